This design comes from an exercise in tuning for small area on the open sky130 flow, not from production work.
At most, simulation tests tie the RTL to the original design; equivalence was not proved.
Runs are listed by start time; runs that overlapped did not see each other's results, and the first one shown may already differ from the original design.
Not every run is shown, and edits may drop behaviour that the tests do not exercise.
No functional check of the RTL was part of runs 1, 8 to 10 and 12.
Power and IR drop assume default switching activity.

==> flow/design.v <==
package pci_lite_pkg;
    localparam int ad_width    = 32;    
    localparam int cbe_width   = 4;     
    localparam int n_req       = 5;     
    localparam int count_width = 3;     
    typedef logic [ad_width-1:0]  ad_t;
    typedef logic [cbe_width-1:0] cbe_t;
    localparam cbe_t cmd_write = 4'b1000;
    localparam cbe_t cmd_read  = 4'b0000;
    localparam int  mem_words   = 10;
    localparam int  idx_width   = 4;         
    localparam ad_t target_base = 32'd10;    
    localparam int devsel_timeout = 4;
    localparam int tmo_width      = 3;
    typedef enum logic [2:0] {
        st_idle,
        st_request,
        st_address,
        st_data,
        st_finish
    } bus_state_t;
endpackage
`timescale 1ns/1ns
module bus_arbiter (
    input  logic                          clk,
    input  logic                          arst_n,
    input  logic [pci_lite_pkg::n_req-1:0] req,
    output logic [pci_lite_pkg::n_req-1:0] gnt,
    input  logic                          bus_frame,
    input  logic                          bus_irdy
);
    logic [pci_lite_pkg::n_req-1:0] next_gnt;
    logic             bus_idle;
    assign bus_idle = !bus_frame && !bus_irdy;    
    always_comb
    begin
        next_gnt = '0;
        for (int i = 0; i < pci_lite_pkg::n_req; i++)
        begin
            if (req[i])
            begin
                next_gnt    = '0;
                next_gnt[i] = 1'b1;
            end
        end
    end
    always_ff @(posedge clk or negedge arst_n)
    begin
        if (!arst_n)
            gnt <= '0;
        else if (bus_idle)
            gnt <= next_gnt;    
    end
endmodule
`timescale 1ns/1ns
module bus_initiator (
    input  logic                                 clk,
    input  logic                                 arst_n,
    input  logic                                 start,
    input  logic                                 write,
    input  pci_lite_pkg::ad_t                    addr,
    input  logic [pci_lite_pkg::count_width-1:0] count,
    input  pci_lite_pkg::ad_t                    wdata,
    output logic                                 word_taken,
    output pci_lite_pkg::ad_t                    rdata,
    output logic                                 rdata_valid,
    output logic                                 busy,
    output logic                                 done,
    output logic                                 abort,
    output logic                                 local_req,
    input  logic                                 local_gnt,
    output logic                                 bus_frame,
    output logic                                 bus_irdy,
    output pci_lite_pkg::cbe_t                   bus_cbe,
    output pci_lite_pkg::ad_t                    bus_ad_init,
    input  logic                                 bus_devsel,
    input  logic                                 bus_trdy,
    input  pci_lite_pkg::ad_t                    bus_ad_targ
);
    pci_lite_pkg::bus_state_t                  state;
    logic                                      write_q;       
    pci_lite_pkg::ad_t                         addr_q;        
    logic [pci_lite_pkg::count_width-1:0]      words_left;    
    logic [pci_lite_pkg::tmo_width-1:0]        tmo_cnt;       
    logic                                      abort_q;
    logic                                      last_phase;
    logic                                      word_moved;
    logic                                      can_start;
    assign can_start  = (state == pci_lite_pkg::st_idle) || (state == pci_lite_pkg::st_finish);
    assign last_phase = (words_left == '0);
    assign word_moved = (state == pci_lite_pkg::st_data) && bus_trdy;    
    always_ff @(posedge clk or negedge arst_n)
    begin
        if (!arst_n)
        begin
            state       <= pci_lite_pkg::st_idle;
            write_q     <= 1'b0;
            words_left  <= '0;
            tmo_cnt     <= '0;
            abort_q     <= 1'b0;
            rdata_valid <= 1'b0;
        end
        else
        begin
            rdata_valid <= word_moved && !write_q;    
            case (state)
                pci_lite_pkg::st_idle, pci_lite_pkg::st_finish:
                begin
                    if (start)
                    begin
                        state      <= pci_lite_pkg::st_request;
                        write_q    <= write;
                        words_left <= count;
                    end
                    else
                        state <= pci_lite_pkg::st_idle;
                end
                pci_lite_pkg::st_request:
                    if (local_gnt)
                        state <= pci_lite_pkg::st_address;    
                pci_lite_pkg::st_address:
                begin
                    state   <= pci_lite_pkg::st_data;
                    tmo_cnt <= '0;       
                    abort_q <= 1'b0;
                end
                pci_lite_pkg::st_data:
                begin
                    if (word_moved)
                    begin
                        if (last_phase)
                            state <= pci_lite_pkg::st_finish;
                        else
                            words_left <= words_left - 1'b1;
                    end
                    else if (!bus_devsel)
                    begin
                        if (tmo_cnt == pci_lite_pkg::tmo_width'(pci_lite_pkg::devsel_timeout - 1))
                        begin
                            state   <= pci_lite_pkg::st_finish;
                            abort_q <= 1'b1;
                        end
                        else
                            tmo_cnt <= tmo_cnt + 1'b1;
                    end
                end
                default:
                    state <= pci_lite_pkg::st_idle;
            endcase
        end
    end
    always_ff @(posedge clk)
    begin
        if (start && can_start)
            addr_q <= addr;
        if (word_moved && !write_q)
            rdata <= bus_ad_targ;
    end
    assign busy       = (state == pci_lite_pkg::st_request) || (state == pci_lite_pkg::st_address) ||
                        (state == pci_lite_pkg::st_data);
    assign local_req  = (state == pci_lite_pkg::st_request);    
    assign done       = (state == pci_lite_pkg::st_finish);
    assign abort      = done && abort_q;
    assign word_taken = word_moved && write_q;    
    assign bus_frame   = (state == pci_lite_pkg::st_address) ||
                         ((state == pci_lite_pkg::st_data) && !last_phase);
    assign bus_irdy    = (state == pci_lite_pkg::st_data);
    assign bus_cbe     = (state == pci_lite_pkg::st_address) ?
                         (write_q ? pci_lite_pkg::cmd_write : pci_lite_pkg::cmd_read) : '0;
    assign bus_ad_init = (state == pci_lite_pkg::st_address)                   ? addr_q :
                         ((state == pci_lite_pkg::st_data) && write_q) ? wdata  : '0;
endmodule
`timescale 1ns/1ns
module target_memory (
    input  logic               clk,
    input  logic               arst_n,
    output logic               bus_devsel,
    output logic               bus_trdy,
    output pci_lite_pkg::ad_t  bus_ad_targ,
    input  logic               bus_frame,
    input  logic               bus_irdy,
    input  pci_lite_pkg::cbe_t bus_cbe,
    input  pci_lite_pkg::ad_t  bus_ad_init
);
    pci_lite_pkg::ad_t                  mem [pci_lite_pkg::mem_words];
    logic [pci_lite_pkg::idx_width-1:0] idx;         
    logic [pci_lite_pkg::idx_width-1:0] idx_next;
    logic                               write_q;     
    logic                               addr_phase;
    logic                               in_window;
    logic                               known_cmd;
    pci_lite_pkg::ad_t                  offset;
    logic                               word_moved;
    assign addr_phase = bus_frame && !bus_irdy;    
    assign offset     = bus_ad_init - pci_lite_pkg::target_base;
    assign in_window  = (bus_ad_init >= pci_lite_pkg::target_base) &&
                        (bus_ad_init < pci_lite_pkg::target_base + pci_lite_pkg::ad_t'(pci_lite_pkg::mem_words));
    assign known_cmd  = (bus_cbe == pci_lite_pkg::cmd_write) || (bus_cbe == pci_lite_pkg::cmd_read);
    assign word_moved = bus_devsel && bus_irdy && bus_trdy;
    assign idx_next = (idx == pci_lite_pkg::idx_width'(pci_lite_pkg::mem_words - 1)) ? '0 : idx + 1'b1;
    always_ff @(posedge clk or negedge arst_n)
    begin
        if (!arst_n)
        begin
            bus_devsel  <= 1'b0;
            bus_trdy    <= 1'b0;
            bus_ad_targ <= '0;
            idx         <= '0;
            write_q     <= 1'b0;
            for (int i = 0; i < pci_lite_pkg::mem_words; i++)
                mem[i] <= '0;
        end
        else if (addr_phase && in_window && known_cmd)
        begin
            bus_devsel  <= 1'b1;    
            bus_trdy    <= 1'b1;
            write_q     <= (bus_cbe == pci_lite_pkg::cmd_write);
            idx         <= offset[pci_lite_pkg::idx_width-1:0];
            bus_ad_targ <= mem[offset[pci_lite_pkg::idx_width-1:0]];    
        end
        else if (word_moved)
        begin
            if (write_q)
                mem[idx] <= bus_ad_init;
            idx         <= idx_next;
            bus_ad_targ <= mem[idx_next];    
            if (!bus_frame)
            begin
                bus_devsel <= 1'b0;    
                bus_trdy   <= 1'b0;
            end
        end
    end
endmodule
`timescale 1ns/1ns
module pci_lite_top (
    input  logic                                 clk,
    input  logic                                 arst_n,
    input  logic                                 start,
    input  logic                                 write,
    input  logic [31:0]                          addr,
    input  logic [2:0]                           count,
    input  logic [31:0]                          wdata,
    output logic                                 word_taken,
    output logic [31:0]                          rdata,
    output logic                                 rdata_valid,
    output logic                                 busy,
    output logic                                 done,
    output logic                                 abort,
    input  logic [3:0]                           ext_req,
    output logic [3:0]                           ext_gnt
);
    logic                           local_req;
    logic                           local_gnt;
    logic [pci_lite_pkg::n_req-1:0] arb_req;
    logic [pci_lite_pkg::n_req-1:0] arb_gnt;
    logic               bus_frame;      
    logic               bus_irdy;       
    pci_lite_pkg::cbe_t bus_cbe;        
    pci_lite_pkg::ad_t  bus_ad_init;    
    logic               bus_devsel;     
    logic               bus_trdy;       
    pci_lite_pkg::ad_t  bus_ad_targ;    
    assign arb_req   = {ext_req, local_req};
    assign local_gnt = arb_gnt[0];
    assign ext_gnt   = arb_gnt[pci_lite_pkg::n_req-1:1];
    bus_arbiter u_arbiter (
        .clk       (clk),
        .arst_n    (arst_n),
        .req       (arb_req),
        .gnt       (arb_gnt),
        .bus_frame (bus_frame),
        .bus_irdy  (bus_irdy)
    );
    bus_initiator u_initiator (
        .clk         (clk),
        .arst_n      (arst_n),
        .start       (start),
        .write       (write),
        .addr        (addr),
        .count       (count),
        .wdata       (wdata),
        .word_taken  (word_taken),
        .rdata       (rdata),
        .rdata_valid (rdata_valid),
        .busy        (busy),
        .done        (done),
        .abort       (abort),
        .local_req   (local_req),
        .local_gnt   (local_gnt),
        .bus_frame   (bus_frame),
        .bus_irdy    (bus_irdy),
        .bus_cbe     (bus_cbe),
        .bus_ad_init (bus_ad_init),
        .bus_devsel  (bus_devsel),
        .bus_trdy    (bus_trdy),
        .bus_ad_targ (bus_ad_targ)
    );
    target_memory u_target (
        .clk         (clk),
        .arst_n      (arst_n),
        .bus_devsel  (bus_devsel),
        .bus_trdy    (bus_trdy),
        .bus_ad_targ (bus_ad_targ),
        .bus_frame   (bus_frame),
        .bus_irdy    (bus_irdy),
        .bus_cbe     (bus_cbe),
        .bus_ad_init (bus_ad_init)
    );
endmodule
==> flow/run.sh <==
#!/bin/bash
# synth_recipe.tcl (not shown) runs the flow's synth.tcl, then flattens the netlist and writes it again
# the make line also repeats each setting of config.mk as NAME=value (left out here)
make -C /OpenROAD-flow-scripts/flow DESIGN_CONFIG=/design/flow/config.mk WORK_HOME=/design/flow/orfs CLKGATE_MAP_FILE= SYNTH_SCRIPT=/design/flow/synth_recipe.tcl finish
==> flow/config.mk <==
export PLATFORM = sky130hd
export DESIGN_NAME = pci_lite_top
export DESIGN_NICKNAME = pci_lite_top
export VERILOG_FILES = /design/flow/design.v
export SDC_FILE = /design/flow/constraint.sdc
export NUM_CORES = 4
export LEC_CHECK = 0
export CAP_MARGIN = 20
export CORE_MARGIN = 2
export CORE_UTILIZATION = 40
export PLACE_DENSITY = 0.6
export SLEW_MARGIN = 20
==> flow/constraint.sdc <==
create_clock -name core_clock -period 5.0 [get_ports {clk}]
set_input_delay 1.0000 -clock core_clock [delete_from_list [all_inputs] [get_ports {clk}]]
set_output_delay 1.0000 -clock core_clock [all_outputs]
set_load 0.01 [all_outputs]
==> impl_metrics.csv, run 1 <==
group,metric,value,unit
status,run_status,"no timing/DRC/antenna violations",
layout,layout.nets,2455,
place,postPlaceCellArea,23700,sq um
die,die_area,56400,sq um
drt,drt-initial-drc-count,2265,
grt,grt_overflow_total,0,
logic_synthesis,synth_xor_xnor_area_share,0.166,%
worst_setup_path,arrival,3.10,ns
cts,cts_tree,"built",
pwr,swShare,38.0,%
worst_setup_path,critical_path_class,"register to output pin",
cts,ctsHtreeMaxLevel,2,
layout,synthToLayoutAreaGrowth,16.2,%
drt,drc,0,
logic_synthesis,synthFlopType,"dfrtp_1",
sta,relSlewSlack,16.9,%
worst_setup_path,crit_required,4.00,ns
cts,clockBufferDepth,3,
die,dieHeight,238,um
sta,period_needed,4.10,ns
drt,routed_wl,79100,um
worst_setup_path,timing.critical_path.from,"u_initiator.state[2]$_DFFE_PN0P_",
sta,setup_violations,0,
worst_setup_path,r2r-end,"u_target.bus_ad_targ[7]$_DFFE_PN0P_",
grt,grt_max_degree,109,
cts,cts_hold_buf,0,
pwr,p_leak,10.7,nW
die,dieWidth,238,um
worst_setup_path,crit_path_start_kind,"register",
worst_setup_path,r2r_slack,1.14,ns
logic_synthesis,syn_nets,2427,
sta,fin_crit_sh,82.1,%
flow_run,max-cap-violations,0,
worst_setup_path,endpoint_kind,"output pin",
logic_synthesis,yosysUniqueCellTypes,71,
die,io_pins,116,
worst_setup_path,worstPathCellList,"and2b_2, and3_2, and2_1, clkdlybuf4s50_1",
cts,cts_sinks,439,
cts,clockRootBuffer,"clkbuf_16",
pwr,switchingPower,4.72,mW
logic_synthesis,synth-edff-count,64,
place,place.gp.congestion,0.909,
sta,rsz0062_at_grt,"false",
layout,drive_gt1_share,9.12,%
pwr,internal-power,7.72,mW
grt,grt_pass1_wl,119000,um
place,pre_cts_slack,0.611,ns
logic_synthesis,synth_comb_area_leader,"compound AO/OA/AOI/OAI gates",
sta,fmaxAchievable,0.244,GHz
worst_setup_path,path_depth,4,
grt,antenna_found_initial,1,
logic_synthesis,async_reset_ff_share,85.4,%
die,rows,85,
sta,hold_viol_final,0,
place,portBuffers,115,
grt,track_usage,28.1,%
drt,drtAntennaViolNets,0,
layout,fin_area,25400,sq um
logic_synthesis,muxShareOfSynthArea,5.37,%
grt,grt_pass1_vias,18700,
sta,drv_slew,0,
sta,worst_slack,0.897,ns
logic_synthesis,synthSimpleGateAreaFrac,14.5,%
layout,antenna_cells,0,
pwr,seqPwrFrac,34.8,%
drt,wl_per_cell,25.5,um
logic_synthesis,syn_avg_cell_area,9.29,sq um
place,place_hpwl,47900,um
worst_setup_path,cp.buffers_inverters,1,
cts,post-cts-setup-buffers,0,
worst_setup_path,r2r-start,"u_initiator.state[2]$_DFFE_PN0P_",
cts,clock_latency,0.61,ns
sta,worst_pin_slew,1.25,ns
cts,ctsResizeCount,0,
worst_setup_path,crit_family,"simple AND/OR/NAND/NOR gates",
logic_synthesis,ys_ff_latch,439,
worst_setup_path,r2r_cells,10,
cts,cts.clk_slew.worst_paths,0.06,ns
die,initial_core_util,40.5,%
drt,drt_first_pass_iters,7,
sta,setup_tns,0,ns
worst_setup_path,crit_slowest_cell,"and3_2",
drt,num_vias,19200,
pwr,combPwrFrac,34.7,%
worst_setup_path,cp_max_fo,23,
logic_synthesis,yosys_warnings,4,
logic_synthesis,synth_compound_area_share,23.4,%
pwr,pwr-share-clk,30.5,%
logic_synthesis,synth_fa_ha_area_share,0.287,%
drt,viasPerCell,6.18,
sta,worst_clock_skew,0.0287,ns
worst_setup_path,slowest_delay,0.59,ns
die,placeableCoreArea,53900,sq um
logic_synthesis,syn_inst,2347,
layout,fillers,5074,
logic_synthesis,syn-cell-area,21800,sq um
worst_setup_path,crit_end,"word_taken",
logic_synthesis,seq_area_frac_synth,51.8,%
cts,cts_buffers,47,
pwr,powerDensity,491,nW/um^2
pwr,ir_drop,0.000264,V
hold_path,hold_class,"primary input to asynchronous set/reset pin",
==> stage by stage <==
| step | hold WS, ns | power, mW | cells | utilization, % |
|---|---|---|---|---|
| after global routing | 0.484 | 12.9 | 3107 | 47.0 |
| after floorplan | 0.417 | 6.81 | 2347 | - |
| after CTS | 0.455 | 12.3 | 3107 | 47.0 |
| after global placement | 0.452 | 8.48 | 3021 | 43.9 |
| final | 0.424 | 12.4 | 3107 | 47.0 |
| after detailed placement | 0.455 | 8.56 | 3022 | 43.9 |
==> synthesized netlist by cell type (6+ instances only) <==
cell type  instances  area, sq um
clkbuf_1         139          522
nand2b_1           6         37.5
o21ai_0          413         2070
and2_1            13         81.3
mux2i_1           77          771
nor3_1            18         90.1
o32ai_1           11         96.3
nor2b_1           10         62.6
a221oi_1          45          394
o22ai_1           32          200
a221o_1           13          130
buf_1             15         56.3
edfxtp_1          64         1920
buf_2             30          150
nand2_1          469         1760
a21oi_1           70          350
dfrtp_1          375         9380
o31ai_1           28          210
o211ai_1          30          225
a22oi_1           72          541
mux2_2            29          327
a32oi_1            6         52.6
nand3_1           41          205
and3_1            13         81.3
a22o_1            12          105
nor2_1           129          484
or4_1              6         45.0
or3_1             19          119
inv_1             37          139
a2111oi_0         15          131
o2111ai_1          8         70.1
a211oi_1          14          105
==> per-layer routing <==
metal | GRT usage [%] | routed length [um]
met4 | 12.3 | 3550
met5 | 0 | 18
met3 | 6.75 | 8080
met1 | 38.7 | 33600
met2 | 42.1 | 33800
==> logic make-up after synthesis <==
family / after synthesis
XOR/XNOR: 2
AO/OA/AOI/OAI: 811
flip-flops: 439
adder cells (fa/ha/maj): 5
multiplexers: 110
buffers and inverters: 232
AND/OR/NAND/NOR: 748
==> placed cells by master, fill, tap and decap left out, types with 13 or more instances in the layout <==
cell type	Yosys	final
nor2_1	129	125
a21oi_1	70	69
a2111oi_0	15	15
o21ai_0	413	412
o211ai_1	30	30
mux2i_1	77	77
nor3_1	18	17
a211oi_1	14	14
or3_1	19	19
nand2_1	469	461
clkdlybuf4s50_1	0	114
dfrtp_1	375	370
edfxtp_1	64	64
mux2_2	29	29
clkbuf_16	0	50
o31ai_1	28	28
a221o_1	13	13
buf_4	5	48
a22oi_1	72	72
inv_1	37	36
a221oi_1	45	45
o22ai_1	32	32
nand3_1	41	40
==> flip-flops by register name, indices dropped and copies added (netlist names), 3 cells and up <==
name and count:
u_initiator.words_left 3, u_target.idx 4, u_initiator.rdata 32, u_initiator.state 3, u_initiator.addr_q 32, u_target.bus_ad_targ 32
u_arbiter.gnt 5, u_initiator.tmo_cnt 3, u_target.mem 320
==> power groups by stage <==
stage | logic, mW | clock network, mW | registers [mW]
2_1_floorplan | 2.71 | 0 | 4.11
3_3_place_gp | 4.10 | 0 | 4.38
3_5_place_dp | 4.17 | 0 | 4.39
4_1_cts | 4.18 | 3.83 | 4.32
5_1_grt | 4.58 | 3.98 | 4.36
6_report | 4.32 | 3.79 | 4.33
==> area by class of cell <==
type,count,area (sq um),share of cell area (%)
clock inverter,15,255,1.01
multi-input combinational,1676,9650,38.1
tap,696,871,3.43
inverter,38,143,0.563
clock buffer,70,1410,5.55
sequential,439,11300,44.6
timing repair buffer,173,1720,6.77
==> how the worst min path moves through the flow <==
stage / start / end / slack, ns / cells after the start
after global routing: u_target.bus_ad_targ[28]$_DFFE_PN0P_ / u_initiator.rdata[28]$_DFFE_PP_ / 0.48 / 0
final: arst_n / u_target.mem[7][4]$_DFFE_PN0P_ / 0.42 / 1
after detailed placement: u_target.bus_ad_targ[4]$_DFFE_PN0P_ / u_initiator.rdata[4]$_DFFE_PP_ / 0.46 / 0
after global placement: u_target.bus_ad_targ[4]$_DFFE_PN0P_ / u_initiator.rdata[4]$_DFFE_PP_ / 0.45 / 0
after CTS: arst_n / u_target.mem[7][4]$_DFFE_PN0P_ / 0.45 / 1
after floorplan: u_target.bus_ad_targ[21]$_DFFE_PN0P_ / u_initiator.rdata[21]$_DFFE_PP_ / 0.42 / 0
==> inputs of run 2 (changes only) <==
==> flow/design.v (replaced) <==
package pci_lite_pkg;
    localparam int n_req       = 5;     
    localparam int count_width = 3;     
    localparam int mem_words   = 10;
    localparam int idx_width   = 4;     
    localparam int target_base = 10;    
    localparam int devsel_timeout = 4;
    typedef enum logic [2:0] {
        st_idle    = 3'b000,
        st_request = 3'b001,
        st_address = 3'b011,
        st_data    = 3'b010,
        st_finish  = 3'b100
    } bus_state_t;
endpackage
`timescale 1ns/1ns
module bus_arbiter (
    input  logic                           clk,
    input  logic                           arst_n,
    input  logic [pci_lite_pkg::n_req-1:0] req,
    output logic [pci_lite_pkg::n_req-1:0] gnt,
    input  logic                           bus_idle
);
    logic [pci_lite_pkg::n_req-1:0] next_gnt;
    always_comb
    begin
        next_gnt = '0;
        for (int i = 0; i < pci_lite_pkg::n_req; i++)
        begin
            if (req[i])
            begin
                next_gnt    = '0;
                next_gnt[i] = 1'b1;
            end
        end
    end
    always_ff @(posedge clk or negedge arst_n)
    begin
        if (!arst_n)
            gnt <= '0;
        else if (bus_idle)
            gnt <= next_gnt;
    end
endmodule
`timescale 1ns/1ns
module bus_initiator (
    input  logic                                 clk,
    input  logic                                 arst_n,
    input  logic                                 start,
    input  logic                                 write,
    input  logic [31:0]                          addr,
    input  logic [pci_lite_pkg::count_width-1:0] count,
    output logic                                 busy,
    output logic                                 done,
    output logic                                 abort,
    output logic                                 local_req,
    input  logic                                 local_gnt,
    output logic                                 take,        
    output logic                                 in_window,   
    output logic                                 data_phase,
    output logic                                 claim_q,     
    output logic                                 write_q
);
    pci_lite_pkg::bus_state_t             state;
    logic [pci_lite_pkg::count_width-1:0] cnt;    
    assign in_window  = (addr[31:5] == '0) &&
                        (addr[4:0] >= 5'(pci_lite_pkg::target_base)) &&
                        (addr[4:0] <  5'(pci_lite_pkg::target_base + pci_lite_pkg::mem_words));
    assign take       = start && ((state == pci_lite_pkg::st_idle) || (state == pci_lite_pkg::st_finish));
    assign data_phase = (state == pci_lite_pkg::st_data);
    always_ff @(posedge clk or negedge arst_n)
    begin
        if (!arst_n)
            state <= pci_lite_pkg::st_idle;
        else
            case (state)
                pci_lite_pkg::st_idle, pci_lite_pkg::st_finish:
                    state <= start ? pci_lite_pkg::st_request : pci_lite_pkg::st_idle;
                pci_lite_pkg::st_request:
                    if (local_gnt)
                        state <= pci_lite_pkg::st_address;
                pci_lite_pkg::st_address:
                    state <= pci_lite_pkg::st_data;
                pci_lite_pkg::st_data:
                    if (cnt == '0)
                        state <= pci_lite_pkg::st_finish;
                default:
                    state <= pci_lite_pkg::st_idle;
            endcase
    end
    always_ff @(posedge clk)
    begin
        if (take)
        begin
            write_q <= write;
            claim_q <= in_window;
            cnt     <= in_window ? count : pci_lite_pkg::count_width'(pci_lite_pkg::devsel_timeout - 1);
        end
        else if (data_phase)
            cnt <= cnt - 1'b1;
    end
    assign busy      = (state == pci_lite_pkg::st_request) || (state == pci_lite_pkg::st_address) ||
                       (state == pci_lite_pkg::st_data);
    assign done      = (state == pci_lite_pkg::st_finish);
    assign abort     = done && !claim_q;
    assign local_req = (state == pci_lite_pkg::st_request);
endmodule
`timescale 1ns/1ns
module target_memory (
    input  logic                                 clk,
    input  logic                                 arst_n,
    input  logic                                 take,
    input  logic [pci_lite_pkg::idx_width-1:0]   addr_lo,    
    input  logic                                 data_phase,
    input  logic                                 claim_q,
    input  logic                                 write_q,
    input  logic [31:0]                          wdata,
    output logic                                 word_taken,
    output logic [31:0]                          rdata,
    output logic                                 rdata_valid
);
    localparam int n = pci_lite_pkg::mem_words;
    logic [31:0]                        mem [n];
    logic [n-1:0]                       written;    
    logic [pci_lite_pkg::idx_width-1:0] idx;        
    logic [n-1:0]                       sel;
    logic                               step;
    assign word_taken = data_phase && claim_q && write_q;
    assign step       = data_phase && (write_q || rdata_valid);
    always_ff @(posedge clk or negedge arst_n)
    begin
        if (!arst_n)
            rdata_valid <= 1'b0;
        else
            rdata_valid <= data_phase && claim_q && !write_q;
    end
    always_ff @(posedge clk)
    begin
        if (take)
            idx <= addr_lo - pci_lite_pkg::idx_width'(pci_lite_pkg::target_base);
        else if (step)
            idx <= (idx == pci_lite_pkg::idx_width'(n - 1)) ? '0 : idx + 1'b1;
    end
    always_comb
        for (int i = 0; i < n; i++)
            sel[i] = (idx == pci_lite_pkg::idx_width'(i));
    always_ff @(posedge clk or negedge arst_n)
    begin
        if (!arst_n)
            written <= '0;
        else
            for (int i = 0; i < n; i++)
                if (word_taken && sel[i])
                    written[i] <= 1'b1;
    end
    always_ff @(posedge clk)
        for (int i = 0; i < n; i++)
            if (word_taken && sel[i])
                mem[i] <= wdata;
    always_comb
    begin
        rdata = '0;
        for (int i = 0; i < n; i++)
            rdata = rdata | (mem[i] & {32{sel[i] && written[i]}});
    end
endmodule
`timescale 1ns/1ns
module pci_lite_top (
    input  logic                                 clk,
    input  logic                                 arst_n,
    input  logic                                 start,
    input  logic                                 write,
    input  logic [31:0]                          addr,
    input  logic [2:0]                           count,
    input  logic [31:0]                          wdata,
    output logic                                 word_taken,
    output logic [31:0]                          rdata,
    output logic                                 rdata_valid,
    output logic                                 busy,
    output logic                                 done,
    output logic                                 abort,
    input  logic [3:0]                           ext_req,
    output logic [3:0]                           ext_gnt
);
    logic                           local_req;
    logic [pci_lite_pkg::n_req-1:0] arb_gnt;
    logic                           take;
    logic                           in_window;
    logic                           data_phase;
    logic                           claim_q;
    logic                           write_q;
    logic                           bus_idle;
    assign ext_gnt  = arb_gnt[pci_lite_pkg::n_req-1:1];
    assign bus_idle = !busy || local_req;
    bus_arbiter u_arbiter (
        .clk      (clk),
        .arst_n   (arst_n),
        .req      ({ext_req, local_req}),
        .gnt      (arb_gnt),
        .bus_idle (bus_idle)
    );
    bus_initiator u_initiator (
        .clk        (clk),
        .arst_n     (arst_n),
        .start      (start),
        .write      (write),
        .addr       (addr),
        .count      (count),
        .busy       (busy),
        .done       (done),
        .abort      (abort),
        .local_req  (local_req),
        .local_gnt  (arb_gnt[0]),
        .take       (take),
        .in_window  (in_window),
        .data_phase (data_phase),
        .claim_q    (claim_q),
        .write_q    (write_q)
    );
    target_memory u_target (
        .clk         (clk),
        .arst_n      (arst_n),
        .take        (take),
        .addr_lo     (addr[3:0]),
        .data_phase  (data_phase),
        .claim_q     (claim_q),
        .write_q     (write_q),
        .wdata       (wdata),
        .word_taken  (word_taken),
        .rdata       (rdata),
        .rdata_valid (rdata_valid)
    );
endmodule
==> run 2 against run 1 <==
Effect of this change:
- still clean
- clock skew is 0.015 ns lower
- hold slack better by 0.022 ns
- power is 46% lower
- register-to-register slack better by 0.57 ns
- core utilization is 1.9 points higher
- clock-buffer cell count is 19 lower
- largest power group unchanged
==> impl_metrics.csv, run 2 <==
group,metric,value,unit
pwr,p_leak,5.63,nW
sta,rsz0062_at_grt,"false",
cts,cts_buffers,37,
drt,drt-initial-drc-count,804,
logic_synthesis,yosys.area.top_type_share,73.7,%
layout,final_cell_mix,"edfxtp_1, clkdlybuf4s50_1, a22oi_1",
flow_run,max-cap-violations,0,
cts,clock_latency,0.52,ns
layout,synthToLayoutAreaGrowth,21.5,%
logic_synthesis,synth.top_cells.by_count,"edfxtp_1, a22oi_1, and3_1",
drt,drt_first_pass_iters,5,
sta,period_needed,4.58,ns
cts,cts_hold_buf,0,
logic_synthesis,yosysUniqueCellTypes,53,
sta,relSlewSlack,28.1,%
pwr,powerDensity,412,nW/um^2
drt,drc,0,
layout,layout.nets,1008,
layout,largest-register,"u_target.mem",
cts,ctsResizeCount,0,
drt,wl_per_cell,25.0,um
layout,layout_commonest_cell,"edfxtp_1",
logic_synthesis,synth-edff-count,329,
hold_path,hold_class,"primary input to asynchronous set/reset pin",
die,dieWidth,187,um
worst_setup_path,critical_path_class,"register to output pin",
grt,track_usage,19.9,%
worst_setup_path,arrival,3.58,ns
status,run_status,"no timing/DRC/antenna violations",
cts,cts.clk_slew.worst_paths,0.06,ns
die,die_area,35000,sq um
grt,grt_max_degree,34,
place,portBuffers,115,
die,placeableCoreArea,33300,sq um
die,rows,67,
sta,drv_slew,0,
layout,fillers,2828,
sta,fin_crit_sh,91.6,%
sta,setup_tns,0,ns
logic_synthesis,yosys_warnings,4,
pwr,ir_drop,0.000284,V
drt,num_vias,7940,
place,place.gp.congestion,0.760,
drt,viasPerCell,5.66,
cts,ctsHtreeMaxLevel,2,
logic_synthesis,seq_area_frac_synth,77.2,%
logic_synthesis,yosysMostFrequentCell,"edfxtp_1",
cts,cts_sinks,348,
logic_synthesis,ys_ff_latch,348,
worst_setup_path,endpoint_kind,"output pin",
drt,routed_wl,35000,um
sta,setup_violations,0,
cts,cts_tree,"built",
worst_setup_path,r2r_slack,1.71,ns
logic_synthesis,syn_nets,866,
layout,drive_gt1_share,12.8,%
logic_synthesis,synthFlopType,"edfxtp_1",
layout,reg.largest.list,"u_target.mem (320), u_target.written (10), u_arbiter.gnt (5)",
logic_synthesis,async_reset_ff_share,5.46,%
grt,grt_pass1_vias,8030,
grt,grt_overflow_total,0,
die,initial_core_util,40.3,%
sta,worst_clock_skew,0.0140,ns
cts,post-cts-setup-buffers,0,
worst_setup_path,crit_required,4.00,ns
logic_synthesis,syn-cell-area,13400,sq um
grt,grt_pass1_wl,52200,um
sta,hold_ws,0.446,ns
layout,largest_reg_flops,320,
drt,drtAntennaViolNets,0,
die,dieHeight,187,um
place,place_hpwl,20400,um
worst_setup_path,crit_path_start_kind,"register",
logic_synthesis,syn_avg_cell_area,17.0,sq um
cts,clockBufferDepth,3,
logic_synthesis,synth_top_area_cell,"edfxtp_1",
sta,hold_viol_final,0,
sta,fmaxAchievable,0.218,GHz
sta,worst_pin_slew,1.08,ns
logic_synthesis,syn_inst,787,
cts,clockRootBuffer,"clkbuf_16",
logic_synthesis,yosys-top-cells-area,"edfxtp_1, a22oi_1, and3_1, dfrtp_1, a2111oi_2",
layout,antenna_cells,0,
die,io_pins,116,
grt,antenna_found_initial,0,
worst_setup_path,cp_max_fo,19,
==> run 2: kinds of logic (layout without fill, tap and decap cells) <==
kind of cell	Yosys count	in the layout	share of synthesized area (%)
DFF	348	348	77.2
adders and majority gates	4	4	0.373
buffers and inverters	54	221	2.01
xor gates and xnor gates	1	1	0.0653
AOI/OAI and AO/OA	156	156	10.0
muxes	1	1	0.0746
and+or+nand+nor	223	223	10.3
==> run 2: per-layer routing <==
| layer | GRT usage, % | vias up | share of wire [%] |
|---|---|---|---|
| met5 | 0 | - | 0 |
| met4 | 5.53 | 0 | 2.2 |
| met3 | 3.96 | 61 | 6.8 |
| met2 | 32.3 | 301 | 47 |
| met1 | 27.6 | 4060 | 44 |
| li1 | - | 3518 | - |
==> run 2: area by class of cell <==
class | instances | area (sq um) | share of cell area (%)
inverter | 9 | 33.8 | 0.207
tap | 448 | 561 | 3.44
timing repair buffer | 148 | 1410 | 8.63
clock inverter | 13 | 61.3 | 0.376
sequential | 348 | 10400 | 63.5
clock buffer | 51 | 1020 | 6.27
multi-input combinational | 385 | 2860 | 17.5
==> run 2: critical path, stage by stage, from the launching register on <==
cell	delay [ns]
edfxtp_1	0.75
nor4b_2	0.84
and2_1	0.25
buf_4	0.34
a22oi_1	0.16
nand3_1	0.16
clkdlybuf4s50_1	0.55
==> run 2: stage by stage <==
stage	util [%]	total power, mW	setup slack, ns	instances	area [sq um]
after floorplan	-	3.85	1.84	787	13400
final	49.0	6.71	0.418	1402	16300
after CTS	49.0	6.76	0.377	1402	16300
after detailed placement	45.7	4.28	0.959	1338	15200
after global routing	49.0	6.95	0.255	1402	16300
after global placement	45.7	4.27	0.917	1338	15200
==> run 2: power breakdown <==
part	internal, mW	total, mW	switching, mW
clock	1.42	2.49	1.07
sequential	3.30	3.44	0.147
combinational	0.337	0.777	0.441
==> run 2: path summary, 6_finish.rpt <==
| kind | startpoint | end | cells after the start |
|---|---|---|---|
| worst max-delay path | u_target.idx[0]$_DFFE_PP_ | rdata[31] | 6 |
| worst min-delay path | arst_n | u_initiator.state[0]$_DFFE_PN0P_ | 1 |
| worst max register to register | u_initiator.state[1]$_DFFE_PN0P_ | u_target.mem[3][24]$_DFFE_PP_ | 5 |
| worst min register to register | u_arbiter.gnt[3]$_DFFE_PN0P_ | u_arbiter.gnt[3]$_DFFE_PN0P_ | 2 |
| max in group asynchronous | arst_n | u_target.written[8]$_DFFE_PN0P_ | 1 |
| min in group core_clock | u_arbiter.gnt[3]$_DFFE_PN0P_ | u_arbiter.gnt[3]$_DFFE_PN0P_ | 2 |
==> inputs of run 3 (changes only) <==
--- a/flow/config.mk
+++ b/flow/config.mk
@@ -5,8 +5,9 @@
 export SDC_FILE = /design/flow/constraint.sdc
 export NUM_CORES = 4
 export LEC_CHECK = 0
-export CAP_MARGIN = 20
+export CAP_MARGIN = 0
 export CORE_MARGIN = 2
 export CORE_UTILIZATION = 40
+export CTS_BUF_LIST = sky130_fd_sc_hd__clkbuf_4
 export PLACE_DENSITY = 0.6
-export SLEW_MARGIN = 20
+export SLEW_MARGIN = 0
==> run 3 against run 2 <==
Effect of this change:
- still clean
- hold slack improved by 0.011 ns
- synthesized cell count unchanged
- final cell count increased by 6.6%
- first-iteration DRC count decreased by 4.9%
- fmax decreased by 3.9%
- critical path depth unchanged
- die area unchanged
- non-clock buffer count unchanged
- synthesized area unchanged
==> impl_metrics.csv, run 3 <==
group,metric,value,unit
die,dieWidth,187,um
layout,instances_no_fill,1494,
cts,cts_buffers,91,
hold_path,hold_class,"register to register",
die,io_pins,116,
sta,setup_violations,0,
logic_synthesis,synthFlopType,"edfxtp_1",
grt,track_usage,20.5,%
place,place_hpwl,20400,um
grt,grt_overflow_total,0,
logic_synthesis,synth_top_area_cell,"edfxtp_1",
layout,largest-register,"u_target.mem",
sta,relSlewSlack,28.9,%
die,dieHeight,187,um
logic_synthesis,syn_inst,787,
pwr,powerDensity,413,nW/um^2
layout,layout_commonest_cell,"edfxtp_1",
hold_path,min_path_cells,1,
place,placed_cells,1338,
sta,worst_clock_skew,0.0616,ns
layout,final_cell_mix,"edfxtp_1, clkbuf_4, clkdlybuf4s50_1",
worst_setup_path,endpoint_kind,"output pin",
cts,ctsResizeCount,0,
sta,setup_tns,0,ns
sta,worst_pin_slew,1.07,ns
logic_synthesis,yosys_warnings,4,
pwr,seqPwrFrac,50.6,%
drt,routed_wl,35600,um
grt,grt_max_degree,34,
pwr,swShare,25.3,%
pwr,power,6.79,mW
layout,synthToLayoutAreaGrowth,22.5,%
place,pre_cts_slack,0.959,ns
pwr,switchingPower,1.72,mW
sta,hold_viol_final,0,
logic_synthesis,syn_avg_cell_area,17.0,sq um
drt,num_vias,8294,
drt,viasPerCell,5.55,
flow_run,max-cap-violations,0,
logic_synthesis,synth-edff-count,329,
place,portBuffers,115,
layout,utilization,49.4,%
die,die_area,35000,sq um
cts,clock_latency,0.75,ns
logic_synthesis,yosysMostFrequentCell,"edfxtp_1",
logic_synthesis,syn-cell-area,13400,sq um
sta,period_needed,4.77,ns
cts,ctsHtreeMaxLevel,3,
worst_setup_path,r2r_cells,5,
cts,cts_hold_buf,0,
pwr,ir_drop,0.000223,V
logic_synthesis,yosysUniqueCellTypes,53,
status,run_status,"no timing/DRC/antenna violations",
drt,drt_first_pass_iters,5,
grt,antenna_found_initial,1,
drt,drc,0,
drt,wl_per_cell,23.9,um
pwr,internal-power,5.07,mW
layout,largest_reg_flops,320,
sta,hold_ws,0.457,ns
die,placeableCoreArea,33300,sq um
sta,fmaxAchievable,0.210,GHz
die,initial_core_util,40.3,%
logic_synthesis,synth.top_cells.by_count,"edfxtp_1, a22oi_1, and3_1",
worst_setup_path,crit_required,4.00,ns
die,rows,67,
logic_synthesis,syn_nets,866,
worst_setup_path,cp_max_fo,19,
logic_synthesis,seq_area_frac_synth,77.2,%
pwr,combPwrFrac,11.4,%
layout,layout.nets,1062,
pwr,pwr-share-clk,37.9,%
drt,drtAntennaViolNets,0,
place,postPlaceCellArea,15200,sq um
logic_synthesis,ys_ff_latch,348,
sta,fin_crit_sh,95.4,%
cts,clockBufferDepth,3,
grt,grt_pass1_wl,53300,um
worst_setup_path,critical_path_class,"register to output pin",
grt,grt_pass1_vias,8536,
logic_synthesis,yosys-top-cells-area,"edfxtp_1, a22oi_1, and3_1, dfrtp_1, a2111oi_2",
worst_setup_path,arrival,3.77,ns
cts,clockRootBuffer,"clkbuf_4",
layout,drive_gt1_share,21.8,%
cts,cts_sinks,348,
sta,rsz0062_at_grt,"false",
drt,drt-initial-drc-count,765,
cts,cts_tree,"built",
cts,post-cts-setup-buffers,0,
worst_setup_path,crit_path_start_kind,"register",
layout,fin_area,16400,sq um
logic_synthesis,yosys.area.top_type_share,73.7,%
layout,reg.largest.list,"u_target.mem (320), u_target.written (10), u_arbiter.gnt (5)",
pwr,p_leak,5.83,nW
cts,cts.clk_slew.worst_paths,0.08,ns
logic_synthesis,async_reset_ff_share,5.46,%
place,place.gp.congestion,0.760,
sta,drv_slew,0,
sta,worst_slack,0.232,ns
[run 3: cell counts after synthesis]
Identical to the previous run, type by type.
[run 3: cell families after synthesis]
logic type	count (synthesis)	synth area share, %
multiplexers	1	0.0746
XOR/XNOR	1	0.0653
flip-flops	348	77.2
AND/OR/NAND/NOR	223	10.3
buffers and inverters	54	2.01
AO/OA/AOI/OAI	156	10.0
adder cells (fa/ha/maj)	4	0.373
[run 3: per-layer routing]
layer	vias up	part of all wire (%)	global-route usage, %
li1	3684	-	-
met1	4155	42	27.3
met2	385	47	32.8
met3	70	7.8	5.05
met4	0	2.4	7.08
met5	-	0	0
[run 3: worst max-delay path, cell delays in order (launching register included)]
cell             delay [ns]
edfxtp_1               0.76
nor4b_2                0.83
and2_1                 0.25
buf_4                  0.36
a22oi_1                0.16
nand3_1                0.16
clkdlybuf4s50_1        0.55
[run 3: power groups by stage]
stage	clock network [mW]	logic, mW	registers [mW]
final	2.58	0.777	3.44
after global routing	2.80	0.843	3.45
after CTS	2.64	0.783	3.44
after detailed placement	0	0.779	3.50
after global placement	0	0.776	3.50
after floorplan	0	0.438	3.41
[run 3: cell type report]
class                   instances  area [sq um]
clock buffers                 143          1070
fillers                      2884         16800
diodes                          1          2.50
inverters                       9          33.8
multi-input cells             385          2860
clock inverters                12           136
flip-flops and latches        348         10400
repair buffers                148          1410
well taps                     448           561
[run 3: path summary, 6_finish.rpt]
kind / slack [ns] / endpoint / start
hold reg to reg: 0.46 / u_target.rdata_valid$_DFF_PN0_ / u_initiator.write_q$_DFFE_PP_
setup / recovery: 0.23 / rdata[31] / u_target.idx[0]$_DFFE_PP_
setup reg to reg: 1.72 / u_target.mem[3][4]$_DFFE_PP_ / u_initiator.state[1]$_DFFE_PN0P_
hold / removal: 0.46 / u_target.rdata_valid$_DFF_PN0_ / u_initiator.write_q$_DFFE_PP_
max in group asynchronous: 3.54 / u_arbiter.gnt[3]$_DFFE_PN0P_ / arst_n
min in group asynchronous: 0.80 / u_target.written[0]$_DFFE_PN0P_ / arst_n
==> inputs of run 4 (changes only) <==
--- a/flow/config.mk
+++ b/flow/config.mk
@@ -8,6 +8,6 @@
 export CAP_MARGIN = 0
 export CORE_MARGIN = 2
 export CORE_UTILIZATION = 40
-export CTS_BUF_LIST = sky130_fd_sc_hd__clkbuf_4
+export CTS_BUF_LIST = sky130_fd_sc_hd__clkbuf_8
 export PLACE_DENSITY = 0.6
 export SLEW_MARGIN = 0
==> run 4 against run 3 <==
Effect of this change:
- sequential power barely moved
- sequential share of layout area is 0.48 points higher
- clock skew shrank 0.037 ns
- clock power down 8.9%
- register-to-register slack is essentially flat
- via count decreased by 1.9%
- first-iteration DRC count shrank 1.0%
- global-route usage fell by 0.35 points
- fmax up 2.2%
- wire length decreased by 0.78%
- sequential cell count did not move
- critical path type unchanged
==> impl_metrics.csv, run 4 <==
group,metric,value,unit
worst_setup_path,cp_max_fo,19,
pwr,pwr-share-clk,35.8,%
hold_path,hold_class,"register to register",
hold_path,min_path_cells,2,
cts,post-cts-setup-buffers,0,
cts,cts_tree,"built",
logic_synthesis,yosys-top-cells-area,"edfxtp_1, a22oi_1, and3_1, dfrtp_1, a2111oi_2",
flow_run,max-cap-violations,0,
cts,cts_buffers,56,
layout,largest_reg_flops,320,
pwr,p_leak,5.74,nW
grt,grt_pass1_wl,52700,um
worst_setup_path,arrival,3.66,ns
worst_setup_path,timing.critical_path.from,"u_target.idx[0]$_DFFE_PP_",
layout,layout_commonest_cell,"edfxtp_1",
drt,drc,0,
grt,antenna_found_initial,0,
pwr,internal-power,4.88,mW
layout,multi_input_area,2860,sq um
worst_setup_path,crit_required,4.00,ns
layout,reg.largest.list,"u_target.mem (320), u_target.written (10), u_arbiter.gnt (5)",
grt,grt_max_degree,34,
die,rows,67,
cts,clock_latency,0.60,ns
worst_setup_path,r2r-start,"u_initiator.state[1]$_DFFE_PN0P_",
drt,drt_first_pass_iters,5,
sta,fmaxAchievable,0.214,GHz
logic_synthesis,ys_ff_latch,348,
die,dieHeight,187,um
pwr,ir_drop,0.000219,V
logic_synthesis,syn_inst,787,
sta,drv_slew,0,
sta,setup_tns,0,ns
sta,relSlewSlack,28.0,%
grt,track_usage,20.1,%
cts,ctsResizeCount,0,
worst_setup_path,endpoint_kind,"output pin",
place,portBuffers,115,
layout,largest-register,"u_target.mem",
logic_synthesis,yosys_warnings,4,
cts,cts_sinks,348,
die,io_pins,116,
drt,wl_met3,2440,um
cts,clockBufferDepth,3,
logic_synthesis,synth.top_cells.by_count,"edfxtp_1, a22oi_1, and3_1",
cts,cts_hold_buf,0,
drt,routed_wl,35400,um
place,place.gp.congestion,0.760,
pwr,powerDensity,403,nW/um^2
cts,cts.clk_slew.worst_paths,0.07,ns
cts,ctsHtreeMaxLevel,2,
logic_synthesis,syn_nets,866,
logic_synthesis,synth-edff-count,329,
logic_synthesis,yosys.area.top_type_share,73.7,%
sta,setup_violations,0,
layout,drive_gt1_share,15.3,%
drt,top_layer,"met4",
drt,num_vias,8136,
die,dieWidth,187,um
worst_setup_path,crit_path_start_kind,"register",
logic_synthesis,async_reset_ff_share,5.46,%
pwr,seqPwrFrac,52.4,%
sta,worst_pin_slew,1.08,ns
layout,register_area,10400,sq um
worst_setup_path,worstPathCellList,"nor4b_2, and2_1, buf_4, a22oi_1, nand3_1, clkdlybuf4s50_1",
layout,layout.nets,1027,
logic_synthesis,syn_avg_cell_area,17.0,sq um
sta,hold_viol_final,0,
place,place_hpwl,20400,um
status,run_status,"no timing/DRC/antenna violations",
drt,wl_per_cell,24.5,um
layout,fillers,2833,
drt,drtAntennaViolNets,0,
pwr,switchingPower,1.69,mW
die,placeableCoreArea,33300,sq um
logic_synthesis,synthFlopType,"edfxtp_1",
grt,grt_pass1_vias,8244,
logic_synthesis,yosysMostFrequentCell,"edfxtp_1",
pwr,swShare,25.7,%
logic_synthesis,synth_top_area_cell,"edfxtp_1",
worst_setup_path,critical_path_class,"register to output pin",
pwr,power,6.57,mW
drt,viasPerCell,5.65,
layout,synthToLayoutAreaGrowth,21.6,%
logic_synthesis,syn-cell-area,13400,sq um
die,die_area,35000,sq um
sta,period_needed,4.66,ns
drt,drt-initial-drc-count,757,
grt,grt_overflow_total,0,
logic_synthesis,seq_area_frac_synth,77.2,%
worst_setup_path,r2r_cells,5,
sta,rsz0062_at_grt,"false",
layout,antenna_cells,0,
drt,met1_length,15400,um
pwr,combPwrFrac,11.8,%
sta,worst_clock_skew,0.0250,ns
hold_path,hp-start,"u_arbiter.gnt[3]$_DFFE_PN0P_",
cts,clockRootBuffer,"clkbuf_8",
drt,wl_met2,16600,um
die,initial_core_util,40.3,%
layout,final_cell_mix,"edfxtp_1, clkdlybuf4s50_1, a22oi_1",
worst_setup_path,crit_slowest_cell,"nor4b_2",
worst_setup_path,slowest_delay,0.84,ns
logic_synthesis,yosysUniqueCellTypes,53,
sta,fin_crit_sh,93.3,%
-- run 4: cell counts after synthesis --
No cell type changed its count.
-- run 4: per-layer routing --
layer	vias to the layer above	GRT usage [%]
met5	-	0
met4	0	6.65
met3	82	4.07
met2	334	32.3
met1	4147	27.5
li1	3573	-
-- run 4: cell type report --
cell class | instances | area share [%]
clock buffers | 66 | 5.57
clock inverters | 37 | 1.10
inverters | 9 | 0.207
multi-input cells | 385 | 17.5
flip-flops and latches | 348 | 63.5
well taps | 448 | 3.44
repair buffers | 148 | 8.65
-- run 4: power by group through the flow --
stage | Combinational [mW] | Clock [mW] | Sequential (mW)
final | 0.778 | 2.35 | 3.44
after global routing | 0.843 | 2.53 | 3.45
after CTS | 0.783 | 2.39 | 3.44
after detailed placement | 0.779 | 0 | 3.50
after global placement | 0.776 | 0 | 3.50
after floorplan | 0.438 | 0 | 3.41
-- run 4: worst max-delay path, delay by kind of cell, from the launching register on --
kind | cells | cell delay, ns
AOI/OAI and AO/OA | 1 | 0.16
buffers and inverters | 2 | 0.90
DFF | 1 | 0.76
and+or+nand+nor | 3 | 1.26
-- run 4: cells by family (layout without fill, tap and decap cells) --
family / after synthesis / after routing / synth area share [%]
AND/OR/NAND/NOR: 223 / 223 / 10.3
AO/OA/AOI/OAI: 156 / 156 / 10.0
XOR/XNOR: 1 / 1 / 0.0653
adder cells (fa/ha/maj): 4 / 4 / 0.373
buffers and inverters: 54 / 260 / 2.01
flip-flops: 348 / 348 / 77.2
multiplexers: 1 / 1 / 0.0746
-- run 4: stage by stage --
step	utilization (%)	hold WS (ns)	instance area [sq um]	setup WS, ns	std cells
finish	49.0	0.461	16300	0.335	1441
global route	49.0	0.494	16300	0.180	1441
CTS	49.0	0.468	16300	0.303	1441
detailed placement	45.7	0.453	15200	0.959	1338
global placement	45.7	0.450	15200	0.917	1338
floorplan	-	0.434	13400	1.84	787
-- run 4: path summary, 6_finish.rpt --
| path | slack [ns] | to |
|---|---|---|
| max | 0.34 | rdata[31] |
| max in group asynchronous | 3.43 | u_target.written[1]$_DFFE_PN0P_ |
| min in group asynchronous | 0.96 | u_target.written[0]$_DFFE_PN0P_ |
| max reg2reg | 1.72 | u_target.mem[3][30]$_DFFE_PP_ |
| min | 0.46 | u_arbiter.gnt[3]$_DFFE_PN0P_ |
| min reg2reg | 0.46 | u_arbiter.gnt[3]$_DFFE_PN0P_ |
==> inputs of run 5 (changes only) <==
--- a/flow/design.v
+++ b/flow/design.v
@@ -106,6 +106,33 @@
     assign local_req = (state == pci_lite_pkg::st_request);
 endmodule
 `timescale 1ns/1ns
+module mem_bit_next (
+    input  logic we,
+    input  logic nwe,
+    input  logic w,
+    input  logic q,
+    output logic d
+);
+    assign d = (we | q) & (nwe | w);
+endmodule
+module mem_aoi222 (
+    input  logic a1, a2, b1, b2, c1, c2,
+    output logic y
+);
+    assign y = !((a1 & a2) | (b1 & b2) | (c1 & c2));
+endmodule
+module mem_nand2 (
+    input  logic a, b,
+    output logic y
+);
+    assign y = !(a & b);
+endmodule
+module mem_nand4 (
+    input  logic a, b, c, d,
+    output logic y
+);
+    assign y = !(a & b & c & d);
+endmodule
 module target_memory (
     input  logic                                 clk,
     input  logic                                 arst_n,
@@ -121,9 +148,13 @@
 );
     localparam int n = pci_lite_pkg::mem_words;
     logic [31:0]                        mem [n];
+    logic [31:0]                        mem_d [n];
     logic [n-1:0]                       written;    
     logic [pci_lite_pkg::idx_width-1:0] idx;        
     logic [n-1:0]                       sel;
+    logic [n-1:0]                       we;
+    logic [n-1:0]                       nwe;
+    logic [n-1:0]                       rsel;
     logic                               step;
     assign word_taken = data_phase && claim_q && write_q;
     assign step       = data_phase && (write_q || rdata_valid);
@@ -143,25 +174,45 @@
     end
     always_comb
         for (int i = 0; i < n; i++)
-            sel[i] = (idx == pci_lite_pkg::idx_width'(i));
+        begin
+            sel[i]  = (idx == pci_lite_pkg::idx_width'(i));
+            we[i]   = word_taken && sel[i];
+            nwe[i]  = !we[i];
+            rsel[i] = sel[i] && written[i];
+        end
     always_ff @(posedge clk or negedge arst_n)
     begin
         if (!arst_n)
             written <= '0;
         else
             for (int i = 0; i < n; i++)
-                if (word_taken && sel[i])
+                if (we[i])
                     written[i] <= 1'b1;
+    end
+    for (genvar i = 0; i < n; i++)
+    begin : g_word
+        for (genvar b = 0; b < 32; b++)
+        begin : g_bit
+            mem_bit_next u_next (
+                .we  (we[i]),
+                .nwe (nwe[i]),
+                .w   (wdata[b]),
+                .q   (mem[i][b]),
+                .d   (mem_d[i][b])
+            );
+        end
     end
     always_ff @(posedge clk)
         for (int i = 0; i < n; i++)
-            if (word_taken && sel[i])
-                mem[i] <= wdata;
-    always_comb
-    begin
-        rdata = '0;
-        for (int i = 0; i < n; i++)
-            rdata = rdata | (mem[i] & {32{sel[i] && written[i]}});
+            mem[i] <= mem_d[i];
+    for (genvar b = 0; b < 32; b++)
+    begin : g_rd
+        logic y0, y1, y2, y3;
+        mem_aoi222 u_a0 (.a1(rsel[0]), .a2(mem[0][b]), .b1(rsel[1]), .b2(mem[1][b]), .c1(rsel[2]), .c2(mem[2][b]), .y(y0));
+        mem_aoi222 u_a1 (.a1(rsel[3]), .a2(mem[3][b]), .b1(rsel[4]), .b2(mem[4][b]), .c1(rsel[5]), .c2(mem[5][b]), .y(y1));
+        mem_aoi222 u_a2 (.a1(rsel[6]), .a2(mem[6][b]), .b1(rsel[7]), .b2(mem[7][b]), .c1(rsel[8]), .c2(mem[8][b]), .y(y2));
+        mem_nand2  u_n9 (.a(rsel[9]), .b(mem[9][b]), .y(y3));
+        mem_nand4  u_or (.a(y0), .b(y1), .c(y2), .d(y3), .y(rdata[b]));
     end
 endmodule
 `timescale 1ns/1ns
==> flow/config.mk (replaced) <==
export PLATFORM = sky130hd
export DESIGN_NAME = pci_lite_top
export DESIGN_NICKNAME = pci_lite_top
export VERILOG_FILES = /design/flow/design.v
export SDC_FILE = /design/flow/constraint.sdc
export NUM_CORES = 4
export LEC_CHECK = 0
export CAP_MARGIN = 20
export CORE_MARGIN = 2
export CORE_UTILIZATION = 40
export CTS_BUF_LIST = sky130_fd_sc_hd__clkbuf_16
export CTS_CLUSTER_DIAMETER = 80
export CTS_CLUSTER_SIZE = 22
export PLACE_DENSITY = 0.6
export SLEW_MARGIN = 20
export SYNTH_HIERARCHICAL = 1
==> run 5 against run 4 <==
Effect of this change:
- fmax up 5.6%
- via count up 18%
- final cell count up 5.5%
- global-route usage up 2.2 points
- clock power down 34%
- power up 30%
- clock skew down 0.0060 ns
- synthesized area down 11%
- hold slack worse by 0.020 ns
- design area down 11%
- core utilization down 0.15 points
- register-to-register slack worse by 0.28 ns
- highest routed layer unchanged
==> impl_metrics.csv, run 5 <==
group,metric,value,unit
status,run_status,"no timing/DRC/antenna violations",
drt,num_vias,9638,
sta,setup_tns,0,ns
grt,grt_util_met3,2.88,%
logic_synthesis,synth_xor_xnor_area_share,0.146,%
logic_synthesis,synthSimpleGateAreaFrac,6.39,%
logic_synthesis,syn_inst,958,
sta,worst_clock_skew,0.0190,ns
sta,rsz0062_at_grt,"false",
place,place.gp.congestion,0.759,
worst_setup_path,cp_max_fo,16,
cts,cts_hold_buf,0,
pwr,pwr-share-clk,18.3,%
pwr,power,8.52,mW
worst_setup_path,endpoint_kind,"output pin",
drt,drt-initial-drc-count,1026,
cts,ctsResizeCount,0,
pwr,combPwrFrac,25.2,%
die,rows,63,
grt,grt_pass1_wl,54900,um
layout,largest-register,"u_target.mem",
sta,hold_viol_final,0,
grt,antenna_found_initial,0,
worst_setup_path,r2r_cells,6,
layout,antenna_cells,0,
layout,synthToLayoutAreaGrowth,20.3,%
sta,worst_pin_slew,1.10,ns
sta,fmaxAchievable,0.226,GHz
sta,hold_ws,0.442,ns
layout,final_cell_mix,"o22a_1, dfxtp_1, clkdlybuf4s50_1",
die,placeableCoreArea,29600,sq um
place,postPlaceCellArea,13900,sq um
grt,grt_overflow_total,0,
drt,drt_first_pass_iters,7,
logic_synthesis,yosys_warnings,12,
logic_synthesis,syn_avg_cell_area,12.5,sq um
logic_synthesis,synth-edff-count,9,
grt,grt_pass1_vias,9449,
worst_setup_path,r2r-start,"u_initiator.state[2]$_DFFE_PN0P_",
layout,drive_gt1_share,6.28,%
logic_synthesis,yosys-top-cells-area,"dfxtp_1, o22a_1, a222oi_1, dfrtp_1, edfxtp_1",
logic_synthesis,synthFlopType,"dfxtp_1",
drt,wl_per_cell,23.3,um
layout,layout.nets,1204,
worst_setup_path,crit_required,4.00,ns
cts,cts.clk_slew.worst_paths,0.09,ns
cts,cts_buffers,19,
worst_setup_path,crit_path_start_kind,"register",
drt,drc,0,
die,initial_core_util,40.6,%
layout,instances_no_fill,1520,
place,place_hpwl,21600,um
cts,clockBufferDepth,3,
grt,grt_max_degree,35,
logic_synthesis,synth_compound_area_share,32.4,%
cts,ctsHtreeMaxLevel,1,
pwr,ir_drop,0.000290,V
layout,largest_reg_flops,320,
cts,clock_latency,0.53,ns
die,dieHeight,177,um
cts,clockRootBuffer,"clkbuf_16",
logic_synthesis,syn_nets,1036,
die,io_pins,116,
pwr,p_leak,5.39,nW
grt,grt_use_met2,38.0,%
pwr,powerDensity,590,nW/um^2
sta,drv_slew,0,
place,portBuffers,115,
grt,grt-busiest-layer,"met2",
pwr,swShare,27.3,%
grt,grt_util_met1,29.9,%
worst_setup_path,r2r-end,"u_target.mem[5][6]$_DFF_P_",
sta,period_needed,4.42,ns
sta,setup_violations,0,
logic_synthesis,synth.top_cells.by_count,"dfxtp_1, o22a_1, a222oi_1",
logic_synthesis,yosysUniqueCellTypes,43,
cts,cts_tree,"built",
logic_synthesis,synth_comb_area_leader,"compound AO/OA/AOI/OAI gates",
layout,reg.largest.list,"u_target.mem (320), u_target.written (10), u_arbiter.gnt (5)",
drt,routed_wl,35400,um
pwr,switchingPower,2.33,mW
logic_synthesis,synth_fa_ha_area_share,0.313,%
worst_setup_path,crit_end,"rdata[0]",
logic_synthesis,muxShareOfSynthArea,0.177,%
sta,fin_crit_sh,88.4,%
hold_path,hold_class,"register to register",
pwr,internal-power,6.19,mW
die,die_area,31400,sq um
worst_setup_path,timing.critical_path.from,"u_target.idx[2]$_DFFE_PP_",
hold_path,min_path_cells,1,
layout,fin_area,14400,sq um
logic_synthesis,ys_ff_latch,348,
worst_setup_path,critical_path_class,"register to output pin",
logic_synthesis,synth_top_area_cell,"dfxtp_1",
die,dieWidth,177,um
drt,drtAntennaViolNets,0,
cts,post-cts-setup-buffers,0,
pwr,seqPwrFrac,56.5,%
worst_setup_path,r2r_slack,1.44,ns
drt,viasPerCell,6.34,
cts,cts_sinks,348,
logic_synthesis,seq_area_frac_synth,59.6,%
place,placed_cells,1495,
sta,relSlewSlack,26.6,%
grt,track_usage,22.3,%
logic_synthesis,async_reset_ff_share,5.46,%
worst_setup_path,arrival,3.42,ns
logic_synthesis,yosys.area.top_type_share,53.4,%
logic_synthesis,syn-cell-area,12000,sq um
flow_run,max-cap-violations,0,
[run 5: cell count changes after synthesis, sizes merged, moves of 9 or more]
cell / before / now
a22oi: 90 / 0
clkbuf: 19 / 1
nand2: 18 / 44
a2111oi: 32 / 0
o22a: 0 / 320
buf: 26 / 2
edfxtp: 329 / 9
a222oi: 1 / 96
nor2: 24 / 8
dfxtp: 0 / 320
and3: 89 / 9
and2: 11 / 2
inv: 9 / 25
[run 5: cell families (layout without fill, tap and decap cells)]
| group | count (synthesis) | in the layout |
|---|---|---|
| compound gates | 435 | 435 |
| buf+inv | 28 | 200 |
| simple gates | 140 | 140 |
| xor+xnor | 2 | 2 |
| fa+ha+maj | 3 | 3 |
| flops | 348 | 348 |
| mux | 2 | 2 |
[run 5: area by class of cell]
class,instances,area (sq um)
clock inverter,6,27.5
inverter,25,93.8
multi-input combinational,582,4790
tap,390,488
fill,2744,15100
sequential,348,7150
timing repair buffer,150,1410
clock buffer,19,475
[run 5: Yosys stat by module, one instance, submodules excluded]
| module | cell area (sq um) | flip-flops and latches | cells inside |
|---|---|---|---|
| target_memory | 7220 | 335 | 410 |
| bus_initiator | 470 | 8 | 47 |
| bus_arbiter | 223 | 5 | 20 |
| mem_aoi222 | 10.0 | 0 | 1 |
| mem_bit_next | 8.76 | 0 | 1 |
| mem_nand4 | 6.26 | 0 | 1 |
| pci_lite_top | 6.26 | 0 | 1 |
| mem_nand2 | 3.75 | 0 | 1 |
[run 5: power groups by stage]
stage | clock network (mW) | registers (mW) | logic [mW]
global route | 1.70 | 4.95 | 2.35
CTS | 1.60 | 4.79 | 2.16
detailed placement | 0 | 4.86 | 2.15
finish | 1.56 | 4.81 | 2.15
floorplan | 0 | 4.67 | 1.61
global placement | 0 | 4.84 | 2.09
[run 5: per-layer routing]
metal  vias to the layer above  wire length, um
met5                         -                0
met4                         0              604
met2                       297            16900
li1                       4394                -
met1                      4899            15800
met3                        48             2040
[run 5: per-stage QoR]
step	utilization [%]	setup WS (ns)
after detailed placement	47.1	1.21
after global placement	47.1	1.17
final	48.9	0.582
after CTS	48.9	0.656
after global routing	48.9	0.410
after floorplan	-	1.06
[run 5: how the worst min path moves through the flow]
stage	from	end	slack [ns]
after global placement	u_initiator.write_q$_DFFE_PP_	u_target.rdata_valid$_DFF_PN0_	0.42
final	u_initiator.write_q$_DFFE_PP_	u_target.rdata_valid$_DFF_PN0_	0.44
after CTS	u_initiator.write_q$_DFFE_PP_	u_target.rdata_valid$_DFF_PN0_	0.44
after global routing	u_initiator.write_q$_DFFE_PP_	u_target.rdata_valid$_DFF_PN0_	0.47
after floorplan	u_initiator.write_q$_DFFE_PP_	u_target.rdata_valid$_DFF_PN0_	0.41
after detailed placement	u_initiator.write_q$_DFFE_PP_	u_target.rdata_valid$_DFF_PN0_	0.43
[run 5: critical path, cell delays in order (launching register included)]
cell,delay [ns]
edfxtp_1,0.47
nor2_1,0.47
and3_1,0.83
buf_4,0.34
a222oi_1,0.11
nand4_1,0.13
clkdlybuf4s50_1,0.54
==> inputs of run 6 (changes only) <==
--- a/flow/config.mk
+++ b/flow/config.mk
@@ -9,8 +9,8 @@
 export CORE_MARGIN = 2
 export CORE_UTILIZATION = 40
 export CTS_BUF_LIST = sky130_fd_sc_hd__clkbuf_16
-export CTS_CLUSTER_DIAMETER = 80
-export CTS_CLUSTER_SIZE = 22
+export CTS_CLUSTER_DIAMETER = 100
+export CTS_CLUSTER_SIZE = 30
 export PLACE_DENSITY = 0.6
 export SLEW_MARGIN = 20
 export SYNTH_HIERARCHICAL = 1
==> run 6 against run 5 <==
Effect of this change:
- setup slack lost 0.044 ns
- still clean on timing, DRC and antenna
- largest cell class unchanged
- highest routed layer unchanged
- combinational power about the same
- design area fell by 0.69%
- clock power decreased by 9.6%
==> impl_metrics.csv, run 6 <==
group,metric,value,unit
sta,worst_clock_skew,0.00897,ns
sta,hold_ws,0.447,ns
cts,ctsHtreeMaxLevel,1,
place,pre_cts_slack,1.21,ns
cts,post-cts-setup-buffers,0,
drt,drtAntennaViolNets,0,
worst_setup_path,r2r_cells,6,
cts,ctsResizeCount,0,
die,dieHeight,177,um
layout,drive_gt1_share,6.04,%
worst_setup_path,critical_path_class,"register to output pin",
logic_synthesis,syn_nets,1036,
layout,antenna_cells,0,
worst_setup_path,r2r-start,"u_initiator.state[2]$_DFFE_PN0P_",
pwr,internal-power,6.06,mW
die,rows,63,
layout,reg.largest.list,"u_target.mem (320), u_target.written (10), u_arbiter.gnt (5)",
logic_synthesis,synthFlopType,"dfxtp_1",
drt,wl_met3,1800,um
worst_setup_path,crit_slowest_cell,"and3_1",
pwr,pwr-share-clk,16.8,%
drt,wl_met2,17100,um
logic_synthesis,yosys.area.top_type_share,53.4,%
cts,clock_latency,0.50,ns
sta,period_needed,4.46,ns
cts,cts.clk_slew.worst_paths,0.11,ns
drt,routed_wl,35200,um
sta,drv_slew,0,
grt,antenna_found_initial,0,
die,initial_core_util,40.6,%
worst_setup_path,arrival,3.46,ns
drt,drc,0,
cts,cts_tree,"built",
logic_synthesis,async_reset_ff_share,5.46,%
logic_synthesis,synth-edff-count,9,
sta,worst_pin_slew,1.12,ns
sta,fin_crit_sh,89.2,%
cts,cts_buffers,15,
layout,fillers,2759,
sta,rsz0062_at_grt,"false",
pwr,powerDensity,583,nW/um^2
die,dieWidth,177,um
drt,top_layer,"met4",
layout,final_cell_mix,"o22a_1, dfxtp_1, clkdlybuf4s50_1",
drt,viasPerCell,6.38,
worst_setup_path,endpoint_kind,"output pin",
die,placeableCoreArea,29600,sq um
drt,drt-initial-drc-count,1019,
grt,grt_overflow_total,0,
hold_path,min_path_cells,1,
worst_setup_path,crit_path_start_kind,"register",
worst_setup_path,cp_max_fo,16,
logic_synthesis,synth.top_cells.by_count,"dfxtp_1, o22a_1, a222oi_1",
logic_synthesis,syn_avg_cell_area,12.5,sq um
drt,wl_per_cell,23.3,um
logic_synthesis,yosys-top-cells-area,"dfxtp_1, o22a_1, a222oi_1, dfrtp_1, edfxtp_1",
die,die_area,31400,sq um
flow_run,max-cap-violations,0,
place,place.gp.congestion,0.759,
drt,met1_length,15800,um
place,portBuffers,115,
logic_synthesis,yosys_warnings,12,
hold_path,hold_class,"register to register",
pwr,combPwrFrac,25.7,%
pwr,seqPwrFrac,57.5,%
logic_synthesis,ys_ff_latch,348,
cts,clockRootBuffer,"clkbuf_16",
cts,cts_hold_buf,0,
worst_setup_path,slowest_delay,0.86,ns
layout,layout.nets,1200,
layout,largest_reg_flops,320,
drt,num_vias,9664,
cts,cts_sinks,348,
pwr,p_leak,5.33,nW
layout,synthToLayoutAreaGrowth,19.5,%
cts,clockBufferDepth,3,
sta,hold_viol_final,0,
sta,setup_violations,0,
drt,drt_first_pass_iters,7,
sta,relSlewSlack,25.0,%
sta,fmaxAchievable,0.224,GHz
hold_path,hp-start,"u_initiator.write_q$_DFFE_PP_",
place,place_hpwl,21600,um
logic_synthesis,seq_area_frac_synth,59.6,%
worst_setup_path,worstPathCellList,"nor2_1, and3_1, buf_4, a222oi_1, nand4_1, clkdlybuf4s50_1",
logic_synthesis,syn-cell-area,12000,sq um
status,run_status,"no timing/DRC/antenna violations",
sta,setup_tns,0,ns
logic_synthesis,synth_top_area_cell,"dfxtp_1",
grt,grt_pass1_vias,9388,
layout,largest-register,"u_target.mem",
pwr,switchingPower,2.31,mW
layout,utilization,48.5,%
pwr,ir_drop,0.000331,V
worst_setup_path,crit_required,4.00,ns
sta,worst_slack,0.538,ns
pwr,swShare,27.6,%
die,io_pins,116,
worst_setup_path,timing.critical_path.from,"u_target.idx[2]$_DFFE_PP_",
grt,track_usage,22.1,%
logic_synthesis,yosysUniqueCellTypes,43,
grt,grt_pass1_wl,54700,um
logic_synthesis,syn_inst,958,
grt,grt_max_degree,35,
==> run 6: worst paths after layout <==
path                                                        end  slack [ns]
worst max-delay path                                  rdata[13]        0.54
worst min-delay path             u_target.rdata_valid$_DFF_PN0_        0.45
worst max register to register       u_target.mem[5][6]$_DFF_P_        1.40
worst min register to register   u_target.rdata_valid$_DFF_PN0_        0.45
max in group asynchronous       u_target.written[5]$_DFFE_PN0P_        3.45
min in group asynchronous          u_arbiter.gnt[1]$_DFFE_PN0P_        0.99
==> run 6: logic make-up after synthesis <==
family	Yosys count	share of synthesized area, %
buffers and inverters	28	0.928
AND/OR/NAND/NOR	140	6.39
multiplexers	2	0.177
flip-flops	348	59.6
adder cells (fa/ha/maj)	3	0.313
XOR/XNOR	2	0.146
AO/OA/AOI/OAI	435	32.4
==> run 6: area by class of cell <==
class                   count  area (sq um)  area share, %
clock inverters             5          27.5          0.192
multi-input cells         582          4790           33.4
repair buffers            150          1410           9.86
inverters                  25          93.8          0.654
well taps                 390           488           3.40
flip-flops and latches    348          7150           49.9
clock buffers              15           375           2.62
==> run 6: critical path: cells and delay by family (launching register included) <==
family                 cells  cell delay (ns)
and+or+nand+nor            3             1.48
buffers and inverters      2             0.88
DFF                        1             0.48
AOI/OAI and AO/OA          1             0.11
==> run 6: layer usage <==
metal  GRT usage [%]  vias up
li1                -     4401
met1            29.7     4955
met2            38.2      264
met3            2.84       44
met4            4.24        0
met5               0        -
==> run 6: per-module statistics from Yosys (local to each module, per instance) <==
module / area [sq um] / cells inside / copies in the design
target_memory: 7220 / 410 / 1
bus_initiator: 470 / 47 / 1
bus_arbiter: 223 / 20 / 1
mem_aoi222: 10.0 / 1 / 96
mem_bit_next: 8.76 / 1 / 320
mem_nand4: 6.26 / 1 / 32
pci_lite_top: 6.26 / 1 / 1
mem_nand2: 3.75 / 1 / 32
==> run 6: power groups by stage <==
stage / sequential [mW] / clock [mW] / combinational [mW]
2_1_floorplan: 4.67 / 0 / 1.61
3_3_place_gp: 4.84 / 0 / 2.09
3_5_place_dp: 4.86 / 0 / 2.15
4_1_cts: 4.79 / 1.44 / 2.16
5_1_grt: 4.94 / 1.53 / 2.34
6_report: 4.81 / 1.41 / 2.15
==> run 6: stage by stage <==
stage | cells | instance area, sq um | power, mW
2_1_floorplan | 958 | 12000 | 6.27
3_5_place_dp | 1495 | 13900 | 7.01
3_3_place_gp | 1495 | 13900 | 6.93
4_1_cts | 1515 | 14300 | 8.39
6_report | 1515 | 14300 | 8.36
5_1_grt | 1515 | 14300 | 8.82
==> inputs of run 7 (changes only) <==
==> flow/flow/run.sh (new file) <==
#!/bin/bash
# Standard layout, with the port buffers made as the smallest buffer cell.
set -euo pipefail
export BUFFER_PORTS_ARGS="-buffer_cell sky130_fd_sc_hd__buf_1"
bash standard.sh > standard_flow.log 2>&1
==> flow/standard.sh (new file) <==
#!/bin/bash
# synth_recipe.tcl (not shown) runs the flow's synth.tcl, then flattens the netlist and writes it again
# the make line also repeats each setting of config.mk as NAME=value (left out here)
make -C /OpenROAD-flow-scripts/flow DESIGN_CONFIG=/design/flow/config.mk WORK_HOME=/design/flow/orfs CLKGATE_MAP_FILE= SYNTH_SCRIPT=/design/flow/synth_recipe.tcl "${@:-finish}"
removed: flow/run.sh
==> run 7 against run 6 <==
Effect of this change:
- power down 1.5%
- die area is the same
- sequential share of layout area grew 2.9 points
- clock-buffer cell count is the same
- via count down 1.4%
- synthesized area unchanged
- setup slack better by 0.36 ns
- sequential power about the same
- critical endpoint is now rdata[12]
- largest power group unchanged
==> impl_metrics.csv, run 7 <==
group,metric,value,unit
die,placeableCoreArea,29600,sq um
worst_setup_path,crit_required,4.00,ns
cts,cts_tree,"built",
pwr,p_leak,4.98,nW
sta,setup_violations,0,
logic_synthesis,syn_avg_cell_area,12.5,sq um
drt,drtAntennaViolNets,0,
grt,grt_util_met3,2.21,%
flow_run,max-cap-violations,0,
worst_setup_path,cp_max_fo,32,
logic_synthesis,yosys-top-cells-area,"dfxtp_1, o22a_1, a222oi_1, dfrtp_1, edfxtp_1",
drt,drt-initial-drc-count,1186,
sta,fmaxAchievable,0.244,GHz
layout,antenna_cells,0,
cts,post-cts-setup-buffers,0,
layout,reg.largest.list,"u_target.mem (320), u_target.written (10), u_arbiter.gnt (5)",
layout,layout.nets,1187,
die,io_pins,116,
layout,largest-register,"u_target.mem",
cts,clockRootBuffer,"clkbuf_16",
sta,worst_clock_skew,0.0159,ns
worst_setup_path,endpoint_kind,"output pin",
logic_synthesis,ys_ff_latch,348,
worst_setup_path,r2r_slack,1.92,ns
worst_setup_path,crit_path_start_kind,"register",
logic_synthesis,yosysUniqueCellTypes,43,
drt,drt_first_pass_iters,6,
place,place.gp.congestion,0.737,
sta,period_needed,4.10,ns
layout,largest_reg_flops,320,
drt,num_vias,9526,
die,dieWidth,177,um
drt,routed_wl,35500,um
cts,cts.clk_slew.worst_paths,0.11,ns
cts,cts_sinks,348,
hold_path,hold_class,"primary input to asynchronous set/reset pin",
sta,hold_viol_final,0,
logic_synthesis,yosys_warnings,12,
logic_synthesis,synth.top_cells.by_count,"dfxtp_1, o22a_1, a222oi_1",
grt,grt_max_degree,35,
worst_setup_path,r2r_cells,7,
grt,grt_overflow_total,0,
place,postPlaceCellArea,13100,sq um
logic_synthesis,yosys.area.top_type_share,53.4,%
sta,drv_slew,0,
drt,drc,0,
layout,drive_gt1_share,5.85,%
place,place_hpwl,20300,um
logic_synthesis,seq_area_frac_synth,59.6,%
grt,grt_pass1_wl,54400,um
logic_synthesis,syn-cell-area,12000,sq um
cts,clockBufferDepth,3,
sta,fin_crit_sh,82.0,%
place,portBuffers,115,
logic_synthesis,async_reset_ff_share,5.46,%
sta,setup_tns,0,ns
logic_synthesis,syn_inst,958,
die,dieHeight,177,um
grt,grt_util_met1,30.7,%
logic_synthesis,synth_top_area_cell,"dfxtp_1",
cts,ctsHtreeMaxLevel,1,
logic_synthesis,synth-edff-count,9,
layout,synthToLayoutAreaGrowth,13.0,%
sta,rsz0062_at_grt,"false",
die,initial_core_util,40.6,%
die,rows,63,
pwr,powerDensity,608,nW/um^2
grt,grt_use_met2,37.8,%
worst_setup_path,r2r-end,"u_target.mem[0][20]$_DFF_P_",
worst_setup_path,r2r-start,"u_initiator.state[2]$_DFFE_PN0P_",
grt,antenna_found_initial,0,
cts,clock_latency,0.50,ns
cts,cts_buffers,15,
worst_setup_path,arrival,3.10,ns
sta,relSlewSlack,33.7,%
cts,cts_hold_buf,0,
drt,wl_per_cell,23.6,um
layout,fin_area,13600,sq um
drt,viasPerCell,6.34,
cts,ctsResizeCount,0,
layout,final_cell_mix,"o22a_1, dfxtp_1, buf_1",
grt,track_usage,22.1,%
die,die_area,31400,sq um
grt,grt_pass1_vias,9208,
status,run_status,"no timing/DRC/antenna violations",
sta,worst_pin_slew,0.992,ns
logic_synthesis,syn_nets,1036,
grt,grt-busiest-layer,"met2",
worst_setup_path,critical_path_class,"register to output pin",
pwr,ir_drop,0.000297,V
logic_synthesis,synthFlopType,"dfxtp_1",
run 7: cell counts after synthesis:
No cell type changed its count.
run 7: worst max path at each step:
stage           endpoint  slack, ns  cells after the start                 startpoint
2_1_floorplan   rdata[0]       1.06                      4  u_target.idx[3]$_DFFE_PP_
3_3_place_gp   rdata[12]       1.40                      6  u_target.idx[2]$_DFFE_PP_
3_5_place_dp   rdata[12]       1.44                      6  u_target.idx[2]$_DFFE_PP_
4_1_cts        rdata[12]       0.89                      6  u_target.idx[2]$_DFFE_PP_
5_1_grt        rdata[17]       0.70                      6  u_target.idx[2]$_DFFE_PP_
6_report       rdata[12]       0.90                      6  u_target.idx[2]$_DFFE_PP_
run 7: cell type report:
| class | count | area, sq um |
|---|---|---|
| Clock inverter | 5 | 50.0 |
| Multi-Input combinational cell | 582 | 4800 |
| Clock buffer | 15 | 375 |
| Timing Repair Buffer | 137 | 598 |
| Fill cell | 2793 | 16000 |
| Inverter | 25 | 93.8 |
| Sequential cell | 348 | 7150 |
| Tap cell | 390 | 488 |
run 7: power by group:
group | total (mW) | internal (mW) | switching (mW) | leakage, nW
clock network | 1.44 | 0.606 | 0.838 | 0.218
logic | 2.01 | 1.23 | 0.777 | 1.77
registers | 4.79 | 4.12 | 0.665 | 2.99
run 7: worst max-delay path: stages, from the launching register on:
cell,delay (ns)
edfxtp_1,0.48
nor2_1,0.51
nand2_1,0.18
nor2_4,0.78
a222oi_1,0.29
nand4_1,0.19
buf_1,0.17
run 7: per-stage QoR:
| stage | hold WS [ns] | util, % | power, mW | std cells | setup WS [ns] |
|---|---|---|---|---|---|
| 2_1_floorplan | 0.411 | - | 6.27 | 958 | 1.06 |
| 3_3_place_gp | 0.439 | 44.4 | 6.75 | 1482 | 1.40 |
| 3_5_place_dp | 0.433 | 44.4 | 6.85 | 1482 | 1.44 |
| 4_1_cts | 0.419 | 45.9 | 8.28 | 1502 | 0.889 |
| 5_1_grt | 0.451 | 45.9 | 8.71 | 1502 | 0.700 |
| 6_report | 0.425 | 45.9 | 8.24 | 1502 | 0.899 |
run 7: modules after synthesis (local to each module, per instance):
module         area (sq um)  times used  cells
target_memory          7220           1    410
bus_initiator           470           1     47
bus_arbiter             223           1     20
mem_aoi222             10.0          96      1
mem_bit_next           8.76         320      1
mem_nand4              6.26          32      1
pci_lite_top           6.26           1      1
mem_nand2              3.75          32      1
run 7: metal layers:
layer	vias up	routed length, um
met1	4846	16000
met4	0	412
li1	4369	-
met5	-	0
met2	277	17100
met3	34	2010
run 7: cells by family (layout without fill, tap and decap cells):
kind of cell	count (synthesis)	count (layout)	share of synthesized area [%]
AO/OA/AOI/OAI	435	435	32.4
XOR/XNOR	2	2	0.146
adder cells (fa/ha/maj)	3	3	0.313
buffers and inverters	28	182	0.928
flip-flops	348	348	59.6
multiplexers	2	2	0.177
AND/OR/NAND/NOR	140	140	6.39
==> inputs of run 8 (changes only) <==
--- a/flow/design.v
+++ b/flow/design.v
@@ -146,15 +146,14 @@
     output logic [31:0]                          rdata,
     output logic                                 rdata_valid
 );
-    localparam int n = pci_lite_pkg::mem_words;
-    logic [31:0]                        mem [n];
-    logic [31:0]                        mem_d [n];
-    logic [n-1:0]                       written;    
-    logic [pci_lite_pkg::idx_width-1:0] idx;        
-    logic [n-1:0]                       sel;
-    logic [n-1:0]                       we;
-    logic [n-1:0]                       nwe;
-    logic [n-1:0]                       rsel;
+    logic [31:0]                        mem [16];
+    logic [31:0]                        mem_d [16];
+    logic [15:0]                        written;    
+    logic [3:0]                         slot;       
+    logic [15:0]                        sel;
+    logic [15:0]                        we;
+    logic [15:0]                        nwe;
+    logic [15:0]                        rsel;
     logic                               step;
     assign word_taken = data_phase && claim_q && write_q;
     assign step       = data_phase && (write_q || rdata_valid);
@@ -168,14 +167,27 @@
     always_ff @(posedge clk)
     begin
         if (take)
-            idx <= addr_lo - pci_lite_pkg::idx_width'(pci_lite_pkg::target_base);
+            slot <= addr_lo;
         else if (step)
-            idx <= (idx == pci_lite_pkg::idx_width'(n - 1)) ? '0 : idx + 1'b1;
+            slot <= (slot == 4'd3) ? 4'd10 : slot + 1'b1;
     end
     always_comb
-        for (int i = 0; i < n; i++)
+    begin
+        sel = '0;
+        sel[0]  = !slot[3] && !slot[1] && !slot[0];
+        sel[1]  = !slot[3] && !slot[1] &&  slot[0];
+        sel[2]  = !slot[3] &&  slot[1] && !slot[0];
+        sel[3]  = !slot[3] &&  slot[1] &&  slot[0];
+        sel[10] =  slot[3] && !slot[2] && !slot[0];
+        sel[11] =  slot[3] && !slot[2] &&  slot[0];
+        sel[12] =  slot[2] && !slot[1] && !slot[0];
+        sel[13] =  slot[2] && !slot[1] &&  slot[0];
+        sel[14] =  slot[2] &&  slot[1] && !slot[0];
+        sel[15] =  slot[2] &&  slot[1] &&  slot[0];
+    end
+    always_comb
+        for (int i = 0; i < 16; i++)
         begin
-            sel[i]  = (idx == pci_lite_pkg::idx_width'(i));
             we[i]   = word_taken && sel[i];
             nwe[i]  = !we[i];
             rsel[i] = sel[i] && written[i];
@@ -183,13 +195,18 @@
     always_ff @(posedge clk or negedge arst_n)
     begin
         if (!arst_n)
-            written <= '0;
+        begin
+            for (int i = 0; i < 16; i++)
+                if (i < 4 || i >= 10)
+                    written[i] <= 1'b0;
+        end
         else
-            for (int i = 0; i < n; i++)
-                if (we[i])
+            for (int i = 0; i < 16; i++)
+                if ((i < 4 || i >= 10) && we[i])
                     written[i] <= 1'b1;
     end
-    for (genvar i = 0; i < n; i++)
+    for (genvar i = 0; i < 16; i++)
+    if (i < 4 || i >= 10)
     begin : g_word
         for (genvar b = 0; b < 32; b++)
         begin : g_bit
@@ -203,15 +220,16 @@
         end
     end
     always_ff @(posedge clk)
-        for (int i = 0; i < n; i++)
-            mem[i] <= mem_d[i];
+        for (int i = 0; i < 16; i++)
+            if (i < 4 || i >= 10)
+                mem[i] <= mem_d[i];
     for (genvar b = 0; b < 32; b++)
     begin : g_rd
         logic y0, y1, y2, y3;
-        mem_aoi222 u_a0 (.a1(rsel[0]), .a2(mem[0][b]), .b1(rsel[1]), .b2(mem[1][b]), .c1(rsel[2]), .c2(mem[2][b]), .y(y0));
-        mem_aoi222 u_a1 (.a1(rsel[3]), .a2(mem[3][b]), .b1(rsel[4]), .b2(mem[4][b]), .c1(rsel[5]), .c2(mem[5][b]), .y(y1));
-        mem_aoi222 u_a2 (.a1(rsel[6]), .a2(mem[6][b]), .b1(rsel[7]), .b2(mem[7][b]), .c1(rsel[8]), .c2(mem[8][b]), .y(y2));
-        mem_nand2  u_n9 (.a(rsel[9]), .b(mem[9][b]), .y(y3));
+        mem_aoi222 u_a0 (.a1(rsel[10]), .a2(mem[10][b]), .b1(rsel[11]), .b2(mem[11][b]), .c1(rsel[12]), .c2(mem[12][b]), .y(y0));
+        mem_aoi222 u_a1 (.a1(rsel[13]), .a2(mem[13][b]), .b1(rsel[14]), .b2(mem[14][b]), .c1(rsel[15]), .c2(mem[15][b]), .y(y1));
+        mem_aoi222 u_a2 (.a1(rsel[0]), .a2(mem[0][b]), .b1(rsel[1]), .b2(mem[1][b]), .c1(rsel[2]), .c2(mem[2][b]), .y(y2));
+        mem_nand2  u_n9 (.a(rsel[3]), .b(mem[3][b]), .y(y3));
         mem_nand4  u_or (.a(y0), .b(y1), .c(y2), .d(y3), .y(rdata[b]));
     end
 endmodule
--- a/flow/config.mk
+++ b/flow/config.mk
@@ -5,12 +5,13 @@
 export SDC_FILE = /design/flow/constraint.sdc
 export NUM_CORES = 4
 export LEC_CHECK = 0
-export CAP_MARGIN = 20
+export CAP_MARGIN = 0
 export CORE_MARGIN = 2
 export CORE_UTILIZATION = 40
 export CTS_BUF_LIST = sky130_fd_sc_hd__clkbuf_16
 export CTS_CLUSTER_DIAMETER = 100
 export CTS_CLUSTER_SIZE = 30
+export GPL_TIMING_DRIVEN = 0
 export PLACE_DENSITY = 0.6
-export SLEW_MARGIN = 20
+export SLEW_MARGIN = 0
 export SYNTH_HIERARCHICAL = 1
==> run 8 against run 7 <==
Effect of this change:
- register-to-register slack got worse by 0.44 ns
- core utilization rose by 1.8 points
- final cell count rose by 1.2%
- hold slack improved by 0.056 ns
- clock skew barely moved
- clock power barely moved
- sequential power rose by 2%
- critical path type unchanged
- design area rose by 4.3%
- combinational power rose by about 50%
- non-clock buffer count rose by 18
==> impl_metrics.csv, run 8 <==
group,metric,value,unit
worst_setup_path,endpoint_kind,"output pin",
logic_synthesis,syn-cell-area,12000,sq um
layout,drive_gt1_share,8.50,%
hold_path,hp-start,"u_target.written[10]$_DFFE_PN0P_",
cts,clockRootBuffer,"clkbuf_16",
layout,instances_no_fill,1520,
sta,worst_slack,0.889,ns
grt,grt_pass1_wl,56800,um
layout,layout.nets,1205,
cts,cts_buffers,15,
drt,drt_first_pass_iters,5,
die,die_area,31500,sq um
cts,post-cts-setup-buffers,0,
logic_synthesis,synthFlopType,"dfxtp_1",
drt,wl_per_cell,25.3,um
die,rows,63,
logic_synthesis,yosys.area.top_type_share,53.2,%
logic_synthesis,yosys-top-cells-area,"dfxtp_1, o22a_1, a222oi_1, dfrtp_1, edfxtp_1",
sta,fmaxAchievable,0.243,GHz
drt,num_vias,9879,
layout,fillers,2762,
sta,hold_viol_final,0,
layout,largest_reg_flops,320,
logic_synthesis,syn_avg_cell_area,12.6,sq um
pwr,ir_drop,0.000399,V
drt,drtAntennaViolNets,0,
sta,drv_slew,0,
layout,utilization,47.7,%
layout,largest-register,"u_target.mem",
worst_setup_path,r2r-end,"u_target.mem[3][7]$_DFF_P_",
worst_setup_path,arrival,3.11,ns
logic_synthesis,synth-edff-count,9,
layout,final_cell_mix,"o22a_1, dfxtp_1, buf_1",
layout,fin_area,14100,sq um
place,pre_cts_slack,1.50,ns
cts,cts_tree,"built",
logic_synthesis,seq_area_frac_synth,59.4,%
die,dieWidth,178,um
die,placeableCoreArea,29600,sq um
logic_synthesis,syn_inst,958,
pwr,powerDensity,658,nW/um^2
logic_synthesis,synth_top_area_cell,"dfxtp_1",
cts,ctsResizeCount,0,
cts,cts.clk_slew.worst_paths,0.11,ns
logic_synthesis,yosysUniqueCellTypes,43,
cts,cts_sinks,348,
logic_synthesis,synth.top_cells.by_count,"dfxtp_1, o22a_1, a222oi_1",
logic_synthesis,ys_ff_latch,348,
worst_setup_path,r2r-start,"u_initiator.state[2]$_DFFE_PN0P_",
sta,relSlewSlack,28.5,%
worst_setup_path,r2r_cells,7,
drt,drt-initial-drc-count,1225,
grt,grt_max_degree,33,
status,run_status,"no timing/DRC/antenna violations",
layout,synthToLayoutAreaGrowth,17.3,%
grt,grt_overflow_total,0,
place,postPlaceCellArea,13700,sq um
worst_setup_path,critical_path_class,"register to output pin",
grt,grt_pass1_vias,9221,
place,place.gp.congestion,0.745,
die,dieHeight,178,um
worst_setup_path,r2r_slack,1.48,ns
place,place_hpwl,23300,um
grt,track_usage,23.8,%
die,io_pins,116,
cts,clock_latency,0.52,ns
sta,worst_clock_skew,0.0160,ns
worst_setup_path,crit_required,4.00,ns
cts,cts_hold_buf,0,
sta,hold_ws,0.481,ns
layout,antenna_cells,0,
logic_synthesis,syn_nets,1036,
sta,worst_pin_slew,1.07,ns
hold_path,min_path_cells,1,
drt,drc,0,
hold_path,worstHoldEndpoint,"u_target.written[10]$_DFFE_PN0P_",
hold_path,hold_class,"register to register",
sta,rsz0062_at_grt,"false",
cts,ctsHtreeMaxLevel,1,
place,portBuffers,115,
grt,antenna_found_initial,0,
sta,period_needed,4.11,ns
drt,routed_wl,38400,um
sta,setup_violations,0,
logic_synthesis,yosys_warnings,19,
pwr,p_leak,5.12,nW
die,initial_core_util,40.6,%
logic_synthesis,async_reset_ff_share,5.46,%
drt,viasPerCell,6.50,
sta,fin_crit_sh,82.2,%
cts,clockBufferDepth,3,
flow_run,max-cap-violations,0,
worst_setup_path,cp_max_fo,10,
worst_setup_path,crit_path_start_kind,"register",
layout,reg.largest.list,"u_target.mem (320), u_target.written (10), u_arbiter.gnt (5)",
place,placed_cells,1500,
## run 8: cell count changes after synthesis, sizes merged, moves of 2 or more
| cell | change |
|---|---|
| nand2b | -3 |
| or2 | +8 |
| nor3 | +8 |
| nand2 | +2 |
| nor3b | +3 |
| and2 | +3 |
| nand3 | -6 |
| and3 | -5 |
| nand4 | -2 |
| and2b | -4 |
| inv | -3 |
## run 8: power by group
group          total (mW)  switching, mW  internal, mW
Clock                1.42          0.856         0.559
Combinational        3.01           1.37          1.64
Sequential           4.88          0.694          4.19
## run 8: kinds of logic after synthesis
family          after synthesis  synth area share (%)
simple gates                144                  6.94
compound gates              436                  32.4
flops                       348                  59.4
fa+ha+maj                     3                 0.312
mux                           2                 0.177
buf+inv                      25                 0.800
## run 8: modules after synthesis (local to each module, per instance)
module,flip-flops and latches,cells inside
target_memory,335,410
mem_nand2,0,1
bus_arbiter,5,20
mem_nand4,0,1
bus_initiator,8,47
mem_bit_next,0,1
mem_aoi222,0,1
pci_lite_top,0,1
## run 8: worst max-delay path by stage
stage               depth (start not counted)        end                       start
floorplan                                   4   rdata[0]  u_target.slot[0]$_DFFE_PP_
global placement                            5  rdata[14]  u_target.slot[0]$_DFFE_PP_
detailed placement                          8  rdata[31]  u_target.slot[2]$_DFFE_PP_
CTS                                         8  rdata[31]  u_target.slot[2]$_DFFE_PP_
global route                                7  rdata[21]  u_target.slot[0]$_DFFE_PP_
finish                                      8  rdata[31]  u_target.slot[2]$_DFFE_PP_
## run 8: worst max-delay path, cell delays in order (launching register included)
cell,delay [ns]
edfxtp_1,0.51
nand2b_1,0.31
nor3b_2,0.68
buf_6,0.25
buf_6,0.18
buf_8,0.16
a222oi_1,0.12
nand4_1,0.21
buf_1,0.18
## run 8: layer usage
metal / up-vias / part of all wire, % / track usage, %
met5: - / 0 / 0
met2: 398 / 46 / 39.4
li1: 4409 / - / -
met4: 0 / 1.5 / 4.34
met3: 40 / 8.3 / 3.23
met1: 5032 / 44 / 33.5
## run 8: final cells by class
type | count | area (sq um) | area share (%)
tap | 390 | 488 | 3.45
multi-input combinational | 585 | 4900 | 34.7
buffer | 3 | 13.8 | 0.0974
inverter | 22 | 82.6 | 0.584
timing repair buffer | 152 | 1090 | 7.69
clock buffer | 15 | 375 | 2.66
clock inverter | 5 | 30.0 | 0.212
sequential | 348 | 7150 | 50.6
## run 8: stage by stage
stage / TNS (ns) / power [mW]
floorplan: 0 / 6.86
global placement: -416.60 / 7.62
detailed placement: 0 / 7.94
CTS: 0 / 9.33
global route: 0 / 9.84
finish: 0 / 9.30
==> inputs of run 9 (changes only) <==
==> flow/config.mk (replaced) <==
export PLATFORM = sky130hd
export DESIGN_NAME = pci_lite_top
export DESIGN_NICKNAME = pci_lite_top
export VERILOG_FILES = /design/flow/design.v
export SDC_FILE = /design/flow/constraint.sdc
export NUM_CORES = 4
export LEC_CHECK = 0
export CAP_MARGIN = 20
export CORE_MARGIN = 2
export CORE_UTILIZATION = 40
export CTS_BUF_LIST = sky130_fd_sc_hd__clkbuf_16
export CTS_CLUSTER_DIAMETER = 100
export CTS_CLUSTER_SIZE = 30
export PLACE_DENSITY = 0.6
export SLEW_MARGIN = 20
export SYNTH_HIERARCHICAL = 1
==> run 9 against run 8 <==
Effect of this change:
- still clean
- core utilization down 1.6 points
- first-iteration DRC count increased by 5.9%
- global-route usage shrank 0.78 points
- largest power group unchanged
==> impl_metrics.csv, run 9 <==
group,metric,value,unit
status,run_status,"no timing/DRC/antenna violations",
logic_synthesis,synthFlopType,"dfxtp_1",
place,portBuffers,115,
layout,reg.largest.list,"u_target.mem (320), u_target.written (10), u_arbiter.gnt (5)",
cts,clockRootBuffer,"clkbuf_16",
die,placeableCoreArea,29600,sq um
sta,worst_pin_slew,1.07,ns
logic_synthesis,syn-cell-area,12000,sq um
worst_setup_path,worstPathCellList,"nand2b_1, nor2_4, a222oi_1, nand4_1, buf_1",
die,initial_core_util,40.6,%
logic_synthesis,syn_avg_cell_area,12.6,sq um
drt,num_vias,9764,
grt,grt_overflow_total,0,
flow_run,max-cap-violations,0,
sta,setup_violations,0,
layout,utilization,46.1,%
worst_setup_path,slowest_delay,0.89,ns
die,rows,63,
cts,ctsHtreeMaxLevel,1,
worst_setup_path,crit_family,"simple AND/OR/NAND/NOR gates",
grt,grt_pass1_vias,9514,
logic_synthesis,synth_top_area_cell,"dfxtp_1",
layout,antenna_cells,0,
logic_synthesis,ys_ff_latch,348,
logic_synthesis,yosys.area.top_type_share,53.2,%
worst_setup_path,endpoint_kind,"output pin",
worst_setup_path,arrival,2.94,ns
sta,setup_tns,0,ns
place,place.gp.congestion,0.777,
cts,clock_latency,0.50,ns
worst_setup_path,cp.buffers_inverters,1,
cts,ctsResizeCount,0,
worst_setup_path,crit_path_start_kind,"register",
logic_synthesis,synth-edff-count,9,
drt,wl_per_cell,24.5,um
sta,fmaxAchievable,0.254,GHz
layout,largest_reg_flops,320,
cts,cts_tree,"built",
grt,grt_pass1_wl,56200,um
worst_setup_path,crit_required,4.00,ns
worst_setup_path,cp_max_fo,32,
layout,largest-register,"u_target.mem",
worst_setup_path,crit_slowest_cell,"nor2_4",
layout,synthToLayoutAreaGrowth,13.5,%
layout,final_cell_mix,"o22a_1, dfxtp_1, buf_1",
die,die_area,31500,sq um
logic_synthesis,syn_nets,1036,
drt,drc,0,
cts,cts_hold_buf,0,
logic_synthesis,seq_area_frac_synth,59.4,%
place,postPlaceCellArea,13300,sq um
drt,drt-initial-drc-count,1297,
sta,period_needed,3.94,ns
layout,drive_gt1_share,6.71,%
sta,hold_viol_final,0,
sta,fin_crit_sh,78.9,%
pwr,powerDensity,672,nW/um^2
die,dieHeight,178,um
logic_synthesis,yosysUniqueCellTypes,43,
sta,rsz0062_at_grt,"false",
drt,drtAntennaViolNets,0,
hold_path,hold_class,"primary input to asynchronous set/reset pin",
die,io_pins,116,
grt,grt_max_degree,35,
pwr,p_leak,4.95,nW
cts,cts.clk_slew.worst_paths,0.11,ns
logic_synthesis,synth.top_cells.by_count,"dfxtp_1, o22a_1, a222oi_1",
drt,drt_first_pass_iters,8,
sta,drv_slew,0,
sta,worst_clock_skew,0.0145,ns
sta,relSlewSlack,28.5,%
grt,antenna_found_initial,0,
logic_synthesis,yosys-top-cells-area,"dfxtp_1, o22a_1, a222oi_1, dfrtp_1, edfxtp_1",
cts,clockBufferDepth,3,
cts,post-cts-setup-buffers,0,
worst_setup_path,path_depth,5,
logic_synthesis,async_reset_ff_share,5.46,%
die,dieWidth,178,um
drt,routed_wl,36900,um
grt,track_usage,23.0,%
worst_setup_path,critical_path_class,"register to output pin",
cts,cts_buffers,15,
pwr,ir_drop,0.000383,V
place,place_hpwl,21100,um
worst_setup_path,r2r_cells,7,
cts,cts_sinks,348,
drt,viasPerCell,6.48,
layout,layout.nets,1193,
logic_synthesis,yosys_warnings,19,
layout,fin_area,13700,sq um
logic_synthesis,syn_inst,958,
==> run 9: Yosys stat by module (local to each module, per instance) <==
module / flops+latches / cell area [sq um] / cells / copies in the design
mem_nand2: 0 / 3.75 / 1 / 32
mem_nand4: 0 / 6.26 / 1 / 32
pci_lite_top: 0 / 6.26 / 1 / 1
bus_initiator: 8 / 470 / 47 / 1
mem_aoi222: 0 / 10.0 / 1 / 96
mem_bit_next: 0 / 8.76 / 1 / 320
bus_arbiter: 5 / 223 / 20 / 1
target_memory: 335 / 7260 / 410 / 1
==> run 9: area by class of cell <==
| type | count | area [sq um] |
|---|---|---|
| multi-input cells | 585 | 4900 |
| clock inverters | 4 | 23.8 |
| fillers | 2870 | 16000 |
| inverters | 22 | 82.6 |
| clock buffers | 15 | 375 |
| flip-flops and latches | 348 | 7150 |
| repair buffers | 143 | 643 |
| well taps | 390 | 488 |
==> run 9: logic make-up after synthesis <==
kind of cell    after synthesis  share of synthesized area, %
compound gates              436                          32.4
fa+ha+maj                     3                         0.312
buf+inv                      25                         0.800
flops                       348                          59.4
mux                           2                         0.177
simple gates                144                          6.94
==> run 9: path summary, 6_finish.rpt <==
| check | from | endpoint | slack (ns) |
|---|---|---|---|
| worst min register to register | u_target.written[15]$_DFFE_PN0P_ | u_target.written[15]$_DFFE_PN0P_ | 0.47 |
| worst max register to register | u_initiator.state[2]$_DFFE_PN0P_ | u_target.mem[2][1]$_DFF_P_ | 1.79 |
| min in group core_clock | u_target.written[15]$_DFFE_PN0P_ | u_target.written[15]$_DFFE_PN0P_ | 0.47 |
| worst max-delay path | u_target.slot[1]$_DFFE_PP_ | rdata[19] | 1.06 |
| worst min-delay path | arst_n | u_arbiter.gnt[3]$_DFFE_PN0P_ | 0.44 |
| max in group asynchronous | arst_n | u_target.written[15]$_DFFE_PN0P_ | 4.19 |
==> run 9: per-stage QoR <==
stage | power, mW | hold slack, ns | setup WS (ns) | std cells
after floorplan | 6.86 | 0.424 | 0.211 | 958
final | 9.18 | 0.444 | 1.06 | 1507
after global placement | 7.73 | 0.449 | 1.74 | 1488
after global routing | 9.72 | 0.472 | 0.854 | 1507
after detailed placement | 7.82 | 0.445 | 1.65 | 1488
after CTS | 9.19 | 0.474 | 1.09 | 1507
==> run 9: per-layer routing <==
| metal | GRT usage, % | wire length [um] | up-vias |
|---|---|---|---|
| met5 | 0 | 0 | - |
| met4 | 5.87 | 782 | 0 |
| met3 | 2.83 | 2370 | 50 |
| met2 | 38.4 | 17200 | 376 |
| met1 | 31.7 | 16600 | 4962 |
| li1 | - | - | 4376 |
==> run 9: where the power goes <==
group	internal (mW)	switching [mW]	leakage, nW
registers	4.19	0.739	3.01
clock network	0.556	0.848	0.200
logic	1.54	1.30	1.73
==> inputs of run 10 (changes only) <==
==> flow/flow/run.sh (replaced) <==
#!/bin/bash
# Standard layout, with the port buffers made as the smallest buffer cell
# and a clock tree without dummy loads.
set -euo pipefail
export BUFFER_PORTS_ARGS="-buffer_cell sky130_fd_sc_hd__buf_1"
export CTS_ARGS="-sink_clustering_enable -repair_clock_nets -buf_list sky130_fd_sc_hd__clkbuf_16 -sink_clustering_size 30 -sink_clustering_max_diameter 100 -dont_use_dummy_load -root_buf sky130_fd_sc_hd__clkbuf_4"
bash standard.sh > standard_flow.log 2>&1
==> run 10 against run 9 <==
Effect of this change:
- still clean on timing, DRC and antenna
- synthesized area unchanged
- clock-buffer cell count unchanged
- via count decreased by 0.23%
- final cell count fell by 0.20%
- synthesized cell count did not move
- first-iteration DRC count fell by 7.9%
- sequential share of layout area increased by 0.28 points
- setup slack got worse by 0.17 ns
- combinational power is essentially flat
- largest cell class unchanged
- largest power group unchanged
==> impl_metrics.csv, run 10 <==
group,metric,value,unit
status,run_status,"no timing/DRC/antenna violations",
drt,drt-initial-drc-count,1194,
die,dieWidth,178,um
die,io_pins,116,
sta,fmaxAchievable,0.243,GHz
layout,fillers,2871,
logic_synthesis,async_reset_ff_share,5.46,%
layout,largest-register,"u_target.mem",
layout,synthToLayoutAreaGrowth,12.8,%
flow_run,max-cap-violations,0,
sta,hold_ws,0.273,ns
sta,worst_pin_slew,1.08,ns
cts,post-cts-setup-buffers,0,
worst_setup_path,crit_slowest_cell,"and2_2",
logic_synthesis,synth-edff-count,9,
sta,hold_viol_final,0,
place,place.gp.congestion,0.777,
die,rows,63,
hold_path,hold_class,"primary input to asynchronous set/reset pin",
worst_setup_path,timing.critical_path.from,"u_target.slot[0]$_DFFE_PP_",
worst_setup_path,worstPathCellList,"and3_4, and2_2, a222oi_1, nand4_1, buf_1",
sta,relSlewSlack,27.6,%
worst_setup_path,critical_path_class,"register to output pin",
drt,num_vias,9742,
grt,grt_overflow_total,0,
layout,reg.largest.list,"u_target.mem (320), u_target.written (10), u_arbiter.gnt (5)",
cts,clock_latency,0.67,ns
grt,grt_pass1_vias,9505,
pwr,ir_drop,0.000383,V
logic_synthesis,ys_ff_latch,348,
drt,drtAntennaViolNets,0,
die,dieHeight,178,um
cts,cts_sinks,348,
place,place_hpwl,21100,um
worst_setup_path,crit_required,4.00,ns
logic_synthesis,syn_inst,958,
logic_synthesis,syn_avg_cell_area,12.6,sq um
sta,drv_slew,0,
logic_synthesis,yosys_warnings,19,
grt,grt_pass1_wl,56100,um
sta,rsz0062_at_grt,"false",
cts,cts_buffers,15,
cts,ctsResizeCount,0,
layout,final_cell_mix,"o22a_1, dfxtp_1, buf_1",
sta,worst_clock_skew,0.0273,ns
place,portBuffers,115,
logic_synthesis,syn_nets,1036,
logic_synthesis,yosys.area.top_type_share,53.2,%
drt,drc,0,
logic_synthesis,yosys-top-cells-area,"dfxtp_1, o22a_1, a222oi_1, dfrtp_1, edfxtp_1",
pwr,powerDensity,665,nW/um^2
cts,clockRootBuffer,"clkbuf_4",
layout,layout.nets,1193,
logic_synthesis,syn-cell-area,12000,sq um
drt,routed_wl,36800,um
layout,largest_reg_flops,320,
cts,cts_hold_buf,0,
logic_synthesis,synth.top_cells.by_count,"dfxtp_1, o22a_1, a222oi_1",
worst_setup_path,r2r-start,"u_initiator.state[2]$_DFFE_PN0P_",
die,die_area,31500,sq um
drt,viasPerCell,6.48,
sta,period_needed,4.11,ns
drt,wl_per_cell,24.5,um
pwr,p_leak,4.91,nW
cts,cts_tree,"built",
die,initial_core_util,40.6,%
sta,setup_violations,0,
sta,setup_tns,0,ns
cts,cts.clk_slew.worst_paths,0.11,ns
worst_setup_path,slowest_delay,0.77,ns
cts,clockBufferDepth,3,
worst_setup_path,crit_path_start_kind,"register",
logic_synthesis,yosysUniqueCellTypes,43,
logic_synthesis,seq_area_frac_synth,59.4,%
worst_setup_path,cp_max_fo,32,
grt,grt_max_degree,35,
cts,ctsHtreeMaxLevel,1,
worst_setup_path,arrival,3.11,ns
worst_setup_path,endpoint_kind,"output pin",
die,placeableCoreArea,29600,sq um
sta,fin_crit_sh,82.2,%
grt,track_usage,23.0,%
logic_synthesis,synth_top_area_cell,"dfxtp_1",
logic_synthesis,synthFlopType,"dfxtp_1",
layout,drive_gt1_share,6.56,%
drt,drt_first_pass_iters,7,
grt,antenna_found_initial,1,
==> run 10: stage by stage <==
stage	std cells	util [%]	cell area [sq um]	power, mW	setup slack, ns
CTS	1503	45.9	13600	9.06	0.881
global placement	1488	44.8	13300	7.73	1.74
global route	1504	45.9	13600	9.58	0.675
detailed placement	1488	44.8	13300	7.82	1.65
floorplan	958	-	12000	6.86	0.211
finish	1504	45.9	13600	9.04	0.892
==> run 10: routing by layer <==
| metal | vias to the layer above | GRT usage [%] | routed length [um] |
|---|---|---|---|
| met1 | 4919 | 31.5 | 16400 |
| met2 | 386 | 38.4 | 17100 |
| li1 | 4379 | - | - |
| met3 | 58 | 2.61 | 2450 |
| met4 | 0 | 6.11 | 873 |
| met5 | - | 0 | 0 |
==> run 10: layout make-up <==
cell class,count,area [sq um],share of cell area [%]
flip-flops and latches,348,7150,52.6
multi-input cells,585,4900,36.1
repair buffers,143,643,4.73
well taps,390,488,3.59
clock buffers,15,323,2.37
inverters,22,82.6,0.607
diodes,1,2.50,0.0184
==> run 10: worst paths after layout <==
check                           slack, ns  cells past startpoint                                to
worst max register to register       1.75                      7        u_target.mem[2][1]$_DFF_P_
min in group core_clock              0.47                      1  u_target.written[15]$_DFFE_PN0P_
worst max-delay path                 0.89                      5                         rdata[19]
worst min register to register       0.47                      1  u_target.written[15]$_DFFE_PN0P_
max in group asynchronous            4.35                      1   u_target.written[0]$_DFFE_PN0P_
worst min-delay path                 0.27                      1      u_arbiter.gnt[3]$_DFFE_PN0P_
==> run 10: report_power, final <==
group / total (mW) / switching (mW) / internal [mW]
registers: 4.93 / 0.740 / 4.19
logic: 2.84 / 1.30 / 1.54
clock network: 1.26 / 0.806 / 0.457
==> run 10: kinds of logic (layout without fill, tap and decap cells) <==
kind of cell,count (synthesis),after routing,share of synthesized area [%]
buffers and inverters,25,180,0.800
AO/OA/AOI/OAI,436,436,32.4
flip-flops,348,348,59.4
adder cells (fa/ha/maj),3,3,0.312
AND/OR/NAND/NOR,144,144,6.94
other,0,1,0
multiplexers,2,2,0.177
==> run 10: worst max-delay path, delay by kind of cell, from the launching register on <==
| family | cells | cell delay [ns] |
|---|---|---|
| compound gates | 1 | 0.22 |
| flops | 1 | 0.75 |
| buf+inv | 1 | 0.18 |
| simple gates | 3 | 1.29 |
==> run 10: Yosys stat by module, one instance, submodules excluded <==
module         area, sq um  cells  copies in the design  flops+latches
mem_bit_next          8.76      1                   320              0
bus_initiator          470     47                     1              8
mem_aoi222            10.0      1                    96              0
target_memory         7260    410                     1            335
mem_nand4             6.26      1                    32              0
bus_arbiter            223     20                     1              5
mem_nand2             3.75      1                    32              0
pci_lite_top          6.26      1                     1              0
==> inputs of run 11 (changes only) <==
==> flow/design.v: back to that of run 5 <==
--- a/flow/config.mk
+++ b/flow/config.mk
@@ -7,10 +7,10 @@
 export LEC_CHECK = 0
 export CAP_MARGIN = 20
 export CORE_MARGIN = 2
-export CORE_UTILIZATION = 40
+export CORE_UTILIZATION = 60
 export CTS_BUF_LIST = sky130_fd_sc_hd__clkbuf_16
 export CTS_CLUSTER_DIAMETER = 100
 export CTS_CLUSTER_SIZE = 30
-export PLACE_DENSITY = 0.6
+export PLACE_DENSITY = 0.75
 export SLEW_MARGIN = 20
 export SYNTH_HIERARCHICAL = 1
==> run 11 against run 10 <==
Effect of this change:
- sequential cell count did not move
- first-iteration DRC count rose by 0.17%
- still clean on timing, DRC and antenna
- setup slack got worse by 0.31 ns
==> impl_metrics.csv, run 11 <==
group,metric,value,unit
status,run_status,"no timing/DRC/antenna violations",
worst_setup_path,worstPathCellList,"nor2_1, nand2_1, nor2_2, buf_4, a222oi_1, nand4_1, buf_1",
flow_run,max-cap-violations,0,
logic_synthesis,synth_compound_area_share,32.4,%
die,initial_core_util,61.5,%
logic_synthesis,synthFlopType,"dfxtp_1",
sta,setup_violations,0,
sta,period_needed,4.42,ns
grt,grt_overflow_total,0,
sta,hold_viol_final,0,
logic_synthesis,ys_ff_latch,348,
drt,routed_wl,33800,um
cts,cts_buffers,15,
worst_setup_path,crit_required,4.00,ns
logic_synthesis,async_reset_ff_share,5.46,%
worst_setup_path,critical_path_class,"register to output pin",
cts,ctsHtreeMaxLevel,1,
logic_synthesis,yosys-top-cells-area,"dfxtp_1, o22a_1, a222oi_1, dfrtp_1, edfxtp_1",
logic_synthesis,synth_top_area_cell,"dfxtp_1",
hold_path,hold_class,"primary input to asynchronous set/reset pin",
grt,grt_pass1_vias,9495,
logic_synthesis,syn_inst,958,
grt,antenna_found_initial,1,
worst_setup_path,timing.critical_path.from,"u_target.idx[2]$_DFFE_PP_",
layout,drive_gt1_share,5.73,%
grt,grt_pass1_wl,53100,um
logic_synthesis,yosys_warnings,12,
logic_synthesis,synth-edff-count,9,
die,rows,51,
place,place_hpwl,19600,um
pwr,ir_drop,0.000378,V
layout,instances_no_fill,1383,
cts,cts_hold_buf,0,
place,place.gp.congestion,0.775,
drt,drt-initial-drc-count,1196,
sta,fmaxAchievable,0.226,GHz
layout,utilization,68.4,%
sta,fin_crit_sh,88.4,%
worst_setup_path,crit_family,"simple AND/OR/NAND/NOR gates",
cts,clockBufferDepth,3,
sta,drv_slew,0,
logic_synthesis,syn_avg_cell_area,12.5,sq um
pwr,powerDensity,604,nW/um^2
cts,clock_latency,0.66,ns
worst_setup_path,arrival,3.42,ns
sta,worst_slack,0.580,ns
logic_synthesis,synth_fa_ha_area_share,0.313,%
logic_synthesis,yosysUniqueCellTypes,43,
drt,drt_first_pass_iters,6,
worst_setup_path,slowest_delay,0.77,ns
worst_setup_path,r2r-start,"u_initiator.state[2]$_DFFE_PN0P_",
sta,setup_tns,0,ns
die,placeableCoreArea,19500,sq um
worst_setup_path,crit_path_start_kind,"register",
drt,wl_per_cell,24.5,um
cts,cts.clk_slew.worst_paths,0.12,ns
layout,final_cell_mix,"o22a_1, dfxtp_1, buf_1",
logic_synthesis,muxShareOfSynthArea,0.177,%
logic_synthesis,synth_xor_xnor_area_share,0.146,%
logic_synthesis,yosys.area.top_type_share,53.4,%
worst_setup_path,r2r_slack,1.71,ns
worst_setup_path,cp.buffers_inverters,2,
sta,hold_ws,0.275,ns
place,pre_cts_slack,1.32,ns
cts,ctsResizeCount,0,
grt,grt_max_degree,35,
sta,relSlewSlack,32.4,%
die,dieHeight,145,um
worst_setup_path,endpoint_kind,"output pin",
layout,synthToLayoutAreaGrowth,11.3,%
logic_synthesis,synthSimpleGateAreaFrac,6.39,%
drt,num_vias,9895,
drt,viasPerCell,7.15,
cts,cts_sinks,348,
layout,largest-register,"u_target.mem",
drt,drtAntennaViolNets,0,
cts,post-cts-setup-buffers,0,
logic_synthesis,seq_area_frac_synth,59.6,%
sta,rsz0062_at_grt,"false",
layout,layout.nets,1197,
logic_synthesis,syn_nets,1036,
sta,worst_pin_slew,1.01,ns
logic_synthesis,syn-cell-area,12000,sq um
die,dieWidth,145,um
die,die_area,21100,sq um
cts,cts_tree,"built",
place,placed_cells,1367,
die,io_pins,116,
drt,drc,0,
place,portBuffers,115,
grt,track_usage,31.0,%
pwr,p_leak,4.98,nW
logic_synthesis,synth.top_cells.by_count,"dfxtp_1, o22a_1, a222oi_1",
cts,clockRootBuffer,"clkbuf_4",
worst_setup_path,crit_slowest_cell,"nor2_2",
layout,largest_reg_flops,320,
layout,reg.largest.list,"u_target.mem (320), u_target.written (10), u_arbiter.gnt (5)",
logic_synthesis,synth_comb_area_leader,"compound AO/OA/AOI/OAI gates",
sta,worst_clock_skew,0.0354,ns
worst_setup_path,cp_max_fo,17,
-- run 11: cell types whose count changed after synthesis, sizes merged, moves of 2 or more --
cell,delta
and2b,+4
nand2b,+3
and3,+5
or2,-8
inv,+3
and2,-3
nor3b,-3
nand3,+6
nand4,+2
nor3,-8
nand2,-2
-- run 11: layer usage --
metal	GRT usage, %	wire, um
met4	8.97	658
met1	42.7	14400
met5	0	0
met3	3.67	2860
met2	51.8	16000
-- run 11: final timing paths --
kind                       depth (start not counted)                                to
hold reg to reg                                    1    u_target.rdata_valid$_DFF_PN0_
min in group core_clock                            1    u_target.rdata_valid$_DFF_PN0_
setup reg to reg                                   7        u_target.mem[7][2]$_DFF_P_
setup / recovery                                   7                         rdata[20]
max in group asynchronous                          1  u_initiator.state[0]$_DFFE_PN0P_
hold / removal                                     1      u_arbiter.gnt[1]$_DFFE_PN0P_
-- run 11: area by class of cell --
class                      count  area, sq um
clock buffer                  15          323
multi-input combinational    582         4780
antenna                        1         2.50
sequential                   348         7150
fill                        1562         6170
timing repair buffer         147          673
inverter                      25         93.8
tap                          265          332
-- run 11: kinds of logic (layout without fill, tap and decap cells) --
logic type	Yosys count	after routing
xor gates and xnor gates	2	2
DFF	348	348
and+or+nand+nor	140	140
muxes	2	2
buffers and inverters	28	187
AOI/OAI and AO/OA	435	435
adders and majority gates	3	3
other	0	1
-- run 11: metrics by stage --
stage          power (mW)  cell area [sq um]
3_3_place_gp         6.73              13000
2_1_floorplan        6.27              12000
4_1_cts              8.07              13400
5_1_grt              8.51              13400
3_5_place_dp         6.86              13000
6_report             8.07              13400
-- run 11: per-module statistics from Yosys, one instance, submodules excluded --
module / cells / area, sq um / flip-flops and latches / copies in the design
mem_nand4: 1 / 6.26 / 0 / 32
bus_arbiter: 20 / 223 / 5 / 1
bus_initiator: 47 / 470 / 8 / 1
pci_lite_top: 1 / 6.26 / 0 / 1
mem_nand2: 1 / 3.75 / 0 / 32
mem_bit_next: 1 / 8.76 / 0 / 320
target_memory: 410 / 7220 / 335 / 1
mem_aoi222: 1 / 10.0 / 0 / 96
-- run 11: report_power, final --
group	internal, mW	switching, mW	leakage, nW
Clock	0.457	0.795	0.162
Sequential	4.12	0.672	2.99
Combinational	1.24	0.787	1.83
Total	5.82	2.25	4.98
==> inputs of run 12 (changes only) <==
--- a/flow/design.v
+++ b/flow/design.v
@@ -133,6 +133,18 @@
 );
     assign y = !(a & b & c & d);
 endmodule
+module mem_word_ctl (
+    input  logic wt,         
+    input  logic l1, l2, l3,
+    input  logic written,
+    output logic we,
+    output logic nwe,
+    output logic rsel
+);
+    assign nwe  = !(wt & l1 & l2 & l3);
+    assign we   = !nwe;
+    assign rsel = l1 & l2 & l3 & written;
+endmodule
 module target_memory (
     input  logic                                 clk,
     input  logic                                 arst_n,
@@ -146,15 +158,13 @@
     output logic [31:0]                          rdata,
     output logic                                 rdata_valid
 );
-    localparam int n = pci_lite_pkg::mem_words;
-    logic [31:0]                        mem [n];
-    logic [31:0]                        mem_d [n];
-    logic [n-1:0]                       written;    
-    logic [pci_lite_pkg::idx_width-1:0] idx;        
-    logic [n-1:0]                       sel;
-    logic [n-1:0]                       we;
-    logic [n-1:0]                       nwe;
-    logic [n-1:0]                       rsel;
+    logic [31:0]                        mem [16];
+    logic [31:0]                        mem_d [16];
+    logic [15:0]                        written;    
+    logic [3:0]                         slot;       
+    logic [15:0]                        we;
+    logic [15:0]                        nwe;
+    logic [15:0]                        rsel;
     logic                               step;
     assign word_taken = data_phase && claim_q && write_q;
     assign step       = data_phase && (write_q || rdata_valid);
@@ -168,28 +178,38 @@
     always_ff @(posedge clk)
     begin
         if (take)
-            idx <= addr_lo - pci_lite_pkg::idx_width'(pci_lite_pkg::target_base);
+            slot <= addr_lo;
         else if (step)
-            idx <= (idx == pci_lite_pkg::idx_width'(n - 1)) ? '0 : idx + 1'b1;
-    end
-    always_comb
-        for (int i = 0; i < n; i++)
+            slot <= (slot == 4'd3) ? 4'd10 : slot + 1'b1;
+    end
+    logic [3:0] p, n;
+    assign p = slot;
+    assign n = ~slot;
+    mem_word_ctl u_ctl0  (.wt(word_taken), .l1(n[3]), .l2(n[1]), .l3(n[0]), .written(written[0]),  .we(we[0]),  .nwe(nwe[0]),  .rsel(rsel[0]));
+    mem_word_ctl u_ctl1  (.wt(word_taken), .l1(n[3]), .l2(n[1]), .l3(p[0]), .written(written[1]),  .we(we[1]),  .nwe(nwe[1]),  .rsel(rsel[1]));
+    mem_word_ctl u_ctl2  (.wt(word_taken), .l1(n[3]), .l2(p[1]), .l3(n[0]), .written(written[2]),  .we(we[2]),  .nwe(nwe[2]),  .rsel(rsel[2]));
+    mem_word_ctl u_ctl3  (.wt(word_taken), .l1(n[3]), .l2(p[1]), .l3(p[0]), .written(written[3]),  .we(we[3]),  .nwe(nwe[3]),  .rsel(rsel[3]));
+    mem_word_ctl u_ctl10 (.wt(word_taken), .l1(p[3]), .l2(n[2]), .l3(n[0]), .written(written[10]), .we(we[10]), .nwe(nwe[10]), .rsel(rsel[10]));
+    mem_word_ctl u_ctl11 (.wt(word_taken), .l1(p[3]), .l2(n[2]), .l3(p[0]), .written(written[11]), .we(we[11]), .nwe(nwe[11]), .rsel(rsel[11]));
+    mem_word_ctl u_ctl12 (.wt(word_taken), .l1(p[2]), .l2(n[1]), .l3(n[0]), .written(written[12]), .we(we[12]), .nwe(nwe[12]), .rsel(rsel[12]));
+    mem_word_ctl u_ctl13 (.wt(word_taken), .l1(p[2]), .l2(n[1]), .l3(p[0]), .written(written[13]), .we(we[13]), .nwe(nwe[13]), .rsel(rsel[13]));
+    mem_word_ctl u_ctl14 (.wt(word_taken), .l1(p[2]), .l2(p[1]), .l3(n[0]), .written(written[14]), .we(we[14]), .nwe(nwe[14]), .rsel(rsel[14]));
+    mem_word_ctl u_ctl15 (.wt(word_taken), .l1(p[2]), .l2(p[1]), .l3(p[0]), .written(written[15]), .we(we[15]), .nwe(nwe[15]), .rsel(rsel[15]));
+    always_ff @(posedge clk or negedge arst_n)
+    begin
+        if (!arst_n)
         begin
-            sel[i]  = (idx == pci_lite_pkg::idx_width'(i));
-            we[i]   = word_taken && sel[i];
-            nwe[i]  = !we[i];
-            rsel[i] = sel[i] && written[i];
+            for (int i = 0; i < 16; i++)
+                if (i < 4 || i >= 10)
+                    written[i] <= 1'b0;
         end
-    always_ff @(posedge clk or negedge arst_n)
-    begin
-        if (!arst_n)
-            written <= '0;
         else
-            for (int i = 0; i < n; i++)
-                if (we[i])
+            for (int i = 0; i < 16; i++)
+                if ((i < 4 || i >= 10) && we[i])
                     written[i] <= 1'b1;
     end
-    for (genvar i = 0; i < n; i++)
+    for (genvar i = 0; i < 16; i++)
+    if (i < 4 || i >= 10)
     begin : g_word
         for (genvar b = 0; b < 32; b++)
         begin : g_bit
@@ -203,15 +223,16 @@
         end
     end
     always_ff @(posedge clk)
-        for (int i = 0; i < n; i++)
-            mem[i] <= mem_d[i];
+        for (int i = 0; i < 16; i++)
+            if (i < 4 || i >= 10)
+                mem[i] <= mem_d[i];
     for (genvar b = 0; b < 32; b++)
     begin : g_rd
         logic y0, y1, y2, y3;
-        mem_aoi222 u_a0 (.a1(rsel[0]), .a2(mem[0][b]), .b1(rsel[1]), .b2(mem[1][b]), .c1(rsel[2]), .c2(mem[2][b]), .y(y0));
-        mem_aoi222 u_a1 (.a1(rsel[3]), .a2(mem[3][b]), .b1(rsel[4]), .b2(mem[4][b]), .c1(rsel[5]), .c2(mem[5][b]), .y(y1));
-        mem_aoi222 u_a2 (.a1(rsel[6]), .a2(mem[6][b]), .b1(rsel[7]), .b2(mem[7][b]), .c1(rsel[8]), .c2(mem[8][b]), .y(y2));
-        mem_nand2  u_n9 (.a(rsel[9]), .b(mem[9][b]), .y(y3));
+        mem_aoi222 u_a0 (.a1(rsel[10]), .a2(mem[10][b]), .b1(rsel[11]), .b2(mem[11][b]), .c1(rsel[12]), .c2(mem[12][b]), .y(y0));
+        mem_aoi222 u_a1 (.a1(rsel[13]), .a2(mem[13][b]), .b1(rsel[14]), .b2(mem[14][b]), .c1(rsel[15]), .c2(mem[15][b]), .y(y1));
+        mem_aoi222 u_a2 (.a1(rsel[0]), .a2(mem[0][b]), .b1(rsel[1]), .b2(mem[1][b]), .c1(rsel[2]), .c2(mem[2][b]), .y(y2));
+        mem_nand2  u_n9 (.a(rsel[3]), .b(mem[3][b]), .y(y3));
         mem_nand4  u_or (.a(y0), .b(y1), .c(y2), .d(y3), .y(rdata[b]));
     end
 endmodule
--- a/flow/config.mk
+++ b/flow/config.mk
@@ -7,10 +7,10 @@
 export LEC_CHECK = 0
 export CAP_MARGIN = 20
 export CORE_MARGIN = 2
-export CORE_UTILIZATION = 60
+export CORE_UTILIZATION = 40
 export CTS_BUF_LIST = sky130_fd_sc_hd__clkbuf_16
 export CTS_CLUSTER_DIAMETER = 100
 export CTS_CLUSTER_SIZE = 30
-export PLACE_DENSITY = 0.75
+export PLACE_DENSITY = 0.6
 export SLEW_MARGIN = 20
 export SYNTH_HIERARCHICAL = 1
==> run 12 against run 11 <==
Effect of this change:
- still clean
- die area is 49% higher
- design area hardly changed
- synthesized cell count is 0.94% lower
- clock-buffer cell count stayed put
- wire length is 11% higher
- critical path type unchanged
- highest routed layer is now met5
==> impl_metrics.csv, run 12 <==
group,metric,value,unit
status,run_status,"no timing/DRC/antenna violations",
grt,grt_pass1_wl,56000,um
drt,num_vias,9772,
die,initial_core_util,40.6,%
drt,drt_first_pass_iters,6,
die,io_pins,116,
sta,period_needed,4.34,ns
logic_synthesis,yosysUniqueCellTypes,37,
pwr,powerDensity,671,nW/um^2
pwr,ir_drop,0.000235,V
sta,setup_tns,0,ns
sta,setup_violations,0,
logic_synthesis,async_reset_ff_share,5.46,%
flow_run,max-cap-violations,0,
sta,fin_crit_sh,86.8,%
layout,final_cell_mix,"o22a_1, dfxtp_1, buf_1",
die,placeableCoreArea,29600,sq um
sta,fmaxAchievable,0.230,GHz
grt,grt_overflow_total,0,
cts,cts_sinks,348,
die,rows,63,
drt,viasPerCell,6.60,
layout,drive_gt1_share,5.70,%
logic_synthesis,synth_top_area_cell,"dfxtp_1",
layout,layout.nets,1168,
drt,wl_per_cell,25.3,um
place,portBuffers,115,
die,dieWidth,177,um
logic_synthesis,synth.top_cells.by_count,"dfxtp_1, o22a_1, a222oi_1",
layout,largest-register,"u_target.mem",
logic_synthesis,ys_ff_latch,348,
cts,post-cts-setup-buffers,0,
sta,worst_clock_skew,0.0227,ns
place,postPlaceCellArea,13000,sq um
cts,cts_hold_buf,0,
pwr,p_leak,4.75,nW
logic_synthesis,syn-cell-area,12000,sq um
cts,cts_buffers,15,
sta,drv_slew,0,
layout,fillers,2840,
logic_synthesis,yosys.area.top_type_share,53.3,%
place,place_hpwl,19500,um
sta,worst_pin_slew,1.09,ns
hold_path,hold_class,"primary input to asynchronous set/reset pin",
drt,drtAntennaViolNets,0,
place,place.gp.congestion,0.734,
layout,synthToLayoutAreaGrowth,11.2,%
logic_synthesis,synth-edff-count,9,
logic_synthesis,seq_area_frac_synth,59.5,%
cts,clockRootBuffer,"clkbuf_4",
cts,clock_latency,0.70,ns
cts,ctsHtreeMaxLevel,1,
drt,routed_wl,37400,um
sta,hold_viol_final,0,
logic_synthesis,syn_avg_cell_area,12.7,sq um
cts,clockBufferDepth,3,
cts,ctsResizeCount,0,
layout,fin_area,13400,sq um
layout,largest_reg_flops,320,
worst_setup_path,crit_path_start_kind,"register",
cts,cts_tree,"built",
drt,drc,0,
worst_setup_path,arrival,3.34,ns
worst_setup_path,crit_required,4.00,ns
layout,reg.largest.list,"u_target.mem (320), u_target.written (10), u_arbiter.gnt (5)",
grt,track_usage,23.2,%
sta,rsz0062_at_grt,"false",
logic_synthesis,syn_inst,949,
logic_synthesis,yosys-top-cells-area,"dfxtp_1, o22a_1, a222oi_1, dfrtp_1, nand4_1",
grt,grt_max_degree,34,
die,die_area,31500,sq um
worst_setup_path,critical_path_class,"register to output pin",
drt,drt-initial-drc-count,1277,
sta,relSlewSlack,27.5,%
cts,cts.clk_slew.worst_paths,0.11,ns
grt,grt_pass1_vias,9416,
logic_synthesis,yosys_warnings,19,
grt,antenna_found_initial,3,
worst_setup_path,endpoint_kind,"output pin",
logic_synthesis,syn_nets,1027,
logic_synthesis,synthFlopType,"dfxtp_1",
die,dieHeight,177,um
worst_setup_path,cp_max_fo,32,
[run 12: cells by family (layout without fill, tap and decap cells)]
logic type                 after synthesis  in the layout  share of synthesized area [%]
adders and majority gates                3              3                          0.312
and+or+nand+nor                        146            146                           7.21
buffers and inverters                   16            155                          0.510
muxes                                    1              1                         0.0936
other                                    0              2                              0
AOI/OAI and AO/OA                      435            435                           32.4
DFF                                    348            348                           59.5
[run 12: cell type report]
type                            count  area, sq um  share of cell area (%)
Tap cell                          390          488                    3.65
Sequential cell                   348         7150                    53.5
Clock buffer                       15          323                    2.41
Inverter                           14         52.6                   0.393
Antenna cell                        2         5.00                  0.0374
Timing Repair Buffer              126          515                    3.85
Multi-Input combinational cell    585         4840                    36.2
[run 12: where the power goes]
group	internal (mW)	total, mW	switching (mW)
registers	4.20	4.93	0.731
logic	1.51	2.76	1.25
clock network	0.456	1.28	0.829
[run 12: worst max-delay path, cell delays in order (launching register included)]
cell and delay (ns):
edfxtp_1 0.61, inv_1 0.36, and4_2 1.01, a222oi_1 0.29
nand4_1 0.20, buf_1 0.17
[run 12: final timing paths]
check	startpoint	to	slack [ns]	cells past startpoint
worst min register to register	u_initiator.write_q$_DFFE_PP_	u_target.rdata_valid$_DFF_PN0_	0.46	1
worst min-delay path	arst_n	u_arbiter.gnt[4]$_DFFE_PN0P_	0.25	1
max in group asynchronous	arst_n	u_target.written[10]$_DFFE_PN0P_	4.41	1
worst max-delay path	u_target.slot[0]$_DFFE_PP_	rdata[11]	0.66	5
worst max register to register	u_initiator.state[2]$_DFFE_PN0P_	u_target.mem[3][5]$_DFF_P_	1.76	5
min in group core_clock	u_initiator.write_q$_DFFE_PP_	u_target.rdata_valid$_DFF_PN0_	0.46	1
[run 12: per-layer routing]
metal / global-route usage (%) / routed length, um / share of wire, % / vias up
met5: 0 / 12 / 0.032 / -
met4: 7.17 / 1020 / 2.7 / 2
met3: 3.81 / 2680 / 7.2 / 67
met2: 37.5 / 16900 / 45 / 377
met1: 31.8 / 16800 / 45 / 4954
li1: - / - / - / 4372
[run 12: modules after synthesis, one instance, submodules excluded]
module,copies in the design,flip-flops and latches,cells
pci_lite_top,1,0,1
mem_word_ctl,10,0,3
mem_bit_next,320,0,1
bus_arbiter,1,5,20
target_memory,1,335,371
mem_nand4,32,0,1
mem_aoi222,96,0,1
mem_nand2,32,0,1
bus_initiator,1,8,47
[run 12: per-stage QoR]
stage / utilization [%] / worst slack [ns] / cells / power (mW) / hold slack (ns)
detailed placement: 44.0 / 1.47 / 1463 / 7.74 / 0.447
global placement: 44.0 / 1.58 / 1463 / 7.61 / 0.428
finish: 45.1 / 0.659 / 1480 / 8.98 / 0.253
floorplan: - / 2.11 / 949 / 6.86 / 0.411
CTS: 45.1 / 0.733 / 1478 / 8.99 / 0.462
global route: 45.1 / 0.538 / 1479 / 9.50 / 0.263
==> inputs of run 13 (changes only) <==
==> flow/design.v: back to that of run 5 <==
==> run 13 against run 12 <==
Effect of this change:
- clock-buffer cell count stayed put
- hold slack better by 0.0070 ns
- highest routed layer is now met4
- setup slack better by 0.080 ns
- core utilization increased by 0.40 points
- clock power is essentially flat
- sequential cell count did not move
- wire length shrank 5.1%
- synthesized cell count increased by 0.95%
- final cell count increased by 1.2%
- critical endpoint is now rdata[12]
- largest power group unchanged
==> impl_metrics.csv, run 13 <==
group,metric,value,unit
cts,cts_hold_buf,0,
grt,grt_pass1_vias,9219,
worst_setup_path,crit_required,4.00,ns
sta,rsz0062_at_grt,"false",
drt,drt-initial-drc-count,1228,
die,die_area,31400,sq um
status,run_status,"no timing/DRC/antenna violations",
place,place.gp.congestion,0.737,
worst_setup_path,crit_family,"simple AND/OR/NAND/NOR gates",
worst_setup_path,endpoint_kind,"output pin",
layout,reg.largest.list,"u_target.mem (320), u_target.written (10), u_arbiter.gnt (5)",
pwr,pwr-share-clk,15.7,%
pwr,swShare,28.0,%
cts,cts.clk_slew.worst_paths,0.11,ns
pwr,power,8.07,mW
sta,fin_crit_sh,85.2,%
worst_setup_path,crit_path_start_kind,"register",
layout,fillers,2806,
hold_path,hold_class,"primary input to asynchronous set/reset pin",
worst_setup_path,r2r_cells,7,
pwr,ir_drop,0.000290,V
grt,grt_pass1_wl,54400,um
flow_run,max-cap-violations,0,
cts,clock_latency,0.67,ns
worst_setup_path,critical_path_class,"register to output pin",
grt,grt_max_degree,35,
place,placed_cells,1482,
worst_setup_path,cp.buffers_inverters,1,
logic_synthesis,seq_area_frac_synth,59.6,%
layout,largest_reg_flops,320,
grt,grt_overflow_total,0,
cts,post-cts-setup-buffers,0,
sta,relSlewSlack,32.6,%
drt,drtAntennaViolNets,0,
cts,cts_buffers,15,
logic_synthesis,synthFlopType,"dfxtp_1",
logic_synthesis,ys_ff_latch,348,
place,postPlaceCellArea,13100,sq um
pwr,p_leak,4.92,nW
cts,ctsResizeCount,0,
layout,synthToLayoutAreaGrowth,12.1,%
drt,viasPerCell,6.38,
sta,hold_ws,0.260,ns
sta,worst_clock_skew,0.0123,ns
logic_synthesis,async_reset_ff_share,5.46,%
worst_setup_path,r2r-start,"u_initiator.state[2]$_DFFE_PN0P_",
pwr,seqPwrFrac,59.4,%
drt,drt_first_pass_iters,6,
drt,drc,0,
logic_synthesis,syn_inst,958,
sta,fmaxAchievable,0.235,GHz
place,portBuffers,115,
logic_synthesis,yosys.area.top_type_share,53.4,%
cts,cts_sinks,348,
cts,clockRootBuffer,"clkbuf_4",
die,dieHeight,177,um
logic_synthesis,synth.top_cells.by_count,"dfxtp_1, o22a_1, a222oi_1",
logic_synthesis,synth-edff-count,9,
worst_setup_path,arrival,3.26,ns
logic_synthesis,synth_top_area_cell,"dfxtp_1",
sta,setup_violations,0,
die,io_pins,116,
cts,cts_tree,"built",
die,rows,63,
worst_setup_path,r2r_slack,1.93,ns
pwr,internal-power,5.81,mW
worst_setup_path,crit_slowest_cell,"nor2_4",
worst_setup_path,slowest_delay,0.79,ns
sta,setup_tns,0,ns
layout,final_cell_mix,"o22a_1, dfxtp_1, buf_1",
layout,fin_area,13500,sq um
worst_setup_path,cp_max_fo,32,
layout,layout.nets,1187,
cts,clockBufferDepth,3,
pwr,powerDensity,600,nW/um^2
logic_synthesis,syn_avg_cell_area,12.5,sq um
die,initial_core_util,40.6,%
logic_synthesis,yosys_warnings,12,
grt,track_usage,22.1,%
logic_synthesis,yosys-top-cells-area,"dfxtp_1, o22a_1, a222oi_1, dfrtp_1, edfxtp_1",
drt,num_vias,9554,
worst_setup_path,worstPathCellList,"nor2_1, nand2_1, nor2_4, a222oi_1, nand4_1, buf_1",
pwr,switchingPower,2.26,mW
drt,routed_wl,35500,um
sta,period_needed,4.26,ns
layout,drive_gt1_share,5.60,%
worst_setup_path,r2r-end,"u_target.mem[0][29]$_DFF_P_",
sta,hold_viol_final,0,
die,dieWidth,177,um
place,place_hpwl,20300,um
pwr,combPwrFrac,24.9,%
logic_synthesis,syn-cell-area,12000,sq um
die,placeableCoreArea,29600,sq um
layout,instances_no_fill,1498,
logic_synthesis,yosysUniqueCellTypes,43,
sta,drv_slew,0,
logic_synthesis,syn_nets,1036,
layout,largest-register,"u_target.mem",
drt,wl_per_cell,23.7,um
cts,ctsHtreeMaxLevel,1,
grt,antenna_found_initial,1,
sta,worst_pin_slew,1.01,ns
[run 13: power by group through the flow]
stage / Clock, mW / Combinational [mW] / Sequential (mW)
6_report: 1.27 / 2.01 / 4.79
5_1_grt: 1.39 / 2.20 / 4.93
4_1_cts: 1.31 / 2.02 / 4.77
3_5_place_dp: 0 / 2.01 / 4.84
3_3_place_gp: 0 / 1.95 / 4.81
2_1_floorplan: 0 / 1.61 / 4.67
[run 13: kinds of logic after synthesis]
group | after synthesis | share of synthesized area [%]
AND/OR/NAND/NOR | 140 | 6.39
flip-flops | 348 | 59.6
AO/OA/AOI/OAI | 435 | 32.4
buffers and inverters | 28 | 0.928
multiplexers | 2 | 0.177
adder cells (fa/ha/maj) | 3 | 0.313
XOR/XNOR | 2 | 0.146
[run 13: worst reg2reg max path, stage by stage (launching register included)]
cell and delay (ns):
dfrtp_1 0.43, nor3b_1 0.39, and3_1 0.57, nand3_2 0.12, buf_4 0.31, inv_1 0.63, buf_4 0.40, o22a_1 0.17
[run 13: Yosys stat by module (local to each module, per instance)]
module         cell area, sq um  flops+latches
target_memory              7220            335
bus_initiator               470              8
bus_arbiter                 223              5
mem_aoi222                 10.0              0
mem_bit_next               8.76              0
mem_nand4                  6.26              0
pci_lite_top               6.26              0
mem_nand2                  3.75              0
[run 13: worst max path at each step]
stage / slack, ns / cells after the start / startpoint / endpoint
floorplan: 1.06 / 4 / u_target.idx[3]$_DFFE_PP_ / rdata[0]
global route: 0.52 / 6 / u_target.idx[2]$_DFFE_PP_ / rdata[17]
global placement: 1.40 / 6 / u_target.idx[2]$_DFFE_PP_ / rdata[12]
detailed placement: 1.44 / 6 / u_target.idx[2]$_DFFE_PP_ / rdata[12]
CTS: 0.69 / 6 / u_target.idx[2]$_DFFE_PP_ / rdata[12]
finish: 0.74 / 6 / u_target.idx[2]$_DFFE_PP_ / rdata[12]
[run 13: per-stage QoR]
step	worst slack [ns]	utilization (%)
after floorplan	1.06	-
after global placement	1.40	44.4
after detailed placement	1.44	44.4
after CTS	0.686	45.5
after global routing	0.523	45.5
final	0.739	45.5
[run 13: cell type report]
class                   count  area (sq um)  area share [%]
flip-flops and latches    348          7150            53.2
multi-input cells         582          4800            35.7
repair buffers            137           598            4.44
well taps                 390           488            3.63
clock buffers              15           323            2.40
inverters                  25          93.8           0.697
diodes                      1          2.50          0.0186
[run 13: metal layers]
metal	share of wire, %	global-route usage, %	vias to the layer above
met4	1.0	3.93	0
met1	45	30.6	4876
met3	5.4	2.19	30
li1	-	-	4363
met2	48	37.9	285
met5	0	0	-
==> inputs of run 14 (changes only) <==
--- a/flow/design.v
+++ b/flow/design.v
@@ -133,6 +133,18 @@
 );
     assign y = !(a & b & c & d);
 endmodule
+module mem_word_ctl (
+    input  logic wt,         
+    input  logic l1, l2, l3,
+    input  logic written,
+    output logic we,
+    output logic nwe,
+    output logic rsel
+);
+    assign nwe  = !(wt & l1 & l2 & l3);
+    assign we   = !nwe;
+    assign rsel = l1 & l2 & l3 & written;
+endmodule
 module target_memory (
     input  logic                                 clk,
     input  logic                                 arst_n,
@@ -146,16 +158,16 @@
     output logic [31:0]                          rdata,
     output logic                                 rdata_valid
 );
-    localparam int n = pci_lite_pkg::mem_words;
-    logic [31:0]                        mem [n];
-    logic [31:0]                        mem_d [n];
-    logic [n-1:0]                       written;    
-    logic [pci_lite_pkg::idx_width-1:0] idx;        
-    logic [n-1:0]                       sel;
-    logic [n-1:0]                       we;
-    logic [n-1:0]                       nwe;
-    logic [n-1:0]                       rsel;
-    logic                               step;
+    localparam int n_words = pci_lite_pkg::mem_words;
+    logic [31:0]          mem [n_words];
+    logic [31:0]          mem_d [n_words];
+    logic [n_words-1:0]   written;    
+    logic [3:0]           slot;       
+    logic [n_words-1:0]   we;
+    logic [n_words-1:0]   nwe;
+    logic [n_words-1:0]   rsel;
+    logic                 step;
+    logic [3:0]           p, n;       
     assign word_taken = data_phase && claim_q && write_q;
     assign step       = data_phase && (write_q || rdata_valid);
     always_ff @(posedge clk or negedge arst_n)
@@ -168,28 +180,30 @@
     always_ff @(posedge clk)
     begin
         if (take)
-            idx <= addr_lo - pci_lite_pkg::idx_width'(pci_lite_pkg::target_base);
+            slot <= addr_lo;
         else if (step)
-            idx <= (idx == pci_lite_pkg::idx_width'(n - 1)) ? '0 : idx + 1'b1;
-    end
-    always_comb
-        for (int i = 0; i < n; i++)
-        begin
-            sel[i]  = (idx == pci_lite_pkg::idx_width'(i));
-            we[i]   = word_taken && sel[i];
-            nwe[i]  = !we[i];
-            rsel[i] = sel[i] && written[i];
-        end
+            slot <= (slot == 4'd3) ? 4'd10 : slot + 1'b1;
+    end
+    assign p = slot;
+    assign n = ~slot;
+    mem_word_ctl u_ctl0 (.wt(word_taken), .l1(p[3]), .l2(n[2]), .l3(n[0]), .written(written[0]), .we(we[0]), .nwe(nwe[0]), .rsel(rsel[0]));    
+    mem_word_ctl u_ctl1 (.wt(word_taken), .l1(p[3]), .l2(n[2]), .l3(p[0]), .written(written[1]), .we(we[1]), .nwe(nwe[1]), .rsel(rsel[1]));    
+    mem_word_ctl u_ctl2 (.wt(word_taken), .l1(p[2]), .l2(n[1]), .l3(n[0]), .written(written[2]), .we(we[2]), .nwe(nwe[2]), .rsel(rsel[2]));    
+    mem_word_ctl u_ctl3 (.wt(word_taken), .l1(p[2]), .l2(n[1]), .l3(p[0]), .written(written[3]), .we(we[3]), .nwe(nwe[3]), .rsel(rsel[3]));    
+    mem_word_ctl u_ctl4 (.wt(word_taken), .l1(p[2]), .l2(p[1]), .l3(n[0]), .written(written[4]), .we(we[4]), .nwe(nwe[4]), .rsel(rsel[4]));    
+    mem_word_ctl u_ctl5 (.wt(word_taken), .l1(p[2]), .l2(p[1]), .l3(p[0]), .written(written[5]), .we(we[5]), .nwe(nwe[5]), .rsel(rsel[5]));    
+    mem_word_ctl u_ctl6 (.wt(word_taken), .l1(n[3]), .l2(n[1]), .l3(n[0]), .written(written[6]), .we(we[6]), .nwe(nwe[6]), .rsel(rsel[6]));    
+    mem_word_ctl u_ctl7 (.wt(word_taken), .l1(n[3]), .l2(n[1]), .l3(p[0]), .written(written[7]), .we(we[7]), .nwe(nwe[7]), .rsel(rsel[7]));    
+    mem_word_ctl u_ctl8 (.wt(word_taken), .l1(n[3]), .l2(p[1]), .l3(n[0]), .written(written[8]), .we(we[8]), .nwe(nwe[8]), .rsel(rsel[8]));    
+    mem_word_ctl u_ctl9 (.wt(word_taken), .l1(n[3]), .l2(p[1]), .l3(p[0]), .written(written[9]), .we(we[9]), .nwe(nwe[9]), .rsel(rsel[9]));    
     always_ff @(posedge clk or negedge arst_n)
     begin
         if (!arst_n)
             written <= '0;
         else
-            for (int i = 0; i < n; i++)
-                if (we[i])
-                    written[i] <= 1'b1;
-    end
-    for (genvar i = 0; i < n; i++)
+            written <= written | we;
+    end
+    for (genvar i = 0; i < n_words; i++)
     begin : g_word
         for (genvar b = 0; b < 32; b++)
         begin : g_bit
@@ -203,7 +217,7 @@
         end
     end
     always_ff @(posedge clk)
-        for (int i = 0; i < n; i++)
+        for (int i = 0; i < n_words; i++)
             mem[i] <= mem_d[i];
     for (genvar b = 0; b < 32; b++)
     begin : g_rd
==> run 14 against run 13 <==
Effect of this change:
- sequential share of layout area is essentially flat
- still clean
- largest cell class unchanged
- global-route usage grew 0.75 points
- synthesized cell count shrank 0.94%
==> impl_metrics.csv, run 14 <==
group,metric,value,unit
layout,synthToLayoutAreaGrowth,11.9,%
cts,cts_hold_buf,0,
grt,grt_max_degree,34,
logic_synthesis,yosys-top-cells-area,"dfxtp_1, o22a_1, a222oi_1, dfrtp_1, nand4_1",
pwr,seqPwrFrac,54.8,%
die,initial_core_util,40.6,%
pwr,pwr-share-clk,14.2,%
logic_synthesis,synth.top_cells.by_count,"dfxtp_1, o22a_1, a222oi_1",
layout,instances_no_fill,1492,
logic_synthesis,synthSimpleGateAreaFrac,7.21,%
worst_setup_path,crit_slowest_cell,"and4_1",
layout,utilization,45.4,%
drt,drt_first_pass_iters,9,
drt,routed_wl,37000,um
grt,track_usage,22.9,%
worst_setup_path,critical_path_class,"register to output pin",
status,run_status,"no timing/DRC/antenna violations",
logic_synthesis,synth_fa_ha_area_share,0.312,%
sta,period_needed,4.45,ns
worst_setup_path,r2r_slack,1.69,ns
die,dieWidth,177,um
place,postPlaceCellArea,13100,sq um
sta,fmaxAchievable,0.225,GHz
cts,post-cts-setup-buffers,0,
grt,grt_pass1_vias,9245,
layout,largest-register,"u_target.mem",
logic_synthesis,muxShareOfSynthArea,0.0936,%
cts,ctsHtreeMaxLevel,1,
die,dieHeight,177,um
logic_synthesis,syn_inst,949,
logic_synthesis,syn_nets,1027,
worst_setup_path,crit_required,4.00,ns
pwr,powerDensity,668,nW/um^2
hold_path,hold_class,"primary input to asynchronous set/reset pin",
worst_setup_path,cp_max_fo,19,
sta,hold_ws,0.245,ns
logic_synthesis,synthFlopType,"dfxtp_1",
drt,drc,0,
grt,grt_pass1_wl,55400,um
grt,grt_util_met3,2.44,%
cts,cts_sinks,348,
worst_setup_path,endpoint_kind,"output pin",
logic_synthesis,yosys.area.top_type_share,53.3,%
cts,clock_latency,0.69,ns
pwr,internal-power,6.18,mW
logic_synthesis,synth_top_area_cell,"dfxtp_1",
flow_run,max-cap-violations,0,
drt,drt-initial-drc-count,1234,
sta,fin_crit_sh,88.9,%
cts,ctsResizeCount,0,
logic_synthesis,syn-cell-area,12000,sq um
place,placed_cells,1476,
drt,wl_per_cell,24.8,um
layout,layout.nets,1181,
pwr,p_leak,4.83,nW
sta,relSlewSlack,28.4,%
pwr,swShare,31.2,%
pwr,switchingPower,2.80,mW
sta,setup_tns,0,ns
logic_synthesis,yosysUniqueCellTypes,37,
cts,cts.clk_slew.worst_paths,0.11,ns
place,pre_cts_slack,1.31,ns
drt,viasPerCell,6.49,
cts,cts_tree,"built",
die,die_area,31500,sq um
grt,grt_overflow_total,0,
drt,drtAntennaViolNets,0,
worst_setup_path,crit_path_start_kind,"register",
logic_synthesis,yosys_warnings,12,
sta,worst_clock_skew,0.0216,ns
pwr,power,8.98,mW
sta,worst_slack,0.554,ns
sta,worst_pin_slew,1.07,ns
logic_synthesis,ys_ff_latch,348,
die,placeableCoreArea,29600,sq um
logic_synthesis,synth_xor_xnor_area_share,0,%
logic_synthesis,synth-edff-count,9,
logic_synthesis,synth_comb_area_leader,"compound AO/OA/AOI/OAI gates",
layout,fin_area,13500,sq um
die,io_pins,116,
pwr,combPwrFrac,30.9,%
layout,largest_reg_flops,320,
grt,grt-busiest-layer,"met2",
layout,drive_gt1_share,5.81,%
cts,clockBufferDepth,3,
logic_synthesis,synth_compound_area_share,32.4,%
cts,clockRootBuffer,"clkbuf_4",
logic_synthesis,seq_area_frac_synth,59.5,%
layout,final_cell_mix,"o22a_1, dfxtp_1, buf_1",
logic_synthesis,async_reset_ff_share,5.46,%
sta,hold_viol_final,0,
sta,rsz0062_at_grt,"false",
worst_setup_path,worstPathCellList,"inv_1, and4_1, buf_4, a222oi_1, nand4_1, buf_1",
pwr,ir_drop,0.000238,V
grt,grt_use_met2,38.1,%
worst_setup_path,arrival,3.45,ns
place,place_hpwl,20000,um
die,rows,63,
sta,setup_violations,0,
sta,drv_slew,0,
cts,cts_buffers,15,
place,place.gp.congestion,0.728,
logic_synthesis,syn_avg_cell_area,12.7,sq um
layout,reg.largest.list,"u_target.mem (320), u_target.written (10), u_arbiter.gnt (5)",
grt,grt_util_met1,32.4,%
drt,num_vias,9681,
place,portBuffers,115,
grt,antenna_found_initial,1,
worst_setup_path,slowest_delay,0.84,ns
## run 14: worst max-delay path, delay by kind of cell, from the launching register on
family	cells	cell delay (ns)
buffers and inverters	3	0.93
and+or+nand+nor	2	1.03
DFF	1	0.62
AOI/OAI and AO/OA	1	0.15
## run 14: kinds of logic (layout without fill, tap and decap cells)
kind of cell	after synthesis	after routing
and+or+nand+nor	146	146
AOI/OAI and AO/OA	435	435
adders and majority gates	3	3
buffers and inverters	16	168
muxes	1	1
DFF	348	348
other	0	1
## run 14: cell type report
class | count | area (sq um)
Antenna cell | 1 | 2.50
Clock buffer | 15 | 323
Fill cell | 2841 | 16200
Inverter | 14 | 52.6
Multi-Input combinational cell | 585 | 4820
Sequential cell | 348 | 7150
Tap cell | 390 | 488
Timing Repair Buffer | 139 | 613
## run 14: per-module statistics from Yosys, one instance, submodules excluded, excerpt
module         times used  flip-flops and latches  area, sq um  cells
mem_nand4              32                       0         6.26      1
bus_initiator           1                       8          470     47
target_memory           1                     335         7000    371
mem_bit_next          320                       0         8.76      1
mem_nand2              32                       0         3.75      1
pci_lite_top            1                       0         6.26      1
## run 14: worst paths after layout
path                                                  to  cells after the start                              from
min reg2reg                u_target.written[5]$_DFF_PN0_                      1     u_target.written[5]$_DFF_PN0_
min in group core_clock    u_target.written[5]$_DFF_PN0_                      1     u_target.written[5]$_DFF_PN0_
max                                            rdata[22]                      6        u_target.slot[0]$_DFFE_PP_
max in group asynchronous  u_target.written[5]$_DFF_PN0_                      1                            arst_n
max reg2reg                  u_target.mem[4][24]$_DFF_P_                      5  u_initiator.state[2]$_DFFE_PN0P_
min                         u_arbiter.gnt[4]$_DFFE_PN0P_                      1                            arst_n
## run 14: metal layers
metal	routed length [um]	share of wire, %
met1	16800	46
met2	17200	46
met3	2440	6.6
met4	543	1.5
met5	0	0
## run 14: power groups by stage
stage | clock, mW | combinational (mW) | sequential [mW]
5_1_grt | 1.41 | 3.03 | 5.08
4_1_cts | 1.31 | 2.79 | 4.91
3_5_place_dp | 0 | 2.78 | 4.97
6_report | 1.28 | 2.78 | 4.93
2_1_floorplan | 0 | 2.06 | 4.79
3_3_place_gp | 0 | 2.70 | 4.94
==> inputs of run 15 (changes only) <==
--- a/flow/design.v
+++ b/flow/design.v
@@ -55,55 +55,50 @@
     output logic                                 abort,
     output logic                                 local_req,
     input  logic                                 local_gnt,
-    output logic                                 take,        
     output logic                                 in_window,   
     output logic                                 data_phase,
     output logic                                 claim_q,     
-    output logic                                 write_q
-);
-    pci_lite_pkg::bus_state_t             state;
+    output logic                                 write_q,
+    output logic                                 free,        
+    output logic                                 grant_hold   
+);
+    logic [2:0]                           state;
     logic [pci_lite_pkg::count_width-1:0] cnt;    
+    logic                                 cnt_zero;
+    logic [4:0]                           lo;
+    assign lo         = addr[4:0];
     assign in_window  = (addr[31:5] == '0) &&
-                        (addr[4:0] >= 5'(pci_lite_pkg::target_base)) &&
-                        (addr[4:0] <  5'(pci_lite_pkg::target_base + pci_lite_pkg::mem_words));
-    assign take       = start && ((state == pci_lite_pkg::st_idle) || (state == pci_lite_pkg::st_finish));
-    assign data_phase = (state == pci_lite_pkg::st_data);
-    always_ff @(posedge clk or negedge arst_n)
-    begin
-        if (!arst_n)
-            state <= pci_lite_pkg::st_idle;
+                        (lo[4] ? (!lo[3] && !lo[2]) : (lo[3] && (lo[2] || lo[1])));
+    assign free       = !state[1] && !state[0];
+    assign data_phase = state[1] && !state[0];
+    assign cnt_zero   = (cnt == '0);
+    always_ff @(posedge clk or negedge arst_n)
+    begin
+        if (!arst_n)
+            state <= 3'b000;
         else
-            case (state)
-                pci_lite_pkg::st_idle, pci_lite_pkg::st_finish:
-                    state <= start ? pci_lite_pkg::st_request : pci_lite_pkg::st_idle;
-                pci_lite_pkg::st_request:
-                    if (local_gnt)
-                        state <= pci_lite_pkg::st_address;
-                pci_lite_pkg::st_address:
-                    state <= pci_lite_pkg::st_data;
-                pci_lite_pkg::st_data:
-                    if (cnt == '0)
-                        state <= pci_lite_pkg::st_finish;
-                default:
-                    state <= pci_lite_pkg::st_idle;
-            endcase
+        begin
+            state[0] <= !state[1] && (state[0] || start);
+            state[1] <= state[1] ? (state[0] || !cnt_zero) : (state[0] && local_gnt);
+            state[2] <= data_phase && cnt_zero;
+        end
     end
     always_ff @(posedge clk)
     begin
-        if (take)
+        if (free)
         begin
             write_q <= write;
             claim_q <= in_window;
-            cnt     <= in_window ? count : pci_lite_pkg::count_width'(pci_lite_pkg::devsel_timeout - 1);
-        end
-        else if (data_phase)
-            cnt <= cnt - 1'b1;
-    end
-    assign busy      = (state == pci_lite_pkg::st_request) || (state == pci_lite_pkg::st_address) ||
-                       (state == pci_lite_pkg::st_data);
-    assign done      = (state == pci_lite_pkg::st_finish);
-    assign abort     = done && !claim_q;
-    assign local_req = (state == pci_lite_pkg::st_request);
+        end
+        if (!state[0])
+            cnt <= state[1] ? cnt - 1'b1 :
+                   in_window ? count : pci_lite_pkg::count_width'(pci_lite_pkg::devsel_timeout - 1);
+    end
+    assign busy      = state[1] || state[0];
+    assign done      = state[2];
+    assign abort     = state[2] && !claim_q;
+    assign local_req = !state[1] && state[0];
+    assign grant_hold = state[1];
 endmodule
 `timescale 1ns/1ns
 module mem_bit_next (
@@ -148,7 +143,7 @@
 module target_memory (
     input  logic                                 clk,
     input  logic                                 arst_n,
-    input  logic                                 take,
+    input  logic                                 free,       
     input  logic [pci_lite_pkg::idx_width-1:0]   addr_lo,    
     input  logic                                 data_phase,
     input  logic                                 claim_q,
@@ -179,7 +174,7 @@
     end
     always_ff @(posedge clk)
     begin
-        if (take)
+        if (free)
             slot <= addr_lo;
         else if (step)
             slot <= (slot == 4'd3) ? 4'd10 : slot + 1'b1;
@@ -249,14 +244,15 @@
 );
     logic                           local_req;
     logic [pci_lite_pkg::n_req-1:0] arb_gnt;
-    logic                           take;
     logic                           in_window;
     logic                           data_phase;
     logic                           claim_q;
     logic                           write_q;
     logic                           bus_idle;
+    logic                           free;
+    logic                           grant_hold;
     assign ext_gnt  = arb_gnt[pci_lite_pkg::n_req-1:1];
-    assign bus_idle = !busy || local_req;
+    assign bus_idle = !grant_hold;
     bus_arbiter u_arbiter (
         .clk      (clk),
         .arst_n   (arst_n),
@@ -276,16 +272,17 @@
         .abort      (abort),
         .local_req  (local_req),
         .local_gnt  (arb_gnt[0]),
-        .take       (take),
         .in_window  (in_window),
         .data_phase (data_phase),
         .claim_q    (claim_q),
-        .write_q    (write_q)
+        .write_q    (write_q),
+        .free       (free),
+        .grant_hold (grant_hold)
     );
     target_memory u_target (
         .clk         (clk),
         .arst_n      (arst_n),
-        .take        (take),
+        .free        (free),
         .addr_lo     (addr[3:0]),
         .data_phase  (data_phase),
         .claim_q     (claim_q),
==> run 15 against run 14 <==
Effect of this change:
- still clean
- clock skew is 0.024 ns higher
- via count is 0.34% higher
- hold slack worse by 0.0051 ns
- core utilization is 0.13 points lower
- combinational power is 21% lower
- critical path type unchanged
- critical endpoint is now rdata[18]
==> impl_metrics.csv, run 15 <==
group,metric,value,unit
layout,utilization,45.3,%
cts,cts.clk_slew.worst_paths,0.11,ns
cts,ctsResizeCount,0,
flow_run,max-cap-violations,0,
logic_synthesis,async_reset_ff_share,5.46,%
logic_synthesis,ys_ff_latch,348,
cts,ctsHtreeMaxLevel,1,
drt,drt-initial-drc-count,1251,
worst_setup_path,critical_path_class,"register to output pin",
layout,drive_gt1_share,5.60,%
die,placeableCoreArea,29600,sq um
grt,grt_overflow_total,0,
die,dieHeight,177,um
sta,fmaxAchievable,0.229,GHz
pwr,swShare,29.7,%
logic_synthesis,yosys-top-cells-area,"dfxtp_1, o22a_1, a222oi_1, dfrtp_1, nand4_1",
pwr,combPwrFrac,26.5,%
place,portBuffers,115,
sta,fin_crit_sh,87.3,%
cts,clockBufferDepth,3,
worst_setup_path,crit_required,4.00,ns
layout,fillers,2809,
cts,clockRootBuffer,"clkbuf_4",
sta,hold_viol_final,0,
worst_setup_path,worstPathCellList,"inv_1, and4_1, buf_4, a222oi_1, nand4_1, buf_1",
cts,clock_latency,0.70,ns
place,place.gp.congestion,0.746,
layout,register_area,7150,sq um
worst_setup_path,cp_max_fo,19,
pwr,ir_drop,0.000267,V
drt,drc,0,
grt,grt_max_degree,34,
logic_synthesis,syn_avg_cell_area,12.7,sq um
layout,largest-register,"u_target.mem",
drt,routed_wl,36100,um
pwr,seqPwrFrac,57.6,%
sta,period_needed,4.36,ns
grt,antenna_found_initial,1,
layout,layout.nets,1169,
grt,grt_pass1_vias,9330,
cts,cts_sinks,348,
hold_path,hold_class,"primary input to asynchronous set/reset pin",
sta,worst_slack,0.637,ns
sta,worst_pin_slew,1.03,ns
layout,reg.largest.list,"u_target.mem (320), u_target.written (10), u_arbiter.gnt (5)",
logic_synthesis,synth_top_area_cell,"dfxtp_1",
drt,drtAntennaViolNets,0,
layout,final_cell_mix,"o22a_1, dfxtp_1, buf_1",
cts,post-cts-setup-buffers,0,
sta,setup_violations,0,
logic_synthesis,syn-cell-area,12000,sq um
die,initial_core_util,40.6,%
cts,cts_hold_buf,0,
grt,grt_pass1_wl,54700,um
grt,track_usage,22.4,%
pwr,powerDensity,624,nW/um^2
sta,rsz0062_at_grt,"false",
sta,worst_clock_skew,0.0461,ns
pwr,switchingPower,2.48,mW
worst_setup_path,crit_slowest_cell,"and4_1",
pwr,power,8.34,mW
status,run_status,"no timing/DRC/antenna violations",
place,place_hpwl,19900,um
pwr,pwr-share-clk,16.0,%
layout,fin_area,13400,sq um
place,pre_cts_slack,1.41,ns
worst_setup_path,crit_path_start_kind,"register",
die,die_area,31400,sq um
worst_setup_path,slowest_delay,0.78,ns
layout,synthToLayoutAreaGrowth,11.5,%
logic_synthesis,seq_area_frac_synth,59.6,%
logic_synthesis,syn_nets,1026,
pwr,p_leak,4.78,nW
drt,viasPerCell,6.56,
drt,num_vias,9714,
die,dieWidth,177,um
logic_synthesis,synthFlopType,"dfxtp_1",
place,placed_cells,1463,
logic_synthesis,yosysUniqueCellTypes,36,
sta,hold_ws,0.240,ns
cts,cts_buffers,16,
worst_setup_path,cp.buffers_inverters,3,
sta,drv_slew,0,
place,postPlaceCellArea,13000,sq um
cts,cts_tree,"built",
drt,drt_first_pass_iters,8,
layout,largest_reg_flops,320,
logic_synthesis,synth.top_cells.by_count,"dfxtp_1, o22a_1, a222oi_1",
layout,instances_no_fill,1481,
sta,relSlewSlack,31.1,%
die,rows,63,
worst_setup_path,arrival,3.36,ns
pwr,internal-power,5.87,mW
layout,multi_input_area,4800,sq um
drt,wl_per_cell,24.4,um
die,io_pins,116,
logic_synthesis,yosys_warnings,12,
worst_setup_path,crit_family,"simple AND/OR/NAND/NOR gates",
sta,setup_tns,0,ns
worst_setup_path,endpoint_kind,"output pin",
logic_synthesis,syn_inst,948,
logic_synthesis,synth-edff-count,9,
logic_synthesis,yosys.area.top_type_share,53.4,%
[run 15: cell types whose count changed in the layout (fill, tap and decap cells not counted), sizes merged, moves of 2 or more]
cell | previous run | this run
and2 | 2 | 0
buf | 139 | 127
clkbuf | 15 | 17
inv | 14 | 16
nand2b | 4 | 1
nor3b | 3 | 1
[run 15: worst paths after layout]
kind | cells past startpoint | to | start | slack, ns
hold reg to reg | 1 | u_target.rdata_valid$_DFF_PN0_ | u_initiator.write_q$_DFFE_PP_ | 0.44
max in group asynchronous | 1 | u_arbiter.gnt[4]$_DFFE_PN0P_ | arst_n | 4.35
setup / recovery | 6 | rdata[18] | u_target.slot[0]$_DFFE_PP_ | 0.64
setup reg to reg | 5 | u_target.mem[4][6]$_DFF_P_ | u_initiator.state[1]$_DFF_PN0_ | 1.73
min in group core_clock | 1 | u_target.rdata_valid$_DFF_PN0_ | u_initiator.write_q$_DFFE_PP_ | 0.44
hold / removal | 1 | u_arbiter.gnt[2]$_DFFE_PN0P_ | arst_n | 0.24
[run 15: cells by family after synthesis]
kind of cell    synth area share (%)
flops                           59.6
xor+xnor                      0.0730
compound gates                  32.4
fa+ha+maj                      0.313
buf+inv                        0.605
mux                           0.0938
simple gates                    6.89
[run 15: routing by layer]
metal,track usage (%),share of wire [%]
met1,32.0,46
met2,35.4,44
met3,3.03,7.7
met4,6.03,2.0
met5,0,0
[run 15: area by class of cell]
class                   count  share of cell area [%]
diodes                      2                  0.0374
clock buffers              16                    2.60
inverters                  16                   0.449
multi-input cells         581                    35.9
flip-flops and latches    348                    53.5
well taps                 390                    3.65
repair buffers            128                    3.96
[run 15: modules after synthesis (local to each module, per instance), a selection]
module / copies in the design / cells / area (sq um)
mem_bit_next: 320 / 1 / 8.76
mem_word_ctl: 10 / 3 / 23.8
mem_nand4: 32 / 1 / 6.26
bus_initiator: 1 / 46 / 447
target_memory: 1 / 371 / 7000
bus_arbiter: 1 / 20 / 223
pci_lite_top: 1 / 1 / 3.75
[run 15: power by group through the flow]
stage | Sequential [mW] | Clock, mW | Combinational [mW]
2_1_floorplan | 4.66 | 0 | 1.72
3_3_place_gp | 4.83 | 0 | 2.13
3_5_place_dp | 4.85 | 0 | 2.20
4_1_cts | 4.78 | 1.37 | 2.21
5_1_grt | 4.95 | 1.46 | 2.41
6_report | 4.80 | 1.33 | 2.21
==> inputs of run 16 (changes only) <==
--- a/flow/flow/run.sh
+++ b/flow/flow/run.sh
@@ -4,4 +4,5 @@
 set -euo pipefail
 export BUFFER_PORTS_ARGS="-buffer_cell sky130_fd_sc_hd__buf_1"
 export CTS_ARGS="-sink_clustering_enable -repair_clock_nets -buf_list sky130_fd_sc_hd__clkbuf_16 -sink_clustering_size 30 -sink_clustering_max_diameter 100 -dont_use_dummy_load -root_buf sky130_fd_sc_hd__clkbuf_4"
+export GPL_KEEP_OVERFLOW=0
 bash standard.sh > standard_flow.log 2>&1
==> run 16 against run 15 <==
Effect of this change:
- register-to-register slack better by 0.15 ns
- sequential share of layout area decreased by 2.4 points
- largest power group unchanged
- hold slack improved by 0.034 ns
- sequential cell count did not move
- fmax grew 5.7%
- first-iteration DRC count decreased by 8.4%
- combinational power increased by 5%
- core utilization increased by 2.1 points
- non-clock buffer count increased by 30
- clock skew grew 0.0083 ns
- final cell count is 1.9% higher
==> impl_metrics.csv, run 16 <==
group,metric,value,unit
drt,drt_first_pass_iters,8,
logic_synthesis,async_reset_ff_share,5.46,%
logic_synthesis,yosys-top-cells-area,"dfxtp_1, o22a_1, a222oi_1, dfrtp_1, nand4_1",
place,place.gp.congestion,0.722,
sta,period_needed,4.13,ns
die,rows,63,
drt,num_vias,9842,
layout,fillers,2739,
cts,ctsHtreeMaxLevel,1,
drt,routed_wl,36000,um
layout,final_cell_mix,"o22a_1, dfxtp_1, buf_1",
cts,ctsResizeCount,0,
logic_synthesis,ys_ff_latch,348,
layout,drive_gt1_share,8.23,%
grt,grt_overflow_total,0,
drt,drc,0,
sta,setup_tns,0,ns
logic_synthesis,synth_top_area_cell,"dfxtp_1",
die,die_area,31400,sq um
grt,grt_max_degree,31,
drt,drt-initial-drc-count,1146,
logic_synthesis,synth-edff-count,9,
worst_setup_path,cp_max_fo,20,
sta,rsz0062_at_grt,"false",
cts,cts_sinks,348,
layout,largest-register,"u_target.mem",
pwr,ir_drop,0.000223,V
pwr,swShare,29.6,%
drt,wl_per_cell,23.9,um
cts,cts_tree,"built",
place,place_hpwl,23700,um
worst_setup_path,crit_required,4.00,ns
pwr,p_leak,5.06,nW
logic_synthesis,yosysUniqueCellTypes,36,
cts,cts_buffers,15,
sta,fin_crit_sh,82.5,%
cts,post-cts-setup-buffers,0,
place,portBuffers,115,
cts,cts.clk_slew.worst_paths,0.11,ns
logic_synthesis,synthFlopType,"dfxtp_1",
flow_run,max-cap-violations,0,
grt,track_usage,22.4,%
sta,hold_ws,0.274,ns
worst_setup_path,r2r_cells,6,
cts,clockRootBuffer,"clkbuf_4",
sta,setup_violations,0,
die,io_pins,116,
logic_synthesis,synth.top_cells.by_count,"dfxtp_1, o22a_1, a222oi_1",
sta,hold_viol_final,0,
pwr,combPwrFrac,27.7,%
cts,cts_hold_buf,0,
grt,antenna_found_initial,1,
die,initial_core_util,40.6,%
logic_synthesis,syn_inst,948,
sta,fmaxAchievable,0.242,GHz
logic_synthesis,yosys.area.top_type_share,53.4,%
sta,drv_slew,0,
cts,clock_latency,0.68,ns
logic_synthesis,seq_area_frac_synth,59.6,%
hold_path,hold_class,"primary input to asynchronous set/reset pin",
sta,worst_clock_skew,0.0544,ns
grt,grt_pass1_vias,9696,
pwr,internal-power,5.92,mW
die,placeableCoreArea,29600,sq um
layout,layout.nets,1198,
die,dieHeight,177,um
sta,relSlewSlack,44.5,%
layout,largest_reg_flops,320,
grt,grt_pass1_wl,55200,um
pwr,pwr-share-clk,15.2,%
worst_setup_path,r2r-end,"u_target.mem[2][30]$_DFF_P_",
drt,drtAntennaViolNets,0,
worst_setup_path,r2r_slack,1.88,ns
logic_synthesis,syn_avg_cell_area,12.7,sq um
drt,viasPerCell,6.52,
pwr,powerDensity,600,nW/um^2
worst_setup_path,crit_path_start_kind,"register",
layout,synthToLayoutAreaGrowth,16.8,%
logic_synthesis,yosys_warnings,12,
pwr,switchingPower,2.49,mW
layout,reg.largest.list,"u_target.mem (320), u_target.written (10), u_arbiter.gnt (5)",
logic_synthesis,syn_nets,1026,
logic_synthesis,syn-cell-area,12000,sq um
die,dieWidth,177,um
cts,clockBufferDepth,3,
worst_setup_path,critical_path_class,"register to output pin",
sta,worst_pin_slew,0.829,ns
worst_setup_path,r2r-start,"u_initiator.state[1]$_DFF_PN0_",
worst_setup_path,arrival,3.13,ns
worst_setup_path,endpoint_kind,"output pin",
pwr,seqPwrFrac,57.2,%
status,run_status,"no timing/DRC/antenna violations",
## run 16: metrics by stage
step | std cells | cell area (sq um) | utilization, % | setup WS, ns | power (mW)
floorplan | 948 | 12000 | - | 2.11 | 6.37
global placement | 1450 | 12900 | 43.7 | 0.989 | 6.93
detailed placement | 1493 | 13700 | 46.3 | 1.61 | 7.18
CTS | 1508 | 14000 | 47.4 | 0.926 | 8.43
global route | 1509 | 14000 | 47.4 | 0.691 | 8.87
finish | 1509 | 14000 | 47.4 | 0.873 | 8.41
## run 16: cell families (layout without fill, tap and decap cells)
family / Yosys count / in the layout / share of synthesized area, %
AOI/OAI and AO/OA: 434 / 434 / 32.4
muxes: 1 / 1 / 0.0938
buffers and inverters: 19 / 189 / 0.605
other: 0 / 1 / 0
DFF: 348 / 348 / 59.6
and+or+nand+nor: 142 / 142 / 6.89
adders and majority gates: 3 / 3 / 0.313
xor gates and xnor gates: 1 / 1 / 0.0730
## run 16: area by class of cell
cell class / instances / area (sq um) / share of cell area (%)
sequential: 348 / 7150 / 51.0
multi-input combinational: 581 / 4800 / 34.2
antenna: 1 / 2.50 / 0.0179
tap: 390 / 488 / 3.48
timing repair buffer: 158 / 1190 / 8.49
inverter: 16 / 60.1 / 0.429
clock buffer: 15 / 323 / 2.30
## run 16: worst max-delay path by stage
stage                                from         to  cells past startpoint
6_report       u_target.slot[0]$_DFFE_PP_  rdata[20]                      6
2_1_floorplan  u_target.slot[0]$_DFFE_PP_   rdata[0]                      4
5_1_grt        u_target.slot[0]$_DFFE_PP_  rdata[12]                      6
3_3_place_gp   u_target.slot[0]$_DFFE_PP_  rdata[20]                      5
4_1_cts        u_target.slot[0]$_DFFE_PP_  rdata[12]                      6
3_5_place_dp   u_target.slot[0]$_DFFE_PP_  rdata[12]                      6
## run 16: metal layers
metal	up-vias	share of wire, %	track usage, %
met4	0	2.0	5.75
met1	5009	44	30.7
met2	355	46	36.9
li1	4433	-	-
met5	-	0	0
met3	45	7.1	3.20
## run 16: power groups by stage
stage | Combinational (mW) | Clock (mW) | Sequential [mW]
2_1_floorplan | 1.72 | 0 | 4.66
3_3_place_gp | 2.13 | 0 | 4.81
3_5_place_dp | 2.32 | 0 | 4.86
4_1_cts | 2.32 | 1.32 | 4.79
5_1_grt | 2.51 | 1.41 | 4.95
6_report | 2.33 | 1.28 | 4.81
## run 16: critical path, stage by stage (launching register included)
cell and delay, ns:
edfxtp_1 0.67, inv_1 0.32, and4_2 0.44, buf_16 0.23, a222oi_1 0.44, nand4_1 0.21, buf_1 0.17
## run 16: per-module statistics from Yosys, one instance, submodules excluded
module         flops+latches  cells
target_memory            335    371
bus_initiator              8     46
bus_arbiter                5     20
mem_word_ctl               0      3
mem_aoi222                 0      1
mem_bit_next               0      1
mem_nand4                  0      1
mem_nand2                  0      1
pci_lite_top               0      1
==> inputs of run 17 (changes only) <==
--- a/flow/design.v
+++ b/flow/design.v
@@ -22,24 +22,17 @@
     input  logic                           bus_idle
 );
     logic [pci_lite_pkg::n_req-1:0] next_gnt;
-    always_comb
-    begin
-        next_gnt = '0;
-        for (int i = 0; i < pci_lite_pkg::n_req; i++)
-        begin
-            if (req[i])
-            begin
-                next_gnt    = '0;
-                next_gnt[i] = 1'b1;
-            end
-        end
-    end
+    assign next_gnt[4] = req[4];
+    assign next_gnt[3] = req[3] && !req[4];
+    assign next_gnt[2] = req[2] && !(req[3] || req[4]);
+    assign next_gnt[1] = req[1] && !(req[2] || req[3] || req[4]);
+    assign next_gnt[0] = req[0] && !(req[1] || req[2] || req[3] || req[4]);
     always_ff @(posedge clk or negedge arst_n)
     begin
         if (!arst_n)
             gnt <= '0;
         else if (bus_idle)
-            gnt <= next_gnt;
+            gnt <= next_gnt;    
     end
 endmodule
 `timescale 1ns/1ns
@@ -60,7 +53,9 @@
     output logic                                 claim_q,     
     output logic                                 write_q,
     output logic                                 free,        
-    output logic                                 grant_hold   
+    output logic                                 grant_hold,  
+    output logic                                 rdata_valid,
+    output logic                                 step         
 );
     logic [2:0]                           state;
     logic [pci_lite_pkg::count_width-1:0] cnt;    
@@ -80,7 +75,7 @@
         begin
             state[0] <= !state[1] && (state[0] || start);
             state[1] <= state[1] ? (state[0] || !cnt_zero) : (state[0] && local_gnt);
-            state[2] <= data_phase && cnt_zero;
+            state[2] <= state[1] && (state[0] || cnt_zero);
         end
     end
     always_ff @(posedge clk)
@@ -95,8 +90,10 @@
                    in_window ? count : pci_lite_pkg::count_width'(pci_lite_pkg::devsel_timeout - 1);
     end
     assign busy      = state[1] || state[0];
-    assign done      = state[2];
-    assign abort     = state[2] && !claim_q;
+    assign done      = state[2] && !state[1];
+    assign abort     = done && !claim_q;
+    assign rdata_valid = claim_q && !write_q && !state[0] && (state[1] ^ state[2]);
+    assign step      = data_phase && (write_q || !state[2]);
     assign local_req = !state[1] && state[0];
     assign grant_hold = state[1];
 endmodule
@@ -150,8 +147,8 @@
     input  logic                                 write_q,
     input  logic [31:0]                          wdata,
     output logic                                 word_taken,
-    output logic [31:0]                          rdata,
-    output logic                                 rdata_valid
+    input  logic                                 step,       
+    output logic [31:0]                          rdata
 );
     localparam int n_words = pci_lite_pkg::mem_words;
     logic [31:0]          mem [n_words];
@@ -161,17 +158,8 @@
     logic [n_words-1:0]   we;
     logic [n_words-1:0]   nwe;
     logic [n_words-1:0]   rsel;
-    logic                 step;
     logic [3:0]           p, n;       
     assign word_taken = data_phase && claim_q && write_q;
-    assign step       = data_phase && (write_q || rdata_valid);
-    always_ff @(posedge clk or negedge arst_n)
-    begin
-        if (!arst_n)
-            rdata_valid <= 1'b0;
-        else
-            rdata_valid <= data_phase && claim_q && !write_q;
-    end
     always_ff @(posedge clk)
     begin
         if (free)
@@ -251,6 +239,7 @@
     logic                           bus_idle;
     logic                           free;
     logic                           grant_hold;
+    logic                           step;
     assign ext_gnt  = arb_gnt[pci_lite_pkg::n_req-1:1];
     assign bus_idle = !grant_hold;
     bus_arbiter u_arbiter (
@@ -277,7 +266,9 @@
         .claim_q    (claim_q),
         .write_q    (write_q),
         .free       (free),
-        .grant_hold (grant_hold)
+        .grant_hold (grant_hold),
+        .rdata_valid(rdata_valid),
+        .step       (step)
     );
     target_memory u_target (
         .clk         (clk),
@@ -289,7 +280,7 @@
         .write_q     (write_q),
         .wdata       (wdata),
         .word_taken  (word_taken),
-        .rdata       (rdata),
-        .rdata_valid (rdata_valid)
+        .step        (step),
+        .rdata       (rdata)
     );
 endmodule
--- a/flow/flow/run.sh
+++ b/flow/flow/run.sh
@@ -4,5 +4,4 @@
 set -euo pipefail
 export BUFFER_PORTS_ARGS="-buffer_cell sky130_fd_sc_hd__buf_1"
 export CTS_ARGS="-sink_clustering_enable -repair_clock_nets -buf_list sky130_fd_sc_hd__clkbuf_16 -sink_clustering_size 30 -sink_clustering_max_diameter 100 -dont_use_dummy_load -root_buf sky130_fd_sc_hd__clkbuf_4"
-export GPL_KEEP_OVERFLOW=0
 bash standard.sh > standard_flow.log 2>&1
==> run 17 against run 16 <==
Effect of this change:
- first-iteration DRC count fell by 2.0%
- fmax fell by 7.4%
- clock-buffer cell count did not move
- critical endpoint is now rdata[23]
- synthesized area did not move
- synthesized cell count rose by 0.32%
- design area fell by 4.4%
- still clean on timing, DRC and antenna
- final cell count fell by 1.3%
- wire length fell by 1.9%
- combinational power fell by 14%
==> impl_metrics.csv, run 17 <==
group,metric,value,unit
status,run_status,"no timing/DRC/antenna violations",
die,placeableCoreArea,29600,sq um
logic_synthesis,synth.top_cells.by_count,"dfxtp_1, o22a_1, a222oi_1",
worst_setup_path,worstPathCellList,"inv_1, and4_1, buf_4, a222oi_1, nand4_1, buf_1",
die,io_pins,116,
grt,grt_max_degree,34,
drt,drtAntennaViolNets,0,
sta,fmaxAchievable,0.224,GHz
cts,cts_hold_buf,0,
logic_synthesis,syn_nets,1030,
die,dieHeight,177,um
sta,rsz0062_at_grt,"false",
sta,worst_pin_slew,1.09,ns
cts,post-cts-setup-buffers,0,
layout,fillers,2806,
cts,clock_latency,0.73,ns
logic_synthesis,yosys.area.top_type_share,53.4,%
logic_synthesis,yosysUniqueCellTypes,35,
worst_setup_path,r2r_cells,6,
logic_synthesis,synthFlopType,"dfxtp_1",
place,portBuffers,115,
grt,grt_overflow_total,0,
hold_path,hold_class,"primary input to asynchronous set/reset pin",
cts,cts.clk_slew.worst_paths,0.12,ns
worst_setup_path,timing.critical_path.from,"u_target.slot[0]$_DFFE_PP_",
sta,worst_slack,0.542,ns
logic_synthesis,syn-cell-area,12000,sq um
cts,cts_tree,"built",
worst_setup_path,crit_path_start_kind,"register",
die,dieWidth,177,um
layout,final_cell_mix,"o22a_1, dfxtp_1, buf_1",
logic_synthesis,synth_top_area_cell,"dfxtp_1",
worst_setup_path,r2r-end,"u_target.mem[0][7]$_DFF_P_",
layout,largest_reg_flops,320,
cts,cts_sinks,347,
layout,layout.nets,1180,
worst_setup_path,endpoint_kind,"output pin",
sta,period_needed,4.46,ns
sta,fin_crit_sh,89.2,%
drt,drc,0,
worst_setup_path,cp.buffers_inverters,3,
logic_synthesis,syn_inst,951,
logic_synthesis,ys_ff_latch,347,
worst_setup_path,crit_slowest_cell,"and4_1",
sta,drv_slew,0,
layout,synthToLayoutAreaGrowth,11.7,%
logic_synthesis,seq_area_frac_synth,59.4,%
cts,ctsResizeCount,0,
die,rows,63,
worst_setup_path,arrival,3.46,ns
die,initial_core_util,40.6,%
drt,drt-initial-drc-count,1123,
grt,antenna_found_initial,1,
layout,largest-register,"u_target.mem",
sta,hold_viol_final,0,
logic_synthesis,async_reset_ff_share,5.19,%
worst_setup_path,slowest_delay,0.99,ns
die,die_area,31400,sq um
logic_synthesis,synth-edff-count,9,
cts,ctsHtreeMaxLevel,1,
cts,cts_buffers,15,
sta,relSlewSlack,27.6,%
drt,viasPerCell,6.50,
layout,drive_gt1_share,5.55,%
worst_setup_path,cp_max_fo,22,
logic_synthesis,yosys-top-cells-area,"dfxtp_1, o22a_1, a222oi_1, dfrtp_1, nand4_1",
cts,clockBufferDepth,3,
logic_synthesis,syn_avg_cell_area,12.6,sq um
pwr,p_leak,4.81,nW
place,place.gp.congestion,0.754,
place,pre_cts_slack,1.33,ns
place,place_hpwl,20300,um
sta,setup_tns,0,ns
worst_setup_path,r2r-start,"u_initiator.state[1]$_DFF_PN0_",
cts,clockRootBuffer,"clkbuf_4",
worst_setup_path,crit_family,"simple AND/OR/NAND/NOR gates",
pwr,ir_drop,0.000272,V
grt,grt_pass1_wl,54200,um
drt,num_vias,9678,
grt,grt_pass1_vias,9248,
sta,worst_clock_skew,0.104,ns
logic_synthesis,yosys_warnings,12,
worst_setup_path,critical_path_class,"register to output pin",
pwr,powerDensity,594,nW/um^2
worst_setup_path,crit_required,4.00,ns
grt,track_usage,22.0,%
sta,setup_violations,0,
flow_run,max-cap-violations,0,
drt,routed_wl,35400,um
layout,reg.largest.list,"u_target.mem (320), u_target.written (10), u_arbiter.gnt (5)",
drt,wl_per_cell,23.7,um
worst_setup_path,r2r_slack,1.67,ns
drt,drt_first_pass_iters,8,
run 17: metal layers:
| metal | global-route usage [%] | wire [um] | up-vias |
|---|---|---|---|
| li1 | - | - | 4391 |
| met2 | 36.7 | 16500 | 312 |
| met3 | 2.23 | 1960 | 43 |
| met5 | 0 | 0 | - |
| met4 | 5.65 | 826 | 0 |
| met1 | 30.5 | 16100 | 4932 |
run 17: area by class of cell:
class	count	area, sq um	area share [%]
Antenna cell	1	2.50	0.0187
Clock buffer	15	323	2.41
Inverter	18	67.6	0.504
Multi-Input combinational cell	583	4800	35.8
Sequential cell	347	7130	53.2
Tap cell	390	488	3.64
Timing Repair Buffer	136	591	4.41
run 17: worst max path at each step:
stage | cells after the start | slack (ns) | end
CTS | 6 | 0.55 | rdata[23]
global route | 6 | 0.35 | rdata[23]
detailed placement | 6 | 1.33 | rdata[23]
floorplan | 4 | 2.11 | rdata[0]
finish | 6 | 0.54 | rdata[23]
global placement | 6 | 1.38 | rdata[23]
run 17: where the power goes:
part	switching [mW]	internal [mW]	total, mW
clock	0.830	0.457	1.29
combinational	0.827	1.19	2.01
sequential	0.656	4.01	4.67
run 17: Yosys stat by module, one instance, submodules excluded, a selection:
module         copies in the design  flops+latches
bus_initiator                     1              8
bus_arbiter                       1              5
mem_word_ctl                     10              0
mem_aoi222                       96              0
mem_bit_next                    320              0
mem_nand4                        32              0
mem_nand2                        32              0
pci_lite_top                      1              0
run 17: kinds of logic (layout without fill, tap and decap cells):
kind of cell / after synthesis / in the layout / synth area share [%]
multiplexers: 1 / 1 / 0.0938
flip-flops: 347 / 347 / 59.4
adder cells (fa/ha/maj): 4 / 4 / 0.417
XOR/XNOR: 1 / 1 / 0.0730
buffers and inverters: 21 / 169 / 0.667
AO/OA/AOI/OAI: 435 / 435 / 32.5
AND/OR/NAND/NOR: 142 / 142 / 6.87
other: 0 / 1 / 0
run 17: metrics by stage:
step	hold slack [ns]	total power, mW	std cells	utilization, %	cell area, sq um
floorplan	0.429	6.12	951	-	12000
global placement	0.442	6.64	1474	44.2	13100
detailed placement	0.444	6.74	1474	44.2	13100
CTS	0.407	8.01	1489	45.3	13400
global route	0.213	8.44	1490	45.3	13400
finish	0.205	7.97	1490	45.3	13400
==> inputs of run 18 (changes only) <==
==> flow/design.v: back to that of run 15 <==
--- a/flow/config.mk
+++ b/flow/config.mk
@@ -5,12 +5,12 @@
 export SDC_FILE = /design/flow/constraint.sdc
 export NUM_CORES = 4
 export LEC_CHECK = 0
-export CAP_MARGIN = 20
+export CAP_MARGIN = 0
 export CORE_MARGIN = 2
 export CORE_UTILIZATION = 40
 export CTS_BUF_LIST = sky130_fd_sc_hd__clkbuf_16
 export CTS_CLUSTER_DIAMETER = 100
 export CTS_CLUSTER_SIZE = 30
 export PLACE_DENSITY = 0.6
-export SLEW_MARGIN = 20
+export SLEW_MARGIN = 0
 export SYNTH_HIERARCHICAL = 1
==> run 18 against run 17 <==
Effect of this change:
- hold slack gained 0.24 ns
- still clean
- sequential share of layout area grew 0.28 points
- design area down 0.18%
- clock-buffer cell count increased by 1
- synthesized area unchanged
- critical path type unchanged
- die area did not move
- synthesized cell count shrank 0.32%
- setup slack better by 0.12 ns
- highest routed layer unchanged
- via count rose by 0.40%
- largest power group unchanged
==> impl_metrics.csv, run 18 <==
group,metric,value,unit
drt,routed_wl,36100,um
layout,final_cell_mix,"o22a_1, dfxtp_1, buf_1",
layout,register_area,7150,sq um
logic_synthesis,async_reset_ff_share,5.46,%
die,io_pins,116,
sta,rsz0062_at_grt,"false",
logic_synthesis,yosys.area.top_type_share,53.4,%
worst_setup_path,timing.critical_path.from,"u_target.slot[0]$_DFFE_PP_",
cts,clockBufferDepth,3,
cts,ctsResizeCount,0,
sta,setup_tns,0,ns
layout,largest_reg_flops,320,
sta,hold_viol_final,0,
grt,grt_pass1_vias,9330,
layout,synthToLayoutAreaGrowth,11.5,%
pwr,ir_drop,0.000267,V
die,placeableCoreArea,29600,sq um
logic_synthesis,syn_nets,1026,
grt,track_usage,22.4,%
sta,hold_ws,0.444,ns
drt,viasPerCell,6.56,
layout,layout.nets,1169,
cts,cts_hold_buf,0,
cts,cts_buffers,16,
flow_run,max-cap-violations,0,
layout,multi_input_area,4800,sq um
place,place_hpwl,19900,um
worst_setup_path,endpoint_kind,"output pin",
worst_setup_path,crit_family,"simple AND/OR/NAND/NOR gates",
place,place.gp.congestion,0.746,
logic_synthesis,synth-edff-count,9,
worst_setup_path,r2r-start,"u_initiator.state[1]$_DFF_PN0_",
die,die_area,31400,sq um
pwr,powerDensity,624,nW/um^2
logic_synthesis,ys_ff_latch,348,
sta,setup_violations,0,
worst_setup_path,arrival,3.34,ns
pwr,p_leak,4.78,nW
logic_synthesis,synthFlopType,"dfxtp_1",
worst_setup_path,worstPathCellList,"inv_1, and4_1, buf_4, a222oi_1, nand4_1, buf_1",
hold_path,hold_class,"register to register",
worst_setup_path,cp.buffers_inverters,3,
die,dieHeight,177,um
worst_setup_path,crit_slowest_cell,"and4_1",
worst_setup_path,crit_path_start_kind,"register",
cts,cts_sinks,348,
sta,drv_slew,0,
cts,cts.clk_slew.worst_paths,0.08,ns
logic_synthesis,syn_inst,948,
cts,cts_tree,"built",
drt,wl_per_cell,24.3,um
hold_path,hp-start,"u_initiator.write_q$_DFFE_PP_",
logic_synthesis,synth.top_cells.by_count,"dfxtp_1, o22a_1, a222oi_1",
drt,drt_first_pass_iters,6,
worst_setup_path,cp_max_fo,19,
logic_synthesis,syn_avg_cell_area,12.7,sq um
die,initial_core_util,40.6,%
sta,fin_crit_sh,86.8,%
sta,fmaxAchievable,0.230,GHz
sta,relSlewSlack,28.0,%
layout,drive_gt1_share,5.51,%
layout,largest-register,"u_target.mem",
worst_setup_path,crit_required,4.00,ns
drt,drc,0,
grt,grt_overflow_total,0,
logic_synthesis,yosys_warnings,12,
logic_synthesis,yosys-top-cells-area,"dfxtp_1, o22a_1, a222oi_1, dfrtp_1, nand4_1",
layout,fillers,2810,
die,dieWidth,177,um
sta,period_needed,4.34,ns
drt,drtAntennaViolNets,0,
logic_synthesis,syn-cell-area,12000,sq um
sta,worst_clock_skew,0.0471,ns
drt,drt-initial-drc-count,1251,
grt,grt_pass1_wl,54700,um
die,rows,63,
logic_synthesis,seq_area_frac_synth,59.6,%
cts,clockRootBuffer,"clkbuf_4",
status,run_status,"no timing/DRC/antenna violations",
grt,antenna_found_initial,1,
cts,ctsHtreeMaxLevel,1,
sta,worst_pin_slew,1.08,ns
drt,num_vias,9717,
cts,clock_latency,0.70,ns
worst_setup_path,critical_path_class,"register to output pin",
worst_setup_path,slowest_delay,0.77,ns
cts,post-cts-setup-buffers,0,
place,portBuffers,115,
logic_synthesis,synth_top_area_cell,"dfxtp_1",
logic_synthesis,yosysUniqueCellTypes,36,
grt,grt_max_degree,34,
layout,reg.largest.list,"u_target.mem (320), u_target.written (10), u_arbiter.gnt (5)",
worst_setup_path,r2r_slack,1.73,ns
## run 18: power breakdown
group / switching, mW / internal (mW)
registers: 0.704 / 4.10
clock network: 0.843 / 0.490
logic: 0.929 / 1.28
## run 18: area by class of cell
class	count	area share [%]
sequential	348	53.5
multi-input combinational	581	35.9
antenna	2	0.0374
inverter	16	0.449
timing repair buffer	128	3.96
clock buffer	16	2.60
tap	390	3.65
## run 18: metal layers
layer / vias up / global-route usage (%) / routed length (um)
met3: 49 / 3.03 / 2830
met2: 418 / 35.4 / 16000
met4: 0 / 6.03 / 705
met1: 4889 / 32.0 / 16500
li1: 4361 / - / -
met5: - / 0 / 0
## run 18: path summary, 6_finish.rpt
| path | end | cells past startpoint |
|---|---|---|
| max in group asynchronous | u_arbiter.gnt[4]$_DFFE_PN0P_ | 1 |
| min in group asynchronous | u_arbiter.gnt[2]$_DFFE_PN0P_ | 1 |
| min reg2reg | u_target.rdata_valid$_DFF_PN0_ | 1 |
| max reg2reg | u_target.mem[4][6]$_DFF_P_ | 5 |
| max | rdata[18] | 6 |
| min | u_target.rdata_valid$_DFF_PN0_ | 1 |
## run 18: kinds of logic after synthesis
group	count (synthesis)	share of synthesized area, %
compound gates	434	32.4
xor+xnor	1	0.0730
fa+ha+maj	3	0.313
buf+inv	19	0.605
flops	348	59.6
mux	1	0.0938
simple gates	142	6.89
## run 18: stage by stage
step	power (mW)	setup WS (ns)	instances	instance area (sq um)	util [%]
finish	8.34	0.659	1481	13400	45.3
global route	8.83	0.511	1480	13400	45.3
CTS	8.36	0.671	1479	13400	45.2
detailed placement	7.05	1.41	1463	13000	44.1
global placement	6.96	1.45	1463	13000	44.1
floorplan	6.37	2.11	948	12000	-
## run 18: modules after synthesis (local to each module, per instance), excerpt
module / copies in the design / flip-flops and latches
mem_nand4: 32 / 0
bus_initiator: 1 / 8
mem_word_ctl: 10 / 0
bus_arbiter: 1 / 5
mem_nand2: 32 / 0
mem_aoi222: 96 / 0
## run 18: worst register-to-register path: cells and delay by family, from the launching register on
kind	cells	cell delay, ns
simple gates	3	1.84
buf+inv	1	0.57
flops	1	0.56
compound gates	1	0.19
==> inputs of run 19 (changes only) <==
--- a/flow/design.v
+++ b/flow/design.v
@@ -133,12 +133,16 @@
     input  logic l1, l2, l3,
     input  logic written,
     output logic we,
-    output logic nwe,
     output logic rsel
 );
-    assign nwe  = !(wt & l1 & l2 & l3);
-    assign we   = !nwe;
+    assign we   = wt & l1 & l2 & l3;
     assign rsel = l1 & l2 & l3 & written;
+endmodule
+module mem_inv (
+    input  logic a,
+    output logic y
+);
+    assign y = !a;
 endmodule
 module target_memory (
     input  logic                                 clk,
@@ -181,16 +185,20 @@
     end
     assign p = slot;
     assign n = ~slot;
-    mem_word_ctl u_ctl0 (.wt(word_taken), .l1(p[3]), .l2(n[2]), .l3(n[0]), .written(written[0]), .we(we[0]), .nwe(nwe[0]), .rsel(rsel[0]));    
-    mem_word_ctl u_ctl1 (.wt(word_taken), .l1(p[3]), .l2(n[2]), .l3(p[0]), .written(written[1]), .we(we[1]), .nwe(nwe[1]), .rsel(rsel[1]));    
-    mem_word_ctl u_ctl2 (.wt(word_taken), .l1(p[2]), .l2(n[1]), .l3(n[0]), .written(written[2]), .we(we[2]), .nwe(nwe[2]), .rsel(rsel[2]));    
-    mem_word_ctl u_ctl3 (.wt(word_taken), .l1(p[2]), .l2(n[1]), .l3(p[0]), .written(written[3]), .we(we[3]), .nwe(nwe[3]), .rsel(rsel[3]));    
-    mem_word_ctl u_ctl4 (.wt(word_taken), .l1(p[2]), .l2(p[1]), .l3(n[0]), .written(written[4]), .we(we[4]), .nwe(nwe[4]), .rsel(rsel[4]));    
-    mem_word_ctl u_ctl5 (.wt(word_taken), .l1(p[2]), .l2(p[1]), .l3(p[0]), .written(written[5]), .we(we[5]), .nwe(nwe[5]), .rsel(rsel[5]));    
-    mem_word_ctl u_ctl6 (.wt(word_taken), .l1(n[3]), .l2(n[1]), .l3(n[0]), .written(written[6]), .we(we[6]), .nwe(nwe[6]), .rsel(rsel[6]));    
-    mem_word_ctl u_ctl7 (.wt(word_taken), .l1(n[3]), .l2(n[1]), .l3(p[0]), .written(written[7]), .we(we[7]), .nwe(nwe[7]), .rsel(rsel[7]));    
-    mem_word_ctl u_ctl8 (.wt(word_taken), .l1(n[3]), .l2(p[1]), .l3(n[0]), .written(written[8]), .we(we[8]), .nwe(nwe[8]), .rsel(rsel[8]));    
-    mem_word_ctl u_ctl9 (.wt(word_taken), .l1(n[3]), .l2(p[1]), .l3(p[0]), .written(written[9]), .we(we[9]), .nwe(nwe[9]), .rsel(rsel[9]));    
+    mem_word_ctl u_ctl0 (.wt(word_taken), .l1(p[3]), .l2(n[2]), .l3(n[0]), .written(written[0]), .we(we[0]), .rsel(rsel[0]));    
+    mem_word_ctl u_ctl1 (.wt(word_taken), .l1(p[3]), .l2(n[2]), .l3(p[0]), .written(written[1]), .we(we[1]), .rsel(rsel[1]));    
+    mem_word_ctl u_ctl2 (.wt(word_taken), .l1(p[2]), .l2(n[1]), .l3(n[0]), .written(written[2]), .we(we[2]), .rsel(rsel[2]));    
+    mem_word_ctl u_ctl3 (.wt(word_taken), .l1(p[2]), .l2(n[1]), .l3(p[0]), .written(written[3]), .we(we[3]), .rsel(rsel[3]));    
+    mem_word_ctl u_ctl4 (.wt(word_taken), .l1(p[2]), .l2(p[1]), .l3(n[0]), .written(written[4]), .we(we[4]), .rsel(rsel[4]));    
+    mem_word_ctl u_ctl5 (.wt(word_taken), .l1(p[2]), .l2(p[1]), .l3(p[0]), .written(written[5]), .we(we[5]), .rsel(rsel[5]));    
+    mem_word_ctl u_ctl6 (.wt(word_taken), .l1(n[3]), .l2(n[1]), .l3(n[0]), .written(written[6]), .we(we[6]), .rsel(rsel[6]));    
+    mem_word_ctl u_ctl7 (.wt(word_taken), .l1(n[3]), .l2(n[1]), .l3(p[0]), .written(written[7]), .we(we[7]), .rsel(rsel[7]));    
+    mem_word_ctl u_ctl8 (.wt(word_taken), .l1(n[3]), .l2(p[1]), .l3(n[0]), .written(written[8]), .we(we[8]), .rsel(rsel[8]));    
+    mem_word_ctl u_ctl9 (.wt(word_taken), .l1(n[3]), .l2(p[1]), .l3(p[0]), .written(written[9]), .we(we[9]), .rsel(rsel[9]));    
+    for (genvar i = 0; i < n_words; i++)
+    begin : g_nwe
+        mem_inv u_inv (.a(we[i]), .y(nwe[i]));
+    end
     always_ff @(posedge clk or negedge arst_n)
     begin
         if (!arst_n)
--- a/flow/config.mk
+++ b/flow/config.mk
@@ -5,12 +5,12 @@
 export SDC_FILE = /design/flow/constraint.sdc
 export NUM_CORES = 4
 export LEC_CHECK = 0
-export CAP_MARGIN = 0
+export CAP_MARGIN = 20
 export CORE_MARGIN = 2
 export CORE_UTILIZATION = 40
 export CTS_BUF_LIST = sky130_fd_sc_hd__clkbuf_16
 export CTS_CLUSTER_DIAMETER = 100
 export CTS_CLUSTER_SIZE = 30
 export PLACE_DENSITY = 0.6
-export SLEW_MARGIN = 0
+export SLEW_MARGIN = 20
 export SYNTH_HIERARCHICAL = 1
==> run 19 against run 18 <==
Effect of this change:
- synthesized area is 0.21% lower
- design area is 0.30% higher
- global-route usage is 0.61 points lower
- still clean on timing, DRC and antenna
- core utilization is 0.14 points higher
- wire length is 3.2% lower
- fmax is 5.2% higher
- largest power group unchanged
- largest cell class unchanged
- die area is 0.20% lower
- synthesized cell count stayed put
==> impl_metrics.csv, run 19 <==
group,metric,value,unit
status,run_status,"no timing/DRC/antenna violations",
worst_setup_path,critical_path_class,"register to output pin",
place,pre_cts_slack,1.54,ns
logic_synthesis,synthSimpleGateAreaFrac,6.38,%
drt,drt-initial-drc-count,1131,
place,portBuffers,115,
pwr,swShare,29.2,%
layout,register_area,7150,sq um
grt,grt_pass1_vias,9154,
logic_synthesis,synth_top_area_cell,"dfxtp_1",
sta,worst_clock_skew,0.0783,ns
cts,ctsHtreeMaxLevel,1,
layout,utilization,45.4,%
die,rows,63,
drt,wl_per_cell,23.4,um
drt,drtAntennaViolNets,0,
drt,viasPerCell,6.41,
pwr,powerDensity,619,nW/um^2
sta,worst_slack,0.875,ns
worst_setup_path,r2r_cells,6,
worst_setup_path,crit_required,4.00,ns
hold_path,hold_class,"primary input to asynchronous set/reset pin",
place,place_hpwl,20500,um
sta,rsz0062_at_grt,"false",
pwr,power,8.30,mW
layout,synthToLayoutAreaGrowth,12.1,%
cts,cts_tree,"built",
sta,setup_violations,0,
place,postPlaceCellArea,13100,sq um
pwr,combPwrFrac,26.5,%
die,placeableCoreArea,29600,sq um
layout,drive_gt1_share,5.82,%
cts,cts.clk_slew.worst_paths,0.12,ns
logic_synthesis,muxShareOfSynthArea,0.0940,%
cts,clock_latency,0.73,ns
logic_synthesis,synth-edff-count,9,
worst_setup_path,crit_path_start_kind,"register",
logic_synthesis,ys_ff_latch,348,
place,place.gp.congestion,0.769,
worst_setup_path,arrival,3.13,ns
drt,routed_wl,34900,um
worst_setup_path,endpoint_kind,"output pin",
logic_synthesis,syn_nets,1026,
pwr,seqPwrFrac,57.6,%
pwr,switchingPower,2.43,mW
logic_synthesis,yosysUniqueCellTypes,36,
place,placed_cells,1473,
drt,drc,0,
die,io_pins,116,
pwr,pwr-share-clk,15.9,%
grt,antenna_found_initial,1,
logic_synthesis,syn-cell-area,12000,sq um
cts,clockRootBuffer,"clkbuf_4",
logic_synthesis,synth_xor_xnor_area_share,0.0731,%
layout,multi_input_area,4730,sq um
die,initial_core_util,40.5,%
layout,largest_reg_flops,320,
cts,post-cts-setup-buffers,0,
logic_synthesis,synth.top_cells.by_count,"dfxtp_1, o22a_1, a222oi_1",
sta,worst_pin_slew,0.988,ns
grt,grt_max_degree,35,
logic_synthesis,yosys_warnings,12,
logic_synthesis,synth_comb_area_leader,"compound AO/OA/AOI/OAI gates",
cts,cts_sinks,348,
logic_synthesis,yosys-top-cells-area,"dfxtp_1, o22a_1, a222oi_1, dfrtp_1, edfxtp_1",
worst_setup_path,cp_max_fo,19,
layout,fillers,2822,
logic_synthesis,async_reset_ff_share,5.46,%
worst_setup_path,r2r-start,"u_initiator.state[1]$_DFF_PN0_",
worst_setup_path,r2r_slack,1.81,ns
sta,fmaxAchievable,0.242,GHz
cts,ctsResizeCount,0,
worst_setup_path,r2r-end,"u_target.mem[1][3]$_DFF_P_",
grt,grt_overflow_total,0,
logic_synthesis,yosys.area.top_type_share,53.5,%
die,dieHeight,177,um
layout,reg.largest.list,"u_target.mem (320), u_target.written (10), u_arbiter.gnt (5)",
sta,fin_crit_sh,82.5,%
pwr,ir_drop,0.000239,V
layout,largest-register,"u_target.mem",
grt,grt_pass1_wl,53600,um
cts,cts_hold_buf,0,
cts,clockBufferDepth,3,
sta,hold_ws,0.209,ns
pwr,internal-power,5.88,mW
grt,track_usage,21.8,%
drt,drt_first_pass_iters,7,
layout,fin_area,13400,sq um
layout,instances_no_fill,1490,
sta,drv_slew,0,
sta,relSlewSlack,34.1,%
cts,cts_buffers,16,
die,dieWidth,177,um
logic_synthesis,synth_compound_area_share,32.5,%
sta,period_needed,4.13,ns
layout,layout.nets,1179,
sta,setup_tns,0,ns
die,die_area,31300,sq um
logic_synthesis,seq_area_frac_synth,59.7,%
logic_synthesis,synthFlopType,"dfxtp_1",
drt,num_vias,9554,
sta,hold_viol_final,0,
logic_synthesis,syn_inst,948,
logic_synthesis,synth_fa_ha_area_share,0.313,%
flow_run,max-cap-violations,0,
pwr,p_leak,4.84,nW
layout,final_cell_mix,"o22a_1, dfxtp_1, buf_1",
logic_synthesis,syn_avg_cell_area,12.6,sq um
==> run 19: cell count changes after synthesis, sizes merged <==
cell / change
inv: +10
nand4: -10
==> run 19: worst max path at each step <==
stage                               startpoint        to
floorplan           u_target.slot[0]$_DFFE_PP_  rdata[0]
global placement    u_target.slot[1]$_DFFE_PP_  rdata[9]
detailed placement  u_target.slot[1]$_DFFE_PP_  rdata[9]
CTS                 u_target.slot[1]$_DFFE_PP_  rdata[9]
global route        u_target.slot[1]$_DFFE_PP_  rdata[9]
finish              u_target.slot[1]$_DFFE_PP_  rdata[9]
==> run 19: per-layer routing <==
layer / track usage, % / share of wire, % / routed length, um / up-vias
met5: 0 / 0 / 0 / -
met2: 35.7 / 46 / 16100 / 313
met3: 3.35 / 6.8 / 2380 / 34
met1: 30.6 / 46 / 15900 / 4855
li1: - / - / - / 4352
met4: 3.99 / 1.3 / 445 / 0
==> run 19: Yosys stat by module (local to each module, per instance), a selection <==
| module | copies in the design | flops+latches | cells inside |
|---|---|---|---|
| bus_arbiter | 1 | 5 | 20 |
| bus_initiator | 1 | 8 | 46 |
| mem_inv | 10 | 0 | 1 |
| mem_nand2 | 32 | 0 | 1 |
| mem_nand4 | 32 | 0 | 1 |
| mem_word_ctl | 10 | 0 | 2 |
| target_memory | 1 | 335 | 371 |
==> run 19: power groups by stage <==
stage,logic (mW),clock network (mW),registers [mW]
floorplan,1.70,0,4.65
global placement,2.13,0,4.80
detailed placement,2.20,0,4.83
CTS,2.21,1.37,4.76
global route,2.40,1.46,4.92
finish,2.20,1.32,4.78
==> run 19: critical path, stage by stage (launching register included) <==
cell      delay (ns)
edfxtp_1        0.53
inv_1           0.21
and4_1          0.72
buf_4           0.42
a222oi_1        0.20
nand4_1         0.19
buf_1           0.16
==> run 19: logic make-up (layout without fill, tap and decap cells) <==
logic type	Yosys count	after routing
AO/OA/AOI/OAI	434	434
XOR/XNOR	1	1
adder cells (fa/ha/maj)	3	3
buffers and inverters	29	180
flip-flops	348	348
multiplexers	1	1
other	0	1
AND/OR/NAND/NOR	132	132
==> run 19: layout make-up <==
class | instances | area share, %
clock buffer | 16 | 2.59
timing repair buffer | 138 | 4.51
inverter | 26 | 0.727
tap | 390 | 3.64
sequential | 348 | 53.3
multi-input combinational | 571 | 35.2
antenna | 1 | 0.0186
==> inputs of run 20 (changes only) <==
==> flow/design.v: back to that of run 15 <==
==> flow/flow/run.sh (replaced) <==
#!/bin/bash
# Standard layout, with the port buffers made as the smallest buffer cell
# and a clock tree without dummy loads.
set -euo pipefail
export BUFFER_PORTS_ARGS="-buffer_cell sky130_fd_sc_hd__buf_1"
export CTS_ARGS="-sink_clustering_enable -repair_clock_nets -buf_list sky130_fd_sc_hd__buf_8 -sink_clustering_size 22 -sink_clustering_max_diameter 80 -dont_use_dummy_load -root_buf sky130_fd_sc_hd__clkbuf_4"
bash standard.sh > standard_flow.log 2>&1
==> run 20 against run 19 <==
Effect of this change:
- sequential share of layout area up 0.39 points
- combinational power is essentially flat
- highest routed layer unchanged
- synthesized cell count unchanged
- still clean
- non-clock buffer count is 10 lower
==> impl_metrics.csv, run 20 <==
group,metric,value,unit
status,run_status,"no timing/DRC/antenna violations",
logic_synthesis,ys_ff_latch,348,
logic_synthesis,syn_nets,1026,
logic_synthesis,yosysUniqueCellTypes,36,
layout,instances_no_fill,1485,
logic_synthesis,yosys_warnings,12,
drt,drt-initial-drc-count,1190,
die,die_area,31400,sq um
drt,routed_wl,36200,um
sta,worst_pin_slew,1.03,ns
flow_run,max-cap-violations,0,
logic_synthesis,yosys-top-cells-area,"dfxtp_1, o22a_1, a222oi_1, dfrtp_1, nand4_1",
layout,largest-register,"u_target.mem",
grt,grt_overflow_total,0,
die,rows,63,
worst_setup_path,arrival,3.37,ns
logic_synthesis,syn_inst,948,
layout,synthToLayoutAreaGrowth,11.0,%
sta,relSlewSlack,31.1,%
drt,wl_per_cell,24.4,um
layout,largest_reg_flops,320,
drt,drc,0,
logic_synthesis,async_reset_ff_share,5.46,%
pwr,power,8.29,mW
die,initial_core_util,40.6,%
logic_synthesis,seq_area_frac_synth,59.6,%
cts,cts_hold_buf,0,
sta,worst_clock_skew,0.0746,ns
grt,grt_pass1_vias,9359,
grt,antenna_found_initial,1,
logic_synthesis,synth.top_cells.by_count,"dfxtp_1, o22a_1, a222oi_1",
grt,grt_max_degree,34,
pwr,ir_drop,0.000267,V
pwr,powerDensity,622,nW/um^2
logic_synthesis,syn-cell-area,12000,sq um
layout,reg.largest.list,"u_target.mem (320), u_target.written (10), u_arbiter.gnt (5)",
layout,final_cell_mix,"o22a_1, dfxtp_1, buf_1",
place,placed_cells,1463,
sta,rsz0062_at_grt,"false",
logic_synthesis,yosys.area.top_type_share,53.4,%
drt,drtAntennaViolNets,0,
logic_synthesis,syn_avg_cell_area,12.7,sq um
die,dieHeight,177,um
cts,cts.clk_slew.worst_paths,0.11,ns
die,dieWidth,177,um
cts,clockRootBuffer,"clkbuf_4",
logic_synthesis,synth_top_area_cell,"dfxtp_1",
pwr,p_leak,4.76,nW
worst_setup_path,endpoint_kind,"output pin",
place,place.gp.congestion,0.746,
layout,fillers,2810,
worst_setup_path,cp_max_fo,19,
cts,cts_sinks,348,
logic_synthesis,synthFlopType,"dfxtp_1",
drt,viasPerCell,6.53,
grt,track_usage,22.5,%
cts,ctsHtreeMaxLevel,1,
hold_path,hold_class,"primary input to asynchronous set/reset pin",
die,placeableCoreArea,29600,sq um
cts,clockBufferDepth,3,
cts,post-cts-setup-buffers,0,
sta,fmaxAchievable,0.229,GHz
worst_setup_path,critical_path_class,"register to output pin",
logic_synthesis,synth-edff-count,9,
drt,drt_first_pass_iters,6,
cts,cts_tree,"built",
worst_setup_path,crit_path_start_kind,"register",
sta,setup_tns,0,ns
sta,fin_crit_sh,87.5,%
sta,drv_slew,0,
layout,layout.nets,1174,
grt,grt_pass1_wl,54900,um
sta,period_needed,4.37,ns
sta,setup_violations,0,
die,io_pins,116,
sta,hold_viol_final,0,
cts,ctsResizeCount,0,
worst_setup_path,crit_required,4.00,ns
place,place_hpwl,19900,um
place,portBuffers,115,
cts,clock_latency,0.71,ns
layout,drive_gt1_share,6.03,%
drt,num_vias,9697,
cts,cts_buffers,21,
sta,hold_ws,0.242,ns
## run 20: through the flow
| step | util [%] | setup slack (ns) | area, sq um |
|---|---|---|---|
| after floorplan | - | 2.11 | 12000 |
| after global placement | 44.1 | 1.45 | 13000 |
| after detailed placement | 44.1 | 1.41 | 13000 |
| after CTS | 45.1 | 0.672 | 13300 |
| after global routing | 45.1 | 0.499 | 13300 |
| final | 45.1 | 0.626 | 13300 |
## run 20: layout make-up
type	count	area (sq um)	area share, %
diodes	1	2.50	0.0188
clock buffers	21	293	2.20
inverters	16	60.1	0.451
multi-input cells	581	4800	36.0
flip-flops and latches	348	7150	53.7
well taps	390	488	3.66
repair buffers	128	531	3.98
## run 20: kinds of logic after synthesis
logic type	synth area share [%]
compound gates	32.4
flops	59.6
simple gates	6.89
buf+inv	0.605
fa+ha+maj	0.313
xor+xnor	0.0730
mux	0.0938
## run 20: final timing paths
path | start | endpoint | slack, ns | depth (start not counted)
max | u_target.slot[0]$_DFFE_PP_ | rdata[18] | 0.63 | 6
min | arst_n | u_arbiter.gnt[1]$_DFFE_PN0P_ | 0.24 | 1
max reg2reg | u_initiator.state[1]$_DFF_PN0_ | u_target.mem[4][11]$_DFF_P_ | 1.73 | 5
min reg2reg | u_initiator.write_q$_DFFE_PP_ | u_target.rdata_valid$_DFF_PN0_ | 0.45 | 1
max in group asynchronous | arst_n | u_target.written[1]$_DFF_PN0_ | 4.36 | 1
min in group core_clock | u_initiator.write_q$_DFFE_PP_ | u_target.rdata_valid$_DFF_PN0_ | 0.45 | 1
## run 20: worst max-delay path, stage by stage, from the launching register on
cell      delay [ns]
edfxtp_1        0.61
inv_1           0.35
and4_1          0.77
buf_4           0.41
a222oi_1        0.17
nand4_1         0.22
buf_1           0.17
## run 20: power by group
group	internal, mW	switching [mW]	total (mW)	leakage (nW)
clock	0.413	0.861	1.27	0.147
sequential	4.10	0.702	4.80	3.00
combinational	1.28	0.930	2.21	1.61
total	5.79	2.49	8.29	4.76
## run 20: layer usage
metal | vias up | wire length, um | global-route usage (%)
met5 | - | 0 | 0
met4 | 0 | 789 | 5.61
met3 | 66 | 2780 | 3.39
met2 | 411 | 16100 | 35.6
met1 | 4842 | 16500 | 32.0
li1 | 4378 | - | -
## run 20: modules after synthesis, one instance, submodules excluded
| module | cells inside | times used | area (sq um) | flip-flops and latches |
|---|---|---|---|---|
| mem_nand2 | 1 | 32 | 3.75 | 0 |
| bus_arbiter | 20 | 1 | 223 | 5 |
| pci_lite_top | 1 | 1 | 3.75 | 0 |
| mem_nand4 | 1 | 32 | 6.26 | 0 |
| bus_initiator | 46 | 1 | 447 | 8 |
| mem_word_ctl | 3 | 10 | 23.8 | 0 |
| target_memory | 371 | 1 | 7000 | 335 |
| mem_aoi222 | 1 | 96 | 10.0 | 0 |
| mem_bit_next | 1 | 320 | 8.76 | 0 |
==> inputs of run 21 (changes only) <==
==> flow/flow/run.sh (replaced) <==
#!/bin/bash
# Standard layout, with the port buffers made as the smallest buffer cell
# and a clock tree without dummy loads.
set -euo pipefail
export BUFFER_PORTS_ARGS="-buffer_cell sky130_fd_sc_hd__buf_1"
export CTS_ARGS="-sink_clustering_enable -repair_clock_nets -buf_list sky130_fd_sc_hd__buf_12 -sink_clustering_size 30 -sink_clustering_max_diameter 100 -dont_use_dummy_load -root_buf sky130_fd_sc_hd__clkbuf_4"
bash standard.sh > standard_flow.log 2>&1
==> run 21 against run 20 <==
Effect of this change:
- combinational power about the same
- setup slack improved by 0.060 ns
- synthesized area is the same
- via count up 0.15%
- sequential share of layout area about the same
- synthesized cell count is the same
- register-to-register slack improved by 0.05 ns
- final cell count fell by 0.34%
- global-route usage shrank 0.061 points
- hold slack improved by 0.0089 ns
- largest cell class unchanged
- largest power group unchanged
- highest routed layer unchanged
==> impl_metrics.csv, run 21 <==
group,metric,value,unit
cts,cts_sinks,348,
place,postPlaceCellArea,13000,sq um
worst_setup_path,crit_family,"simple AND/OR/NAND/NOR gates",
drt,drtAntennaViolNets,0,
place,place_hpwl,19900,um
logic_synthesis,synth.top_cells.by_count,"dfxtp_1, o22a_1, a222oi_1",
worst_setup_path,slowest_delay,0.75,ns
die,placeableCoreArea,29600,sq um
layout,fin_area,13300,sq um
status,run_status,"no timing/DRC/antenna violations",
sta,rsz0062_at_grt,"false",
pwr,power,8.29,mW
cts,clockRootBuffer,"clkbuf_4",
die,dieHeight,177,um
grt,grt_pass1_vias,9333,
logic_synthesis,seq_area_frac_synth,59.6,%
die,dieWidth,177,um
drt,wl_per_cell,24.3,um
logic_synthesis,yosysUniqueCellTypes,36,
drt,routed_wl,36000,um
cts,cts.clk_slew.worst_paths,0.12,ns
sta,hold_viol_final,0,
worst_setup_path,endpoint_kind,"output pin",
layout,reg.largest.list,"u_target.mem (320), u_target.written (10), u_arbiter.gnt (5)",
pwr,switchingPower,2.48,mW
logic_synthesis,yosys-top-cells-area,"dfxtp_1, o22a_1, a222oi_1, dfrtp_1, nand4_1",
drt,met1_length,16400,um
cts,ctsResizeCount,0,
logic_synthesis,synthFlopType,"dfxtp_1",
sta,fmaxAchievable,0.232,GHz
die,initial_core_util,40.6,%
logic_synthesis,syn_nets,1026,
pwr,powerDensity,623,nW/um^2
cts,cts_buffers,16,
worst_setup_path,crit_path_start_kind,"register",
pwr,seqPwrFrac,57.9,%
layout,multi_input_area,4800,sq um
logic_synthesis,synth_top_area_cell,"dfxtp_1",
worst_setup_path,r2r_cells,5,
layout,fillers,2822,
worst_setup_path,cp.buffers_inverters,3,
drt,drt-initial-drc-count,1151,
logic_synthesis,synthSimpleGateAreaFrac,6.89,%
place,place.gp.congestion,0.746,
sta,fin_crit_sh,86.3,%
drt,drt_first_pass_iters,6,
layout,final_cell_mix,"o22a_1, dfxtp_1, buf_1",
pwr,ir_drop,0.000267,V
cts,cts_hold_buf,0,
sta,relSlewSlack,31.9,%
drt,top_layer,"met4",
layout,register_area,7150,sq um
drt,drc,0,
pwr,pwr-share-clk,15.5,%
drt,wl_met3,2750,um
grt,grt_pass1_wl,54800,um
cts,post-cts-setup-buffers,0,
logic_synthesis,yosys.area.top_type_share,53.4,%
logic_synthesis,syn-cell-area,12000,sq um
layout,drive_gt1_share,5.60,%
drt,wl_met2,16000,um
flow_run,max-cap-violations,0,
layout,synthToLayoutAreaGrowth,10.9,%
sta,drv_slew,0,
sta,setup_violations,0,
worst_setup_path,critical_path_class,"register to output pin",
grt,antenna_found_initial,1,
logic_synthesis,synth_compound_area_share,32.4,%
worst_setup_path,r2r-start,"u_initiator.state[1]$_DFF_PN0_",
drt,viasPerCell,6.56,
pwr,swShare,30.0,%
worst_setup_path,crit_required,4.00,ns
sta,period_needed,4.31,ns
sta,setup_tns,0,ns
logic_synthesis,synth-edff-count,9,
worst_setup_path,crit_slowest_cell,"and4_1",
die,io_pins,116,
logic_synthesis,muxShareOfSynthArea,0.0938,%
grt,grt_max_degree,34,
layout,largest-register,"u_target.mem",
logic_synthesis,synth_xor_xnor_area_share,0.0730,%
die,die_area,31400,sq um
logic_synthesis,synth_fa_ha_area_share,0.313,%
cts,clockBufferDepth,3,
pwr,p_leak,4.74,nW
worst_setup_path,r2r_slack,1.78,ns
logic_synthesis,synth_comb_area_leader,"compound AO/OA/AOI/OAI gates",
pwr,combPwrFrac,26.6,%
place,portBuffers,115,
layout,largest_reg_flops,320,
logic_synthesis,syn_inst,948,
logic_synthesis,syn_avg_cell_area,12.7,sq um
worst_setup_path,worstPathCellList,"inv_1, and4_1, buf_4, a222oi_1, nand4_1, buf_1",
drt,num_vias,9712,
worst_setup_path,r2r-end,"u_target.mem[4][6]$_DFF_P_",
die,rows,63,
sta,worst_clock_skew,0.0629,ns
pwr,internal-power,5.81,mW
logic_synthesis,yosys_warnings,12,
layout,layout.nets,1169,
cts,clock_latency,0.69,ns
sta,worst_pin_slew,1.02,ns
grt,track_usage,22.4,%
cts,cts_tree,"built",
hold_path,hold_class,"primary input to asynchronous set/reset pin",
cts,ctsHtreeMaxLevel,1,
worst_setup_path,arrival,3.31,ns
grt,grt_overflow_total,0,
logic_synthesis,ys_ff_latch,348,
logic_synthesis,async_reset_ff_share,5.46,%
worst_setup_path,cp_max_fo,19,
## run 21: layout make-up
type | count | share of cell area [%]
Antenna cell | 1 | 0.0188
Clock buffer | 16 | 2.12
Inverter | 16 | 0.451
Multi-Input combinational cell | 581 | 36.0
Sequential cell | 348 | 53.7
Tap cell | 390 | 3.67
Timing Repair Buffer | 128 | 3.98
## run 21: per-module statistics from Yosys (local to each module, per instance)
module	cells	copies in the design
pci_lite_top	1	1
mem_nand2	1	32
target_memory	371	1
mem_nand4	1	32
bus_arbiter	20	1
bus_initiator	46	1
mem_word_ctl	3	10
mem_aoi222	1	96
mem_bit_next	1	320
## run 21: per-stage QoR
stage	instances	util, %	hold slack [ns]	setup slack (ns)
2_1_floorplan	948	-	0.411	2.11
3_3_place_gp	1463	44.1	0.423	1.45
3_5_place_dp	1463	44.1	0.438	1.41
4_1_cts	1479	45.0	0.445	0.694
5_1_grt	1480	45.0	0.255	0.533
6_report	1480	45.0	0.250	0.685
## run 21: power by group through the flow
stage          logic (mW)  registers (mW)  clock network (mW)
5_1_grt              2.41            4.95                1.42
3_5_place_dp         2.20            4.85                   0
6_report             2.21            4.80                1.28
3_3_place_gp         2.13            4.83                   0
4_1_cts              2.21            4.78                1.32
2_1_floorplan        1.72            4.66                   0
## run 21: cells by family after synthesis
logic type / after synthesis
buf+inv: 19
mux: 1
flops: 348
simple gates: 142
fa+ha+maj: 3
xor+xnor: 1
compound gates: 434
## run 21: worst max-delay path by stage
stage | startpoint | end | cells after the start
finish | u_target.slot[0]$_DFFE_PP_ | rdata[18] | 6
global route | u_target.slot[0]$_DFFE_PP_ | rdata[16] | 6
detailed placement | u_target.slot[0]$_DFFE_PP_ | rdata[18] | 6
floorplan | u_target.slot[0]$_DFFE_PP_ | rdata[0] | 4
CTS | u_target.slot[0]$_DFFE_PP_ | rdata[18] | 6
global placement | u_target.slot[0]$_DFFE_PP_ | rdata[18] | 6
## run 21: routing by layer
metal  vias to the layer above  GRT usage, %
met4                         0          6.10
met1                      4881          32.0
met3                        52          3.03
li1                       4368             -
met5                         -             0
met2                       411          35.5
==> inputs of run 22 (changes only) <==
--- a/flow/design.v
+++ b/flow/design.v
@@ -130,15 +130,15 @@
 endmodule
 module mem_word_ctl (
     input  logic wt,         
+    input  logic clr,        
     input  logic l1, l2, l3,
-    input  logic written,
     output logic we,
     output logic nwe,
     output logic rsel
 );
-    assign nwe  = !(wt & l1 & l2 & l3);
-    assign we   = !nwe;
-    assign rsel = l1 & l2 & l3 & written;
+    assign we   = clr | (wt & l1 & l2 & l3);
+    assign nwe  = !we;
+    assign rsel = l1 & l2 & l3;
 endmodule
 module target_memory (
     input  logic                                 clk,
@@ -156,7 +156,9 @@
     localparam int n_words = pci_lite_pkg::mem_words;
     logic [31:0]          mem [n_words];
     logic [31:0]          mem_d [n_words];
-    logic [n_words-1:0]   written;    
+    logic                 nclr;       
+    logic                 clr;
+    logic [31:0]          w_data;     
     logic [3:0]           slot;       
     logic [n_words-1:0]   we;
     logic [n_words-1:0]   nwe;
@@ -181,23 +183,25 @@
     end
     assign p = slot;
     assign n = ~slot;
-    mem_word_ctl u_ctl0 (.wt(word_taken), .l1(p[3]), .l2(n[2]), .l3(n[0]), .written(written[0]), .we(we[0]), .nwe(nwe[0]), .rsel(rsel[0]));    
-    mem_word_ctl u_ctl1 (.wt(word_taken), .l1(p[3]), .l2(n[2]), .l3(p[0]), .written(written[1]), .we(we[1]), .nwe(nwe[1]), .rsel(rsel[1]));    
-    mem_word_ctl u_ctl2 (.wt(word_taken), .l1(p[2]), .l2(n[1]), .l3(n[0]), .written(written[2]), .we(we[2]), .nwe(nwe[2]), .rsel(rsel[2]));    
-    mem_word_ctl u_ctl3 (.wt(word_taken), .l1(p[2]), .l2(n[1]), .l3(p[0]), .written(written[3]), .we(we[3]), .nwe(nwe[3]), .rsel(rsel[3]));    
-    mem_word_ctl u_ctl4 (.wt(word_taken), .l1(p[2]), .l2(p[1]), .l3(n[0]), .written(written[4]), .we(we[4]), .nwe(nwe[4]), .rsel(rsel[4]));    
-    mem_word_ctl u_ctl5 (.wt(word_taken), .l1(p[2]), .l2(p[1]), .l3(p[0]), .written(written[5]), .we(we[5]), .nwe(nwe[5]), .rsel(rsel[5]));    
-    mem_word_ctl u_ctl6 (.wt(word_taken), .l1(n[3]), .l2(n[1]), .l3(n[0]), .written(written[6]), .we(we[6]), .nwe(nwe[6]), .rsel(rsel[6]));    
-    mem_word_ctl u_ctl7 (.wt(word_taken), .l1(n[3]), .l2(n[1]), .l3(p[0]), .written(written[7]), .we(we[7]), .nwe(nwe[7]), .rsel(rsel[7]));    
-    mem_word_ctl u_ctl8 (.wt(word_taken), .l1(n[3]), .l2(p[1]), .l3(n[0]), .written(written[8]), .we(we[8]), .nwe(nwe[8]), .rsel(rsel[8]));    
-    mem_word_ctl u_ctl9 (.wt(word_taken), .l1(n[3]), .l2(p[1]), .l3(p[0]), .written(written[9]), .we(we[9]), .nwe(nwe[9]), .rsel(rsel[9]));    
-    always_ff @(posedge clk or negedge arst_n)
-    begin
-        if (!arst_n)
-            written <= '0;
+    mem_word_ctl u_ctl0 (.wt(word_taken), .clr(clr), .l1(p[3]), .l2(n[2]), .l3(n[0]), .we(we[0]), .nwe(nwe[0]), .rsel(rsel[0]));    
+    mem_word_ctl u_ctl1 (.wt(word_taken), .clr(clr), .l1(p[3]), .l2(n[2]), .l3(p[0]), .we(we[1]), .nwe(nwe[1]), .rsel(rsel[1]));    
+    mem_word_ctl u_ctl2 (.wt(word_taken), .clr(clr), .l1(p[2]), .l2(n[1]), .l3(n[0]), .we(we[2]), .nwe(nwe[2]), .rsel(rsel[2]));    
+    mem_word_ctl u_ctl3 (.wt(word_taken), .clr(clr), .l1(p[2]), .l2(n[1]), .l3(p[0]), .we(we[3]), .nwe(nwe[3]), .rsel(rsel[3]));    
+    mem_word_ctl u_ctl4 (.wt(word_taken), .clr(clr), .l1(p[2]), .l2(p[1]), .l3(n[0]), .we(we[4]), .nwe(nwe[4]), .rsel(rsel[4]));    
+    mem_word_ctl u_ctl5 (.wt(word_taken), .clr(clr), .l1(p[2]), .l2(p[1]), .l3(p[0]), .we(we[5]), .nwe(nwe[5]), .rsel(rsel[5]));    
+    mem_word_ctl u_ctl6 (.wt(word_taken), .clr(clr), .l1(n[3]), .l2(n[1]), .l3(n[0]), .we(we[6]), .nwe(nwe[6]), .rsel(rsel[6]));    
+    mem_word_ctl u_ctl7 (.wt(word_taken), .clr(clr), .l1(n[3]), .l2(n[1]), .l3(p[0]), .we(we[7]), .nwe(nwe[7]), .rsel(rsel[7]));    
+    mem_word_ctl u_ctl8 (.wt(word_taken), .clr(clr), .l1(n[3]), .l2(p[1]), .l3(n[0]), .we(we[8]), .nwe(nwe[8]), .rsel(rsel[8]));    
+    mem_word_ctl u_ctl9 (.wt(word_taken), .clr(clr), .l1(n[3]), .l2(p[1]), .l3(p[0]), .we(we[9]), .nwe(nwe[9]), .rsel(rsel[9]));    
+    always_ff @(posedge clk or negedge arst_n)
+    begin
+        if (!arst_n)
+            nclr <= 1'b0;
         else
-            written <= written | we;
-    end
+            nclr <= 1'b1;
+    end
+    assign clr    = !nclr;
+    assign w_data = wdata & {32{nclr}};
     for (genvar i = 0; i < n_words; i++)
     begin : g_word
         for (genvar b = 0; b < 32; b++)
@@ -205,7 +209,7 @@
             mem_bit_next u_next (
                 .we  (we[i]),
                 .nwe (nwe[i]),
-                .w   (wdata[b]),
+                .w   (w_data[b]),
                 .q   (mem[i][b]),
                 .d   (mem_d[i][b])
             );
==> run 22 against run 21 <==
Effect of this change:
- still clean
- hold slack improved by 0.020 ns
- fmax increased by 1.0%
- via count increased by 1.3%
- power decreased by 17%
- design area increased by 1.7%
- final cell count increased by 1.9%
- critical path type unchanged
- critical endpoint is now rdata[5]
- combinational power increased by 8%
- first-iteration DRC count decreased by 2.6%
- non-clock buffer count increased by 14
- sequential cell count decreased by 9
- die area decreased by 0.36%
==> impl_metrics.csv, run 22 <==
group,metric,value,unit
flow_run,max-cap-violations,0,
layout,largest-register,"u_target.mem",
cts,post-cts-setup-buffers,0,
pwr,powerDensity,511,nW/um^2
sta,worst_pin_slew,1.02,ns
grt,grt_pass1_wl,56200,um
cts,cts_tree,"built",
layout,final_cell_mix,"o22a_1, dfxtp_1, buf_1",
place,portBuffers,115,
worst_setup_path,r2r-start,"u_initiator.state[1]$_DFF_PN0_",
worst_setup_path,critical_path_class,"register to output pin",
cts,cts.clk_slew.worst_paths,0.11,ns
logic_synthesis,async_reset_ff_share,2.95,%
sta,hold_viol_final,0,
grt,grt_max_degree,33,
grt,grt_use_met2,37.7,%
logic_synthesis,synth.top_cells.by_count,"dfxtp_1, o22a_1, a222oi_1",
sta,fin_crit_sh,85.4,%
logic_synthesis,ys_ff_latch,339,
grt,grt_overflow_total,0,
grt,grt_util_met3,2.64,%
place,pre_cts_slack,1.46,ns
drt,drt_first_pass_iters,6,
logic_synthesis,yosysUniqueCellTypes,40,
sta,worst_clock_skew,0.0479,ns
place,postPlaceCellArea,13200,sq um
worst_setup_path,crit_path_start_kind,"register",
sta,period_needed,4.27,ns
logic_synthesis,synth-edff-count,9,
logic_synthesis,yosys.area.top_type_share,53.6,%
logic_synthesis,synth_top_area_cell,"dfxtp_1",
die,die_area,31300,sq um
die,placeableCoreArea,29600,sq um
die,dieHeight,177,um
place,placed_cells,1491,
drt,drt-initial-drc-count,1121,
logic_synthesis,synthFlopType,"dfxtp_1",
logic_synthesis,yosys-top-cells-area,"dfxtp_1, o22a_1, a222oi_1, edfxtp_1, dfrtp_1",
sta,hold_ws,0.271,ns
worst_setup_path,arrival,3.27,ns
sta,relSlewSlack,31.8,%
cts,cts_sinks,339,
worst_setup_path,worstPathCellList,"inv_1, and3_2, a222oi_1, nand4_1, buf_1",
cts,cts_hold_buf,0,
worst_setup_path,cp_max_fo,32,
cts,clock_latency,0.67,ns
cts,cts_buffers,15,
sta,worst_slack,0.729,ns
cts,clockBufferDepth,3,
layout,reg.largest.list,"u_target.mem (320), u_arbiter.gnt (5), u_target.slot (4)",
sta,fmaxAchievable,0.234,GHz
layout,largest_reg_flops,320,
logic_synthesis,syn_inst,966,
sta,drv_slew,0,
worst_setup_path,crit_required,4.00,ns
grt,grt_pass1_vias,9599,
worst_setup_path,slowest_delay,0.81,ns
pwr,p_leak,5.18,nW
sta,setup_tns,0,ns
drt,drc,0,
cts,clockRootBuffer,"clkbuf_4",
grt,grt-busiest-layer,"met2",
die,initial_core_util,40.4,%
die,dieWidth,177,um
grt,grt_util_met1,32.5,%
worst_setup_path,crit_slowest_cell,"edfxtp_1",
layout,fin_area,13500,sq um
drt,wl_per_cell,24.5,um
die,rows,63,
logic_synthesis,seq_area_frac_synth,57.9,%
layout,layout.nets,1197,
logic_synthesis,syn-cell-area,12000,sq um
sta,rsz0062_at_grt,"false",
drt,drtAntennaViolNets,0,
cts,ctsResizeCount,0,
layout,utilization,45.8,%
status,run_status,"no timing/DRC/antenna violations",
logic_synthesis,syn_nets,1044,
place,place.gp.congestion,0.748,
worst_setup_path,endpoint_kind,"output pin",
grt,track_usage,23.2,%
worst_setup_path,cp.buffers_inverters,2,
drt,num_vias,9841,
layout,drive_gt1_share,5.82,%
drt,routed_wl,36900,um
layout,instances_no_fill,1508,
die,io_pins,116,
grt,antenna_found_initial,1,
pwr,power,6.92,mW
cts,ctsHtreeMaxLevel,1,
sta,setup_violations,0,
logic_synthesis,syn_avg_cell_area,12.4,sq um
worst_setup_path,timing.critical_path.from,"u_target.slot[2]$_DFFE_PP_",
drt,viasPerCell,6.53,
layout,synthToLayoutAreaGrowth,13.2,%
worst_setup_path,crit_family,"simple AND/OR/NAND/NOR gates",
place,place_hpwl,20800,um
logic_synthesis,yosys_warnings,12,
hold_path,hold_class,"primary input to asynchronous set/reset pin",
pwr,ir_drop,0.000245,V
==> run 22: cell count changes in the layout (fill, tap and decap cells not counted), sizes merged <==
| cell | change |
|---|---|
| a41o | +10 |
| a41oi | +10 |
| and2 | +32 |
| and3 | +10 |
| and4 | -20 |
| buf | +14 |
| clkbuf | -1 |
| conb | +1 |
| dfrtp | -9 |
| inv | +1 |
| nand4 | -10 |
| or2 | -10 |
==> run 22: cell type report <==
type                    count  area [sq um]
inverters                  17          63.8
diodes                      1          2.50
repair buffers            142           662
clock buffers              15           263
well taps                 390           488
multi-input cells         604          5130
flip-flops and latches    339          6930
fillers                  2804         16000
==> run 22: where the power goes <==
part	internal (mW)	switching (mW)	total (mW)
clock network	0.398	0.818	1.22
registers	3.09	0.223	3.32
logic	0.846	1.54	2.39
==> run 22: routing by layer <==
metal	vias to the layer above	part of all wire [%]
met1	4957	45
met3	60	6.9
met4	0	2.6
met5	-	0
li1	4435	-
met2	389	46
==> run 22: final timing paths <==
| check | to | slack (ns) | depth (start not counted) |
|---|---|---|---|
| min | u_initiator.state[2]$_DFF_PN0_ | 0.27 | 1 |
| max reg2reg | u_target.mem[4][16]$_DFF_P_ | 1.74 | 5 |
| min reg2reg | u_target.rdata_valid$_DFF_PN0_ | 0.45 | 1 |
| min in group core_clock | u_target.rdata_valid$_DFF_PN0_ | 0.45 | 1 |
| max | rdata[5] | 0.73 | 5 |
| max in group asynchronous | u_target.rdata_valid$_DFF_PN0_ | 4.32 | 1 |
==> run 22: Yosys stat by module (local to each module, per instance) <==
| module | copies in the design | area (sq um) |
|---|---|---|
| mem_nand4 | 32 | 6.26 |
| target_memory | 1 | 6940 |
| bus_initiator | 1 | 447 |
| bus_arbiter | 1 | 223 |
| mem_word_ctl | 10 | 26.3 |
| pci_lite_top | 1 | 3.75 |
| mem_nand2 | 32 | 3.75 |
| mem_aoi222 | 96 | 10.0 |
| mem_bit_next | 320 | 8.76 |
==> run 22: cells by family after synthesis <==
| group | count (synthesis) | synth area share, % |
|---|---|---|
| flip-flops | 339 | 57.9 |
| AND/OR/NAND/NOR | 144 | 6.71 |
| multiplexers | 1 | 0.0942 |
| AO/OA/AOI/OAI | 454 | 34.1 |
| other | 1 | 0.0314 |
| buffers and inverters | 23 | 0.733 |
| XOR/XNOR | 1 | 0.0733 |
| adder cells (fa/ha/maj) | 3 | 0.314 |
==> run 22: worst register-to-register path: stages, from the launching register on <==
cell,delay (ns)
dfrtp_1,0.56
nor2b_1,0.28
and3_1,0.84
a41o_1,0.91
buf_4,0.44
o22a_1,0.19
==> inputs of run 23 (changes only) <==
--- a/flow/design.v
+++ b/flow/design.v
@@ -133,13 +133,17 @@
     input  logic clr,        
     input  logic l1, l2, l3,
     output logic we,
-    output logic nwe,
     output logic rsel
 );
     assign we   = clr | (wt & l1 & l2 & l3);
-    assign nwe  = !we;
     assign rsel = l1 & l2 & l3;
 endmodule
+module mem_inv (
+    input  logic a,
+    output logic y
+);
+    assign y = !a;
+endmodule
 module target_memory (
     input  logic                                 clk,
     input  logic                                 arst_n,
@@ -183,16 +187,20 @@
     end
     assign p = slot;
     assign n = ~slot;
-    mem_word_ctl u_ctl0 (.wt(word_taken), .clr(clr), .l1(p[3]), .l2(n[2]), .l3(n[0]), .we(we[0]), .nwe(nwe[0]), .rsel(rsel[0]));    
-    mem_word_ctl u_ctl1 (.wt(word_taken), .clr(clr), .l1(p[3]), .l2(n[2]), .l3(p[0]), .we(we[1]), .nwe(nwe[1]), .rsel(rsel[1]));    
-    mem_word_ctl u_ctl2 (.wt(word_taken), .clr(clr), .l1(p[2]), .l2(n[1]), .l3(n[0]), .we(we[2]), .nwe(nwe[2]), .rsel(rsel[2]));    
-    mem_word_ctl u_ctl3 (.wt(word_taken), .clr(clr), .l1(p[2]), .l2(n[1]), .l3(p[0]), .we(we[3]), .nwe(nwe[3]), .rsel(rsel[3]));    
-    mem_word_ctl u_ctl4 (.wt(word_taken), .clr(clr), .l1(p[2]), .l2(p[1]), .l3(n[0]), .we(we[4]), .nwe(nwe[4]), .rsel(rsel[4]));    
-    mem_word_ctl u_ctl5 (.wt(word_taken), .clr(clr), .l1(p[2]), .l2(p[1]), .l3(p[0]), .we(we[5]), .nwe(nwe[5]), .rsel(rsel[5]));    
-    mem_word_ctl u_ctl6 (.wt(word_taken), .clr(clr), .l1(n[3]), .l2(n[1]), .l3(n[0]), .we(we[6]), .nwe(nwe[6]), .rsel(rsel[6]));    
-    mem_word_ctl u_ctl7 (.wt(word_taken), .clr(clr), .l1(n[3]), .l2(n[1]), .l3(p[0]), .we(we[7]), .nwe(nwe[7]), .rsel(rsel[7]));    
-    mem_word_ctl u_ctl8 (.wt(word_taken), .clr(clr), .l1(n[3]), .l2(p[1]), .l3(n[0]), .we(we[8]), .nwe(nwe[8]), .rsel(rsel[8]));    
-    mem_word_ctl u_ctl9 (.wt(word_taken), .clr(clr), .l1(n[3]), .l2(p[1]), .l3(p[0]), .we(we[9]), .nwe(nwe[9]), .rsel(rsel[9]));    
+    mem_word_ctl u_ctl0 (.wt(word_taken), .clr(clr), .l1(p[3]), .l2(n[2]), .l3(n[0]), .we(we[0]), .rsel(rsel[0]));    
+    mem_word_ctl u_ctl1 (.wt(word_taken), .clr(clr), .l1(p[3]), .l2(n[2]), .l3(p[0]), .we(we[1]), .rsel(rsel[1]));    
+    mem_word_ctl u_ctl2 (.wt(word_taken), .clr(clr), .l1(p[2]), .l2(n[1]), .l3(n[0]), .we(we[2]), .rsel(rsel[2]));    
+    mem_word_ctl u_ctl3 (.wt(word_taken), .clr(clr), .l1(p[2]), .l2(n[1]), .l3(p[0]), .we(we[3]), .rsel(rsel[3]));    
+    mem_word_ctl u_ctl4 (.wt(word_taken), .clr(clr), .l1(p[2]), .l2(p[1]), .l3(n[0]), .we(we[4]), .rsel(rsel[4]));    
+    mem_word_ctl u_ctl5 (.wt(word_taken), .clr(clr), .l1(p[2]), .l2(p[1]), .l3(p[0]), .we(we[5]), .rsel(rsel[5]));    
+    mem_word_ctl u_ctl6 (.wt(word_taken), .clr(clr), .l1(n[3]), .l2(n[1]), .l3(n[0]), .we(we[6]), .rsel(rsel[6]));    
+    mem_word_ctl u_ctl7 (.wt(word_taken), .clr(clr), .l1(n[3]), .l2(n[1]), .l3(p[0]), .we(we[7]), .rsel(rsel[7]));    
+    mem_word_ctl u_ctl8 (.wt(word_taken), .clr(clr), .l1(n[3]), .l2(p[1]), .l3(n[0]), .we(we[8]), .rsel(rsel[8]));    
+    mem_word_ctl u_ctl9 (.wt(word_taken), .clr(clr), .l1(n[3]), .l2(p[1]), .l3(p[0]), .we(we[9]), .rsel(rsel[9]));    
+    for (genvar i = 0; i < n_words; i++)
+    begin : g_nwe
+        mem_inv u_inv (.a(we[i]), .y(nwe[i]));
+    end
     always_ff @(posedge clk or negedge arst_n)
     begin
         if (!arst_n)
==> run 23 against run 22 <==
Effect of this change:
- highest routed layer unchanged
- clock-buffer cell count is the same
- sequential power hardly changed
- wire length shrank 3.2%
- synthesized area decreased by 0.42%
- critical path depth stayed put
- synthesized cell count did not move
- first-iteration DRC count increased by 4.5%
- sequential share of layout area grew 1.3 points
- hold slack gained 0.037 ns
- setup slack better by 0.24 ns
- clock skew grew 0.0072 ns
- power is 2.0% lower
==> impl_metrics.csv, run 23 <==
group,metric,value,unit
pwr,power,6.78,mW
logic_synthesis,synthFlopType,"dfxtp_1",
logic_synthesis,syn_avg_cell_area,12.3,sq um
grt,track_usage,22.3,%
sta,fin_crit_sh,80.6,%
logic_synthesis,syn-cell-area,11900,sq um
worst_setup_path,crit_slowest_cell,"edfxtp_1",
worst_setup_path,slowest_delay,0.59,ns
layout,drive_gt1_share,4.97,%
drt,drtAntennaViolNets,0,
sta,rsz0062_at_grt,"false",
layout,synthToLayoutAreaGrowth,10.9,%
worst_setup_path,crit_path_start_kind,"register",
grt,grt_pass1_vias,9260,
place,postPlaceCellArea,12900,sq um
status,run_status,"no timing/DRC/antenna violations",
pwr,p_leak,5.13,nW
logic_synthesis,syn_inst,966,
sta,period_needed,4.03,ns
worst_setup_path,crit_family,"simple AND/OR/NAND/NOR gates",
sta,worst_slack,0.972,ns
logic_synthesis,synth.top_cells.by_count,"dfxtp_1, o22a_1, a222oi_1",
cts,cts.clk_slew.worst_paths,0.10,ns
layout,fin_area,13200,sq um
cts,clockBufferDepth,3,
logic_synthesis,yosys.area.top_type_share,53.8,%
cts,clockRootBuffer,"clkbuf_4",
cts,post-cts-setup-buffers,0,
logic_synthesis,synth_top_area_cell,"dfxtp_1",
sta,drv_slew,0,
worst_setup_path,cp.buffers_inverters,2,
worst_setup_path,worstPathCellList,"inv_1, and3_2, a222oi_1, nand4_1, buf_1",
sta,relSlewSlack,37.8,%
logic_synthesis,yosys_warnings,12,
drt,wl_per_cell,23.9,um
layout,reg.largest.list,"u_target.mem (320), u_arbiter.gnt (5), u_target.slot (4)",
hold_path,hold_class,"primary input to asynchronous set/reset pin",
pwr,powerDensity,514,nW/um^2
die,rows,63,
layout,layout.nets,1186,
sta,setup_violations,0,
logic_synthesis,yosys-top-cells-area,"dfxtp_1, o22a_1, a222oi_1, edfxtp_1, dfrtp_1",
drt,viasPerCell,6.41,
layout,fillers,2823,
place,placed_cells,1481,
layout,largest_reg_flops,320,
die,initial_core_util,40.4,%
die,die_area,31200,sq um
layout,final_cell_mix,"o22a_1, dfxtp_1, buf_1",
flow_run,max-cap-violations,0,
logic_synthesis,syn_nets,1044,
drt,drc,0,
worst_setup_path,endpoint_kind,"output pin",
sta,hold_viol_final,0,
cts,cts_sinks,339,
sta,worst_clock_skew,0.0550,ns
worst_setup_path,cp_max_fo,32,
cts,ctsResizeCount,0,
die,placeableCoreArea,29500,sq um
place,place.gp.congestion,0.744,
grt,grt_pass1_wl,54600,um
grt,antenna_found_initial,1,
layout,multi_input_area,4870,sq um
die,dieHeight,177,um
cts,ctsHtreeMaxLevel,1,
drt,drt_first_pass_iters,7,
cts,cts_buffers,15,
die,dieWidth,177,um
logic_synthesis,yosysUniqueCellTypes,39,
worst_setup_path,arrival,3.03,ns
sta,worst_pin_slew,0.932,ns
place,pre_cts_slack,1.67,ns
cts,cts_hold_buf,0,
place,place_hpwl,20500,um
logic_synthesis,seq_area_frac_synth,58.2,%
worst_setup_path,crit_required,4.00,ns
layout,register_area,6930,sq um
cts,clock_latency,0.67,ns
layout,instances_no_fill,1497,
logic_synthesis,synth-edff-count,9,
layout,largest-register,"u_target.mem",
grt,grt_max_degree,34,
drt,drt-initial-drc-count,1171,
place,portBuffers,115,
sta,hold_ws,0.307,ns
layout,utilization,44.8,%
sta,setup_tns,0,ns
drt,routed_wl,35700,um
sta,fmaxAchievable,0.248,GHz
logic_synthesis,ys_ff_latch,339,
cts,cts_tree,"built",
pwr,ir_drop,0.000371,V
logic_synthesis,async_reset_ff_share,2.95,%
grt,grt_overflow_total,0,
die,io_pins,116,
worst_setup_path,critical_path_class,"register to output pin",
drt,num_vias,9589,
-- run 23: path summary, 6_finish.rpt --
kind                                           startpoint                             end  slack, ns  depth (start not counted)
max                            u_target.slot[0]$_DFFE_PP_                       rdata[29]       0.97                          5
min                                                arst_n    u_arbiter.gnt[2]$_DFFE_PN0P_       0.31                          1
max reg2reg                u_initiator.state[1]$_DFF_PN0_     u_target.mem[8][24]$_DFF_P_       1.70                          6
min reg2reg                 u_initiator.write_q$_DFFE_PP_  u_target.rdata_valid$_DFF_PN0_       0.45                          1
max in group asynchronous                          arst_n         u_target.nclr$_DFF_PN0_       4.30                          1
min in group core_clock     u_initiator.write_q$_DFFE_PP_  u_target.rdata_valid$_DFF_PN0_       0.45                          1
-- run 23: worst reg2reg max path, delay by kind of cell, from the launching register on --
family,cells,cell delay (ns)
AOI/OAI and AO/OA,2,0.98
buffers and inverters,2,0.98
and+or+nand+nor,2,0.72
DFF,1,0.56
-- run 23: layout make-up --
class                      count  area share (%)
sequential                   339            52.5
multi-input combinational    594            36.9
timing repair buffer         131            4.18
tap                          390            3.70
clock buffer                  15            1.99
inverter                      27           0.768
antenna                        1          0.0190
-- run 23: per-layer routing --
| layer | vias to the layer above | global-route usage [%] | wire, um |
|---|---|---|---|
| met5 | - | 0 | 0 |
| met4 | 0 | 4.75 | 572 |
| met3 | 39 | 2.78 | 2200 |
| met2 | 348 | 36.4 | 16500 |
| met1 | 4827 | 31.6 | 16500 |
| li1 | 4375 | - | - |
-- run 23: kinds of logic after synthesis --
kind of cell | after synthesis | synth area share, %
compound gates | 444 | 33.5
xor+xnor | 1 | 0.0736
fa+ha+maj | 3 | 0.315
buf+inv | 33 | 1.05
flops | 339 | 58.2
mux | 1 | 0.0946
other cells | 1 | 0.0315
simple gates | 144 | 6.74
-- run 23: report_power, final --
group / internal (mW) / switching (mW) / total (mW)
Sequential: 3.10 / 0.235 / 3.33
Combinational: 0.808 / 1.43 / 2.24
Clock: 0.398 / 0.817 / 1.21
-- run 23: per-module statistics from Yosys (local to each module, per instance) --
module         copies in the design  cell area (sq um)  cells inside  flip-flops and latches
pci_lite_top                      1               3.75             1                       0
mem_nand4                        32               6.26             1                       0
bus_arbiter                       1                223            20                       5
mem_word_ctl                     10               17.5             2                       0
bus_initiator                     1                447            46                       8
mem_inv                          10               3.75             1                       0
mem_aoi222                       96               10.0             1                       0
target_memory                     1               6940           389                     326
mem_bit_next                    320               8.76             1                       0
mem_nand2                        32               3.75             1                       0
==> inputs of run 24 (changes only) <==
==> flow/flow/run.sh (replaced) <==
#!/bin/bash
# Standard layout, with the port buffers made as the smallest buffer cell
# and a clock tree without dummy loads.
set -euo pipefail
export BUFFER_PORTS_ARGS="-buffer_cell sky130_fd_sc_hd__buf_1"
export CTS_ARGS="-sink_clustering_enable -repair_clock_nets -buf_list sky130_fd_sc_hd__buf_12 -sink_clustering_size 27 -sink_clustering_max_diameter 90 -dont_use_dummy_load -root_buf sky130_fd_sc_hd__clkbuf_4"
bash standard.sh > standard_flow.log 2>&1
==> run 24 against run 23 <==
Effect of this change:
- still clean on timing, DRC and antenna
- hold slack got worse by 0.018 ns
- setup slack lost 0.090 ns
- clock power increased by 3%
- critical path depth unchanged
- core utilization rose by 0.076 points
- register-to-register slack got worse by 0.09 ns
- clock-buffer cell count rose by 1
- sequential share of layout area down 0.089 points
- via count increased by 0.72%
==> impl_metrics.csv, run 24 <==
group,metric,value,unit
logic_synthesis,yosys.area.top_type_share,53.8,%
flow_run,max-cap-violations,0,
pwr,internal-power,4.33,mW
cts,cts.clk_slew.worst_paths,0.11,ns
place,portBuffers,115,
logic_synthesis,syn_inst,966,
worst_setup_path,slowest_delay,0.61,ns
logic_synthesis,yosys_warnings,12,
grt,grt_overflow_total,0,
drt,drt_first_pass_iters,8,
pwr,power,6.82,mW
logic_synthesis,synthFlopType,"dfxtp_1",
cts,clockBufferDepth,3,
drt,drt-initial-drc-count,1284,
worst_setup_path,arrival,3.12,ns
sta,setup_violations,0,
worst_setup_path,critical_path_class,"register to output pin",
pwr,swShare,36.5,%
grt,grt_pass1_vias,9318,
worst_setup_path,crit_path_start_kind,"register",
logic_synthesis,synth_fa_ha_area_share,0.315,%
layout,largest-register,"u_target.mem",
logic_synthesis,synth-edff-count,9,
place,place_hpwl,20500,um
die,dieWidth,177,um
layout,final_cell_mix,"o22a_1, dfxtp_1, buf_1",
logic_synthesis,synth.top_cells.by_count,"dfxtp_1, o22a_1, a222oi_1",
cts,cts_tree,"built",
pwr,pwr-share-clk,18.3,%
die,placeableCoreArea,29500,sq um
pwr,ir_drop,0.000372,V
logic_synthesis,yosys-top-cells-area,"dfxtp_1, o22a_1, a222oi_1, edfxtp_1, dfrtp_1",
die,die_area,31200,sq um
die,dieHeight,177,um
worst_setup_path,worstPathCellList,"inv_1, and3_2, a222oi_1, nand4_1, buf_1",
sta,drv_slew,0,
logic_synthesis,seq_area_frac_synth,58.2,%
cts,ctsResizeCount,0,
worst_setup_path,cp_max_fo,32,
cts,cts_buffers,16,
logic_synthesis,async_reset_ff_share,2.95,%
sta,setup_tns,0,ns
logic_synthesis,muxShareOfSynthArea,0.0946,%
cts,post-cts-setup-buffers,0,
layout,synthToLayoutAreaGrowth,11.1,%
pwr,switchingPower,2.49,mW
grt,antenna_found_initial,1,
layout,reg.largest.list,"u_target.mem (320), u_arbiter.gnt (5), u_target.slot (4)",
sta,fmaxAchievable,0.243,GHz
cts,cts_hold_buf,0,
die,io_pins,116,
pwr,p_leak,5.14,nW
sta,rsz0062_at_grt,"false",
drt,viasPerCell,6.44,
layout,largest_reg_flops,320,
drt,drc,0,
logic_synthesis,syn_nets,1044,
die,initial_core_util,40.4,%
cts,cts_sinks,339,
drt,routed_wl,35900,um
grt,track_usage,22.4,%
pwr,seqPwrFrac,48.8,%
drt,drtAntennaViolNets,0,
cts,clockRootBuffer,"clkbuf_4",
grt,grt_max_degree,34,
sta,period_needed,4.12,ns
worst_setup_path,endpoint_kind,"output pin",
layout,layout.nets,1187,
logic_synthesis,synth_comb_area_leader,"compound AO/OA/AOI/OAI gates",
sta,worst_clock_skew,0.0393,ns
layout,drive_gt1_share,5.06,%
logic_synthesis,synth_xor_xnor_area_share,0.0736,%
cts,ctsHtreeMaxLevel,1,
logic_synthesis,synthSimpleGateAreaFrac,6.74,%
place,place.gp.congestion,0.744,
logic_synthesis,synth_top_area_cell,"dfxtp_1",
sta,fin_crit_sh,82.4,%
logic_synthesis,ys_ff_latch,339,
drt,num_vias,9658,
grt,grt_pass1_wl,54800,um
worst_setup_path,crit_required,4.00,ns
cts,clock_latency,0.69,ns
sta,relSlewSlack,37.7,%
pwr,combPwrFrac,32.9,%
hold_path,hold_class,"primary input to asynchronous set/reset pin",
logic_synthesis,syn-cell-area,11900,sq um
logic_synthesis,synth_compound_area_share,33.5,%
sta,hold_ws,0.289,ns
place,pre_cts_slack,1.67,ns
worst_setup_path,crit_slowest_cell,"edfxtp_1",
pwr,powerDensity,516,nW/um^2
logic_synthesis,yosysUniqueCellTypes,39,
status,run_status,"no timing/DRC/antenna violations",
sta,worst_pin_slew,0.934,ns
sta,hold_viol_final,0,
sta,worst_slack,0.882,ns
logic_synthesis,syn_avg_cell_area,12.3,sq um
drt,wl_per_cell,23.9,um
die,rows,63,
## run 24: cell families (layout without fill, tap and decap cells)
kind of cell / after synthesis / after routing
AOI/OAI and AO/OA: 444 / 444
DFF: 339 / 339
and+or+nand+nor: 144 / 144
buffers and inverters: 33 / 174
adders and majority gates: 3 / 3
other: 1 / 3
xor gates and xnor gates: 1 / 1
muxes: 1 / 1
## run 24: final cells by class
type	count	area, sq um
clock buffer	16	283
antenna	2	5.00
fill	2820	16300
timing repair buffer	131	552
sequential	339	6930
tap	390	488
multi-input combinational	594	4870
inverter	27	101
## run 24: final timing paths
check                                                from                        endpoint  slack (ns)  cells past startpoint
max                            u_target.slot[0]$_DFFE_PP_                       rdata[29]        0.88                      5
min                                                arst_n    u_arbiter.gnt[1]$_DFFE_PN0P_        0.29                      1
max reg2reg                u_initiator.state[1]$_DFF_PN0_     u_target.mem[8][24]$_DFF_P_        1.61                      6
min reg2reg                 u_initiator.write_q$_DFFE_PP_  u_target.rdata_valid$_DFF_PN0_        0.45                      1
max in group asynchronous                          arst_n    u_arbiter.gnt[3]$_DFFE_PN0P_        4.33                      1
min in group core_clock     u_initiator.write_q$_DFFE_PP_  u_target.rdata_valid$_DFF_PN0_        0.45                      1
## run 24: Yosys stat by module, one instance, submodules excluded
module         times used  flip-flops and latches
bus_initiator           1                       8
mem_inv                10                       0
mem_aoi222             96                       0
target_memory           1                     326
bus_arbiter             1                       5
mem_nand4              32                       0
mem_word_ctl           10                       0
pci_lite_top            1                       0
mem_nand2              32                       0
mem_bit_next          320                       0
## run 24: worst max-delay path, delay by kind of cell (launching register included)
kind | cells | cell delay, ns
buf+inv | 2 | 0.45
flops | 1 | 0.61
simple gates | 2 | 0.88
compound gates | 1 | 0.52
## run 24: per-layer routing
metal / share of wire (%) / global-route usage [%]
met1: 46 / 31.5
met2: 46 / 36.6
met3: 6.3 / 2.97
met4: 1.7 / 4.86
met5: 0 / 0
## run 24: power groups by stage
stage / Clock [mW] / Sequential [mW] / Combinational [mW]
global route: 1.39 / 3.38 / 2.42
finish: 1.25 / 3.33 / 2.24
global placement: 0 / 3.38 / 2.21
floorplan: 0 / 3.32 / 1.41
detailed placement: 0 / 3.39 / 2.23
CTS: 1.29 / 3.32 / 2.24
## run 24: metrics by stage
| step | instance area, sq um | instances | util, % |
|---|---|---|---|
| after floorplan | 11900 | 966 | - |
| after global placement | 12900 | 1481 | 43.9 |
| after detailed placement | 12900 | 1481 | 43.9 |
| after CTS | 13200 | 1497 | 44.8 |
| after global routing | 13200 | 1499 | 44.8 |
| final | 13200 | 1499 | 44.8 |
==> inputs of run 25 (changes only) <==
==> flow/flow/run.sh (replaced) <==
#!/bin/bash
# Standard layout, with the port buffers made as the smallest buffer cell
# and a clock tree of buf_12 leaf buffers without dummy loads.
set -euo pipefail
export BUFFER_PORTS_ARGS="-buffer_cell sky130_fd_sc_hd__buf_1"
export CTS_ARGS="-sink_clustering_enable -repair_clock_nets -buf_list sky130_fd_sc_hd__buf_12 -sink_clustering_size 27 -sink_clustering_max_diameter 90 -dont_use_dummy_load -root_buf sky130_fd_sc_hd__clkbuf_4"
bash standard.sh > standard_flow.log 2>&1
==> run 25 against run 24 <==
Effect of this change:
- via count unchanged
- sequential cell count stayed put
- fmax did not move
- critical endpoint unchanged
- largest cell class unchanged
- largest power group unchanged
==> impl_metrics.csv, run 25 <==
group,metric,value,unit
sta,setup_violations,0,
cts,cts_hold_buf,0,
sta,drv_slew,0,
sta,worst_pin_slew,0.934,ns
drt,drt_first_pass_iters,8,
layout,utilization,44.8,%
cts,cts_buffers,16,
layout,reg.largest.list,"u_target.mem (320), u_arbiter.gnt (5), u_target.slot (4)",
worst_setup_path,path_depth,5,
sta,rsz0062_at_grt,"false",
worst_setup_path,cp_max_fo,32,
worst_setup_path,slowest_delay,0.61,ns
layout,drive_gt1_share,5.06,%
logic_synthesis,synth-edff-count,9,
cts,clock_latency,0.69,ns
place,portBuffers,115,
sta,hold_viol_final,0,
sta,worst_clock_skew,0.0393,ns
grt,antenna_found_initial,1,
logic_synthesis,yosys_warnings,12,
die,dieHeight,177,um
pwr,combPwrFrac,32.9,%
die,die_area,31200,sq um
drt,drc,0,
cts,cts_sinks,339,
logic_synthesis,synthFlopType,"dfxtp_1",
layout,final_cell_mix,"o22a_1, dfxtp_1, buf_1",
cts,post-cts-setup-buffers,0,
worst_setup_path,crit_slowest_cell,"edfxtp_1",
layout,largest_reg_flops,320,
layout,synthToLayoutAreaGrowth,11.1,%
worst_setup_path,crit_path_start_kind,"register",
worst_setup_path,r2r_slack,1.61,ns
pwr,powerDensity,516,nW/um^2
drt,drtAntennaViolNets,0,
worst_setup_path,r2r-start,"u_initiator.state[1]$_DFF_PN0_",
cts,ctsHtreeMaxLevel,1,
drt,wl_per_cell,23.9,um
sta,period_needed,4.12,ns
logic_synthesis,syn_inst,966,
pwr,switchingPower,2.49,mW
die,placeableCoreArea,29500,sq um
cts,clockRootBuffer,"clkbuf_4",
flow_run,max-cap-violations,0,
drt,viasPerCell,6.44,
grt,grt_overflow_total,0,
grt,grt_pass1_vias,9318,
logic_synthesis,syn_avg_cell_area,12.3,sq um
pwr,ir_drop,0.000372,V
worst_setup_path,crit_end,"rdata[29]",
hold_path,hold_class,"primary input to asynchronous set/reset pin",
worst_setup_path,critical_path_class,"register to output pin",
logic_synthesis,syn-cell-area,11900,sq um
logic_synthesis,yosys-top-cells-area,"dfxtp_1, o22a_1, a222oi_1, edfxtp_1, dfrtp_1",
grt,track_usage,22.4,%
pwr,p_leak,5.14,nW
worst_setup_path,endpoint_kind,"output pin",
cts,clockBufferDepth,3,
layout,fin_area,13200,sq um
logic_synthesis,seq_area_frac_synth,58.2,%
worst_setup_path,r2r-end,"u_target.mem[8][24]$_DFF_P_",
pwr,pwr-share-clk,18.3,%
worst_setup_path,timing.critical_path.from,"u_target.slot[0]$_DFFE_PP_",
layout,layout.nets,1187,
grt,grt_max_degree,34,
sta,relSlewSlack,37.7,%
place,place.gp.congestion,0.744,
pwr,internal-power,4.33,mW
logic_synthesis,yosys.area.top_type_share,53.8,%
worst_setup_path,r2r_cells,6,
worst_setup_path,crit_family,"simple AND/OR/NAND/NOR gates",
pwr,swShare,36.5,%
pwr,seqPwrFrac,48.8,%
drt,routed_wl,35900,um
status,run_status,"no timing/DRC/antenna violations",
drt,num_vias,9658,
worst_setup_path,crit_required,4.00,ns
grt,grt_pass1_wl,54800,um
logic_synthesis,synth_top_area_cell,"dfxtp_1",
die,dieWidth,177,um
die,initial_core_util,40.4,%
cts,cts.clk_slew.worst_paths,0.11,ns
place,postPlaceCellArea,12900,sq um
logic_synthesis,ys_ff_latch,339,
logic_synthesis,yosysUniqueCellTypes,39,
worst_setup_path,cp.buffers_inverters,2,
logic_synthesis,async_reset_ff_share,2.95,%
cts,cts_tree,"built",
worst_setup_path,worstPathCellList,"inv_1, and3_2, a222oi_1, nand4_1, buf_1",
place,place_hpwl,20500,um
die,rows,63,
die,io_pins,116,
sta,fin_crit_sh,82.4,%
sta,setup_tns,0,ns
logic_synthesis,syn_nets,1044,
logic_synthesis,synth.top_cells.by_count,"dfxtp_1, o22a_1, a222oi_1",
layout,largest-register,"u_target.mem",
worst_setup_path,arrival,3.12,ns
cts,ctsResizeCount,0,
sta,fmaxAchievable,0.243,GHz
drt,drt-initial-drc-count,1284,
## run 25: cell counts after synthesis
Identical to the previous run, type by type.
## run 25: kinds of logic after synthesis
| logic type | Yosys count | share of synthesized area [%] |
|---|---|---|
| fa+ha+maj | 3 | 0.315 |
| mux | 1 | 0.0946 |
| flops | 339 | 58.2 |
| xor+xnor | 1 | 0.0736 |
| other cells | 1 | 0.0315 |
| simple gates | 144 | 6.74 |
| compound gates | 444 | 33.5 |
| buf+inv | 33 | 1.05 |
## run 25: worst min path at each step
stage / from / to / slack, ns
6_report: arst_n / u_arbiter.gnt[1]$_DFFE_PN0P_ / 0.29
5_1_grt: arst_n / u_initiator.state[0]$_DFF_PN0_ / 0.32
4_1_cts: arst_n / u_arbiter.gnt[1]$_DFFE_PN0P_ / 0.27
3_5_place_dp: u_initiator.write_q$_DFFE_PP_ / u_target.rdata_valid$_DFF_PN0_ / 0.44
3_3_place_gp: u_initiator.write_q$_DFFE_PP_ / u_target.rdata_valid$_DFF_PN0_ / 0.43
2_1_floorplan: u_initiator.write_q$_DFFE_PP_ / u_target.rdata_valid$_DFF_PN0_ / 0.41
## run 25: stage by stage
step	setup slack (ns)	hold slack (ns)	instances	power (mW)
3_3_place_gp	1.53	0.428	1481	5.59
2_1_floorplan	2.38	0.411	966	4.73
3_5_place_dp	1.67	0.438	1481	5.62
5_1_grt	0.744	0.315	1499	7.18
4_1_cts	0.910	0.269	1497	6.85
6_report	0.882	0.289	1499	6.82
## run 25: power by group through the flow
stage,logic [mW],clock network (mW),registers [mW]
2_1_floorplan,1.41,0,3.32
4_1_cts,2.24,1.29,3.32
3_3_place_gp,2.21,0,3.38
5_1_grt,2.42,1.39,3.38
6_report,2.24,1.25,3.33
3_5_place_dp,2.23,0,3.39
## run 25: routing by layer
layer	vias up	part of all wire, %	wire [um]	track usage (%)
li1	4377	-	-	-
met1	4883	46	16400	31.5
met2	357	46	16600	36.6
met3	41	6.3	2250	2.97
met4	0	1.7	610	4.86
met5	-	0	0	0
## run 25: worst reg2reg max path: cells and delay by family (launching register included)
family | cells | cell delay (ns)
compound gates | 2 | 0.99
buf+inv | 2 | 0.99
simple gates | 2 | 0.72
flops | 1 | 0.57
## run 25: per-module statistics from Yosys, one instance, submodules excluded
module / flip-flops and latches / cell area, sq um / copies in the design / cells
bus_arbiter: 5 / 223 / 1 / 20
bus_initiator: 8 / 447 / 1 / 46
mem_aoi222: 0 / 10.0 / 96 / 1
mem_bit_next: 0 / 8.76 / 320 / 1
mem_inv: 0 / 3.75 / 10 / 1
mem_nand2: 0 / 3.75 / 32 / 1
mem_nand4: 0 / 6.26 / 32 / 1
mem_word_ctl: 0 / 17.5 / 10 / 2
pci_lite_top: 0 / 3.75 / 1 / 1
target_memory: 326 / 6940 / 1 / 389
## run 25: cell type report
class	count	area, sq um
Inverter	27	101
Fill cell	2820	16300
Clock buffer	16	283
Multi-Input combinational cell	594	4870
Tap cell	390	488
Sequential cell	339	6930
Antenna cell	2	5.00
Timing Repair Buffer	131	552

==> port drivers added, routing unchanged <==
The results above use ideal ports. As a check the final layouts listed here were re-extracted and re-timed, cells and wires unchanged. Step 1 (the two cells are an assumption about what drives the block):
set clk [get_ports {clk}]
set_driving_cell -lib_cell sky130_fd_sc_hd__clkbuf_16 $clk
set_driving_cell -lib_cell sky130_fd_sc_hd__buf_2 [delete_from_list [all_inputs] $clk]
Step 2 moves the port delays by t, midway between the first and last clock arrival at a register: inputs arrive t later, outputs are due t later. That takes back most of the time a late clock gives input paths. a / b / c = ideal / step 1 / step 2; a / b = the first two.
run | t, ns | setup slack, ns | hold slack, ns | clock arrival spread, ns
run 1 | 0.651 | 0.897 / 0.838 / 0.458 | 0.424 / 0.416 / 0.471 | 0.031 / 0.031
run 2 | 0.561 | 0.418 / 0.370 / 0.931 | 0.446 / 0.423 / 0.459 | 0.019 / 0.019
run 3 | 0.755 | 0.232 / 0.192 / 0.947 | 0.457 / 0.457 / 0.457 | 0.076 / 0.076
run 4 | 0.631 | 0.335 / 0.290 / 0.920 | 0.461 / 0.461 / 0.461 | 0.026 / 0.025
run 5 | 0.565 | 0.582 / 0.531 / 1.096 | 0.441 / 0.441 / 0.441 | 0.022 / 0.022
run 6 | 0.548 | 0.538 / 0.492 / 1.040 | 0.447 / 0.447 / 0.447 | 0.011 / 0.011
run 7 | 0.544 | 0.899 / 0.850 / 1.394 | 0.425 / 0.398 / 0.447 | 0.018 / 0.018
run 8 | 0.559 | 0.889 / 0.839 / 1.398 | 0.481 / 0.481 / 0.481 | 0.020 / 0.020
run 9 | 0.546 | 1.057 / 1.009 / 1.555 | 0.444 / 0.420 / 0.471 | 0.017 / 0.017
run 10 | 0.702 | 0.892 / 0.848 / 1.550 | 0.273 / 0.253 / 0.467 | 0.029 / 0.029
run 11 | 0.692 | 0.580 / 0.536 / 1.227 | 0.275 / 0.255 / 0.439 | 0.042 / 0.043
run 12 | 0.738 | 0.659 / 0.610 / 1.348 | 0.253 / 0.227 / 0.458 | 0.032 / 0.032
run 13 | 0.706 | 0.739 / 0.697 / 1.402 | 0.260 / 0.240 / 0.450 | 0.021 / 0.021
run 14 | 0.725 | 0.554 / 0.507 / 1.232 | 0.245 / 0.218 / 0.466 | 0.022 / 0.022
run 15 | 0.715 | 0.637 / 0.594 / 1.309 | 0.240 / 0.219 / 0.444 | 0.062 / 0.062
run 16 | 0.703 | 0.873 / 0.828 / 1.530 | 0.274 / 0.251 / 0.451 | 0.055 / 0.055
run 17 | 0.730 | 0.542 / 0.495 / 1.225 | 0.205 / 0.180 / 0.459 | 0.106 / 0.107
run 18 | 0.715 | 0.659 / 0.616 / 1.331 | 0.444 / 0.444 / 0.444 | 0.062 / 0.062
run 19 | 0.734 | 0.875 / 0.832 / 1.566 | 0.209 / 0.188 / 0.456 | 0.079 / 0.078
run 20 | 0.717 | 0.626 / 0.580 / 1.297 | 0.242 / 0.218 / 0.447 | 0.078 / 0.077
run 21 | 0.704 | 0.685 / 0.642 / 1.346 | 0.250 / 0.229 / 0.443 | 0.066 / 0.066
run 22 | 0.691 | 0.729 / 0.686 / 1.377 | 0.271 / 0.257 / 0.446 | 0.048 / 0.048
run 23 | 0.691 | 0.972 / 0.922 / 1.613 | 0.307 / 0.282 / 0.445 | 0.056 / 0.056
run 24 | 0.706 | 0.882 / 0.835 / 1.541 | 0.289 / 0.266 / 0.448 | 0.054 / 0.054
run 25 | 0.706 | 0.882 / 0.835 / 1.541 | 0.289 / 0.266 / 0.448 | 0.054 / 0.054
After both steps every run listed still meets setup and hold. The setup slack of run 1, which loses most, moves by -0.059 ns with the drivers and by -0.439 ns with both steps.
